This design comes from an exercise in tuning for small area on the open sky130 flow, not from production work. The RTL was checked by simulation tests, not by an equivalence proof against the original design. The runs stand in the order in which they began. Some may have run side by side, so a run need not build on the results above it, and the first need not be the original design. Some runs may be left out. An edit can pass the tests and still lose a function that they never use. No driver is modelled on the clock port, so clocking that relies on it looks cheaper here than on a real chip. No activity file was given, so power comes from the tool's default toggle rates.

<file path="design/flow/config.mk">
export PLATFORM = sky130hd
export DESIGN_NAME = page_swap_slot_manager
export DESIGN_NICKNAME = page_swap_slot_manager
export VERILOG_FILES = /design/flow/design.v
export SDC_FILE = /design/flow/constraint.sdc
export NUM_CORES = 4
export LEC_CHECK = 0
export CAP_MARGIN = 20
export CORE_MARGIN = 2
export CORE_UTILIZATION = 40
export PLACE_DENSITY = 0.6
export SLEW_MARGIN = 20
</file>
<file path="design/flow/constraint.sdc">
create_clock -name core_clock -period 10.0 [get_ports {clk}]
set_input_delay 2.0000 -clock core_clock [delete_from_list [all_inputs] [get_ports {clk}]]
set_output_delay 2.0000 -clock core_clock [all_outputs]
set_load 0.01 [all_outputs]
</file>
<file path="design/flow/design.v">
package pssm_pkg;
  localparam int PAGE_W  = 6;
  localparam int FRAME_W = 5;
  localparam int LOC_W   = 6;
  localparam int OUT_W   = 6;
  localparam int NUM_PAGES  = 64;
  localparam int SWAP_SLOTS = 64;
  localparam int SLOT_W     = $clog2(SWAP_SLOTS);
  localparam int GROUP_W    = 16;
  localparam int SUB_W      = 4;
  localparam int NUM_GROUPS = NUM_PAGES / GROUP_W;
  localparam int NUM_SUBS   = GROUP_W / SUB_W;
  localparam int GRP_W      = $clog2(NUM_GROUPS);
  localparam int POS_W      = $clog2(GROUP_W);
  localparam int SUBPOS_W   = $clog2(SUB_W);
  localparam int SUBIDX_W   = $clog2(NUM_SUBS);
  localparam int K_W        = $clog2(NUM_GROUPS + 1);
  typedef logic [1:0] opcode_t;
  localparam opcode_t OP_FIND     = 2'd0;
  localparam opcode_t OP_SWAP_OUT = 2'd1;
  localparam opcode_t OP_SWAP_IN  = 2'd2;
  localparam opcode_t OP_LOAD     = 2'd3;
  typedef logic [1:0] status_t;
  localparam status_t ST_DONE      = 2'd0;
  localparam status_t ST_NO_VALID  = 2'd1;
  localparam status_t ST_SWAP_FULL = 2'd2;
  typedef struct packed {
    logic [LOC_W-1:0]  location;
    logic [PAGE_W-1:0] vpage;
    logic              dirty;
  } row_t;
  typedef struct packed {
    logic accept;
    logic scan_step;
    logic rd_issue;
    logic exec;
    logic fail;
    logic load_out;
  } cmd_t;
  typedef struct packed {
    opcode_t op;
    logic    scan_hit;
    logic    scan_last;
    logic    out_free;
  } stat_t;
endpackage
import pssm_pkg::*;
module page_swap_slot_manager (
  input  logic                clk,
  input  logic                rst,
  input  logic                req_valid,
  output logic                req_ready,
  input  logic [1:0]          req_opcode,
  input  logic [PAGE_W-1:0]   req_page_number,
  input  logic [FRAME_W-1:0]  req_frame_number,
  input  logic                req_load_valid,
  output logic                rsp_valid,
  input  logic                rsp_ready,
  output logic [OUT_W-1:0]    rsp_victim_page,
  output logic [OUT_W-1:0]    rsp_swap_slot,
  output logic [1:0]          rsp_status
);
  logic [NUM_PAGES-1:0]  v_ring;
  logic [LOC_W-1:0]      loc_ring [NUM_PAGES];
  logic [SWAP_SLOTS-1:0] s_ring;
  logic              v_head, s_head;
  logic [LOC_W-1:0]  loc_head;
  logic              v_new, s_new;
  logic [LOC_W-1:0]  loc_new;
  logic [PAGE_W-1:0] hcnt;       
  logic              clr;        
  logic [PAGE_W-1:0] ptr;        
  logic              fscan;      
  logic              sscan;      
  logic              sk;         
  logic              sfull;      
  logic              upd;        
  logic              upd_val;
  logic [SLOT_W-1:0] slot_r;     
  logic              rv_en;      
  logic              rs_en;      
  logic [1:0]        rst_q;      
  assign v_head   = v_ring[NUM_PAGES-1];
  assign s_head   = s_ring[SWAP_SLOTS-1];
  assign loc_head = loc_ring[NUM_PAGES-1];
  logic idle, at_page, at_ptr, at_slot, at_last;
  logic take, take_find, take_load, take_in, take_out;
  logic scanning, found_free, find_on, found_valid, find_fail;
  assign idle    = !clr && !rsp_valid && !fscan && !sscan && !upd;
  assign at_page = (hcnt == req_page_number);
  assign at_ptr  = (hcnt == ptr);
  assign at_slot = (hcnt == slot_r);
  assign at_last = &hcnt;
  always_comb begin
    case (req_opcode)
      OP_FIND:     req_ready = idle && at_ptr;
      OP_SWAP_OUT: req_ready = idle && at_page && sk;
      default:     req_ready = idle && at_page;
    endcase
  end
  assign take      = req_valid && req_ready;
  assign take_find = take && (req_opcode == OP_FIND);
  assign take_out  = take && (req_opcode == OP_SWAP_OUT);
  assign take_in   = take && (req_opcode == OP_SWAP_IN);
  assign take_load = take && (req_opcode == OP_LOAD);
  assign scanning   = sscan || (idle && req_valid && (req_opcode == OP_SWAP_OUT) && !sk && (hcnt == '0));
  assign found_free = scanning && !s_head;
  assign find_on     = take_find || fscan;
  assign found_valid = find_on && v_head;
  assign find_fail   = fscan && at_ptr;
  always_comb begin
    v_new   = v_head;
    loc_new = loc_head;
    s_new   = s_head;
    if (take_load) begin
      v_new   = req_load_valid;
      loc_new = LOC_W'(req_frame_number);
    end
    if (take_in) begin
      v_new   = 1'b1;
      loc_new = LOC_W'(req_frame_number);
    end
    if (take_out && !sfull) begin
      v_new   = 1'b0;
      loc_new = slot_r;
    end
    if (upd && at_slot) s_new = upd_val;
    if (clr) begin
      v_new   = 1'b0;
      loc_new = '0;
      s_new   = 1'b0;
    end
  end
  always_ff @(posedge clk) begin
    v_ring <= {v_ring[NUM_PAGES-2:0], v_new};
    s_ring <= {s_ring[SWAP_SLOTS-2:0], s_new};
    loc_ring[0] <= loc_new;
    for (int i = 1; i < NUM_PAGES; i++) loc_ring[i] <= loc_ring[i-1];
  end
  always_ff @(posedge clk) begin
    if (rst) begin
      hcnt      <= '0;
      clr       <= 1'b1;
      ptr       <= '0;
      fscan     <= 1'b0;
      sscan     <= 1'b0;
      sk        <= 1'b0;
      upd       <= 1'b0;
      rsp_valid <= 1'b0;
    end else begin
      hcnt <= hcnt + 1'b1;
      if (clr && at_last) clr <= 1'b0;
      if (scanning) begin
        if (!s_head) begin
          sscan <= 1'b0;
          sk    <= 1'b1;
        end else if (at_last) begin
          sscan <= 1'b0;
          sk    <= 1'b1;
        end else begin
          sscan <= 1'b1;
        end
      end
      if (upd && at_slot) upd <= 1'b0;
      if (take_in || (take_out && !sfull)) begin
        upd <= 1'b1;
        sk  <= 1'b0;
      end
      if (found_valid) begin
        ptr   <= hcnt;
        fscan <= 1'b0;
      end else if (find_fail) begin
        fscan <= 1'b0;
      end else if (take_find) begin
        fscan <= 1'b1;
      end
      if (rsp_valid && rsp_ready) rsp_valid <= 1'b0;
      if ((take && !take_find) || found_valid || find_fail) rsp_valid <= 1'b1;
    end
  end
  always_ff @(posedge clk) begin
    if (scanning) begin
      slot_r <= hcnt;
      sfull  <= s_head;
    end
    if (take_in) slot_r <= loc_head;
    if (take_in)  upd_val <= 1'b0;
    if (take_out) upd_val <= 1'b1;
    if (take && !take_find) begin
      rv_en <= 1'b0;
      rs_en <= take_in || (take_out && !sfull);
      rst_q <= (take_out && sfull) ? ST_SWAP_FULL : ST_DONE;
    end
    if (found_valid || find_fail) begin
      rv_en <= found_valid;
      rs_en <= 1'b0;
      rst_q <= found_valid ? ST_DONE : ST_NO_VALID;
    end
  end
  assign rsp_victim_page = rv_en ? ptr : '0;
  assign rsp_swap_slot   = rs_en ? slot_r : '0;
  assign rsp_status      = rst_q;
endmodule
</file>
<file path="design/flow/run.sh">
#!/bin/bash
# synth_recipe.tcl (not shown) runs the flow's synth.tcl, then flattens the netlist and writes it again
# the make line also repeats each setting of config.mk as NAME=value (left out here)
make -C /OpenROAD-flow-scripts/flow DESIGN_CONFIG=/design/flow/config.mk WORK_HOME=/design/flow/orfs CLKGATE_MAP_FILE= SYNTH_SCRIPT=/design/flow/synth_recipe.tcl finish
</file>
==> out/summary.txt, run 1 <==
STA
------------------------------------------------------------------------------------
Final Max Tran Viols ..................................................            0
Fin Setup TNS .........................................................         0 ns
Total setup violations reported at the end of the flow ................            0
Fin worst setup slack .................................................     3.698 ns
Smallest hold slack ...................................................    0.3209 ns
Slew at the pin closest to its max-slew limit .........................    0.9260 ns
Final-report hold violation count .....................................            0
Final Skew ............................................................  0.008886 ns
Unrepaired setup endpoints after global routing .......................           no
Fmax achieved .........................................................   0.1587 GHz
Share of the cycle needed by the critical path after routing ..........       63.02%
Worst slew margin .....................................................       37.62%
Tmin final ............................................................     6.302 ns

CLOCKING
------------------------------------------------------------------------------------
Clock Pin Slew Worst Setup and Hold Paths .............................      0.06 ns
Clock buffer depth ....................................................            3
Latest clock arrival within the worst-skew pair .......................      0.55 ns
H-tree depth ..........................................................            2
Total clock sinks .....................................................          542
TritonCTS clock tree ..................................................         done
Number of buffers inserted for hold repair after clock tree synthesis .            0
Total setup buffers inserted after CTS ................................            0
TritonCTS buffer count ................................................           48
Clock tree root driver cell ........................................... sky130_fd_sc_hd__clkbuf_16
Post-CTS resize count .................................................            0

DRT
------------------------------------------------------------------------------------
Routed length per placed instance .....................................     11.88 um
Aggregate routed wire length ..........................................     14.44 mm
Detailed router's first-iteration violation count .....................          231
Router iterations before antenna repair ...............................            4
Antenna-violating nets left ...........................................            0
Remaining design rule violation count .................................            0
Via count normalized by instance count ................................        3.895
Vias after detailed routing ...........................................         4732

WORST HOLD PATH
------------------------------------------------------------------------------------
Class of the tightest hold or removal check ........................... register to register
Number of cells on the worst hold path ................................            0

GLOBAL ROUTING
------------------------------------------------------------------------------------
GRT Resource Usage Total ..............................................       9.690%
Vias in the first global route ........................................         4775
Antenna violations before repair ......................................            0
Global route total overflow ...........................................            0
Maximum number of pins on one net before global-route repair ..........           25
First-pass GRT wire length ............................................     24.53 mm

FLOORPLANNING
------------------------------------------------------------------------------------
Overall die area ......................................................   31790 um^2
Ports placed on the boundary ..........................................           34
Overall die height ....................................................     178.3 um
Effective utilization at floorplan ....................................       40.79%
Core outline area .....................................................   29800 um^2
Die width .............................................................     178.3 um
Number of placement rows ..............................................           63

FINAL LAYOUT
------------------------------------------------------------------------------------
Fraction of layout cells with a size suffix above 1 ...................       12.12%
Net total in the final layout .........................................          805
Final design utilization ..............................................       48.97%
Area Growth Syn to Fin ................................................       20.06%
Antenna diode count ...................................................            0

LOGIC SYNTHESIS
------------------------------------------------------------------------------------
Count of mapped cells out of synthesis ................................          712
Share of the synthesized area in the top cell type ....................       87.64%
Cell accounting for the most synthesized area ......................... sky130_fd_sc_hd__dfxtp_1
Proportion of synthesized flip-flops having asynchronous set or reset .           0%
Sequential fraction of the synthesis area .............................       90.11%
Area of the mapped netlist ............................................   12150 um^2
Syn. warnings .........................................................            2
Predominant post-synthesis flop cell .................................. sky130_fd_sc_hd__dfxtp_1
Number of enable-type register cells in the synthesized netlist .......           10
Nets in the synthesized netlist .......................................          732
Unique masters post-synth .............................................           44
Top cells by area, synth .............................................. sky130_fd_sc_hd__dfxtp_1 88%, sky130_fd_sc_hd__edfxtp_1 2.5%, sky130_fd_sc_hd__mux2i_1 0.99%, sky130_fd_sc_hd__xor2_1 0.79%, sky130_fd_sc_hd__and2_1 0.67%
Mean cell area of the mapped netlist ..................................   17.07 um^2
Seq cells post-synth ..................................................          542

SETUP PATH
------------------------------------------------------------------------------------
R2r worst-path depth ..................................................            4
Crit path launch type .................................................   input port
Critical path fanouts, max ............................................            9
CP Class .............................................................. input port to primary output
R2R Setup Slk .........................................................      7.35 ns
Required time at the endpoint of the critical path ....................      8.00 ns
Arrival @ worst endpoint ..............................................      4.30 ns
Nature of the critical path endpoint .................................. primary output

PLACEMENT
------------------------------------------------------------------------------------
Sum of net half-perimeters after detailed placement ...................     7.389 mm
Setup slack at placement ..............................................     3.721 ns
Count of buffers inserted at the top-level ports ......................           33
Final Wtd Congestion ..................................................       0.8781

PWR
------------------------------------------------------------------------------------
Leakage power summed over all cells ...................................  0.005755 uW
Power Density ......................................................... 277.3 nW/um^2
Peak supply drop ......................................................    0.1213 mV

STATUS
------------------------------------------------------------------------------------
Run status ............................................................  no timing/DRC/antenna violations

FLOW RUN
------------------------------------------------------------------------------------
Max cap viols .........................................................            0

==> final timing paths <==
kind,startpoint,to
hold / removal,loc_ring[13][1]$_DFF_P_,loc_ring[14][1]$_DFF_P_
setup / recovery,req_opcode[0],req_ready
setup reg to reg,fscan$_SDFFE_PP0P_,slot_r[5]$_DFFE_PP_
hold reg to reg,loc_ring[13][1]$_DFF_P_,loc_ring[14][1]$_DFF_P_
==> cells in the mapped netlist (3+ instances only) <==
cell type	number
sky130_fd_sc_hd__dfxtp_1	532
sky130_fd_sc_hd__nor2_1	16
sky130_fd_sc_hd__and2_1	13
sky130_fd_sc_hd__nand2b_1	13
sky130_fd_sc_hd__mux2i_1	12
sky130_fd_sc_hd__xor2_1	11
sky130_fd_sc_hd__a21oi_1	10
sky130_fd_sc_hd__edfxtp_1	10
sky130_fd_sc_hd__nand2_1	10
sky130_fd_sc_hd__buf_2	7
sky130_fd_sc_hd__o21ai_0	7
sky130_fd_sc_hd__xnor2_1	7
sky130_fd_sc_hd__inv_1	6
sky130_fd_sc_hd__mux2_2	6
sky130_fd_sc_hd__nand3_1	4
sky130_fd_sc_hd__nor2b_1	4
sky130_fd_sc_hd__nor4_1	4
sky130_fd_sc_hd__xnor2_2	4
sky130_fd_sc_hd__nor3b_1	3
==> per-stage QoR <==
| step | total power [uW] | std cells | cell area, um^2 |
|---|---|---|---|
| floorplan | 2231 | 712 | 12150 |
| global placement | 2242 | 1125 | 12920 |
| detailed placement | 2242 | 1125 | 12920 |
| CTS | 4106 | 1215 | 14590 |
| global route | 4194 | 1215 | 14590 |
| finish | 4046 | 1215 | 14590 |
==> power breakdown <==
group,switching [uW],internal [uW],leakage (uW),total [uW]
clock network,753,1100,0.000835,1850
registers,3.64,2170,0.00438,2170
logic,10.6,13.5,0.000536,24.1
==> cell usage in the layout (no fill, tap or decap), types with 11 or more instances in the layout <==
cell type	Yosys	routed
sky130_fd_sc_hd__dfxtp_1	532	532
sky130_fd_sc_hd__clkbuf_16	0	49
sky130_fd_sc_hd__clkdlybuf4s50_1	0	33
sky130_fd_sc_hd__nor2_1	16	16
sky130_fd_sc_hd__and2_1	13	13
sky130_fd_sc_hd__nand2b_1	13	13
sky130_fd_sc_hd__clkinv_2	0	13
sky130_fd_sc_hd__mux2i_1	12	12
sky130_fd_sc_hd__clkbuf_8	0	12
sky130_fd_sc_hd__xor2_1	11	11
==> critical path: stages <==
cell,delay (ns)
sky130_fd_sc_hd__clkdlybuf4s50_1,0.67
sky130_fd_sc_hd__a21o_1,0.22
sky130_fd_sc_hd__nand4_2,0.18
sky130_fd_sc_hd__or2_1,0.31
sky130_fd_sc_hd__a21boi_0,0.14
sky130_fd_sc_hd__nor3b_1,0.21
sky130_fd_sc_hd__clkdlybuf4s50_1,0.57
==> final cells by class <==
| type | count | area (um^2) |
|---|---|---|
| Sequential cell | 542 | 10950 |
| Multi-Input combinational cell | 154 | 1130 |
| Timing Repair Buffer | 33 | 330.3 |
| Clock buffer | 68 | 1418 |
| Tap cell | 390 | 488.0 |
| Clock inverter | 22 | 251.5 |
| Inverter | 6 | 22.52 |
| Fill cell | 2494 | 15210 |
==> state kept, by name, summed over array words and instances, names as in the netlist, 2 cells and up <==
signal    cells
rst_q         2
slot_r        6
hcnt          6
ptr           6
loc_ring    384
v_ring       64
s_ring       64
==> per-layer routing <==
layer	wire, um	part of all wire, %	vias up	global-route usage [%]
met5	0	0	-	0
met4	423	2.9	0	5.014
met3	891	6.2	39	2.813
met2	5494	38	97	13.07
met1	7628	53	2175	14.00
li1	-	-	2421	-
==> cell families (layout without fill, tap and decap cells) <==
family	after synthesis	after routing	synth area share, %
compound gates	26	26	1.235
xor+xnor	22	22	1.833
fa+ha+maj	2	2	0.2059
buf+inv	16	129	0.5971
flops	542	542	90.11
mux	18	18	1.544
simple gates	86	86	4.479
==> run 2, diff against run 1 <==
==> design/flow/flow/run.sh (new file) <==
#!/bin/bash
# standard layout with two changes: CTS without dummy loads, and port buffers as buf_1
set -euo pipefail
export CTS_ARGS="-sink_clustering_enable -repair_clock_nets -dont_use_dummy_load -sink_clustering_size 20 -sink_clustering_max_diameter 50 -buf_list {sky130_fd_sc_hd__clkbuf_8}"
export BUFFER_PORTS_ARGS="-buffer_cell sky130_fd_sc_hd__buf_1"
bash standard.sh > standard.log 2>&1
==> design/flow/standard.sh (new file) <==
#!/bin/bash
# synth_recipe.tcl (not shown) runs the flow's synth.tcl, then flattens the netlist and writes it again
# the make line also repeats each setting of config.mk as NAME=value (left out here)
make -C /OpenROAD-flow-scripts/flow DESIGN_CONFIG=/design/flow/config.mk WORK_HOME=/design/flow/orfs CLKGATE_MAP_FILE= SYNTH_SCRIPT=/design/flow/synth_recipe.tcl "${@:-finish}"
--- a/design/flow/config.mk
+++ b/design/flow/config.mk
@@ -8,5 +8,8 @@
 export CAP_MARGIN = 20
 export CORE_MARGIN = 2
-export CORE_UTILIZATION = 40
-export PLACE_DENSITY = 0.6
+export CORE_UTILIZATION = 60
+export CTS_BUF_LIST = sky130_fd_sc_hd__clkbuf_4 sky130_fd_sc_hd__clkbuf_8
+export CTS_CLUSTER_DIAMETER = 60
+export CTS_CLUSTER_SIZE = 30
+export PLACE_DENSITY = 0.7
 export SLEW_MARGIN = 20
removed: design/flow/run.sh
==> out/summary.txt, run 2 <==
PWR
------------------------------------------------------------------------------------
Reported net switching power ..........................................     580.4 uW
Internal ..............................................................      2499 uW
Clock network fraction of design power ................................        28.9%
Leakage power summed over all cells ...................................  0.005097 uW
Power share of the sequential group ...................................        70.4%
Net switching share of the total power ................................       18.85%
Power Density ......................................................... 235.8 nW/um^2
Power share of the combinational group ................................         0.7%
Peak supply drop ......................................................    0.1801 mV

LOGIC SYNTHESIS
------------------------------------------------------------------------------------
Syn. warnings .........................................................            2
Seq cells post-synth ..................................................          542
Share of the synthesized area in the top cell type ....................       87.64%
Number of enable-type register cells in the synthesized netlist .......           10
Predominant post-synthesis flop cell .................................. sky130_fd_sc_hd__dfxtp_1
Count of mapped cells out of synthesis ................................          712
Area of the mapped netlist ............................................   12150 um^2
Sequential fraction of the synthesis area .............................       90.11%
Top cells by area, synth .............................................. sky130_fd_sc_hd__dfxtp_1 88%, sky130_fd_sc_hd__edfxtp_1 2.5%, sky130_fd_sc_hd__mux2i_1 0.99%, sky130_fd_sc_hd__xor2_1 0.79%, sky130_fd_sc_hd__and2_1 0.67%
Unique masters post-synth .............................................           44
List of most frequent post-synthesis cells ............................ 532 x sky130_fd_sc_hd__dfxtp_1, 16 x sky130_fd_sc_hd__nor2_1, 13 x sky130_fd_sc_hd__and2_1, 13 x sky130_fd_sc_hd__nand2b_1, 12 x sky130_fd_sc_hd__mux2i_1
Cell accounting for the most synthesized area ......................... sky130_fd_sc_hd__dfxtp_1
Proportion of synthesized flip-flops having asynchronous set or reset .           0%
Leading cell type by number of instances after synthesis .............. sky130_fd_sc_hd__dfxtp_1
Mean cell area of the mapped netlist ..................................   17.07 um^2
Nets in the synthesized netlist .......................................          732

CLOCKING
------------------------------------------------------------------------------------
Latest clock arrival within the worst-skew pair .......................      0.55 ns
Clock tree root driver cell ........................................... sky130_fd_sc_hd__clkbuf_8
TritonCTS clock tree ..................................................         done
Total clock sinks .....................................................          542
Clock Pin Slew Worst Setup and Hold Paths .............................      0.10 ns
H-tree depth ..........................................................            2
Number of buffers inserted for hold repair after clock tree synthesis .            0
TritonCTS buffer count ................................................           36
Total setup buffers inserted after CTS ................................            0
Post-CTS resize count .................................................            0
Clock buffer depth ....................................................            3

SETUP PATH
------------------------------------------------------------------------------------
CP Class .............................................................. input port to primary output
R2r worst-path depth ..................................................            4
Critical path fanouts, max ............................................            9
Critical path startpoint .............................................. req_opcode[0]
Required time at the endpoint of the critical path ....................      8.00 ns
R2R Setup Slk .........................................................      7.26 ns
Arrival @ worst endpoint ..............................................      3.67 ns
Launch point of the worst reg-to-reg path ............................. fscan$_SDFFE_PP0P_
Destination of the worst register-to-register timing path ............. slot_r[0]$_DFFE_PP_
Nature of the critical path endpoint .................................. primary output
Crit path launch type .................................................   input port

STA
------------------------------------------------------------------------------------
Total setup violations reported at the end of the flow ................            0
Final-report hold violation count .....................................            0
Share of the cycle needed by the critical path after routing ..........       56.71%
Slew at the pin closest to its max-slew limit .........................     1.005 ns
Worst slew margin .....................................................       32.27%
Unrepaired setup endpoints after global routing .......................           no
Final Skew ............................................................   0.06598 ns
Tmin final ............................................................     5.671 ns
Fin Setup TNS .........................................................         0 ns
Final Max Tran Viols ..................................................            0
Fmax achieved .........................................................   0.1763 GHz

DRT
------------------------------------------------------------------------------------
Remaining design rule violation count .................................            0
Antenna-violating nets left ...........................................            0
Aggregate routed wire length ..........................................     15.05 mm
Vias after detailed routing ...........................................         4631
Router iterations before antenna repair ...............................            4
Routed length per placed instance .....................................     14.45 um
Detailed router's first-iteration violation count .....................          161
Via count normalized by instance count ................................        4.449

WORST HOLD PATH
------------------------------------------------------------------------------------
Hold path start ....................................................... s_ring[27]$_DFF_P_
Class of the tightest hold or removal check ........................... register to register
Hold Crit Endpoint .................................................... s_ring[28]$_DFF_P_
Number of cells on the worst hold path ................................            0

FINAL LAYOUT
------------------------------------------------------------------------------------
Most common cell after layout, fill and taps aside .................... sky130_fd_sc_hd__dfxtp_1
Final design utilization ..............................................       65.17%
Antenna diode count ...................................................            0
Area Growth Syn to Fin ................................................       7.464%
Fillcell total ........................................................         1424
Most frequent cells in the layout ..................................... 532 x sky130_fd_sc_hd__dfxtp_1, 36 x sky130_fd_sc_hd__clkbuf_8, 33 x sky130_fd_sc_hd__buf_1
Register containing the most flip-flops in the final layout ...........     loc_ring
Net total in the final layout .........................................          793
Max FFs per register ..................................................          384
Fraction of layout cells with a size suffix above 1 ...................       6.874%
Biggest regs .......................................................... loc_ring: 384 flops, s_ring: 64 flops, v_ring: 64 flops

GLOBAL ROUTING
------------------------------------------------------------------------------------
Global route total overflow ...........................................            0
First-pass GRT wire length ............................................     24.87 mm
Maximum number of pins on one net before global-route repair ..........           25
GRT Resource Usage Total ..............................................       14.83%
Antenna violations before repair ......................................            0
Vias in the first global route ........................................         4849

FLOORPLANNING
------------------------------------------------------------------------------------
Number of placement rows ..............................................           52
Die width .............................................................     146.3 um
Ports placed on the boundary ..........................................           34
Overall die height ....................................................     146.3 um
Core outline area .....................................................   20040 um^2
Overall die area ......................................................   21410 um^2
Effective utilization at floorplan ....................................       60.65%

PLACEMENT
------------------------------------------------------------------------------------
Final Wtd Congestion ..................................................       0.7810
Sum of net half-perimeters after detailed placement ...................     8.798 mm
Count of buffers inserted at the top-level ports ......................           33

FLOW RUN
------------------------------------------------------------------------------------
Max cap viols .........................................................            0

STATUS
------------------------------------------------------------------------------------
Run status ............................................................  no timing/DRC/antenna violations

[run 2: power by group through the flow]
stage	registers [uW]	logic, uW	clock network [uW]
floorplan	2210	16.7	0
global placement	2220	19.6	0
detailed placement	2220	20.0	0
CTS	2170	20.1	927
global route	2170	22.6	1010
finish	2170	20.1	891
[run 2: how the worst max path moves through the flow]
stage,cells after the start,slack [ns],end
finish,7,4.33,req_ready
global route,7,4.19,req_ready
CTS,7,4.33,req_ready
detailed placement,7,4.33,req_ready
global placement,7,4.36,req_ready
floorplan,6,4.79,req_ready
[run 2: kinds of logic after synthesis]
group | synth area share [%]
multiplexers | 1.544
adder cells (fa/ha/maj) | 0.2059
AO/OA/AOI/OAI | 1.235
AND/OR/NAND/NOR | 4.479
flip-flops | 90.11
XOR/XNOR | 1.833
buffers and inverters | 0.5971
[run 2: critical path, stage by stage]
cell and delay (ns):
sky130_fd_sc_hd__buf_1 0.34, sky130_fd_sc_hd__a21o_1 0.23, sky130_fd_sc_hd__nand4_2 0.18, sky130_fd_sc_hd__or2_1 0.33
sky130_fd_sc_hd__a21boi_0 0.15, sky130_fd_sc_hd__nor3b_1 0.25, sky130_fd_sc_hd__buf_1 0.20
[run 2: metal layers]
| metal | part of all wire [%] | global-route usage [%] | vias up |
|---|---|---|---|
| met5 | 0 | 0 | - |
| met1 | 51 | 21.29 | 2177 |
| met2 | 42 | 21.77 | 81 |
| met4 | 2.0 | 5.243 | 0 |
| met3 | 4.5 | 4.344 | 25 |
| li1 | - | - | 2348 |
[run 2: final cells by class]
| class | count | area, um^2 | share of cell area (%) |
|---|---|---|---|
| Sequential cell | 542 | 10950 | 83.85 |
| Multi-Input combinational cell | 154 | 1130 | 8.651 |
| Clock buffer | 36 | 495.5 | 3.794 |
| Tap cell | 270 | 337.8 | 2.587 |
| Timing Repair Buffer | 33 | 123.9 | 0.9485 |
| Inverter | 6 | 22.52 | 0.1724 |
[run 2: through the flow]
step / cells / area, um^2 / worst slack, ns / hold WS, ns / total power, uW
2_1_floorplan: 712 / 12150 / 4.786 / 0.3096 / 2231
3_3_place_gp: 1005 / 12560 / 4.360 / 0.3103 / 2237
3_5_place_dp: 1005 / 12560 / 4.328 / 0.3121 / 2238
4_1_cts: 1041 / 13060 / 4.328 / 0.2801 / 3115
5_1_grt: 1041 / 13060 / 4.195 / 0.2671 / 3203
6_report: 1041 / 13060 / 4.329 / 0.2784 / 3079
==> run 3, diff against run 2 <==
--- a/design/flow/design.v
+++ b/design/flow/design.v
@@ -76,9 +76,7 @@
   logic              sfull;      
   logic              upd;        
-  logic              upd_val;
   logic [SLOT_W-1:0] slot_r;     
-  logic              rv_en;      
-  logic              rs_en;      
-  logic [1:0]        rst_q;      
+  logic [1:0]        last_op;    
+  logic              fail;       
   assign v_head   = v_ring[NUM_PAGES-1];
   assign s_head   = s_ring[SWAP_SLOTS-1];
@@ -125,5 +123,5 @@
       loc_new = slot_r;
     end
-    if (upd && at_slot) s_new = upd_val;
+    if (upd && at_slot) s_new = (last_op == OP_SWAP_OUT);
     if (clr) begin
       v_new   = 1'b0;
@@ -185,19 +183,26 @@
     end
     if (take_in) slot_r <= loc_head;
-    if (take_in)  upd_val <= 1'b0;
-    if (take_out) upd_val <= 1'b1;
-    if (take && !take_find) begin
-      rv_en <= 1'b0;
-      rs_en <= take_in || (take_out && !sfull);
-      rst_q <= (take_out && sfull) ? ST_SWAP_FULL : ST_DONE;
-    end
-    if (found_valid || find_fail) begin
-      rv_en <= found_valid;
-      rs_en <= 1'b0;
-      rst_q <= found_valid ? ST_DONE : ST_NO_VALID;
-    end
-  end
-  assign rsp_victim_page = rv_en ? ptr : '0;
-  assign rsp_swap_slot   = rs_en ? slot_r : '0;
-  assign rsp_status      = rst_q;
+    if (take) begin
+      last_op <= req_opcode;
+      fail    <= take_out && sfull;
+    end
+    if (find_fail) fail <= 1'b1;
+  end
+  always_comb begin
+    rsp_victim_page = '0;
+    rsp_swap_slot   = '0;
+    rsp_status      = ST_DONE;
+    case (last_op)
+      OP_FIND: begin
+        if (fail) rsp_status = ST_NO_VALID;
+        else      rsp_victim_page = ptr;
+      end
+      OP_SWAP_OUT: begin
+        if (fail) rsp_status = ST_SWAP_FULL;
+        else      rsp_swap_slot = slot_r;
+      end
+      OP_SWAP_IN: rsp_swap_slot = slot_r;
+      default: ;
+    endcase
+  end
 endmodule
==> design/flow/config.mk (replaced) <==
export PLATFORM = sky130hd
export DESIGN_NAME = page_swap_slot_manager
export DESIGN_NICKNAME = page_swap_slot_manager
export VERILOG_FILES = /design/flow/design.v
export SDC_FILE = /design/flow/constraint.sdc
export NUM_CORES = 4
export LEC_CHECK = 0
export ABC_AREA = 1
export CAP_MARGIN = 20
export CORE_MARGIN = 2
export CORE_UTILIZATION = 60
export PLACE_DENSITY = 0.7
export SLEW_MARGIN = 20
==> out/summary.txt, run 3 <==
SETUP PATH
------------------------------------------------------------------------------------
Launch point of the worst reg-to-reg path ............................. hcnt[5]$_SDFF_PP0_
Standard cell with the maximum stage delay on the critical path ....... sky130_fd_sc_hd__buf_1
Arrival @ worst endpoint ..............................................      3.29 ns
Crit path cell chain .................................................. buf_1, nor2_1, nor2_1, nand2_1, nor2_1, nand2_1, nand2_2, nand2_1, inv_1, buf_1
Maximum cell stage delay along the critical path ......................      0.32 ns
Buffers and inverters on the worst path ...............................            3
Nature of the critical path endpoint .................................. primary output
Largest delay contributor family on the critical path ................. simple AND/OR/NAND/NOR gates
Crit path launch type .................................................   input port
Critical path fanouts, max ............................................            9
CP Class .............................................................. input port to primary output
Required time at the endpoint of the critical path ....................      8.00 ns
Critical path startpoint .............................................. req_opcode[1]

STA
------------------------------------------------------------------------------------
Final Max Tran Viols ..................................................            0
Final Skew ............................................................   0.07194 ns
Unrepaired setup endpoints after global routing .......................           no
Share of the cycle needed by the critical path after routing ..........       52.88%
Total setup violations reported at the end of the flow ................            0
Fin Setup TNS .........................................................         0 ns
Tmin final ............................................................     5.288 ns
Fmax achieved .........................................................   0.1891 GHz
Final-report hold violation count .....................................            0
Slew at the pin closest to its max-slew limit .........................    0.7791 ns
Worst slew margin .....................................................       47.51%

FLOORPLANNING
------------------------------------------------------------------------------------
Die width .............................................................     146.6 um
Number of placement rows ..............................................           52
Overall die height ....................................................     146.6 um
Core outline area .....................................................   20100 um^2
Overall die area ......................................................   21490 um^2
Effective utilization at floorplan ....................................       60.68%
Ports placed on the boundary ..........................................           34

PWR
------------------------------------------------------------------------------------
Internal ..............................................................      2481 uW
Leakage power summed over all cells ...................................  0.005328 uW
Power share of the combinational group ................................         0.7%
Clock network fraction of design power ................................        28.8%
Power share of the sequential group ...................................        70.5%
Post-route total power ................................................      3062 uW
Peak supply drop ......................................................    0.1876 mV
Power Density ......................................................... 234.2 nW/um^2
Net switching share of the total power ................................       18.98%
Reported net switching power ..........................................     581.3 uW

GLOBAL ROUTING
------------------------------------------------------------------------------------
Maximum number of pins on one net before global-route repair ..........           21
GRT Resource Usage Total ..............................................       14.75%
First-pass GRT wire length ............................................     25.27 mm
Antenna violations before repair ......................................            1
Global route total overflow ...........................................            0
Vias in the first global route ........................................         5007

FINAL LAYOUT
------------------------------------------------------------------------------------
Most common cell after layout, fill and taps aside .................... sky130_fd_sc_hd__dfxtp_1
Biggest regs .......................................................... loc_ring: 384 flops, s_ring: 64 flops, v_ring: 64 flops
Net total in the final layout .........................................          887
Register containing the most flip-flops in the final layout ...........     loc_ring
Design area ...........................................................   13070 um^2
Area Growth Syn to Fin ................................................       7.169%
Antenna diode count ...................................................            0
Max FFs per register ..................................................          384
Fraction of layout cells with a size suffix above 1 ...................       6.613%
Most frequent cells in the layout ..................................... 531 x sky130_fd_sc_hd__dfxtp_1, 70 x sky130_fd_sc_hd__nand2_1, 44 x sky130_fd_sc_hd__inv_1

DRT
------------------------------------------------------------------------------------
Aggregate routed wire length ..........................................     15.23 mm
Via count normalized by instance count ................................        4.434
Antenna-violating nets left ...........................................            0
Remaining design rule violation count .................................            0
Router iterations before antenna repair ...............................            4
Detailed router's first-iteration violation count .....................          234
Vias after detailed routing ...........................................         5019
Routed length per placed instance .....................................     13.46 um

CLOCKING
------------------------------------------------------------------------------------
Post-CTS resize count .................................................            0
Clock tree root driver cell ........................................... sky130_fd_sc_hd__clkbuf_8
Clock Pin Slew Worst Setup and Hold Paths .............................      0.10 ns
H-tree depth ..........................................................            2
TritonCTS buffer count ................................................           35
Total setup buffers inserted after CTS ................................            0
Clock buffer depth ....................................................            3
TritonCTS clock tree ..................................................         done
Number of buffers inserted for hold repair after clock tree synthesis .            0
Latest clock arrival within the worst-skew pair .......................      0.54 ns
Total clock sinks .....................................................          540

LOGIC SYNTHESIS
------------------------------------------------------------------------------------
Syn. warnings .........................................................            2
Share of the synthesized area in the top cell type ....................       87.14%
Seq cells post-synth ..................................................          540
Unique masters post-synth .............................................           36
Number of enable-type register cells in the synthesized netlist .......            9
Leading cell type by number of instances after synthesis .............. sky130_fd_sc_hd__dfxtp_1
Cell accounting for the most synthesized area ......................... sky130_fd_sc_hd__dfxtp_1
List of most frequent post-synthesis cells ............................ 531 x sky130_fd_sc_hd__dfxtp_1, 70 x sky130_fd_sc_hd__nand2_1, 44 x sky130_fd_sc_hd__inv_1
Sequential fraction of the synthesis area .............................       89.35%
Nets in the synthesized netlist .......................................          825
Predominant post-synthesis flop cell .................................. sky130_fd_sc_hd__dfxtp_1
Top cells by area, synth .............................................. sky130_fd_sc_hd__dfxtp_1 87%, sky130_fd_sc_hd__edfxtp_1 2.2%, sky130_fd_sc_hd__nand2_1 2.2%, sky130_fd_sc_hd__inv_1 1.4%, sky130_fd_sc_hd__nor2_1 1.2%
Mean cell area of the mapped netlist ..................................   15.21 um^2
Proportion of synthesized flip-flops having asynchronous set or reset .           0%
Count of mapped cells out of synthesis ................................          802
Area of the mapped netlist ............................................   12200 um^2

STATUS
------------------------------------------------------------------------------------
Run status ............................................................  no timing/DRC/antenna violations

PLACEMENT
------------------------------------------------------------------------------------
Final Wtd Congestion ..................................................       0.7971
Count of buffers inserted at the top-level ports ......................           33
Cell Area, Placed .....................................................   12590 um^2
Sum of net half-perimeters after detailed placement ...................     8.997 mm

WORST HOLD PATH
------------------------------------------------------------------------------------
Class of the tightest hold or removal check ........................... register to register
Hold path start ....................................................... v_ring[60]$_DFF_P_

FLOW RUN
------------------------------------------------------------------------------------
Max cap viols .........................................................            0

run 3: power groups by stage:
stage | clock network, uW | registers (uW) | logic, uW
floorplan | 0 | 2210 | 15.1
CTS | 916 | 2160 | 21.3
finish | 883 | 2160 | 21.3
detailed placement | 0 | 2210 | 21.2
global route | 995 | 2160 | 23.8
global placement | 0 | 2210 | 20.9
run 3: area by class of cell:
class	instances	area [um^2]
Sequential cell	540	10900
Fill cell	1414	7030
Multi-Input combinational cell	203	1033
Clock buffer	35	481.7
Tap cell	270	337.8
Inverter	51	196.4
Timing Repair Buffer	33	123.9
run 3: worst paths after layout:
path	endpoint	slack (ns)	depth (start not counted)
worst max-delay path	req_ready	4.71	10
worst min-delay path	v_ring[61]$_DFF_P_	0.27	0
worst max register to register	slot_r[3]$_DFFE_PP_	7.78	9
worst min register to register	v_ring[61]$_DFF_P_	0.27	0
run 3: metrics by stage:
step	hold WS [ns]	std cells	util (%)	worst slack, ns
2_1_floorplan	0.3096	802	-	5.286
3_3_place_gp	0.3104	1097	62.63	4.753
3_5_place_dp	0.3121	1097	62.63	4.721
4_1_cts	0.2645	1132	65.03	4.718
5_1_grt	0.2705	1132	65.03	4.557
6_report	0.2673	1132	65.03	4.712
run 3: cells by family after synthesis:
group | synth area share (%)
adders and majority gates | 0.5128
xor gates and xnor gates | 0.5026
buffers and inverters | 2.174
DFF | 89.35
AOI/OAI and AO/OA | 1.744
and+or+nand+nor | 5.713
run 3: per-layer routing:
metal / global-route usage (%) / part of all wire, % / up-vias
li1: - / - / 2572
met1: 21.91 / 52 / 2316
met2: 21.38 / 40 / 98
met3: 3.250 / 5.1 / 33
met4: 5.583 / 2.5 / 0
met5: 0 / 0 / -
run 3: worst reg2reg max path: stages (launching register included):
cell and delay (ns):
sky130_fd_sc_hd__dfxtp_1 0.49, sky130_fd_sc_hd__inv_2 0.16, sky130_fd_sc_hd__nand2_1 0.09, sky130_fd_sc_hd__nand2_1 0.05
sky130_fd_sc_hd__clkinv_1 0.05, sky130_fd_sc_hd__nand2_1 0.04, sky130_fd_sc_hd__nand3b_4 0.17, sky130_fd_sc_hd__nor2_4 0.14
sky130_fd_sc_hd__nand4_2 0.33, sky130_fd_sc_hd__nand2_1 0.39
==> run 4, diff against run 3 <==
==> design/flow/flow/run.sh (replaced) <==
#!/bin/bash
# standard layout with two changes: CTS without dummy loads, and port buffers as buf_1
set -euo pipefail
export CTS_ARGS="-sink_clustering_enable -repair_clock_nets -dont_use_dummy_load -sink_clustering_size 22 -sink_clustering_max_diameter 50 -buf_list {sky130_fd_sc_hd__clkbuf_8}"
export BUFFER_PORTS_ARGS="-buffer_cell sky130_fd_sc_hd__buf_1"
bash standard.sh > standard.log 2>&1
==> out/summary.txt, run 4 <==
SETUP PATH
------------------------------------------------------------------------------------
Maximum cell stage delay along the critical path ......................      0.31 ns
Standard cell with the maximum stage delay on the critical path ....... sky130_fd_sc_hd__buf_1
Crit path launch type .................................................   input port
Critical path fanouts, max ............................................            9
Arrival @ worst endpoint ..............................................      3.28 ns
Nature of the critical path endpoint .................................. primary output
Crit path cell chain .................................................. buf_1, nor2_1, nor2_1, nand2_1, nor2_1, nand2_1, nand2_2, nand2_1, inv_1, buf_1
Required time at the endpoint of the critical path ....................      8.00 ns
CP Class .............................................................. input port to primary output

STA
------------------------------------------------------------------------------------
Total setup violations reported at the end of the flow ................            0
Final-report hold violation count .....................................            0
Share of the cycle needed by the critical path after routing ..........       52.78%
Slew at the pin closest to its max-slew limit .........................    0.7983 ns
Fmax achieved .........................................................   0.1895 GHz
Unrepaired setup endpoints after global routing .......................           no
Final Skew ............................................................   0.05567 ns
Tmin final ............................................................     5.278 ns
Fin Setup TNS .........................................................         0 ns
Final Max Tran Viols ..................................................            0
Worst slew margin .....................................................       46.22%

DRT
------------------------------------------------------------------------------------
Vias after detailed routing ...........................................         4986
Routed length per placed instance .....................................     13.42 um
Detailed router's first-iteration violation count .....................          215
Via count normalized by instance count ................................        4.420
Aggregate routed wire length ..........................................     15.14 mm
Router iterations before antenna repair ...............................            5
Antenna-violating nets left ...........................................            0
Remaining design rule violation count .................................            0

LOGIC SYNTHESIS
------------------------------------------------------------------------------------
Syn. warnings .........................................................            2
Seq cells post-synth ..................................................          540
Mean cell area of the mapped netlist ..................................   15.21 um^2
Number of enable-type register cells in the synthesized netlist .......            9
Proportion of synthesized flip-flops having asynchronous set or reset .           0%
Count of mapped cells out of synthesis ................................          802
Predominant post-synthesis flop cell .................................. sky130_fd_sc_hd__dfxtp_1
Leading cell type by number of instances after synthesis .............. sky130_fd_sc_hd__dfxtp_1
Share of the synthesized area in the top cell type ....................       87.14%
List of most frequent post-synthesis cells ............................ 531 x sky130_fd_sc_hd__dfxtp_1, 70 x sky130_fd_sc_hd__nand2_1, 44 x sky130_fd_sc_hd__inv_1
Top cells by area, synth .............................................. sky130_fd_sc_hd__dfxtp_1 87%, sky130_fd_sc_hd__edfxtp_1 2.2%, sky130_fd_sc_hd__nand2_1 2.2%, sky130_fd_sc_hd__inv_1 1.4%, sky130_fd_sc_hd__nor2_1 1.2%
Unique masters post-synth .............................................           36
Sequential fraction of the synthesis area .............................       89.35%
Area of the mapped netlist ............................................   12200 um^2
Nets in the synthesized netlist .......................................          825
Cell accounting for the most synthesized area ......................... sky130_fd_sc_hd__dfxtp_1

PWR
------------------------------------------------------------------------------------
Reported net switching power ..........................................     570.5 uW
Net switching share of the total power ................................       18.93%
Post-route total power ................................................      3013 uW
Power share of the combinational group ................................         0.7%
Peak supply drop ......................................................    0.1696 mV
Power share of the sequential group ...................................        71.6%
Power Density ......................................................... 231.4 nW/um^2
Leakage power summed over all cells ...................................  0.005299 uW
Internal ..............................................................      2442 uW
Clock network fraction of design power ................................        27.7%

PLACEMENT
------------------------------------------------------------------------------------
Final Wtd Congestion ..................................................       0.7971
Sum of net half-perimeters after detailed placement ...................     8.997 mm
Count of buffers inserted at the top-level ports ......................           33
Cell Area, Placed .....................................................   12590 um^2

GLOBAL ROUTING
------------------------------------------------------------------------------------
First-pass GRT wire length ............................................     25.01 mm
Vias in the first global route ........................................         4956
Global route total overflow ...........................................            0
Antenna violations before repair ......................................            1
Maximum number of pins on one net before global-route repair ..........           23
GRT Resource Usage Total ..............................................       14.49%

FLOORPLANNING
------------------------------------------------------------------------------------
Overall die area ......................................................   21490 um^2
Effective utilization at floorplan ....................................       60.68%
Core outline area .....................................................   20100 um^2
Die width .............................................................     146.6 um
Overall die height ....................................................     146.6 um
Ports placed on the boundary ..........................................           34
Number of placement rows ..............................................           52

FINAL LAYOUT
------------------------------------------------------------------------------------
Antenna diode count ...................................................            0
Max FFs per register ..................................................          384
Fillcell total ........................................................         1422
Biggest regs .......................................................... loc_ring: 384 flops, s_ring: 64 flops, v_ring: 64 flops
Register containing the most flip-flops in the final layout ...........     loc_ring
Footprint of the multi-input gates ....................................    1033 um^2
Area Growth Syn to Fin ................................................       6.718%
Net total in the final layout .........................................          883
Final design utilization ..............................................       64.76%
Fraction of layout cells with a size suffix above 1 ...................       6.177%
Most common cell after layout, fill and taps aside .................... sky130_fd_sc_hd__dfxtp_1
Total area of sequential cells ........................................   10900 um^2
Most frequent cells in the layout ..................................... 531 x sky130_fd_sc_hd__dfxtp_1, 70 x sky130_fd_sc_hd__nand2_1, 44 x sky130_fd_sc_hd__inv_1
Design area ...........................................................   13020 um^2

CLOCKING
------------------------------------------------------------------------------------
Total setup buffers inserted after CTS ................................            0
Number of buffers inserted for hold repair after clock tree synthesis .            0
Total clock sinks .....................................................          540
Clock buffer depth ....................................................            3
TritonCTS buffer count ................................................           31
Clock tree root driver cell ........................................... sky130_fd_sc_hd__clkbuf_8
H-tree depth ..........................................................            1
Latest clock arrival within the worst-skew pair .......................      0.59 ns
Post-CTS resize count .................................................            0
TritonCTS clock tree ..................................................         done
Clock Pin Slew Worst Setup and Hold Paths .............................      0.11 ns

FLOW RUN
------------------------------------------------------------------------------------
Max cap viols .........................................................            0

WORST HOLD PATH
------------------------------------------------------------------------------------
Class of the tightest hold or removal check ........................... register to register

STATUS
------------------------------------------------------------------------------------
Run status ............................................................  no timing/DRC/antenna violations

run 4: cell count changes in the layout (fill, tap and decap cells not counted):
cell                       delta
sky130_fd_sc_hd__clkbuf_8     -4
run 4: worst max-delay path: cells and delay by family:
kind | cells | cell delay [ns]
AND/OR/NAND/NOR | 7 | 0.76
buffers and inverters | 3 | 0.52
run 4: stage by stage:
step / hold slack [ns] / setup slack (ns) / cells
after floorplan: 0.3096 / 5.286 / 802
after global placement: 0.3104 / 4.753 / 1097
after detailed placement: 0.3121 / 4.721 / 1097
after CTS: 0.2755 / 4.718 / 1128
after global routing: 0.2800 / 4.557 / 1128
final: 0.2730 / 4.722 / 1128
run 4: cells by family (layout without fill, tap and decap cells):
kind of cell | after synthesis | after routing | share of synthesized area (%)
AOI/OAI and AO/OA | 38 | 38 | 1.744
xor gates and xnor gates | 7 | 7 | 0.5026
adders and majority gates | 5 | 5 | 0.5128
buffers and inverters | 59 | 115 | 2.174
DFF | 540 | 540 | 89.35
and+or+nand+nor | 153 | 153 | 5.713
run 4: path summary, 6_finish.rpt:
check / start / endpoint / slack [ns] / depth (start not counted)
worst min-delay path: v_ring[60]$_DFF_P_ / v_ring[61]$_DFF_P_ / 0.27 / 0
worst max-delay path: req_opcode[1] / req_ready / 4.72 / 10
worst max register to register: hcnt[5]$_SDFF_PP0_ / slot_r[2]$_DFFE_PP_ / 7.76 / 9
worst min register to register: v_ring[60]$_DFF_P_ / v_ring[61]$_DFF_P_ / 0.27 / 0
run 4: power groups by stage:
stage	clock [uW]	sequential (uW)	combinational [uW]
6_report	833	2160	21.3
5_1_grt	938	2160	23.8
4_1_cts	867	2160	21.3
3_5_place_dp	0	2210	21.2
3_3_place_gp	0	2210	20.9
2_1_floorplan	0	2210	15.1
run 4: metal layers:
layer	up-vias	wire length [um]	GRT usage, %
li1	2564	-	-
met5	-	0	0
met4	0	384	4.515
met2	92	6148	21.48
met3	29	667	2.906
met1	2301	7937	21.73
run 4: area by class of cell:
cell class,instances,share of cell area [%]
Timing Repair Buffer,33,0.9515
Sequential cell,540,83.73
Clock buffer,31,3.277
Inverter,51,1.509
Tap cell,270,2.595
Multi-Input combinational cell,203,7.939
==> run 5, diff against run 4 <==
--- a/design/flow/config.mk
+++ b/design/flow/config.mk
@@ -6,5 +6,4 @@
 export NUM_CORES = 4
 export LEC_CHECK = 0
-export ABC_AREA = 1
 export CAP_MARGIN = 20
 export CORE_MARGIN = 2
==> out/summary.txt, run 5 <==
CLOCKING
------------------------------------------------------------------------------------
TritonCTS clock tree ..................................................         done
Total setup buffers inserted after CTS ................................            0
Clock tree root driver cell ........................................... sky130_fd_sc_hd__clkbuf_8
Clock Pin Slew Worst Setup and Hold Paths .............................      0.11 ns
Number of buffers inserted for hold repair after clock tree synthesis .            0
Total clock sinks .....................................................          540
Post-CTS resize count .................................................            0
TritonCTS buffer count ................................................           31
H-tree depth ..........................................................            1
Latest clock arrival within the worst-skew pair .......................      0.59 ns
Clock buffer depth ....................................................            3

PWR
------------------------------------------------------------------------------------
Power share of the combinational group ................................         0.6%
Clock network fraction of design power ................................        27.8%
Internal ..............................................................      2444 uW
Net switching share of the total power ................................       18.97%
Leakage power summed over all cells ...................................  0.005054 uW
Reported net switching power ..........................................     572.1 uW
Peak supply drop ......................................................    0.1489 mV
Power Density ......................................................... 233.3 nW/um^2
Power share of the sequential group ...................................        71.6%

FINAL LAYOUT
------------------------------------------------------------------------------------
Final non-filler cell total ...........................................         1036
Area Growth Syn to Fin ................................................       6.725%
Max FFs per register ..................................................          384
Fraction of layout cells with a size suffix above 1 ...................       5.447%
Biggest regs .......................................................... loc_ring: 384 flops, s_ring: 64 flops, v_ring: 64 flops
Footprint of the multi-input gates ....................................    1087 um^2
Most frequent cells in the layout ..................................... 531 x sky130_fd_sc_hd__dfxtp_1, 33 x sky130_fd_sc_hd__buf_1, 31 x sky130_fd_sc_hd__clkbuf_8
Most common cell after layout, fill and taps aside .................... sky130_fd_sc_hd__dfxtp_1
Fillcell total ........................................................         1449
Net total in the final layout .........................................          796
Register containing the most flip-flops in the final layout ...........     loc_ring
Final design utilization ..............................................       65.77%
Antenna diode count ...................................................            0
Total area of sequential cells ........................................   10900 um^2

PLACEMENT
------------------------------------------------------------------------------------
Sum of net half-perimeters after detailed placement ...................     8.478 mm
Number of placed instances with taps included .........................         1005
Count of buffers inserted at the top-level ports ......................           33
Final Wtd Congestion ..................................................       0.8627

GLOBAL ROUTING
------------------------------------------------------------------------------------
GRT Resource Usage Total ..............................................       14.14%
First-pass GRT wire length ............................................     24.52 mm
Antenna violations before repair ......................................            0
Maximum number of pins on one net before global-route repair ..........           25
Vias in the first global route ........................................         4830
Global route total overflow ...........................................            0

LOGIC SYNTHESIS
------------------------------------------------------------------------------------
List of most frequent post-synthesis cells ............................ 531 x sky130_fd_sc_hd__dfxtp_1, 22 x sky130_fd_sc_hd__nor2_1, 15 x sky130_fd_sc_hd__inv_1
Share of the synthesized area in the top cell type ....................       87.77%
Seq cells post-synth ..................................................          540
Unique masters post-synth .............................................           42
Area of the mapped netlist ............................................   12110 um^2
Leading cell type by number of instances after synthesis .............. sky130_fd_sc_hd__dfxtp_1
Predominant post-synthesis flop cell .................................. sky130_fd_sc_hd__dfxtp_1
Count of mapped cells out of synthesis ................................          718
Proportion of synthesized flip-flops having asynchronous set or reset .           0%
Number of enable-type register cells in the synthesized netlist .......            9
Cell accounting for the most synthesized area ......................... sky130_fd_sc_hd__dfxtp_1
Top cells by area, synth .............................................. sky130_fd_sc_hd__dfxtp_1 88%, sky130_fd_sc_hd__edfxtp_1 2.2%, sky130_fd_sc_hd__mux2i_1 1.1%, sky130_fd_sc_hd__xnor2_1 0.87%, sky130_fd_sc_hd__mux2_4 0.74%
Syn. warnings .........................................................            2
Nets in the synthesized netlist .......................................          741
Mean cell area of the mapped netlist ..................................   16.87 um^2
Sequential fraction of the synthesis area .............................       90.00%

DRT
------------------------------------------------------------------------------------
Vias after detailed routing ...........................................         4576
Router iterations before antenna repair ...............................            4
Remaining design rule violation count .................................            0
Aggregate routed wire length ..........................................     14.68 mm
Detailed router's first-iteration violation count .....................          233
Via count normalized by instance count ................................        4.417
Antenna-violating nets left ...........................................            0
Routed length per placed instance .....................................     14.17 um

SETUP PATH
------------------------------------------------------------------------------------
Arrival @ worst endpoint ..............................................      3.54 ns
Crit path launch type .................................................   input port
CP Class .............................................................. input port to primary output
Required time at the endpoint of the critical path ....................      8.00 ns
Nature of the critical path endpoint .................................. primary output
Critical path fanouts, max ............................................            8
R2r worst-path depth ..................................................            5

FLOORPLANNING
------------------------------------------------------------------------------------
Overall die area ......................................................   21340 um^2
Number of placement rows ..............................................           51
Core outline area .....................................................   19650 um^2
Ports placed on the boundary ..........................................           34
Die width .............................................................     146.1 um
Effective utilization at floorplan ....................................       61.62%
Overall die height ....................................................     146.1 um

STA
------------------------------------------------------------------------------------
Tmin final ............................................................     5.542 ns
Final Skew ............................................................   0.07065 ns
Fmax achieved .........................................................   0.1804 GHz
Unrepaired setup endpoints after global routing .......................           no
Share of the cycle needed by the critical path after routing ..........       55.42%
Final Max Tran Viols ..................................................            0
Final-report hold violation count .....................................            0
Smallest hold slack ...................................................    0.2921 ns
Total setup violations reported at the end of the flow ................            0
Worst slew margin .....................................................       42.55%
Slew at the pin closest to its max-slew limit .........................    0.8618 ns
Fin Setup TNS .........................................................         0 ns

WORST HOLD PATH
------------------------------------------------------------------------------------
Number of cells on the worst hold path ................................            0
Class of the tightest hold or removal check ........................... register to register

FLOW RUN
------------------------------------------------------------------------------------
Max cap viols .........................................................            0

STATUS
------------------------------------------------------------------------------------
Run status ............................................................  no timing/DRC/antenna violations

## run 5: changes by cell type in the layout (fill, tap and decap cells not counted), moves of 5 or more
cell,before,now
sky130_fd_sc_hd__nand2_1,70,8
sky130_fd_sc_hd__inv_1,44,15
sky130_fd_sc_hd__nor2_1,40,22
sky130_fd_sc_hd__nand3_1,18,4
sky130_fd_sc_hd__mux2i_1,0,13
sky130_fd_sc_hd__nand2b_1,0,13
sky130_fd_sc_hd__a21oi_1,21,10
sky130_fd_sc_hd__and2_1,0,8
sky130_fd_sc_hd__xnor2_1,4,12
sky130_fd_sc_hd__xor2_1,3,10
sky130_fd_sc_hd__mux2_4,0,6
sky130_fd_sc_hd__inv_2,5,0
## run 5: cell type report
type                    instances  area share (%)
flip-flops and latches        540           84.33
well taps                     265           2.565
inverters                      15          0.4356
clock buffers                  31           3.301
multi-input cells             152           8.412
repair buffers                 33          0.9583
## run 5: per-stage QoR
step | setup WS [ns] | area (um^2) | power [uW]
5_1_grt | 4.327 | 12930 | 3126
3_5_place_dp | 4.519 | 12500 | 2228
6_report | 4.458 | 12930 | 3016
4_1_cts | 4.508 | 12930 | 3044
2_1_floorplan | 4.956 | 12110 | 2221
3_3_place_gp | 4.642 | 12500 | 2228
## run 5: routing by layer
| metal | global-route usage [%] | wire, um | part of all wire [%] |
|---|---|---|---|
| met1 | 20.76 | 7673 | 52 |
| met3 | 2.906 | 474 | 3.2 |
| met2 | 21.23 | 6087 | 41 |
| met4 | 4.854 | 444 | 3.0 |
| met5 | 0 | 0 | 0 |
## run 5: worst max-delay path, stage by stage
cell	delay [ns]
sky130_fd_sc_hd__buf_1	0.28
sky130_fd_sc_hd__a21oi_1	0.13
sky130_fd_sc_hd__or3_4	0.43
sky130_fd_sc_hd__nor2_1	0.21
sky130_fd_sc_hd__nor2_1	0.08
sky130_fd_sc_hd__nor3b_1	0.23
sky130_fd_sc_hd__buf_1	0.19
## run 5: path summary, 6_finish.rpt
kind / slack, ns / start / end
max: 4.46 / req_opcode[0] / req_ready
min: 0.29 / loc_ring[1][1]$_DFF_P_ / loc_ring[2][1]$_DFF_P_
max reg2reg: 7.13 / hcnt[4]$_SDFF_PP0_ / slot_r[0]$_DFFE_PP_
min reg2reg: 0.29 / loc_ring[1][1]$_DFF_P_ / loc_ring[2][1]$_DFF_P_
## run 5: cell families after synthesis
| kind of cell | after synthesis | synth area share (%) |
|---|---|---|
| flip-flops | 540 | 90.00 |
| AO/OA/AOI/OAI | 25 | 1.178 |
| AND/OR/NAND/NOR | 81 | 3.874 |
| XOR/XNOR | 22 | 1.591 |
| adder cells (fa/ha/maj) | 5 | 0.5165 |
| buffers and inverters | 26 | 1.023 |
| multiplexers | 19 | 1.818 |
## run 5: power by group through the flow
| stage | clock network [uW] | registers (uW) | logic, uW |
|---|---|---|---|
| after CTS | 864 | 2160 | 19.0 |
| after global routing | 943 | 2160 | 20.9 |
| after detailed placement | 0 | 2210 | 18.9 |
| after floorplan | 0 | 2210 | 15.6 |
| after global placement | 0 | 2210 | 18.5 |
| final | 837 | 2160 | 18.9 |
==> run 6, diff against run 5 <==
--- a/design/flow/design.v
+++ b/design/flow/design.v
@@ -74,5 +74,4 @@
   logic              sscan;      
   logic              sk;         
-  logic              sfull;      
   logic              upd;        
   logic [SLOT_W-1:0] slot_r;     
@@ -119,5 +118,5 @@
       loc_new = LOC_W'(req_frame_number);
     end
-    if (take_out && !sfull) begin
+    if (take_out && !fail) begin
       v_new   = 1'b0;
       loc_new = slot_r;
@@ -161,8 +160,6 @@
       end
       if (upd && at_slot) upd <= 1'b0;
-      if (take_in || (take_out && !sfull)) begin
-        upd <= 1'b1;
-        sk  <= 1'b0;
-      end
+      if (take_in || (take_out && !fail)) upd <= 1'b1;
+      if (take) sk <= 1'b0;
       if (found_valid) begin
         ptr   <= hcnt;
@@ -180,10 +177,10 @@
     if (scanning) begin
       slot_r <= hcnt;
-      sfull  <= s_head;
+      fail   <= s_head;
     end
     if (take_in) slot_r <= loc_head;
     if (take) begin
       last_op <= req_opcode;
-      fail    <= take_out && sfull;
+      if (!take_out) fail <= 1'b0;
     end
     if (find_fail) fail <= 1'b1;
==> out/summary.txt, run 6 <==
STA
------------------------------------------------------------------------------------
Final Skew ............................................................   0.03508 ns
Fmax achieved .........................................................   0.1774 GHz
Fin worst setup slack .................................................     4.362 ns
Final Max Tran Viols ..................................................            0
Slew at the pin closest to its max-slew limit .........................    0.9294 ns
Final-report hold violation count .....................................            0
Share of the cycle needed by the critical path after routing ..........       56.38%
Fin Setup TNS .........................................................         0 ns
Tmin final ............................................................     5.638 ns
Worst slew margin .....................................................       37.38%
Total setup violations reported at the end of the flow ................            0
Unrepaired setup endpoints after global routing .......................           no

LOGIC SYNTHESIS
------------------------------------------------------------------------------------
Cell accounting for the most synthesized area ......................... sky130_fd_sc_hd__dfxtp_1
Predominant post-synthesis flop cell .................................. sky130_fd_sc_hd__dfxtp_1
Share of the synthesized area in the top cell type ....................       88.31%
Fraction of the mapped netlist area in simple logic gates .............       4.033%
List of most frequent post-synthesis cells ............................ 531 x sky130_fd_sc_hd__dfxtp_1, 23 x sky130_fd_sc_hd__nand2_1, 22 x sky130_fd_sc_hd__nor2_1
Count of mapped cells out of synthesis ................................          715
Xor and xnor area share after synthesis ...............................       1.601%
Area of the mapped netlist ............................................   12040 um^2
Unique masters post-synth .............................................           44
Multiplexer share of the synthesized area .............................       1.507%
Leading cell type by number of instances after synthesis .............. sky130_fd_sc_hd__dfxtp_1
Top cells by area, synth .............................................. sky130_fd_sc_hd__dfxtp_1 88%, sky130_fd_sc_hd__edfxtp_1 2.0%, sky130_fd_sc_hd__xor2_1 1.0%, sky130_fd_sc_hd__nand2_1 0.72%, sky130_fd_sc_hd__nor2_1 0.69%
Seq cells post-synth ..................................................          539
Main combinational cell family by area after synthesis ................ simple AND/OR/NAND/NOR gates
Proportion of synthesized flip-flops having asynchronous set or reset .           0%
Syn. warnings .........................................................            2
Sequential fraction of the synthesis area .............................       90.30%
Mean cell area of the mapped netlist ..................................   16.84 um^2
Area fraction in compound gates after synthesis .......................       1.175%
Area share of fa/ha/maj cells after synthesis .........................      0.5197%
Nets in the synthesized netlist .......................................          738
Number of enable-type register cells in the synthesized netlist .......            8

CLOCKING
------------------------------------------------------------------------------------
H-tree depth ..........................................................            1
Number of buffers inserted for hold repair after clock tree synthesis .            0
Clock buffer depth ....................................................            3
TritonCTS clock tree ..................................................         done
Total setup buffers inserted after CTS ................................            0
Latest clock arrival within the worst-skew pair .......................      0.59 ns
Total clock sinks .....................................................          539
Clock tree root driver cell ........................................... sky130_fd_sc_hd__clkbuf_8
TritonCTS buffer count ................................................           31
Clock Pin Slew Worst Setup and Hold Paths .............................      0.12 ns
Post-CTS resize count .................................................            0

FLOORPLANNING
------------------------------------------------------------------------------------
Core outline area .....................................................   19590 um^2
Number of placement rows ..............................................           51
Effective utilization at floorplan ....................................       61.45%
Overall die area ......................................................   21210 um^2
Ports placed on the boundary ..........................................           34
Overall die height ....................................................     145.6 um
Die width .............................................................     145.6 um

GLOBAL ROUTING
------------------------------------------------------------------------------------
Global route total overflow ...........................................            0
Antenna violations before repair ......................................            0
GRT Resource Usage Total ..............................................       13.94%
Vias in the first global route ........................................         4734
First-pass GRT wire length ............................................     24.07 mm
Maximum number of pins on one net before global-route repair ..........           23

FINAL LAYOUT
------------------------------------------------------------------------------------
Final non-filler cell total ...........................................         1033
Area Growth Syn to Fin ................................................       6.839%
Antenna diode count ...................................................            0
Max FFs per register ..................................................          384
Fraction of layout cells with a size suffix above 1 ...................       5.990%
Register containing the most flip-flops in the final layout ...........     loc_ring
Most common cell after layout, fill and taps aside .................... sky130_fd_sc_hd__dfxtp_1
Fillcell total ........................................................         1400
Net total in the final layout .........................................          793
Biggest regs .......................................................... loc_ring: 384 flops, s_ring: 64 flops, v_ring: 64 flops
Design area ...........................................................   12860 um^2
Most frequent cells in the layout ..................................... 531 x sky130_fd_sc_hd__dfxtp_1, 33 x sky130_fd_sc_hd__buf_1, 31 x sky130_fd_sc_hd__clkbuf_8

SETUP PATH
------------------------------------------------------------------------------------
Nature of the critical path endpoint .................................. primary output
Destination of the worst register-to-register timing path ............. slot_r[2]$_DFFE_PP_
R2R Setup Slk .........................................................      7.14 ns
R2r worst-path depth ..................................................            4
Required time at the endpoint of the critical path ....................      8.00 ns
Launch point of the worst reg-to-reg path ............................. clr$_SDFFE_PP1P_
End point of the critical path ........................................    req_ready
CP Class .............................................................. input port to primary output
Arrival @ worst endpoint ..............................................      3.64 ns
Crit path launch type .................................................   input port
Critical path startpoint .............................................. req_opcode[0]
Critical path fanouts, max ............................................            8

DRT
------------------------------------------------------------------------------------
Detailed router's first-iteration violation count .....................          139
Antenna-violating nets left ...........................................            0
Via count normalized by instance count ................................        4.430
Router iterations before antenna repair ...............................            4
Aggregate routed wire length ..........................................     14.33 mm
Top routing layer in use ..............................................         met4
Vias after detailed routing ...........................................         4576
Detailed-route wire length on metal 1 .................................     7.303 mm
Amount of wire on met3 after detailed routing .........................       709 um
Routed length per placed instance .....................................     13.87 um
Wire length on met2 ...................................................     6.045 mm
Remaining design rule violation count .................................            0

PLACEMENT
------------------------------------------------------------------------------------
Setup slack at placement ..............................................     4.375 ns
Cell Area, Placed .....................................................   12430 um^2
Number of placed instances with taps included .........................         1002
Final Wtd Congestion ..................................................       0.7770
Count of buffers inserted at the top-level ports ......................           33
Sum of net half-perimeters after detailed placement ...................     8.421 mm

FLOW RUN
------------------------------------------------------------------------------------
Max cap viols .........................................................            0

WORST HOLD PATH
------------------------------------------------------------------------------------
Class of the tightest hold or removal check ........................... register to register

PWR
------------------------------------------------------------------------------------
Leakage power summed over all cells ...................................  0.005074 uW
Power Density ......................................................... 233.1 nW/um^2
Peak supply drop ......................................................    0.1277 mV

STATUS
------------------------------------------------------------------------------------
Run status ............................................................  no timing/DRC/antenna violations

run 6: cell types whose count changed in the layout (fill, tap and decap cells not counted), moves of 5 or more:
| cell | delta |
|---|---|
| sky130_fd_sc_hd__nand2b_1 | -12 |
| sky130_fd_sc_hd__nand2_1 | +15 |
| sky130_fd_sc_hd__mux2_2 | +5 |
| sky130_fd_sc_hd__mux2_4 | -6 |
| sky130_fd_sc_hd__nor3_1 | +6 |
| sky130_fd_sc_hd__o21ai_0 | -5 |
| sky130_fd_sc_hd__mux2i_1 | -5 |
run 6: layout make-up:
| type | count | area (um^2) | share of cell area (%) |
|---|---|---|---|
| Multi-Input combinational cell | 153 | 1064 | 8.269 |
| Timing Repair Buffer | 33 | 123.9 | 0.9631 |
| Clock buffer | 31 | 426.7 | 3.317 |
| Inverter | 12 | 45.04 | 0.3502 |
| Tap cell | 265 | 331.6 | 2.578 |
| Sequential cell | 539 | 10870 | 84.52 |
run 6: worst min-delay path by stage:
stage,cells past startpoint,endpoint,slack [ns],from
floorplan,0,loc_ring[10][0]$_DFF_P_,0.31,loc_ring[9][0]$_DFF_P_
global placement,0,loc_ring[45][2]$_DFF_P_,0.31,loc_ring[44][2]$_DFF_P_
detailed placement,0,loc_ring[22][5]$_DFF_P_,0.31,loc_ring[21][5]$_DFF_P_
CTS,0,loc_ring[23][2]$_DFF_P_,0.30,loc_ring[22][2]$_DFF_P_
global route,0,loc_ring[23][2]$_DFF_P_,0.30,loc_ring[22][2]$_DFF_P_
finish,0,loc_ring[23][2]$_DFF_P_,0.29,loc_ring[22][2]$_DFF_P_
run 6: report_power, final:
group          internal, uW  total (uW)  switching (uW)  leakage [uW]
registers              2150        2150            3.32       0.00435
clock network           279         826             547      0.000223
logic                  7.47        17.5            9.99      0.000503
total                  2440        3000             560       0.00507
run 6: logic make-up (layout without fill, tap and decap cells):
family	Yosys count	after routing
mux	17	17
buf+inv	23	76
fa+ha+maj	5	5
compound gates	21	21
simple gates	88	88
flops	539	539
xor+xnor	22	22
run 6: worst max-delay path: stages:
cell,delay [ns]
sky130_fd_sc_hd__buf_1,0.31
sky130_fd_sc_hd__a21oi_1,0.13
sky130_fd_sc_hd__nor3_1,0.38
sky130_fd_sc_hd__nand2_1,0.22
sky130_fd_sc_hd__a21boi_0,0.21
sky130_fd_sc_hd__nor3_1,0.19
sky130_fd_sc_hd__buf_1,0.17
run 6: metal layers:
| layer | track usage (%) | up-vias |
|---|---|---|
| met3 | 3.229 | 26 |
| li1 | - | 2330 |
| met1 | 19.91 | 2142 |
| met5 | 0 | - |
| met2 | 21.35 | 78 |
| met4 | 4.608 | 0 |
run 6: stage by stage:
step | total power, uW | hold slack [ns] | util [%]
final | 2998 | 0.2883 | 65.65
after detailed placement | 2221 | 0.3121 | 63.47
after floorplan | 2215 | 0.3096 | -
after global placement | 2221 | 0.3101 | 63.47
after CTS | 3029 | 0.2952 | 65.65
after global routing | 3111 | 0.2953 | 65.65
==> run 7, diff against run 6 <==
--- a/design/flow/design.v
+++ b/design/flow/design.v
@@ -81,5 +81,5 @@
   assign s_head   = s_ring[SWAP_SLOTS-1];
   assign loc_head = loc_ring[NUM_PAGES-1];
-  logic idle, at_page, at_ptr, at_slot, at_last;
+  logic idle, at_page, at_ptr, at_slot, at_zero, at_last;
   logic take, take_find, take_load, take_in, take_out;
   logic scanning, found_free, find_on, found_valid, find_fail;
@@ -88,4 +88,5 @@
   assign at_ptr  = (hcnt == ptr);
   assign at_slot = (hcnt == slot_r);
+  assign at_zero = (hcnt == '0);
   assign at_last = &hcnt;
   always_comb begin
@@ -101,5 +102,5 @@
   assign take_in   = take && (req_opcode == OP_SWAP_IN);
   assign take_load = take && (req_opcode == OP_LOAD);
-  assign scanning   = sscan || (idle && req_valid && (req_opcode == OP_SWAP_OUT) && !sk && (hcnt == '0));
+  assign scanning   = sscan || (idle && req_valid && (req_opcode == OP_SWAP_OUT) && !sk && at_zero);
   assign found_free = scanning && !s_head;
   assign find_on     = take_find || fscan;
@@ -137,7 +138,6 @@
   always_ff @(posedge clk) begin
     if (rst) begin
-      hcnt      <= '0;
+      hcnt      <= PAGE_W'(1);
       clr       <= 1'b1;
-      ptr       <= '0;
       fscan     <= 1'b0;
       sscan     <= 1'b0;
@@ -147,5 +147,5 @@
     end else begin
       hcnt <= hcnt + 1'b1;
-      if (clr && at_last) clr <= 1'b0;
+      if (clr && at_zero) clr <= 1'b0;
       if (scanning) begin
         if (!s_head) begin
@@ -163,5 +163,4 @@
       if (take) sk <= 1'b0;
       if (found_valid) begin
-        ptr   <= hcnt;
         fscan <= 1'b0;
       end else if (find_fail) begin
@@ -175,4 +174,5 @@
   end
   always_ff @(posedge clk) begin
+    if (found_valid || clr) ptr <= hcnt;
     if (scanning) begin
       slot_r <= hcnt;
==> design/flow/flow/run.sh (replaced) <==
#!/bin/bash
# standard layout with these changes: CTS without dummy loads and with clkbuf_8 clusters of
# up to 22 registers, port buffers as buf_1, and after CTS a downsizing of gates with slack
# to spare (flow/post_cts.tcl)
set -euo pipefail
export CTS_ARGS="-sink_clustering_enable -repair_clock_nets -dont_use_dummy_load -sink_clustering_size 22 -sink_clustering_max_diameter 50 -buf_list {sky130_fd_sc_hd__clkbuf_8}"
export BUFFER_PORTS_ARGS="-buffer_cell sky130_fd_sc_hd__buf_1"
export POST_CTS_TCL="$PWD/flow/post_cts.tcl"
bash standard.sh > standard.log 2>&1
==> design/flow/flow/post_cts.tcl (new file) <==
# after CTS: downsize gates that have timing slack to spare, then repair slew and
# capacitance again and legalise the placement
estimate_parasitics -placement
repair_timing -recover_power 100 -verbose
repair_design -cap_margin 20 -slew_margin 20 -verbose
detailed_placement
check_placement -verbose
==> out/summary.txt, run 7 <==
GLOBAL ROUTING
------------------------------------------------------------------------------------
Global route total overflow ...........................................            0
Antenna violations before repair ......................................            0
Maximum number of pins on one net before global-route repair ..........           23
GRT Resource Usage Total ..............................................       13.90%
Vias in the first global route ........................................         4705
First-pass GRT wire length ............................................     23.84 mm

LOGIC SYNTHESIS
------------------------------------------------------------------------------------
Mean cell area of the mapped netlist ..................................   17.10 um^2
Area fraction in compound gates after synthesis .......................       1.592%
List of most frequent post-synthesis cells ............................ 525 x sky130_fd_sc_hd__dfxtp_1, 20 x sky130_fd_sc_hd__nor2_1, 14 x sky130_fd_sc_hd__edfxtp_1, 14 x sky130_fd_sc_hd__inv_1, 13 x sky130_fd_sc_hd__nand2_1
Multiplexer share of the synthesized area .............................      0.9575%
Top cells by area, synth .............................................. sky130_fd_sc_hd__dfxtp_1 87%, sky130_fd_sc_hd__edfxtp_1 3.5%, sky130_fd_sc_hd__xnor2_1 0.87%, sky130_fd_sc_hd__xor2_1 0.66%, sky130_fd_sc_hd__nor2_1 0.62%
Predominant post-synthesis flop cell .................................. sky130_fd_sc_hd__dfxtp_1
Xor and xnor area share after synthesis ...............................       1.530%
Number of enable-type register cells in the synthesized netlist .......           14
Nets in the synthesized netlist .......................................          726
Leading cell type by number of instances after synthesis .............. sky130_fd_sc_hd__dfxtp_1
Share of the synthesized area in the top cell type ....................       87.43%
Syn. warnings .........................................................            2
Proportion of synthesized flip-flops having asynchronous set or reset .           0%
Area of the mapped netlist ............................................   12020 um^2
Count of mapped cells out of synthesis ................................          703
Unique masters post-synth .............................................           42
Sequential fraction of the synthesis area .............................       90.92%
Main combinational cell family by area after synthesis ................ simple AND/OR/NAND/NOR gates
Fraction of the mapped netlist area in simple logic gates .............       3.580%
Area share of fa/ha/maj cells after synthesis .........................      0.5204%
Seq cells post-synth ..................................................          539
Cell accounting for the most synthesized area ......................... sky130_fd_sc_hd__dfxtp_1

SETUP PATH
------------------------------------------------------------------------------------
Required time at the endpoint of the critical path ....................      8.00 ns
Arrival @ worst endpoint ..............................................      3.38 ns
Launch point of the worst reg-to-reg path ............................. hcnt[2]$_SDFF_PP0_
R2r worst-path depth ..................................................            5
Nature of the critical path endpoint .................................. primary output
Critical path fanouts, max ............................................            9
Destination of the worst register-to-register timing path ............. ptr[4]$_DFFE_PP_
Crit path launch type .................................................   input port
CP Class .............................................................. input port to primary output
R2R Setup Slk .........................................................      7.24 ns

FINAL LAYOUT
------------------------------------------------------------------------------------
Design area ...........................................................   12810 um^2
Antenna diode count ...................................................            0
Most frequent cells in the layout ..................................... 525 x sky130_fd_sc_hd__dfxtp_1, 30 x sky130_fd_sc_hd__clkbuf_8, 30 x sky130_fd_sc_hd__buf_1
Biggest regs .......................................................... loc_ring: 384 flops, s_ring: 64 flops, v_ring: 64 flops
Fraction of layout cells with a size suffix above 1 ...................       5.166%
Net total in the final layout .........................................          780
Max FFs per register ..................................................          384
Area Growth Syn to Fin ................................................       6.599%
Register containing the most flip-flops in the final layout ...........     loc_ring
Most common cell after layout, fill and taps aside .................... sky130_fd_sc_hd__dfxtp_1
Final non-filler cell total ...........................................         1020

CLOCKING
------------------------------------------------------------------------------------
Clock Pin Slew Worst Setup and Hold Paths .............................      0.12 ns
TritonCTS clock tree ..................................................         done
Latest clock arrival within the worst-skew pair .......................      0.62 ns
Total clock sinks .....................................................          539

WORST HOLD PATH
------------------------------------------------------------------------------------
Hold Crit Endpoint .................................................... loc_ring[1][5]$_DFF_P_
Number of cells on the worst hold path ................................            0
Class of the tightest hold or removal check ........................... register to register
Hold path start ....................................................... loc_ring[0][5]$_SDFF_PP0_

PWR
------------------------------------------------------------------------------------
Power Density ......................................................... 237.0 nW/um^2
Peak supply drop ......................................................    0.1487 mV
Leakage power summed over all cells ...................................  0.004986 uW

FLOORPLANNING
------------------------------------------------------------------------------------
Effective utilization at floorplan ....................................       61.37%
Overall die height ....................................................     145.6 um
Die width .............................................................     145.6 um
Ports placed on the boundary ..........................................           34
Overall die area ......................................................   21180 um^2
Number of placement rows ..............................................           51
Core outline area .....................................................   19590 um^2

PLACEMENT
------------------------------------------------------------------------------------
Count of buffers inserted at the top-level ports ......................           33
Final Wtd Congestion ..................................................       0.8012
Cell Area, Placed .....................................................   12420 um^2
Number of placed instances with taps included .........................          990
Sum of net half-perimeters after detailed placement ...................     8.380 mm

DRT
------------------------------------------------------------------------------------
Via count normalized by instance count ................................        4.459
Router iterations before antenna repair ...............................            4
Routed length per placed instance .....................................     14.13 um
Detailed router's first-iteration violation count .....................          216
Aggregate routed wire length ..........................................     14.42 mm
Antenna-violating nets left ...........................................            0
Vias after detailed routing ...........................................         4548
Remaining design rule violation count .................................            0

STA
------------------------------------------------------------------------------------
Final-report hold violation count .....................................            0
Worst slew margin .....................................................       39.64%
Unrepaired setup endpoints after global routing .......................           no
Share of the cycle needed by the critical path after routing ..........       53.80%
Final Max Tran Viols ..................................................            0
Slew at the pin closest to its max-slew limit .........................    0.8979 ns
Fmax achieved .........................................................   0.1859 GHz
Tmin final ............................................................     5.380 ns
Fin Setup TNS .........................................................         0 ns
Total setup violations reported at the end of the flow ................            0
Final Skew ............................................................    0.1082 ns

FLOW RUN
------------------------------------------------------------------------------------
Max cap viols .........................................................            0

STATUS
------------------------------------------------------------------------------------
Run status ............................................................  no timing/DRC/antenna violations

run 7: cells by family (layout without fill, tap and decap cells):
group / count (synthesis) / after routing
xor gates and xnor gates: 21 / 21
DFF: 539 / 539
buffers and inverters: 25 / 77
AOI/OAI and AO/OA: 27 / 27
muxes: 11 / 11
adders and majority gates: 5 / 5
and+or+nand+nor: 75 / 75
run 7: worst max-delay path, stage by stage:
cell and delay [ns]:
sky130_fd_sc_hd__clkbuf_1 0.33, sky130_fd_sc_hd__a21oi_1 0.15, sky130_fd_sc_hd__nor3_1 0.28, sky130_fd_sc_hd__a22oi_1 0.28, sky130_fd_sc_hd__nor2_1 0.17, sky130_fd_sc_hd__buf_1 0.18
run 7: power by group:
part | internal (uW) | switching, uW | leakage, uW
clock network | 270 | 557 | 0.000216
logic | 16.2 | 20.9 | 0.000404
registers | 2160 | 11.4 | 0.00437
run 7: layout make-up:
class	instances	area, um^2
clock buffers	30	412.9
fillers	1376	6775
inverters	14	52.55
multi-input cells	139	963.4
flip-flops and latches	539	10930
well taps	265	331.6
repair buffers	33	123.9
run 7: worst max-delay path by stage:
stage	startpoint	endpoint	slack [ns]	cells after the start
floorplan	req_opcode[0]	req_ready	5.05	5
finish	req_opcode[0]	req_ready	4.62	6
global route	req_opcode[0]	req_ready	4.49	6
detailed placement	req_opcode[0]	req_ready	4.62	6
global placement	req_opcode[0]	req_ready	4.63	6
run 7: stage by stage:
step           hold slack (ns)  util (%)  worst slack (ns)  total power [uW]
3_3_place_gp            0.3098     63.41             4.634              2260
6_report                0.2679     65.41             4.620              3037
2_1_floorplan           0.3096         -             5.053              2248
5_1_grt                 0.2633     65.41             4.487              3148
3_5_place_dp            0.3121     63.41             4.625              2261
run 7: layer usage:
metal / vias up / wire length [um] / GRT usage, %
li1: 2314 / - / -
met1: 2119 / 7647 / 21.09
met2: 90 / 5837 / 20.21
met3: 25 / 616 / 3.103
met4: 0 / 314 / 4.167
met5: - / 0 / 0
==> run 8, diff against run 7 <==
==> design/flow/flow/run.sh (replaced) <==
#!/bin/bash
# standard layout with these changes: CTS without dummy loads and with clkbuf_8 clusters of
# up to 22 registers, port buffers as buf_1, and after CTS a downsizing of gates with slack
# to spare (flow/post_cts.tcl)
set -euo pipefail
export CTS_ARGS="-sink_clustering_enable -repair_clock_nets -dont_use_dummy_load -sink_clustering_size 44 -sink_clustering_max_diameter 40 -buf_list {sky130_fd_sc_hd__clkbuf_16}"
export BUFFER_PORTS_ARGS="-buffer_cell sky130_fd_sc_hd__buf_1"
export POST_CTS_TCL="$PWD/flow/post_cts.tcl"
bash standard.sh > standard.log 2>&1
--- a/design/flow/config.mk
+++ b/design/flow/config.mk
@@ -8,5 +8,5 @@
 export CAP_MARGIN = 20
 export CORE_MARGIN = 2
-export CORE_UTILIZATION = 60
-export PLACE_DENSITY = 0.7
+export CORE_UTILIZATION = 70
+export PLACE_DENSITY = 0.8
 export SLEW_MARGIN = 20
==> out/summary.txt, run 8 <==
FINAL LAYOUT
------------------------------------------------------------------------------------
Area Growth Syn to Fin ................................................       10.46%
Register containing the most flip-flops in the final layout ...........     loc_ring
Most frequent cells in the layout ..................................... 525 x sky130_fd_sc_hd__dfxtp_1, 37 x sky130_fd_sc_hd__clkbuf_16, 30 x sky130_fd_sc_hd__buf_1
Most common cell after layout, fill and taps aside .................... sky130_fd_sc_hd__dfxtp_1
Antenna diode count ...................................................            0
Net total in the final layout .........................................          788
Design area ...........................................................   13280 um^2
Max FFs per register ..................................................          384
Fraction of layout cells with a size suffix above 1 ...................       6.029%
Final design utilization ..............................................       79.51%
Biggest regs .......................................................... loc_ring: 384 flops, s_ring: 64 flops, v_ring: 64 flops

SETUP PATH
------------------------------------------------------------------------------------
Critical path fanouts, max ............................................            9
Required time at the endpoint of the critical path ....................      8.00 ns
Crit path launch type .................................................   input port
Nature of the critical path endpoint .................................. primary output
Maximum cell stage delay along the critical path ......................      0.39 ns
R2R Setup Slk .........................................................      7.10 ns
CP Class .............................................................. input port to primary output
Crit path cell chain .................................................. clkbuf_1, a21oi_1, nor3_1, a22oi_1, nor2_1, buf_1
Destination of the worst register-to-register timing path ............. ptr[3]$_DFFE_PP_
Launch point of the worst reg-to-reg path ............................. hcnt[2]$_SDFF_PP0_
Arrival @ worst endpoint ..............................................      3.56 ns
End point of the critical path ........................................    req_ready
Critical path startpoint .............................................. req_opcode[0]
R2r worst-path depth ..................................................            5
Standard cell with the maximum stage delay on the critical path ....... sky130_fd_sc_hd__clkbuf_1

CLOCKING
------------------------------------------------------------------------------------
Clock Pin Slew Worst Setup and Hold Paths .............................      0.11 ns
Latest clock arrival within the worst-skew pair .......................      0.54 ns
TritonCTS clock tree ..................................................         done
Total clock sinks .....................................................          539

FLOORPLANNING
------------------------------------------------------------------------------------
Core outline area .....................................................   16700 um^2
Die width .............................................................     135.1 um
Overall die area ......................................................   18240 um^2
Overall die height ....................................................     135.1 um
Effective utilization at floorplan ....................................       71.98%
Ports placed on the boundary ..........................................           34
Number of placement rows ..............................................           47

PWR
------------------------------------------------------------------------------------
Post-route total power ................................................      3513 uW
Leakage power summed over all cells ...................................  0.005232 uW
Power Density ......................................................... 264.5 nW/um^2
Peak supply drop ......................................................    0.2050 mV

STA
------------------------------------------------------------------------------------
Final Max Tran Viols ..................................................            0
Fin Setup TNS .........................................................         0 ns
Share of the cycle needed by the critical path after routing ..........       55.63%
Tmin final ............................................................     5.563 ns
Total setup violations reported at the end of the flow ................            0
Smallest hold slack ...................................................    0.2853 ns
Final-report hold violation count .....................................            0
Unrepaired setup endpoints after global routing .......................           no
Slew at the pin closest to its max-slew limit .........................    0.8797 ns
Worst slew margin .....................................................       40.87%
Final Skew ............................................................   0.04146 ns
Fmax achieved .........................................................   0.1798 GHz

WORST HOLD PATH
------------------------------------------------------------------------------------
Hold path start ....................................................... v_ring[12]$_DFF_P_
Class of the tightest hold or removal check ........................... register to register

LOGIC SYNTHESIS
------------------------------------------------------------------------------------
Syn. warnings .........................................................            2
Seq cells post-synth ..................................................          539
Area of the mapped netlist ............................................   12020 um^2
Cell accounting for the most synthesized area ......................... sky130_fd_sc_hd__dfxtp_1
Sequential fraction of the synthesis area .............................       90.92%
Count of mapped cells out of synthesis ................................          703
Share of the synthesized area in the top cell type ....................       87.43%
Top cells by area, synth .............................................. sky130_fd_sc_hd__dfxtp_1 87%, sky130_fd_sc_hd__edfxtp_1 3.5%, sky130_fd_sc_hd__xnor2_1 0.87%, sky130_fd_sc_hd__xor2_1 0.66%, sky130_fd_sc_hd__nor2_1 0.62%
Proportion of synthesized flip-flops having asynchronous set or reset .           0%
Nets in the synthesized netlist .......................................          726
List of most frequent post-synthesis cells ............................ 525 x sky130_fd_sc_hd__dfxtp_1, 20 x sky130_fd_sc_hd__nor2_1, 14 x sky130_fd_sc_hd__edfxtp_1, 14 x sky130_fd_sc_hd__inv_1, 13 x sky130_fd_sc_hd__nand2_1
Number of enable-type register cells in the synthesized netlist .......           14
Unique masters post-synth .............................................           42
Leading cell type by number of instances after synthesis .............. sky130_fd_sc_hd__dfxtp_1
Mean cell area of the mapped netlist ..................................   17.10 um^2
Predominant post-synthesis flop cell .................................. sky130_fd_sc_hd__dfxtp_1

DRT
------------------------------------------------------------------------------------
Aggregate routed wire length ..........................................     19.14 mm
Router iterations before antenna repair ...............................            5
Vias after detailed routing ...........................................         5043
Antenna-violating nets left ...........................................            0
Via count normalized by instance count ................................        5.130
Routed length per placed instance .....................................     19.47 um
Detailed router's first-iteration violation count .....................          555
Remaining design rule violation count .................................            0

PLACEMENT
------------------------------------------------------------------------------------
Count of buffers inserted at the top-level ports ......................           33
Sum of net half-perimeters after detailed placement ...................     9.185 mm
Final Wtd Congestion ..................................................       0.9125
Cell Area, Placed .....................................................   12370 um^2

FLOW RUN
------------------------------------------------------------------------------------
Max cap viols .........................................................            0

STATUS
------------------------------------------------------------------------------------
Run status ............................................................  no timing/DRC/antenna violations

GLOBAL ROUTING
------------------------------------------------------------------------------------
Global route total overflow ...........................................            0
Vias in the first global route ........................................         5404
Maximum number of pins on one net before global-route repair ..........           34
Antenna violations before repair ......................................            0
First-pass GRT wire length ............................................     30.33 mm
GRT Resource Usage Total ..............................................       22.22%

## run 8: cell counts after synthesis
No cell type changed its count.
## run 8: logic make-up (layout without fill, tap and decap cells)
| kind of cell | after synthesis | after routing | share of synthesized area [%] |
|---|---|---|---|
| flip-flops | 539 | 539 | 90.92 |
| AND/OR/NAND/NOR | 75 | 75 | 3.580 |
| AO/OA/AOI/OAI | 27 | 27 | 1.593 |
| buffers and inverters | 25 | 85 | 0.8951 |
| XOR/XNOR | 21 | 21 | 1.530 |
| multiplexers | 11 | 11 | 0.9575 |
| adder cells (fa/ha/maj) | 5 | 5 | 0.5204 |
## run 8: worst min-delay path by stage
stage | end | depth (start not counted)
detailed placement | loc_ring[3][5]$_DFF_P_ | 0
floorplan | loc_ring[10][0]$_DFF_P_ | 0
global route | loc_ring[14][2]$_DFF_P_ | 0
global placement | s_ring[63]$_DFF_P_ | 0
finish | v_ring[13]$_DFF_P_ | 0
## run 8: through the flow
stage                     setup slack, ns  cells
after floorplan                     5.053    703
after global placement              4.643    945
final                               4.437    983
after global routing                4.377    983
after detailed placement            4.552    945
## run 8: worst max-delay path, delay by kind of cell
kind | cells | cell delay [ns]
compound gates | 2 | 0.50
buf+inv | 2 | 0.57
simple gates | 2 | 0.49
## run 8: final cells by class
| type | instances | area (um^2) |
|---|---|---|
| timing repair buffer | 34 | 131.4 |
| fill | 820 | 3422 |
| tap | 220 | 275.3 |
| sequential | 539 | 10930 |
| inverter | 14 | 52.55 |
| multi-input combinational | 139 | 963.4 |
| clock buffer | 37 | 925.9 |
## run 8: power breakdown
| group | total (uW) | switching, uW | internal [uW] |
|---|---|---|---|
| Sequential | 2170 | 12.4 | 2160 |
| Combinational | 41.2 | 25.0 | 16.2 |
| Clock | 1300 | 641 | 656 |
| Total | 3510 | 679 | 2830 |
## run 8: metal layers
metal / part of all wire [%] / track usage, %
met1: 42 / 28.88
met2: 48 / 37.14
met3: 5.8 / 4.655
met4: 3.5 / 8.507
met5: 0 / 0
==> run 9, diff against run 8 <==
--- a/design/flow/design.v
+++ b/design/flow/design.v
@@ -123,5 +123,5 @@
       loc_new = slot_r;
     end
-    if (upd && at_slot) s_new = (last_op == OP_SWAP_OUT);
+    if (upd && at_slot) s_new = last_op[0];    
     if (clr) begin
       v_new   = 1'b0;
@@ -186,20 +186,9 @@
     if (find_fail) fail <= 1'b1;
   end
-  always_comb begin
-    rsp_victim_page = '0;
-    rsp_swap_slot   = '0;
-    rsp_status      = ST_DONE;
-    case (last_op)
-      OP_FIND: begin
-        if (fail) rsp_status = ST_NO_VALID;
-        else      rsp_victim_page = ptr;
-      end
-      OP_SWAP_OUT: begin
-        if (fail) rsp_status = ST_SWAP_FULL;
-        else      rsp_swap_slot = slot_r;
-      end
-      OP_SWAP_IN: rsp_swap_slot = slot_r;
-      default: ;
-    endcase
-  end
+  logic show_ptr, show_slot;
+  assign show_ptr        = !last_op[1] && !last_op[0] && !fail;    
+  assign show_slot       = (last_op[1] ^ last_op[0]) && !fail;     
+  assign rsp_victim_page = show_ptr  ? ptr    : '0;
+  assign rsp_swap_slot   = show_slot ? slot_r : '0;
+  assign rsp_status      = {fail && last_op[0], fail && !last_op[0]};
 endmodule
==> design/flow/flow/run.sh (replaced) <==
#!/bin/bash
# standard layout with these changes: CTS without dummy loads and with clkbuf_8 clusters of
# up to 22 registers, port buffers as buf_1, and after CTS a downsizing of gates with slack
# to spare (flow/post_cts.tcl)
set -euo pipefail
export CTS_ARGS="-sink_clustering_enable -repair_clock_nets -dont_use_dummy_load -sink_clustering_size 22 -sink_clustering_max_diameter 50 -buf_list {sky130_fd_sc_hd__clkbuf_8}"
export BUFFER_PORTS_ARGS="-buffer_cell sky130_fd_sc_hd__buf_1"
export POST_CTS_TCL="$PWD/flow/post_cts.tcl"
bash standard.sh > standard.log 2>&1
--- a/design/flow/config.mk
+++ b/design/flow/config.mk
@@ -8,5 +8,5 @@
 export CAP_MARGIN = 20
 export CORE_MARGIN = 2
-export CORE_UTILIZATION = 70
-export PLACE_DENSITY = 0.8
+export CORE_UTILIZATION = 60
+export PLACE_DENSITY = 0.7
 export SLEW_MARGIN = 20
==> out/summary.txt, run 9 <==
STATUS
------------------------------------------------------------------------------------
Run status ............................................................  no timing/DRC/antenna violations

LOGIC SYNTHESIS
------------------------------------------------------------------------------------
Predominant post-synthesis flop cell .................................. sky130_fd_sc_hd__dfxtp_1
Sequential fraction of the synthesis area .............................       91.42%
Seq cells post-synth ..................................................          539
Cell accounting for the most synthesized area ......................... sky130_fd_sc_hd__dfxtp_1
Area of the mapped netlist ............................................   11960 um^2
Count of mapped cells out of synthesis ................................          682
Leading cell type by number of instances after synthesis .............. sky130_fd_sc_hd__dfxtp_1
Syn. warnings .........................................................            2
List of most frequent post-synthesis cells ............................ 525 x sky130_fd_sc_hd__dfxtp_1, 16 x sky130_fd_sc_hd__xor2_1, 15 x sky130_fd_sc_hd__and2_1
Unique masters post-synth .............................................           47
Number of enable-type register cells in the synthesized netlist .......           14
Share of the synthesized area in the top cell type ....................       87.90%
Proportion of synthesized flip-flops having asynchronous set or reset .           0%
Top cells by area, synth .............................................. sky130_fd_sc_hd__dfxtp_1 88%, sky130_fd_sc_hd__edfxtp_1 3.5%, sky130_fd_sc_hd__xor2_1 1.2%, sky130_fd_sc_hd__and2_1 0.78%, sky130_fd_sc_hd__mux2_2 0.66%
Nets in the synthesized netlist .......................................          703
Mean cell area of the mapped netlist ..................................   17.53 um^2

STA
------------------------------------------------------------------------------------
Tmin final ............................................................     5.636 ns
Final Max Tran Viols ..................................................            0
Fin Setup TNS .........................................................         0 ns
Share of the cycle needed by the critical path after routing ..........       56.36%
Total setup violations reported at the end of the flow ................            0
Fmax achieved .........................................................   0.1774 GHz
Slew at the pin closest to its max-slew limit .........................    0.6862 ns
Unrepaired setup endpoints after global routing .......................           no
Final-report hold violation count .....................................            0
Final Skew ............................................................   0.06676 ns
Worst slew margin .....................................................       54.04%

DRT
------------------------------------------------------------------------------------
Aggregate routed wire length ..........................................     14.10 mm
Routed length per placed instance .....................................     14.09 um
Detailed router's first-iteration violation count .....................          148
Router iterations before antenna repair ...............................            4
Antenna-violating nets left ...........................................            0
Via count normalized by instance count ................................        4.442
Remaining design rule violation count .................................            0
Vias after detailed routing ...........................................         4446

GLOBAL ROUTING
------------------------------------------------------------------------------------
Met1 Track Usage GR ...................................................       20.41%
First-pass GRT wire length ............................................     23.73 mm
Maximum number of pins on one net before global-route repair ..........           23
Global route total overflow ...........................................            0
Vias in the first global route ........................................         4606
Most congested layer reported by global routing .......................         met1
GRT Resource Usage Total ..............................................       13.82%
Routing usage on met3 .................................................       3.145%
Met2 track demand over resource .......................................       19.90%
Antenna violations before repair ......................................            0

FLOORPLANNING
------------------------------------------------------------------------------------
Number of placement rows ..............................................           51
Die width .............................................................     145.2 um
Effective utilization at floorplan ....................................       61.23%
Ports placed on the boundary ..........................................           34
Overall die height ....................................................     145.2 um
Overall die area ......................................................   21070 um^2
Core outline area .....................................................   19530 um^2

CLOCKING
------------------------------------------------------------------------------------
Total clock sinks .....................................................          539
TritonCTS clock tree ..................................................         done
Clock Pin Slew Worst Setup and Hold Paths .............................      0.11 ns
Latest clock arrival within the worst-skew pair .......................      0.60 ns

FINAL LAYOUT
------------------------------------------------------------------------------------
Antenna diode count ...................................................            0
Most frequent cells in the layout ..................................... 525 x sky130_fd_sc_hd__dfxtp_1, 31 x sky130_fd_sc_hd__clkbuf_8, 31 x sky130_fd_sc_hd__buf_1
Fraction of layout cells with a size suffix above 1 ...................       6.114%
Biggest regs .......................................................... loc_ring: 384 flops, s_ring: 64 flops, v_ring: 64 flops
Most common cell after layout, fill and taps aside .................... sky130_fd_sc_hd__dfxtp_1
Max FFs per register ..................................................          384
Net total in the final layout .........................................          759
Register containing the most flip-flops in the final layout ...........     loc_ring
Area Growth Syn to Fin ................................................       6.854%

PLACEMENT
------------------------------------------------------------------------------------
Count of buffers inserted at the top-level ports ......................           33
Final Wtd Congestion ..................................................       0.8941
Sum of net half-perimeters after detailed placement ...................     8.122 mm

SETUP PATH
------------------------------------------------------------------------------------
Arrival @ worst endpoint ..............................................      3.64 ns
Nature of the critical path endpoint .................................. primary output
Required time at the endpoint of the critical path ....................      8.00 ns
CP Class .............................................................. input port to primary output
Crit path launch type .................................................   input port
Critical path fanouts, max ............................................            7

PWR
------------------------------------------------------------------------------------
Post-route total power ................................................      3077 uW
Power share of the combinational group ................................         1.5%
Net switching share of the total power ................................       19.35%
Power Density ......................................................... 240.8 nW/um^2
Peak supply drop ......................................................    0.1633 mV
Clock network fraction of design power ................................        26.9%
Power share of the sequential group ...................................        71.5%
Reported net switching power ..........................................     595.6 uW
Leakage power summed over all cells ...................................  0.005062 uW
Internal ..............................................................      2482 uW

FLOW RUN
------------------------------------------------------------------------------------
Max cap viols .........................................................            0

WORST HOLD PATH
------------------------------------------------------------------------------------
Class of the tightest hold or removal check ........................... register to register

## run 9: cell count changes after synthesis, moves of 5 or more
cell                        delta
sky130_fd_sc_hd__nand2_1      -10
sky130_fd_sc_hd__nor2_1        -8
sky130_fd_sc_hd__and2_1        +7
sky130_fd_sc_hd__xnor2_1       -7
sky130_fd_sc_hd__xor2_1        +7
sky130_fd_sc_hd__o2bb2ai_1     +5
## run 9: logic make-up (layout without fill, tap and decap cells)
group | Yosys count | count (layout) | synth area share [%]
simple gates | 60 | 60 | 3.139
compound gates | 25 | 25 | 1.559
buf+inv | 20 | 74 | 0.7848
xor+xnor | 21 | 21 | 1.538
mux | 14 | 14 | 1.245
fa+ha+maj | 3 | 3 | 0.3140
flops | 539 | 539 | 91.42
## run 9: final cells by class
cell class                      instances  area [um^2]
Tap cell                              265        331.6
Inverter                               10        37.54
Clock buffer                           31        426.7
Fill cell                            1358         6750
Sequential cell                       539        10930
Timing Repair Buffer                   33        123.9
Multi-Input combinational cell        123        925.9
## run 9: per-layer routing
metal	share of wire (%)	up-vias
met4	4.0	0
met3	3.7	39
met5	0	-
met1	52	2091
met2	41	71
li1	-	2245
## run 9: per-stage QoR
step / hold slack, ns / std cells / utilization [%] / instance area [um^2] / setup slack [ns]
after floorplan: 0.3096 / 682 / - / 11960 / 4.899
after global placement: 0.3107 / 970 / 63.28 / 12360 / 4.570
after detailed placement: 0.3121 / 970 / 63.28 / 12360 / 4.560
after global routing: 0.2450 / 1001 / 65.43 / 12780 / 4.305
final: 0.2499 / 1001 / 65.43 / 12780 / 4.364
## run 9: critical path, stage by stage
cell,delay (ns)
sky130_fd_sc_hd__buf_1,0.13
sky130_fd_sc_hd__xor2_1,0.18
sky130_fd_sc_hd__nor3_1,0.51
sky130_fd_sc_hd__and4_1,0.40
sky130_fd_sc_hd__nor2_1,0.08
sky130_fd_sc_hd__nor3_1,0.17
sky130_fd_sc_hd__buf_1,0.17
## run 9: power groups by stage
stage	combinational, uW	sequential (uW)	clock (uW)
after floorplan	35.3	2240	0
after global placement	47.1	2250	0
after detailed placement	48.0	2250	0
after global routing	51.7	2210	941
final	47.7	2200	828
## run 9: final timing paths
check                     start                   to  slack (ns)  cells after the start
min          s_ring[14]$_DFF_P_   s_ring[15]$_DFF_P_        0.25                      0
max          req_page_number[0]            req_ready        4.36                      7
min reg2reg  s_ring[14]$_DFF_P_   s_ring[15]$_DFF_P_        0.25                      0
max reg2reg  hcnt[4]$_SDFF_PP0_  slot_r[0]$_DFFE_PP_        7.19                      5
==> run 10, diff against run 9 <==
==> design/flow/flow/run.sh (replaced) <==
#!/bin/bash
# standard layout with these changes: CTS without dummy loads and with clkbuf_8 clusters of
# up to 22 registers, port buffers as buf_1, and after CTS a downsizing of gates with slack
# to spare (flow/post_cts.tcl)
set -euo pipefail
export CTS_ARGS="-sink_clustering_enable -repair_clock_nets -dont_use_dummy_load -sink_clustering_size 22 -sink_clustering_max_diameter 60 -buf_list {sky130_fd_sc_hd__clkbuf_8}"
export BUFFER_PORTS_ARGS="-buffer_cell sky130_fd_sc_hd__buf_1"
export POST_CTS_TCL="$PWD/flow/post_cts.tcl"
bash standard.sh > standard.log 2>&1
--- a/design/flow/config.mk
+++ b/design/flow/config.mk
@@ -8,5 +8,5 @@
 export CAP_MARGIN = 20
 export CORE_MARGIN = 2
-export CORE_UTILIZATION = 60
-export PLACE_DENSITY = 0.7
+export CORE_UTILIZATION = 50
+export PLACE_DENSITY = 0.6
 export SLEW_MARGIN = 20
==> out/summary.txt, run 10 <==
STATUS
------------------------------------------------------------------------------------
Run status ............................................................  no timing/DRC/antenna violations

FINAL LAYOUT
------------------------------------------------------------------------------------
Total area of sequential cells ........................................   10930 um^2
Final non-filler cell total ...........................................         1054
Area Growth Syn to Fin ................................................       7.304%
Max FFs per register ..................................................          384
Fraction of layout cells with a size suffix above 1 ...................       5.986%
Design area ...........................................................   12830 um^2
Fillcell total ........................................................         1896
Biggest regs .......................................................... loc_ring: 384 flops, s_ring: 64 flops, v_ring: 64 flops
Antenna diode count ...................................................            0
Register containing the most flip-flops in the final layout ...........     loc_ring
Net total in the final layout .........................................          758
Most frequent cells in the layout ..................................... 525 x sky130_fd_sc_hd__dfxtp_1, 31 x sky130_fd_sc_hd__buf_1, 30 x sky130_fd_sc_hd__clkbuf_8
Footprint of the multi-input gates ....................................   925.9 um^2
Most common cell after layout, fill and taps aside .................... sky130_fd_sc_hd__dfxtp_1

STA
------------------------------------------------------------------------------------
Final Max Tran Viols ..................................................            0
Total setup violations reported at the end of the flow ................            0
Smallest hold slack ...................................................    0.2592 ns
Final Skew ............................................................   0.08217 ns
Tmin final ............................................................     5.667 ns
Share of the cycle needed by the critical path after routing ..........       56.67%
Fin Setup TNS .........................................................         0 ns
Final-report hold violation count .....................................            0
Unrepaired setup endpoints after global routing .......................           no
Worst slew margin .....................................................       55.89%
Slew at the pin closest to its max-slew limit .........................    0.6586 ns
Fmax achieved .........................................................   0.1764 GHz

LOGIC SYNTHESIS
------------------------------------------------------------------------------------
Mean cell area of the mapped netlist ..................................   17.53 um^2
Proportion of synthesized flip-flops having asynchronous set or reset .           0%
Predominant post-synthesis flop cell .................................. sky130_fd_sc_hd__dfxtp_1
Area fraction in compound gates after synthesis .......................       1.559%
Nets in the synthesized netlist .......................................          703
Top cells by area, synth .............................................. sky130_fd_sc_hd__dfxtp_1 88%, sky130_fd_sc_hd__edfxtp_1 3.5%, sky130_fd_sc_hd__xor2_1 1.2%, sky130_fd_sc_hd__and2_1 0.78%, sky130_fd_sc_hd__mux2_2 0.66%
Count of mapped cells out of synthesis ................................          682
Xor and xnor area share after synthesis ...............................       1.538%
List of most frequent post-synthesis cells ............................ 525 x sky130_fd_sc_hd__dfxtp_1, 16 x sky130_fd_sc_hd__xor2_1, 15 x sky130_fd_sc_hd__and2_1
Fraction of the mapped netlist area in simple logic gates .............       3.139%
Number of enable-type register cells in the synthesized netlist .......           14
Main combinational cell family by area after synthesis ................ simple AND/OR/NAND/NOR gates
Area share of fa/ha/maj cells after synthesis .........................      0.3139%
Multiplexer share of the synthesized area .............................       1.245%
Sequential fraction of the synthesis area .............................       91.42%
Share of the synthesized area in the top cell type ....................       87.90%
Seq cells post-synth ..................................................          539
Leading cell type by number of instances after synthesis .............. sky130_fd_sc_hd__dfxtp_1
Cell accounting for the most synthesized area ......................... sky130_fd_sc_hd__dfxtp_1
Unique masters post-synth .............................................           47
Syn. warnings .........................................................            2
Area of the mapped netlist ............................................   11960 um^2

SETUP PATH
------------------------------------------------------------------------------------
Buffers and inverters on the worst path ...............................            2
Crit path launch type .................................................   input port
CP Class .............................................................. input port to primary output
Maximum cell stage delay along the critical path ......................      0.53 ns
Nature of the critical path endpoint .................................. primary output
R2R Setup Slk .........................................................      7.17 ns
Launch point of the worst reg-to-reg path ............................. hcnt[4]$_SDFF_PP0_
Crit path cell chain .................................................. buf_1, xor2_1, nor3_1, and4_1, nor2_1, nor3_1, buf_1
Standard cell with the maximum stage delay on the critical path ....... sky130_fd_sc_hd__nor3_1
Critical path fanouts, max ............................................            7
Required time at the endpoint of the critical path ....................      8.00 ns
Critical path startpoint .............................................. req_page_number[4]
Arrival @ worst endpoint ..............................................      3.67 ns
Largest delay contributor family on the critical path ................. simple AND/OR/NAND/NOR gates

FLOORPLANNING
------------------------------------------------------------------------------------
Overall die area ......................................................   25170 um^2
Overall die height ....................................................     158.6 um
Number of placement rows ..............................................           56
Die width .............................................................     158.6 um
Effective utilization at floorplan ....................................       50.94%
Core outline area .....................................................   23470 um^2
Ports placed on the boundary ..........................................           34

GLOBAL ROUTING
------------------------------------------------------------------------------------
GRT Resource Usage Total ..............................................       12.11%
Global route total overflow ...........................................            0
Maximum number of pins on one net before global-route repair ..........           23
First-pass GRT wire length ............................................     23.78 mm
Vias in the first global route ........................................         4552
Antenna violations before repair ......................................            0

DRT
------------------------------------------------------------------------------------
Aggregate routed wire length ..........................................     14.73 mm
Via count normalized by instance count ................................        4.214
Router iterations before antenna repair ...............................            4
Routed length per placed instance .....................................     13.97 um
Detailed router's first-iteration violation count .....................          248
Antenna-violating nets left ...........................................            0
Remaining design rule violation count .................................            0
Vias after detailed routing ...........................................         4442

PWR
------------------------------------------------------------------------------------
Leakage power summed over all cells ...................................  0.005055 uW
Power Density ......................................................... 239.8 nW/um^2
Peak supply drop ......................................................    0.1232 mV

WORST HOLD PATH
------------------------------------------------------------------------------------
Hold path start ....................................................... loc_ring[17][2]$_DFF_P_
Class of the tightest hold or removal check ........................... register to register

PLACEMENT
------------------------------------------------------------------------------------
Final Wtd Congestion ..................................................       0.7485
Sum of net half-perimeters after detailed placement ...................     8.683 mm
Cell Area, Placed .....................................................   12420 um^2
Count of buffers inserted at the top-level ports ......................           33
Number of placed instances with taps included .........................         1024

CLOCKING
------------------------------------------------------------------------------------
TritonCTS clock tree ..................................................         done
Clock Pin Slew Worst Setup and Hold Paths .............................      0.11 ns
Latest clock arrival within the worst-skew pair .......................      0.60 ns
Total clock sinks .....................................................          539

FLOW RUN
------------------------------------------------------------------------------------
Max cap viols .........................................................            0

-- run 10: cell count changes in the layout (fill, tap and decap cells not counted), sizes merged --
| cell | delta |
|---|---|
| clkbuf | -1 |
-- run 10: worst register-to-register path, stage by stage (launching register included) --
cell                       delay, ns
sky130_fd_sc_hd__dfxtp_1        0.57
sky130_fd_sc_hd__xor2_1         0.15
sky130_fd_sc_hd__nor3_1         0.53
sky130_fd_sc_hd__and4_1         0.43
sky130_fd_sc_hd__and4b_1        0.50
sky130_fd_sc_hd__nand2b_1       0.35
-- run 10: stage by stage --
step | worst slack, ns | total power (uW) | utilization (%)
floorplan | 4.899 | 2276 | -
global placement | 4.448 | 2298 | 52.93
detailed placement | 4.452 | 2298 | 52.93
global route | 4.207 | 3200 | 54.66
finish | 4.333 | 3076 | 54.66
-- run 10: final timing paths --
| path | endpoint | depth (start not counted) |
|---|---|---|
| setup / recovery | req_ready | 7 |
| hold / removal | loc_ring[18][2]$_DFF_P_ | 0 |
| setup reg to reg | slot_r[0]$_DFFE_PP_ | 5 |
| hold reg to reg | loc_ring[18][2]$_DFF_P_ | 0 |
-- run 10: kinds of logic (layout without fill, tap and decap cells) --
| kind of cell | Yosys count | count (layout) |
|---|---|---|
| xor+xnor | 21 | 21 |
| simple gates | 60 | 60 |
| compound gates | 25 | 25 |
| fa+ha+maj | 3 | 3 |
| buf+inv | 20 | 73 |
| flops | 539 | 539 |
| mux | 14 | 14 |
-- run 10: per-layer routing --
layer / up-vias / GRT usage (%) / wire length (um)
li1: 2248 / - / -
met4: 0 / 4.204 / 405
met5: - / 0 / 0
met3: 34 / 2.722 / 567
met1: 2111 / 17.70 / 7813
met2: 49 / 17.81 / 5941
-- run 10: power breakdown --
| group | switching, uW | total, uW | leakage (uW) | internal, uW |
|---|---|---|---|---|
| combinational | 28.3 | 47.2 | 0.000464 | 19.0 |
| sequential | 16.1 | 2200 | 0.00438 | 2180 |
| clock | 559 | 829 | 0.000216 | 270 |
-- run 10: layout make-up --
cell class | instances | area share, %
tap | 319 | 3.111
multi-input combinational | 123 | 7.217
clock buffer | 30 | 3.218
timing repair buffer | 33 | 0.9655
inverter | 10 | 0.2926
sequential | 539 | 85.20
==> run 11, diff against run 10 <==
--- a/design/flow/design.v
+++ b/design/flow/design.v
@@ -71,4 +71,5 @@
   logic              clr;        
   logic [PAGE_W-1:0] ptr;        
+  logic              busy;       
   logic              fscan;      
   logic              sscan;      
@@ -84,5 +85,7 @@
   logic take, take_find, take_load, take_in, take_out;
   logic scanning, found_free, find_on, found_valid, find_fail;
-  assign idle    = !clr && !rsp_valid && !fscan && !sscan && !upd;
+  assign fscan   = busy && (last_op == OP_FIND);
+  assign upd     = busy && (last_op != OP_FIND);
+  assign idle    = !clr && !rsp_valid && !busy && !sscan;
   assign at_page = (hcnt == req_page_number);
   assign at_ptr  = (hcnt == ptr);
@@ -140,8 +143,7 @@
       hcnt      <= PAGE_W'(1);
       clr       <= 1'b1;
-      fscan     <= 1'b0;
+      busy      <= 1'b0;
       sscan     <= 1'b0;
       sk        <= 1'b0;
-      upd       <= 1'b0;
       rsp_valid <= 1'b0;
     end else begin
@@ -159,14 +161,9 @@
         end
       end
-      if (upd && at_slot) upd <= 1'b0;
-      if (take_in || (take_out && !fail)) upd <= 1'b1;
+      if (upd && at_slot) busy <= 1'b0;
+      if (take_in || (take_out && !fail)) busy <= 1'b1;
       if (take) sk <= 1'b0;
-      if (found_valid) begin
-        fscan <= 1'b0;
-      end else if (find_fail) begin
-        fscan <= 1'b0;
-      end else if (take_find) begin
-        fscan <= 1'b1;
-      end
+      if (found_valid || find_fail) busy <= 1'b0;
+      else if (take_find) busy <= 1'b1;
       if (rsp_valid && rsp_ready) rsp_valid <= 1'b0;
       if ((take && !take_find) || found_valid || find_fail) rsp_valid <= 1'b1;
==> design/flow/flow/run.sh (replaced) <==
#!/bin/bash
# standard layout with these changes: CTS without dummy loads and with clkbuf_8 clusters of
# up to 22 registers, port buffers as buf_1, and after CTS a downsizing of gates with slack
# to spare (flow/post_cts.tcl)
set -euo pipefail
export CTS_ARGS="-sink_clustering_enable -repair_clock_nets -dont_use_dummy_load -sink_clustering_size 22 -sink_clustering_max_diameter 50 -buf_list {sky130_fd_sc_hd__clkbuf_8}"
export BUFFER_PORTS_ARGS="-buffer_cell sky130_fd_sc_hd__buf_1"
export POST_CTS_TCL="$PWD/flow/post_cts.tcl"
bash standard.sh > standard.log 2>&1
--- a/design/flow/config.mk
+++ b/design/flow/config.mk
@@ -8,5 +8,5 @@
 export CAP_MARGIN = 20
 export CORE_MARGIN = 2
-export CORE_UTILIZATION = 50
-export PLACE_DENSITY = 0.6
+export CORE_UTILIZATION = 60
+export PLACE_DENSITY = 0.7
 export SLEW_MARGIN = 20
==> out/summary.txt, run 11 <==
DRT
------------------------------------------------------------------------------------
Detailed router's first-iteration violation count .....................          243
Routed length per placed instance .....................................     14.11 um
Vias after detailed routing ...........................................         4464
Via count normalized by instance count ................................        4.433
Antenna-violating nets left ...........................................            0
Aggregate routed wire length ..........................................     14.20 mm
Router iterations before antenna repair ...............................            4
Remaining design rule violation count .................................            0

GLOBAL ROUTING
------------------------------------------------------------------------------------
Antenna violations before repair ......................................            0
Maximum number of pins on one net before global-route repair ..........           23
GRT Resource Usage Total ..............................................       13.98%
First-pass GRT wire length ............................................     24.00 mm
Vias in the first global route ........................................         4655
Global route total overflow ...........................................            0

PLACEMENT
------------------------------------------------------------------------------------
Sum of net half-perimeters after detailed placement ...................     8.454 mm
Final Wtd Congestion ..................................................       0.8408
Count of buffers inserted at the top-level ports ......................           33
Cell Area, Placed .....................................................   12340 um^2
Number of placed instances with taps included .........................          976

FLOW RUN
------------------------------------------------------------------------------------
Max cap viols .........................................................            0

PWR
------------------------------------------------------------------------------------
Peak supply drop ......................................................    0.1639 mV
Clock network fraction of design power ................................        27.4%
Internal ..............................................................      2450 uW
Power share of the combinational group ................................         1.0%
Power Density ......................................................... 237.5 nW/um^2
Leakage power summed over all cells ...................................  0.005023 uW
Power share of the sequential group ...................................        71.6%
Net switching share of the total power ................................       19.01%
Reported net switching power ..........................................     575.1 uW

STA
------------------------------------------------------------------------------------
Unrepaired setup endpoints after global routing .......................           no
Fin Setup TNS .........................................................         0 ns
Final Skew ............................................................   0.04216 ns
Share of the cycle needed by the critical path after routing ..........       53.39%
Final Max Tran Viols ..................................................            0
Total setup violations reported at the end of the flow ................            0
Slew at the pin closest to its max-slew limit .........................    0.8306 ns
Smallest hold slack ...................................................    0.2861 ns
Tmin final ............................................................     5.339 ns
Worst slew margin .....................................................       44.04%
Fmax achieved .........................................................   0.1873 GHz
Final-report hold violation count .....................................            0

SETUP PATH
------------------------------------------------------------------------------------
Critical path fanouts, max ............................................            3
R2r worst-path depth ..................................................            5
Required time at the endpoint of the critical path ....................      8.00 ns
CP Class .............................................................. input port to primary output
Maximum cell stage delay along the critical path ......................      0.62 ns
Nature of the critical path endpoint .................................. primary output
CP most frequent cell ................................................. sky130_fd_sc_hd__buf_1
Launch point of the worst reg-to-reg path ............................. hcnt[4]$_SDFF_PP0_
Crit path cell chain .................................................. buf_1, xnor2_2, nand2_2, or4_1, nand2_1, and3_1, buf_1
Arrival @ worst endpoint ..............................................      3.34 ns
R2R Setup Slk .........................................................      6.61 ns
Destination of the worst register-to-register timing path ............. slot_r[3]$_DFFE_PP_
Crit path launch type .................................................   input port
Standard cell with the maximum stage delay on the critical path ....... sky130_fd_sc_hd__or4_1

FINAL LAYOUT
------------------------------------------------------------------------------------
Register containing the most flip-flops in the final layout ...........     loc_ring
Most frequent cells in the layout ..................................... 524 x sky130_fd_sc_hd__dfxtp_1, 31 x sky130_fd_sc_hd__clkbuf_8, 30 x sky130_fd_sc_hd__buf_1
Most common cell after layout, fill and taps aside .................... sky130_fd_sc_hd__dfxtp_1
Net total in the final layout .........................................          765
Fraction of layout cells with a size suffix above 1 ...................       5.930%
Fillcell total ........................................................         1381
Final non-filler cell total ...........................................         1007
Max FFs per register ..................................................          384
Biggest regs .......................................................... loc_ring: 384 flops, s_ring: 64 flops, v_ring: 64 flops
Antenna diode count ...................................................            0
Design area ...........................................................   12740 um^2
Area Growth Syn to Fin ................................................       6.653%

CLOCKING
------------------------------------------------------------------------------------
Clock Pin Slew Worst Setup and Hold Paths .............................      0.12 ns
Latest clock arrival within the worst-skew pair .......................      0.58 ns
Total clock sinks .....................................................          538
TritonCTS clock tree ..................................................         done

LOGIC SYNTHESIS
------------------------------------------------------------------------------------
Mean cell area of the mapped netlist ..................................   17.43 um^2
Xor and xnor area share after synthesis ...............................       1.729%
Leading cell type by number of instances after synthesis .............. sky130_fd_sc_hd__dfxtp_1
Unique masters post-synth .............................................           41
Top cells by area, synth .............................................. sky130_fd_sc_hd__dfxtp_1 88%, sky130_fd_sc_hd__edfxtp_1 3.5%, sky130_fd_sc_hd__xor2_1 0.88%, sky130_fd_sc_hd__and2_1 0.68%, sky130_fd_sc_hd__mux2_2 0.57%
Sequential fraction of the synthesis area .............................       91.36%
Multiplexer share of the synthesized area .............................       1.069%
Cell accounting for the most synthesized area ......................... sky130_fd_sc_hd__dfxtp_1
Area fraction in compound gates after synthesis .......................       1.341%
Count of mapped cells out of synthesis ................................          685
Area share of fa/ha/maj cells after synthesis .........................      0.3143%
Seq cells post-synth ..................................................          538
List of most frequent post-synthesis cells ............................ 524 x sky130_fd_sc_hd__dfxtp_1, 16 x sky130_fd_sc_hd__nand2_1, 14 x sky130_fd_sc_hd__edfxtp_1
Area of the mapped netlist ............................................   11940 um^2
Number of enable-type register cells in the synthesized netlist .......           14
Fraction of the mapped netlist area in simple logic gates .............       3.489%
Nets in the synthesized netlist .......................................          706
Proportion of synthesized flip-flops having asynchronous set or reset .           0%
Share of the synthesized area in the top cell type ....................       87.84%
Main combinational cell family by area after synthesis ................ simple AND/OR/NAND/NOR gates
Predominant post-synthesis flop cell .................................. sky130_fd_sc_hd__dfxtp_1
Syn. warnings .........................................................            2

FLOORPLANNING
------------------------------------------------------------------------------------
Overall die height ....................................................     145.1 um
Overall die area ......................................................   21050 um^2
Ports placed on the boundary ..........................................           34
Core outline area .....................................................   19530 um^2
Die width .............................................................     145.1 um
Number of placement rows ..............................................           51
Effective utilization at floorplan ....................................       61.16%

STATUS
------------------------------------------------------------------------------------
Run status ............................................................  no timing/DRC/antenna violations

WORST HOLD PATH
------------------------------------------------------------------------------------
Hold Crit Endpoint .................................................... loc_ring[29][4]$_DFF_P_
Class of the tightest hold or removal check ........................... register to register
Number of cells on the worst hold path ................................            0
Hold path start ....................................................... loc_ring[28][4]$_DFF_P_

-- run 11: layer usage --
layer	vias up	routed length [um]	global-route usage, %
li1	2253	-	-
met2	96	6052	20.71
met4	0	192	3.627
met5	-	0	0
met3	20	789	2.956
met1	2095	7170	21.19
-- run 11: how the worst max path moves through the flow --
stage	startpoint	endpoint	slack [ns]	cells after the start
3_5_place_dp	req_opcode[0]	req_ready	4.64	6
6_report	req_page_number[5]	req_ready	4.66	7
2_1_floorplan	req_page_number[5]	req_ready	4.96	5
3_3_place_gp	req_page_number[3]	req_ready	4.70	7
5_1_grt	req_opcode[0]	req_ready	4.56	6
-- run 11: final cells by class --
| cell class | count | area, um^2 | share of cell area (%) |
|---|---|---|---|
| Inverter | 6 | 22.52 | 0.1768 |
| Multi-Input combinational cell | 134 | 922.1 | 7.240 |
| Tap cell | 265 | 331.6 | 2.603 |
| Sequential cell | 538 | 10910 | 85.66 |
| Timing Repair Buffer | 33 | 123.9 | 0.9725 |
| Clock buffer | 31 | 426.7 | 3.350 |
-- run 11: cell families (layout without fill, tap and decap cells) --
kind of cell               Yosys count  in the layout
and+or+nand+nor                     71             71
muxes                               12             12
DFF                                538            538
AOI/OAI and AO/OA                   27             27
buffers and inverters               13             70
xor gates and xnor gates            21             21
adders and majority gates            3              3
-- run 11: stage by stage --
step	setup WS, ns	total power [uW]	utilization (%)
floorplan	4.962	2238	-
global placement	4.703	2246	63.18
detailed placement	4.643	2248	63.18
global route	4.561	3144	65.23
finish	4.661	3026	65.23
-- run 11: power groups by stage --
stage | registers [uW] | logic [uW] | clock network, uW
after floorplan | 2210 | 28.6 | 0
after global placement | 2210 | 32.0 | 0
after detailed placement | 2210 | 33.2 | 0
after global routing | 2170 | 35.6 | 941
final | 2160 | 31.7 | 829
-- run 11: critical path, delay by kind of cell --
family                    cells  cell delay, ns
buffers and inverters         2            0.25
and+or+nand+nor               4            0.93
xor gates and xnor gates      1            0.16
==> run 12, diff against run 11 <==
==> design/flow/flow/run.sh (replaced) <==
#!/bin/bash
# standard layout with these changes: CTS without dummy loads and with clkbuf_8 clusters of
# up to 22 registers, port buffers as buf_1, and after CTS a downsizing of gates with slack
# to spare (flow/post_cts.tcl)
set -euo pipefail
export CTS_ARGS="-sink_clustering_enable -repair_clock_nets -dont_use_dummy_load -sink_clustering_size 22 -sink_clustering_max_diameter 60 -distance_between_buffers 400 -branching_point_buffers_distance 400 -buf_list {sky130_fd_sc_hd__clkbuf_8}"
export BUFFER_PORTS_ARGS="-buffer_cell sky130_fd_sc_hd__buf_1"
export POST_CTS_TCL="$PWD/flow/post_cts.tcl"
bash standard.sh > standard.log 2>&1
--- a/design/flow/config.mk
+++ b/design/flow/config.mk
@@ -8,5 +8,5 @@
 export CAP_MARGIN = 20
 export CORE_MARGIN = 2
-export CORE_UTILIZATION = 60
-export PLACE_DENSITY = 0.7
+export CORE_UTILIZATION = 50
+export PLACE_DENSITY = 0.6
 export SLEW_MARGIN = 20
==> out/summary.txt, run 12 <==
STATUS
------------------------------------------------------------------------------------
Run status ............................................................  no timing/DRC/antenna violations

SETUP PATH
------------------------------------------------------------------------------------
Largest delay contributor family on the critical path ................. simple AND/OR/NAND/NOR gates
Maximum cell stage delay along the critical path ......................      0.56 ns
Nature of the critical path endpoint .................................. primary output
Destination of the worst register-to-register timing path ............. slot_r[0]$_DFFE_PP_
Crit path cell chain .................................................. clkbuf_1, a21oi_1, or4_1, nand2_1, and3_1, buf_1
Arrival @ worst endpoint ..............................................      3.44 ns
Launch point of the worst reg-to-reg path ............................. hcnt[3]$_SDFF_PP0_
Required time at the endpoint of the critical path ....................      8.00 ns
R2R Setup Slk .........................................................      6.48 ns
Crit path launch type .................................................   input port
CP Class .............................................................. input port to primary output
Buffers and inverters on the worst path ...............................            2
Standard cell with the maximum stage delay on the critical path ....... sky130_fd_sc_hd__or4_1
Critical path fanouts, max ............................................            8
R2r worst-path depth ..................................................            5

WORST HOLD PATH
------------------------------------------------------------------------------------
Class of the tightest hold or removal check ........................... register to register
Number of cells on the worst hold path ................................            0
Hold path start ....................................................... loc_ring[21][5]$_DFF_P_
Hold Crit Endpoint .................................................... loc_ring[22][5]$_DFF_P_

FINAL LAYOUT
------------------------------------------------------------------------------------
Register containing the most flip-flops in the final layout ...........     loc_ring
Biggest regs .......................................................... loc_ring: 384 flops, s_ring: 64 flops, v_ring: 64 flops
Fraction of layout cells with a size suffix above 1 ...................       5.676%
Area Growth Syn to Fin ................................................       6.988%
Most frequent cells in the layout ..................................... 524 x sky130_fd_sc_hd__dfxtp_1, 30 x sky130_fd_sc_hd__buf_1, 29 x sky130_fd_sc_hd__clkbuf_8
Net total in the final layout .........................................          763
Antenna diode count ...................................................            0
Max FFs per register ..................................................          384
Most common cell after layout, fill and taps aside .................... sky130_fd_sc_hd__dfxtp_1

PWR
------------------------------------------------------------------------------------
Power share of the sequential group ...................................        71.9%
Power share of the combinational group ................................         1.1%
Reported net switching power ..........................................     579.5 uW
Power Density ......................................................... 235.8 nW/um^2
Leakage power summed over all cells ...................................  0.005006 uW
Net switching share of the total power ................................       19.23%
Clock network fraction of design power ................................        27.0%
Peak supply drop ......................................................    0.1485 mV
Internal ..............................................................      2433 uW

STA
------------------------------------------------------------------------------------
Unrepaired setup endpoints after global routing .......................           no
Final Max Tran Viols ..................................................            0
Fin worst setup slack .................................................     4.561 ns
Tmin final ............................................................     5.439 ns
Slew at the pin closest to its max-slew limit .........................    0.9042 ns
Final Skew ............................................................   0.03789 ns
Total setup violations reported at the end of the flow ................            0
Share of the cycle needed by the critical path after routing ..........       54.39%
Fmax achieved .........................................................   0.1839 GHz
Worst slew margin .....................................................       39.16%
Fin Setup TNS .........................................................         0 ns
Final-report hold violation count .....................................            0

LOGIC SYNTHESIS
------------------------------------------------------------------------------------
Proportion of synthesized flip-flops having asynchronous set or reset .           0%
Seq cells post-synth ..................................................          538
Fraction of the mapped netlist area in simple logic gates .............       3.489%
Multiplexer share of the synthesized area .............................       1.069%
Mean cell area of the mapped netlist ..................................   17.43 um^2
Area of the mapped netlist ............................................   11940 um^2
Top cells by area, synth .............................................. sky130_fd_sc_hd__dfxtp_1 88%, sky130_fd_sc_hd__edfxtp_1 3.5%, sky130_fd_sc_hd__xor2_1 0.88%, sky130_fd_sc_hd__and2_1 0.68%, sky130_fd_sc_hd__mux2_2 0.57%
Predominant post-synthesis flop cell .................................. sky130_fd_sc_hd__dfxtp_1
Sequential fraction of the synthesis area .............................       91.36%
Xor and xnor area share after synthesis ...............................       1.729%
Nets in the synthesized netlist .......................................          706
Unique masters post-synth .............................................           41
Cell accounting for the most synthesized area ......................... sky130_fd_sc_hd__dfxtp_1
Count of mapped cells out of synthesis ................................          685
Area share of fa/ha/maj cells after synthesis .........................      0.3143%
List of most frequent post-synthesis cells ............................ 524 x sky130_fd_sc_hd__dfxtp_1, 16 x sky130_fd_sc_hd__nand2_1, 14 x sky130_fd_sc_hd__edfxtp_1
Leading cell type by number of instances after synthesis .............. sky130_fd_sc_hd__dfxtp_1
Share of the synthesized area in the top cell type ....................       87.84%
Main combinational cell family by area after synthesis ................ simple AND/OR/NAND/NOR gates
Syn. warnings .........................................................            2
Number of enable-type register cells in the synthesized netlist .......           14
Area fraction in compound gates after synthesis .......................       1.341%

PLACEMENT
------------------------------------------------------------------------------------
Setup slack at placement ..............................................     4.601 ns
Sum of net half-perimeters after detailed placement ...................     7.933 mm
Count of buffers inserted at the top-level ports ......................           33
Final Wtd Congestion ..................................................       0.7453

CLOCKING
------------------------------------------------------------------------------------
Clock Pin Slew Worst Setup and Hold Paths .............................      0.11 ns
TritonCTS clock tree ..................................................         done
Latest clock arrival within the worst-skew pair .......................      0.58 ns
Total clock sinks .....................................................          538

DRT
------------------------------------------------------------------------------------
Detailed router's first-iteration violation count .....................          277
Routed length per placed instance .....................................     13.19 um
Remaining design rule violation count .................................            0
Aggregate routed wire length ..........................................     13.97 mm
Router iterations before antenna repair ...............................            4
Antenna-violating nets left ...........................................            0
Vias after detailed routing ...........................................         4514
Via count normalized by instance count ................................        4.263

FLOORPLANNING
------------------------------------------------------------------------------------
Core outline area .....................................................   23470 um^2
Number of placement rows ..............................................           56
Overall die height ....................................................     158.6 um
Overall die area ......................................................   25140 um^2
Ports placed on the boundary ..........................................           34
Effective utilization at floorplan ....................................       50.88%
Die width .............................................................     158.6 um

GLOBAL ROUTING
------------------------------------------------------------------------------------
Global route total overflow ...........................................            0
GRT Resource Usage Total ..............................................       11.49%
Vias in the first global route ........................................         4683
Antenna violations before repair ......................................            0
Maximum number of pins on one net before global-route repair ..........           23
First-pass GRT wire length ............................................     23.12 mm

FLOW RUN
------------------------------------------------------------------------------------
Max cap viols .........................................................            0

[run 12: cell counts after synthesis]
No cell type changed its count.
[run 12: worst max-delay path by stage]
stage          slack [ns]  depth (start not counted)          startpoint        end
6_report             4.56                          6       req_opcode[0]  req_ready
5_1_grt              4.48                          6       req_opcode[0]  req_ready
3_5_place_dp         4.60                          6       req_opcode[0]  req_ready
3_3_place_gp         4.60                          6       req_opcode[0]  req_ready
2_1_floorplan        4.96                          5  req_page_number[5]  req_ready
[run 12: area by class of cell]
cell class / instances / area [um^2]
fill: 1862 / 10700
inverter: 6 / 22.52
timing repair buffer: 33 / 123.9
multi-input combinational: 134 / 922.1
clock buffer: 29 / 399.1
tap: 319 / 399.1
sequential: 538 / 10910
[run 12: kinds of logic (layout without fill, tap and decap cells)]
family,Yosys count,count (layout)
flip-flops,538,538
AND/OR/NAND/NOR,71,71
AO/OA/AOI/OAI,27,27
XOR/XNOR,21,21
buffers and inverters,13,68
multiplexers,12,12
adder cells (fa/ha/maj),3,3
[run 12: power by group through the flow]
stage               sequential [uW]  combinational, uW  clock (uW)
floorplan                      2210               28.6           0
global placement               2210               32.6           0
detailed placement             2210               33.9           0
global route                   2170               36.1         931
finish                         2170               32.6         815
[run 12: stage by stage]
| step | hold WS (ns) | utilization (%) | cell area [um^2] | power [uW] | cells |
|---|---|---|---|---|---|
| 2_1_floorplan | 0.3096 | - | 11940 | 2238 | 685 |
| 3_3_place_gp | 0.3114 | 52.85 | 12400 | 2247 | 1030 |
| 3_5_place_dp | 0.3121 | 52.85 | 12400 | 2249 | 1030 |
| 6_report | 0.2879 | 54.44 | 12780 | 3013 | 1059 |
| 5_1_grt | 0.2848 | 54.44 | 12780 | 3135 | 1059 |
[run 12: layer usage]
metal	wire length (um)	up-vias	track usage (%)
li1	-	2254	-
met1	7328	2137	16.77
met2	5603	85	16.64
met3	628	38	2.640
met4	408	0	4.547
met5	0	-	0
==> run 13, diff against run 12 <==
--- a/design/flow/design.v
+++ b/design/flow/design.v
@@ -176,5 +176,5 @@
       fail   <= s_head;
     end
-    if (take_in) slot_r <= loc_head;
+    if (take && !(take_out && !fail)) slot_r <= take_in ? loc_head : '0;
     if (take) begin
       last_op <= req_opcode;
@@ -183,9 +183,8 @@
     if (find_fail) fail <= 1'b1;
   end
-  logic show_ptr, show_slot;
+  logic show_ptr;
   assign show_ptr        = !last_op[1] && !last_op[0] && !fail;    
-  assign show_slot       = (last_op[1] ^ last_op[0]) && !fail;     
   assign rsp_victim_page = show_ptr  ? ptr    : '0;
-  assign rsp_swap_slot   = show_slot ? slot_r : '0;
+  assign rsp_swap_slot   = slot_r;
   assign rsp_status      = {fail && last_op[0], fail && !last_op[0]};
 endmodule
==> out/summary.txt, run 13 <==
SETUP PATH
------------------------------------------------------------------------------------
Stages on worst setup path ............................................            7
Required time at the endpoint of the critical path ....................      8.00 ns
Critical path fanouts, max ............................................            7
CP Class .............................................................. input port to primary output
Arrival @ worst endpoint ..............................................      3.54 ns
Maximum cell stage delay along the critical path ......................      0.58 ns
Largest delay contributor family on the critical path ................. simple AND/OR/NAND/NOR gates
Crit path launch type .................................................   input port
R2r worst-path depth ..................................................            6
Nature of the critical path endpoint .................................. primary output
Buffers and inverters on the worst path ...............................            2
Standard cell with the maximum stage delay on the critical path ....... sky130_fd_sc_hd__or4b_1
Crit path cell chain .................................................. clkbuf_1, a21o_1, nand3_1, or4b_1, and2_0, nor2b_1, buf_1

GLOBAL ROUTING
------------------------------------------------------------------------------------
Antenna violations before repair ......................................            0
Global route total overflow ...........................................            0
GRT Resource Usage Total ..............................................       12.20%
First-pass GRT wire length ............................................     23.68 mm
Maximum number of pins on one net before global-route repair ..........           23
Vias in the first global route ........................................         4473

LOGIC SYNTHESIS
------------------------------------------------------------------------------------
Syn. warnings .........................................................            2
Mean cell area of the mapped netlist ..................................   17.43 um^2
Predominant post-synthesis flop cell .................................. sky130_fd_sc_hd__dfxtp_1
Area of the mapped netlist ............................................   11850 um^2
Share of the synthesized area in the top cell type ....................       88.52%
Unique masters post-synth .............................................           40
Proportion of synthesized flip-flops having asynchronous set or reset .           0%
Nets in the synthesized netlist .......................................          700
Cell accounting for the most synthesized area ......................... sky130_fd_sc_hd__dfxtp_1
List of most frequent post-synthesis cells ............................ 524 x sky130_fd_sc_hd__dfxtp_1, 14 x sky130_fd_sc_hd__edfxtp_1, 14 x sky130_fd_sc_hd__nor2_1
Leading cell type by number of instances after synthesis .............. sky130_fd_sc_hd__dfxtp_1
Sequential fraction of the synthesis area .............................       92.07%
Count of mapped cells out of synthesis ................................          680
Number of enable-type register cells in the synthesized netlist .......           14
Top cells by area, synth .............................................. sky130_fd_sc_hd__dfxtp_1 89%, sky130_fd_sc_hd__edfxtp_1 3.5%, sky130_fd_sc_hd__xnor2_1 0.96%, sky130_fd_sc_hd__xor2_1 0.59%, sky130_fd_sc_hd__mux2i_1 0.51%
Seq cells post-synth ..................................................          538

STA
------------------------------------------------------------------------------------
Fmax achieved .........................................................   0.1806 GHz
Worst slew margin .....................................................       34.82%
Unrepaired setup endpoints after global routing .......................           no
Final Max Tran Viols ..................................................            0
Final-report hold violation count .....................................            0
Share of the cycle needed by the critical path after routing ..........       55.36%
Total setup violations reported at the end of the flow ................            0
Slew at the pin closest to its max-slew limit .........................    0.9688 ns
Tmin final ............................................................     5.536 ns
Fin Setup TNS .........................................................         0 ns
Final Skew ............................................................   0.06165 ns

FINAL LAYOUT
------------------------------------------------------------------------------------
Design area ...........................................................   12680 um^2
Most frequent cells in the layout ..................................... 524 x sky130_fd_sc_hd__dfxtp_1, 30 x sky130_fd_sc_hd__buf_1, 29 x sky130_fd_sc_hd__clkbuf_8
Biggest regs .......................................................... loc_ring: 384 flops, s_ring: 64 flops, v_ring: 64 flops
Fraction of layout cells with a size suffix above 1 ...................       4.098%
Max FFs per register ..................................................          384
Register containing the most flip-flops in the final layout ...........     loc_ring
Fillcell total ........................................................         1918
Antenna diode count ...................................................            0
Net total in the final layout .........................................          754
Area Growth Syn to Fin ................................................       7.043%
Most common cell after layout, fill and taps aside .................... sky130_fd_sc_hd__dfxtp_1

PLACEMENT
------------------------------------------------------------------------------------
Count of buffers inserted at the top-level ports ......................           33
Final Wtd Congestion ..................................................       0.7862
Cell Area, Placed .....................................................   12320 um^2
Sum of net half-perimeters after detailed placement ...................     8.771 mm

CLOCKING
------------------------------------------------------------------------------------
TritonCTS clock tree ..................................................         done
Total clock sinks .....................................................          538
Clock Pin Slew Worst Setup and Hold Paths .............................      0.11 ns
Latest clock arrival within the worst-skew pair .......................      0.59 ns

DRT
------------------------------------------------------------------------------------
Aggregate routed wire length ..........................................     14.90 mm
Vias after detailed routing ...........................................         4495
Remaining design rule violation count .................................            0
Via count normalized by instance count ................................        4.277
Router iterations before antenna repair ...............................            4
Detailed router's first-iteration violation count .....................          267
Routed length per placed instance .....................................     14.18 um
Antenna-violating nets left ...........................................            0

FLOORPLANNING
------------------------------------------------------------------------------------
Die width .............................................................     158.0 um
Effective utilization at floorplan ....................................       50.64%
Ports placed on the boundary ..........................................           34
Overall die height ....................................................     158.0 um
Number of placement rows ..............................................           56
Core outline area .....................................................   23400 um^2
Overall die area ......................................................   24950 um^2

WORST HOLD PATH
------------------------------------------------------------------------------------
Class of the tightest hold or removal check ........................... register to register
Number of cells on the worst hold path ................................            0

PWR
------------------------------------------------------------------------------------
Power Density ......................................................... 238.8 nW/um^2
Leakage power summed over all cells ...................................  0.004939 uW
Peak supply drop ......................................................    0.1372 mV

FLOW RUN
------------------------------------------------------------------------------------
Max cap viols .........................................................            0

STATUS
------------------------------------------------------------------------------------
Run status ............................................................  no timing/DRC/antenna violations

## run 13: changes by cell type after synthesis, moves of 5 or more
| cell | delta |
|---|---|
| sky130_fd_sc_hd__a211oi_1 | +5 |
| sky130_fd_sc_hd__a22o_1 | +6 |
| sky130_fd_sc_hd__and2_1 | -5 |
| sky130_fd_sc_hd__mux2_2 | -6 |
| sky130_fd_sc_hd__nor2_1 | +5 |
| sky130_fd_sc_hd__xnor2_1 | +7 |
## run 13: metrics by stage
| step | worst slack [ns] | cells | util (%) | total power, uW | hold slack (ns) |
|---|---|---|---|---|---|
| 2_1_floorplan | 4.820 | 680 | - | 2246 | 0.3096 |
| 3_3_place_gp | 4.552 | 1022 | 52.63 | 2261 | 0.3106 |
| 3_5_place_dp | 4.478 | 1022 | 52.63 | 2262 | 0.3121 |
| 5_1_grt | 4.367 | 1051 | 54.20 | 3146 | 0.2375 |
| 6_report | 4.464 | 1051 | 54.20 | 3029 | 0.2554 |
## run 13: kinds of logic (layout without fill, tap and decap cells)
| logic type | after synthesis | count (layout) | synth area share (%) |
|---|---|---|---|
| flops | 538 | 538 | 92.07 |
| compound gates | 32 | 32 | 1.953 |
| simple gates | 65 | 65 | 3.030 |
| buf+inv | 16 | 68 | 0.6757 |
| mux | 6 | 6 | 0.5068 |
| xor+xnor | 21 | 21 | 1.552 |
| fa+ha+maj | 2 | 2 | 0.2111 |
## run 13: power by group
group / internal [uW] / switching, uW / total [uW]
Clock: 262 / 556 / 818
Sequential: 2160 / 14.0 / 2170
Combinational: 17.4 / 21.1 / 38.5
## run 13: worst paths after layout
check	startpoint	end	slack (ns)
min reg2reg	loc_ring[28][3]$_DFF_P_	loc_ring[29][3]$_DFF_P_	0.26
max	req_opcode[0]	req_ready	4.46
min	loc_ring[28][3]$_DFF_P_	loc_ring[29][3]$_DFF_P_	0.26
max reg2reg	hcnt[2]$_SDFF_PP0_	slot_r[3]$_DFFE_PP_	6.60
## run 13: layout make-up
type / count / area (um^2) / area share (%)
timing repair buffer: 33 / 123.9 / 0.9765
tap: 319 / 399.1 / 3.147
clock buffer: 29 / 399.1 / 3.147
inverter: 6 / 22.52 / 0.1775
sequential: 538 / 10910 / 86.01
multi-input combinational: 126 / 829.5 / 6.540
## run 13: layer usage
| layer | part of all wire [%] | track usage (%) | vias up |
|---|---|---|---|
| li1 | - | - | 2249 |
| met1 | 53 | 18.34 | 2142 |
| met2 | 39 | 17.27 | 73 |
| met3 | 4.6 | 2.874 | 31 |
| met4 | 3.0 | 4.333 | 0 |
| met5 | 0 | 0 | - |
==> run 14, diff against run 13 <==
--- a/design/flow/config.mk
+++ b/design/flow/config.mk
@@ -8,5 +8,5 @@
 export CAP_MARGIN = 20
 export CORE_MARGIN = 2
-export CORE_UTILIZATION = 50
-export PLACE_DENSITY = 0.6
+export CORE_UTILIZATION = 55
+export PLACE_DENSITY = 0.65
 export SLEW_MARGIN = 20
==> out/summary.txt, run 14 <==
STATUS
------------------------------------------------------------------------------------
Run status ............................................................  no timing/DRC/antenna violations

PLACEMENT
------------------------------------------------------------------------------------
Count of buffers inserted at the top-level ports ......................           33
Cell Area, Placed .....................................................   12260 um^2
Final Wtd Congestion ..................................................       0.7459
Sum of net half-perimeters after detailed placement ...................     8.207 mm

CLOCKING
------------------------------------------------------------------------------------
Latest clock arrival within the worst-skew pair .......................      0.59 ns
Clock Pin Slew Worst Setup and Hold Paths .............................      0.11 ns
Total clock sinks .....................................................          538
TritonCTS clock tree ..................................................         done

STA
------------------------------------------------------------------------------------
Final Max Tran Viols ..................................................            0
Share of the cycle needed by the critical path after routing ..........       56.89%
Tmin final ............................................................     5.689 ns
Worst slew margin .....................................................       44.78%
Total setup violations reported at the end of the flow ................            0
Slew at the pin closest to its max-slew limit .........................    0.8197 ns
Final Skew ............................................................   0.05919 ns
Final-report hold violation count .....................................            0
Unrepaired setup endpoints after global routing .......................           no
Fin Setup TNS .........................................................         0 ns
Fmax achieved .........................................................   0.1758 GHz

FLOORPLANNING
------------------------------------------------------------------------------------
Number of placement rows ..............................................           53
Die width .............................................................     150.8 um
Effective utilization at floorplan ....................................       56.19%
Overall die height ....................................................     150.8 um
Overall die area ......................................................   22740 um^2
Ports placed on the boundary ..........................................           34
Core outline area .....................................................   21090 um^2

SETUP PATH
------------------------------------------------------------------------------------
Crit path cell chain .................................................. buf_1, a21o_1, nand3_1, or4b_2, and2_0, nor2b_1, buf_1
Critical path fanouts, max ............................................            7
Required time at the endpoint of the critical path ....................      8.00 ns
Crit path launch type .................................................   input port
Maximum cell stage delay along the critical path ......................      0.69 ns
Launch point of the worst reg-to-reg path ............................. hcnt[2]$_SDFF_PP0_
CP Class .............................................................. input port to primary output
Critical path startpoint .............................................. req_opcode[0]
R2R Setup Slk .........................................................      6.63 ns
Standard cell with the maximum stage delay on the critical path ....... sky130_fd_sc_hd__or4b_2
R2r worst-path depth ..................................................            6
CP most frequent cell ................................................. sky130_fd_sc_hd__buf_1
Nature of the critical path endpoint .................................. primary output
Arrival @ worst endpoint ..............................................      3.69 ns

LOGIC SYNTHESIS
------------------------------------------------------------------------------------
Cell accounting for the most synthesized area ......................... sky130_fd_sc_hd__dfxtp_1
Seq cells post-synth ..................................................          538
Sequential fraction of the synthesis area .............................       92.07%
Predominant post-synthesis flop cell .................................. sky130_fd_sc_hd__dfxtp_1
Top cells by area, synth .............................................. sky130_fd_sc_hd__dfxtp_1 89%, sky130_fd_sc_hd__edfxtp_1 3.5%, sky130_fd_sc_hd__xnor2_1 0.96%, sky130_fd_sc_hd__xor2_1 0.59%, sky130_fd_sc_hd__mux2i_1 0.51%
Unique masters post-synth .............................................           40
Mean cell area of the mapped netlist ..................................   17.43 um^2
Area of the mapped netlist ............................................   11850 um^2
Syn. warnings .........................................................            2
Leading cell type by number of instances after synthesis .............. sky130_fd_sc_hd__dfxtp_1
Nets in the synthesized netlist .......................................          700
Count of mapped cells out of synthesis ................................          680
Proportion of synthesized flip-flops having asynchronous set or reset .           0%
Share of the synthesized area in the top cell type ....................       88.52%
Number of enable-type register cells in the synthesized netlist .......           14
List of most frequent post-synthesis cells ............................ 524 x sky130_fd_sc_hd__dfxtp_1, 14 x sky130_fd_sc_hd__edfxtp_1, 14 x sky130_fd_sc_hd__nor2_1

GLOBAL ROUTING
------------------------------------------------------------------------------------
Vias in the first global route ........................................         4522
Maximum number of pins on one net before global-route repair ..........           23
Antenna violations before repair ......................................            0
Global route total overflow ...........................................            0
First-pass GRT wire length ............................................     23.27 mm
GRT Resource Usage Total ..............................................       12.85%

FINAL LAYOUT
------------------------------------------------------------------------------------
Area Growth Syn to Fin ................................................       6.631%
Most frequent cells in the layout ..................................... 524 x sky130_fd_sc_hd__dfxtp_1, 31 x sky130_fd_sc_hd__buf_1, 29 x sky130_fd_sc_hd__clkbuf_8
Most common cell after layout, fill and taps aside .................... sky130_fd_sc_hd__dfxtp_1
Register containing the most flip-flops in the final layout ...........     loc_ring
Biggest regs .......................................................... loc_ring: 384 flops, s_ring: 64 flops, v_ring: 64 flops
Fraction of layout cells with a size suffix above 1 ...................       4.372%
Design area ...........................................................   12640 um^2
Antenna diode count ...................................................            0
Max FFs per register ..................................................          384
Net total in the final layout .........................................          754

WORST HOLD PATH
------------------------------------------------------------------------------------
Number of cells on the worst hold path ................................            0
Class of the tightest hold or removal check ........................... register to register
Hold path start ....................................................... loc_ring[19][1]$_DFF_P_

DRT
------------------------------------------------------------------------------------
Detailed router's first-iteration violation count .....................          156
Routed length per placed instance .....................................     13.98 um
Aggregate routed wire length ..........................................     14.07 mm
Router iterations before antenna repair ...............................            4
Antenna-violating nets left ...........................................            0
Vias after detailed routing ...........................................         4418
Remaining design rule violation count .................................            0
Via count normalized by instance count ................................        4.387

PWR
------------------------------------------------------------------------------------
Power Density ......................................................... 239.1 nW/um^2
Leakage power summed over all cells ...................................  0.004939 uW
Peak supply drop ......................................................    0.1382 mV

FLOW RUN
------------------------------------------------------------------------------------
Max cap viols .........................................................            0

==> run 14: stage by stage <==
stage / setup slack, ns / util, % / std cells / power [uW] / hold slack, ns
after floorplan: 4.820 / - / 680 / 2246 / 0.3096
after global placement: 4.512 / 58.14 / 978 / 2259 / 0.3123
after detailed placement: 4.460 / 58.14 / 978 / 2260 / 0.3121
after global routing: 4.214 / 59.92 / 1007 / 3139 / 0.2927
final: 4.311 / 59.92 / 1007 / 3022 / 0.2946
==> run 14: kinds of logic (layout without fill, tap and decap cells) <==
family                   after synthesis  after routing  synth area share [%]
AO/OA/AOI/OAI                         32             32                 1.953
XOR/XNOR                              21             21                 1.552
adder cells (fa/ha/maj)                2              2                0.2111
buffers and inverters                 16             68                0.6757
flip-flops                           538            538                 92.07
multiplexers                           6              6                0.5068
AND/OR/NAND/NOR                       65             65                 3.030
==> run 14: routing by layer <==
layer / share of wire (%) / vias up / track usage, % / wire length [um]
li1: - / 2243 / - / -
met1: 55 / 2087 / 19.79 / 7685
met2: 39 / 64 / 18.09 / 5454
met3: 4.6 / 24 / 2.892 / 647
met4: 2.0 / 0 / 4.112 / 287
met5: 0 / - / 0 / 0
==> run 14: path summary, 6_finish.rpt <==
path,end
worst max register to register,slot_r[3]$_DFFE_PP_
worst min register to register,loc_ring[20][1]$_DFF_P_
worst max-delay path,req_ready
worst min-delay path,loc_ring[20][1]$_DFF_P_
==> run 14: area by class of cell <==
| cell class | count | area (um^2) |
|---|---|---|
| fillers | 1612 | 8452 |
| flip-flops and latches | 538 | 10910 |
| repair buffers | 33 | 123.9 |
| clock buffers | 29 | 399.1 |
| inverters | 6 | 22.52 |
| well taps | 275 | 344.1 |
| multi-input cells | 126 | 835.8 |
==> run 14: worst max-delay path, delay by kind of cell <==
family          cells  cell delay [ns]
buf+inv             2             0.38
compound gates      1             0.19
simple gates        4             1.11
==> run 14: where the power goes <==
part           internal (uW)  total, uW  leakage (uW)  switching [uW]
registers               2160       2170       0.00436            12.6
clock network            262        812      0.000209             550
logic                   17.5       38.1      0.000372            20.6

==> static timing again, ports no longer ideal <==
In the flow no input, the clock included, has a driving cell. The finished layouts below were timed again as built, in two steps. Step 1 (the two cells are an assumption about what drives the block):
set clk [get_ports {clk}]
set_driving_cell -lib_cell sky130_fd_sc_hd__clkbuf_16 $clk
set_driving_cell -lib_cell sky130_fd_sc_hd__buf_2 [delete_from_list [all_inputs] $clk]
Step 2, shift: input delay + t, output delay - t, t = (earliest + latest rising clock arrival at the registers) / 2. This alone moves slack from input paths to output paths. Three values: ideal, step 1, step 2; two values: the first two.
| run | t (ns) | slack for setup (ns) | worst setup path at the end | slew at the worst register clock pin (ns) |
|---|---|---|---|---|
| run 1 | 0.589 | 3.698 / 3.668 / 3.668 | input to output | 0.07 / 0.07 |
| run 2 | 0.555 | 4.329 / 4.284 / 4.284 | input to output | 0.11 / 0.11 |
| run 3 | 0.541 | 4.712 / 4.687 / 4.687 | input to output | 0.11 / 0.11 |
| run 4 | 0.605 | 4.722 / 4.697 / 4.697 | input to output | 0.12 / 0.12 |
| run 5 | 0.598 | 4.458 / 4.434 / 4.434 | input to output | 0.12 / 0.12 |
| run 6 | 0.607 | 4.362 / 4.329 / 4.329 | input to output | 0.12 / 0.12 |
| run 7 | 0.603 | 4.620 / 4.589 / 4.589 | input to output | 0.12 / 0.12 |
| run 8 | 0.552 | 4.437 / 4.408 / 4.408 | input to output | 0.11 / 0.11 |
| run 9 | 0.601 | 4.364 / 4.335 / 4.335 | input to output | 0.12 / 0.12 |
| run 10 | 0.604 | 4.333 / 4.309 / 4.309 | input to output | 0.12 / 0.12 |
| run 11 | 0.597 | 4.661 / 4.624 / 4.624 | input to output | 0.12 / 0.12 |
| run 12 | 0.603 | 4.561 / 4.531 / 4.531 | input to output | 0.12 / 0.12 |
| run 13 | 0.599 | 4.464 / 4.439 / 4.439 | input to output | 0.12 / 0.12 |
| run 14 | 0.597 | 4.311 / 4.277 / 4.277 | input to output | 0.12 / 0.12 |
After both steps setup and hold are still met in every run listed. The setup slack of run 2, which loses most, moves by -0.045 ns with the drivers and by -0.045 ns with both steps.
